From an optimization exercise on the open Yosys and OpenROAD flow, aimed at a short achievable clock period and few clock cycles per item; shortcuts taken in it are not production practice.
Where RTL was checked, it was by simulation tests only, not by an equivalence proof against the original.
Order is by start time. A run may have started before the one above it ended, and the first run may already hold edits.
Not every run is shown, and edits may drop behaviour that the tests do not exercise.
For runs 1 to 3, 5 to 8 and 12, only the layout was checked, not whether the RTL still works.

File: run.sh
#!/bin/bash
# synth_recipe.tcl (not shown) runs the flow's synth.tcl, then flattens the netlist and writes it again
# the make line also repeats each setting of config.mk as NAME=value (left out here)
make -C /OpenROAD-flow-scripts/flow DESIGN_CONFIG=/design/flow/config.mk WORK_HOME=/design/flow/orfs CLKGATE_MAP_FILE= SYNTH_SCRIPT=/design/flow/synth_recipe.tcl finish
File: config.mk
export PLATFORM = sky130hd
export DESIGN_NAME = csma_ca_mac_controller
export DESIGN_NICKNAME = csma_ca_mac_controller
export VERILOG_FILES = /design/flow/design.v
export SDC_FILE = /design/flow/constraint.sdc
export NUM_CORES = 4
export LEC_CHECK = 0
export CAP_MARGIN = 20
export CORE_MARGIN = 2
export CORE_UTILIZATION = 40
export SLEW_MARGIN = 20
File: constraint.sdc
create_clock -name core_clock -period 11.0 [get_ports {clk}]
set_input_delay 2.2000 -clock core_clock [delete_from_list [all_inputs] [get_ports {clk}]]
set_output_delay 2.2000 -clock core_clock [all_outputs]
set_load 0.01 [all_outputs]
File: design.v
package csma_pkg;
  localparam int SUB_SLOTS_DEF = 90;
  localparam int KIND_W = 3;
  localparam int MED_W = 2;
  localparam int ADDR_W = 48;
  localparam int DRAW_W = 32;
  localparam int ACT_W = 4;
  localparam int MST_W = 3;
  localparam int CFG_IDX_W = 3;
  localparam int CFG_DATA_W = 16;
  localparam int TIME_W = 16;
  localparam int CW_W = 10;
  localparam int RETRY_W = 4;
  localparam int CW_FULL_W = 26;
  localparam int CW_TOP = 1021;
  localparam logic [KIND_W-1:0] K_TICK = 3'd0;
  localparam logic [KIND_W-1:0] K_FRAME = 3'd1;
  localparam logic [KIND_W-1:0] K_MEDIUM = 3'd2;
  localparam logic [KIND_W-1:0] K_RX_END = 3'd3;
  localparam logic [KIND_W-1:0] K_TX_DONE = 3'd4;
  localparam logic [MED_W-1:0] MED_IDLE = 2'd0;
  localparam logic [MED_W-1:0] MED_RECV = 2'd2;
  localparam logic [MST_W-1:0] M_IDLE = 3'd0;
  localparam logic [MST_W-1:0] M_DEFER = 3'd1;
  localparam logic [MST_W-1:0] M_DIFS = 3'd2;
  localparam logic [MST_W-1:0] M_BACKOFF = 3'd3;
  localparam logic [MST_W-1:0] M_TRANSMIT = 3'd4;
  localparam logic [MST_W-1:0] M_ACKWAIT = 3'd5;
  localparam logic [MST_W-1:0] M_RECEIVE = 3'd6;
  localparam logic [MST_W-1:0] M_SIFS = 3'd7;
  localparam logic [ACT_W-1:0] A_NONE = 4'd0;
  localparam logic [ACT_W-1:0] A_SEND_DATA = 4'd1;
  localparam logic [ACT_W-1:0] A_SEND_ACK = 4'd2;
  localparam logic [ACT_W-1:0] A_DELIVER = 4'd3;
  localparam logic [ACT_W-1:0] A_DROP_FCS = 4'd4;
  localparam logic [ACT_W-1:0] A_DROP_ADDR = 4'd5;
  localparam logic [ACT_W-1:0] A_TX_OK = 4'd6;
  localparam logic [ACT_W-1:0] A_TX_BCAST = 4'd7;
  localparam logic [ACT_W-1:0] A_GIVE_UP = 4'd8;
  localparam logic [ACT_W-1:0] A_RETRY = 4'd9;
  localparam logic [CFG_IDX_W-1:0] R_USE_ACK = 3'd0;
  localparam logic [CFG_IDX_W-1:0] R_DIFS = 3'd1;
  localparam logic [CFG_IDX_W-1:0] R_SIFS = 3'd2;
  localparam logic [CFG_IDX_W-1:0] R_ACK_TO = 3'd3;
  localparam logic [CFG_IDX_W-1:0] R_CW_MIN = 3'd4;
  localparam logic [CFG_IDX_W-1:0] R_CW_MAX = 3'd5;
  localparam logic [CFG_IDX_W-1:0] R_CW_MC = 3'd6;
  localparam logic [CFG_IDX_W-1:0] R_RETRY = 3'd7;
endpackage
module csma_ctrl #(
  parameter int SUB_SLOTS = csma_pkg::SUB_SLOTS_DEF
) (
  input  logic                             clk,
  input  logic                             rst,
  input  logic                             in_valid,
  output logic                             in_ready,
  input  logic [csma_pkg::KIND_W-1:0]      kind,
  input  logic [csma_pkg::MED_W-1:0]       medium_req,
  input  logic                             fcs_ok,
  input  logic                             for_us,
  input  logic                             frame_is_ack,
  input  logic                             dest_broadcast,
  input  logic                             dest_multicast,
  input  logic [csma_pkg::ADDR_W-1:0]      source_address,
  input  logic [csma_pkg::DRAW_W-1:0]      random_draw,
  output logic                             out_valid,
  input  logic                             out_ready,
  output logic [csma_pkg::ACT_W-1:0]       action,
  output logic [csma_pkg::MST_W-1:0]       mac_state,
  output logic [csma_pkg::ADDR_W-1:0]      ack_destination,
  output logic                             want_frame,
  input  logic                             cfg_valid,
  input  logic [csma_pkg::CFG_IDX_W-1:0]   cfg_index,
  input  logic [csma_pkg::CFG_DATA_W-1:0]  cfg_data,
  output logic                             div_start,
  output logic [csma_pkg::CW_W-1:0]        div_c,
  output logic [csma_pkg::DRAW_W-1:0]      div_draw,
  input  logic                             div_last,
  input  logic                             div_last_next,
  input  logic [$clog2(csma_pkg::CW_TOP * SUB_SLOTS + 2)-1:0] div_rem,
  input  logic                             div_rem_z,
  input  logic                             div_rem_1
);
  localparam int DW = $clog2(csma_pkg::CW_TOP * SUB_SLOTS + 2);
  localparam int TW = (DW > csma_pkg::TIME_W) ? DW : csma_pkg::TIME_W;
  localparam int EW = (SUB_SLOTS > 1) ? $clog2(SUB_SLOTS) : 1;
  localparam int WW = csma_pkg::ACT_W + csma_pkg::MST_W + csma_pkg::ADDR_W + 1;
  logic                  use_ack;
  logic [csma_pkg::TIME_W-1:0]     difs_ticks, sifs_ticks, ack_timeout_ticks;
  logic [csma_pkg::CW_W-1:0]       cw_min, cw_max, cw_multicast;
  logic [csma_pkg::RETRY_W-1:0]    retry_limit;
  always_ff @(posedge clk) begin
    if (rst) begin
      use_ack <= 1'b1;
      difs_ticks <= '0; sifs_ticks <= '0; ack_timeout_ticks <= '0;
      cw_min <= csma_pkg::CW_W'(31); cw_max <= csma_pkg::CW_W'(1023);
      cw_multicast <= csma_pkg::CW_W'(31); retry_limit <= csma_pkg::RETRY_W'(7);
    end else if (cfg_valid) begin
      unique case (cfg_index)
        csma_pkg::R_USE_ACK: use_ack <= cfg_data[0];
        csma_pkg::R_DIFS:    difs_ticks <= cfg_data;
        csma_pkg::R_SIFS:    sifs_ticks <= cfg_data;
        csma_pkg::R_ACK_TO:  ack_timeout_ticks <= cfg_data;
        csma_pkg::R_CW_MIN:  cw_min <= cfg_data[csma_pkg::CW_W-1:0];
        csma_pkg::R_CW_MAX:  cw_max <= cfg_data[csma_pkg::CW_W-1:0];
        csma_pkg::R_CW_MC:   cw_multicast <= cfg_data[csma_pkg::CW_W-1:0];
        csma_pkg::R_RETRY:   retry_limit <= cfg_data[csma_pkg::RETRY_W-1:0];
        default: ;
      endcase
    end
  end
  logic                  difs_z, difs_1, sifs_z, sifs_1, ato_z, ato_1;
  logic [csma_pkg::CW_W-1:0]       ctab [0:15];    
  logic [csma_pkg::CW_W-1:0]       ctab_mc;        
  function automatic logic [csma_pkg::CW_W-1:0] cw_less2(input logic [csma_pkg::CW_W-1:0] c_min,
                                               input logic [csma_pkg::CW_W-1:0] c_max,
                                               input int r);
    logic [csma_pkg::CW_FULL_W-1:0] full;
    logic [csma_pkg::CW_W-1:0] w;
    full = ((csma_pkg::CW_FULL_W'(c_min) + csma_pkg::CW_FULL_W'(1)) << r) - csma_pkg::CW_FULL_W'(1);
    if (full > csma_pkg::CW_FULL_W'(c_max)) w = c_max;
    else w = full[csma_pkg::CW_W-1:0];
    if (w < csma_pkg::CW_W'(2)) w = csma_pkg::CW_W'(2);
    cw_less2 = w - csma_pkg::CW_W'(2);
  endfunction
  always_ff @(posedge clk) begin
    difs_z <= (difs_ticks == '0); difs_1 <= (difs_ticks == csma_pkg::TIME_W'(1));
    sifs_z <= (sifs_ticks == '0); sifs_1 <= (sifs_ticks == csma_pkg::TIME_W'(1));
    ato_z <= (ack_timeout_ticks == '0); ato_1 <= (ack_timeout_ticks == csma_pkg::TIME_W'(1));
    for (int r = 0; r < 16; r++) ctab[r] <= cw_less2(cw_min, cw_max, r);
    ctab_mc <= (cw_multicast < csma_pkg::CW_W'(2)) ? '0 : cw_multicast - csma_pkg::CW_W'(2);
  end
  logic                  irv, in_ready_r;
  logic [csma_pkg::KIND_W-1:0]     i_kind;
  logic [csma_pkg::MED_W-1:0]      i_med;
  logic                  i_fcs, i_forus, i_isack, i_bc, i_mc;
  logic [csma_pkg::ADDR_W-1:0]     i_src;
  logic [csma_pkg::DRAW_W-1:0]     i_draw;
  assign in_ready = in_ready_r;
  always_ff @(posedge clk) begin
    if (in_ready_r) begin
      i_kind <= kind; i_med <= medium_req; i_fcs <= fcs_ok; i_forus <= for_us;
      i_isack <= frame_is_ack; i_bc <= dest_broadcast; i_mc <= dest_multicast;
      i_src <= source_address; i_draw <= random_draw;
    end
  end
  logic [csma_pkg::MST_W-1:0]      mst;
  logic                  held, fbc, fmc;      
  logic                  bv;                  
  logic [DW-1:0]         bl;                  
  logic                  blz, bl1, pbl;       
  logic [TW-1:0]         tl;                  
  logic                  tz, t1, ptl;         
  logic [EW-1:0]         et;                  
  logic [csma_pkg::RETRY_W-1:0]    rc;
  logic [csma_pkg::ADDR_W-1:0]     ack_addr;
  localparam logic [2:0] T_HOLD = 3'd0, T_DEC = 3'd1, T_ACK = 3'd2, T_SIFS = 3'd3,
                         T_DIFS = 3'd4, T_BL = 3'd5;
  localparam logic [1:0] B_HOLD = 2'd0, B_ZERO = 2'd1, B_REM = 2'd2, B_FRZ = 2'd3;
  localparam logic [1:0] E_HOLD = 2'd0, E_INC = 2'd1, E_ZERO = 2'd2;
  localparam logic [1:0] RC_HOLD = 2'd0, RC_ZERO = 2'd1, RC_INC = 2'd2;
  localparam logic [1:0] G_A = 2'd0, G_B = 2'd1, G_F = 2'd2;
  logic [csma_pkg::MST_W-1:0]      st;
  logic [csma_pkg::ACT_W-1:0]      act;
  logic                  n_held, n_fbc, n_fmc, n_bv;
  logic [2:0]            tl_sel;
  logic [1:0]            bl_sel, et_sel, rc_op, gsel;
  logic                  aa_ld, sf, eb, gen, frame_new;
  logic                  free_m, recv_m, tick, t_done, rc_ge, send_ack;
  always_comb begin
    free_m = (i_med == csma_pkg::MED_IDLE);
    recv_m = (i_med == csma_pkg::MED_RECV);
    tick = (i_kind == csma_pkg::K_TICK);
    t_done = tz | t1;
    rc_ge = (rc >= retry_limit);
    st = mst; act = csma_pkg::A_NONE;
    n_held = held; n_fbc = fbc; n_fmc = fmc; n_bv = bv;
    tl_sel = T_HOLD; bl_sel = B_HOLD; et_sel = E_HOLD; rc_op = RC_HOLD;
    aa_ld = 1'b0; sf = 1'b0; eb = 1'b0; gen = 1'b0; gsel = G_A; frame_new = 1'b0;
    if (i_kind == csma_pkg::K_FRAME) begin
      if (!held) begin
        n_held = 1'b1; n_fbc = i_bc; n_fmc = i_mc;
        n_bv = 1'b0; bl_sel = B_ZERO; rc_op = RC_ZERO; frame_new = 1'b1;
        if (mst == csma_pkg::M_IDLE) sf = 1'b1;
      end
    end else begin
      case (mst)
        csma_pkg::M_DEFER: begin
          if (i_kind == csma_pkg::K_MEDIUM) begin
            if (free_m) sf = 1'b1;
            else if (recv_m) st = csma_pkg::M_RECEIVE;
          end
        end
        csma_pkg::M_DIFS: begin
          if (tick) begin
            tl_sel = T_DEC;
            if (t_done) eb = 1'b1;
          end else if (i_kind == csma_pkg::K_MEDIUM) begin
            if (recv_m) st = csma_pkg::M_RECEIVE;
            else if (!free_m) st = csma_pkg::M_DEFER;
          end
        end
        csma_pkg::M_BACKOFF: begin
          if (tick) begin
            et_sel = E_INC; tl_sel = T_DEC;
            if (t_done) begin
              n_bv = 1'b0; bl_sel = B_ZERO;
              st = csma_pkg::M_TRANSMIT; act = csma_pkg::A_SEND_DATA;
            end
          end else if (i_kind == csma_pkg::K_MEDIUM && !free_m) begin
            bl_sel = B_FRZ; et_sel = E_ZERO;
            st = recv_m ? csma_pkg::M_RECEIVE : csma_pkg::M_DEFER;
          end
        end
        csma_pkg::M_TRANSMIT: begin
          if (i_kind == csma_pkg::K_TX_DONE) begin
            if (fbc || !use_ack) begin
              n_held = 1'b0; n_fbc = 1'b0; n_fmc = 1'b0; n_bv = 1'b0;
              bl_sel = B_ZERO; rc_op = RC_ZERO;
              st = csma_pkg::M_IDLE; act = fbc ? csma_pkg::A_TX_BCAST : csma_pkg::A_TX_OK;
            end else begin
              tl_sel = T_ACK; st = csma_pkg::M_ACKWAIT;
            end
          end
        end
        csma_pkg::M_ACKWAIT: begin
          if (i_kind == csma_pkg::K_RX_END) begin
            if (i_fcs && i_forus && i_isack) begin
              n_held = 1'b0; n_fbc = 1'b0; n_fmc = 1'b0; n_bv = 1'b0;
              bl_sel = B_ZERO; rc_op = RC_ZERO;
              st = csma_pkg::M_IDLE; act = csma_pkg::A_TX_OK;
            end
          end else if (tick) begin
            tl_sel = T_DEC;
            if (t_done) begin
              st = csma_pkg::M_IDLE;
              if (rc_ge) begin
                n_held = 1'b0; n_fbc = 1'b0; n_fmc = 1'b0; n_bv = 1'b0;
                bl_sel = B_ZERO; rc_op = RC_ZERO;
                act = csma_pkg::A_GIVE_UP;
              end else begin
                rc_op = RC_INC;
                gen = 1'b1; gsel = G_B; bl_sel = B_REM; n_bv = 1'b1;
                act = csma_pkg::A_RETRY;
              end
            end
          end
        end
        csma_pkg::M_RECEIVE: begin
          if (i_kind == csma_pkg::K_RX_END) begin
            st = csma_pkg::M_IDLE;
            if (!i_fcs) act = csma_pkg::A_DROP_FCS;
            else if (i_isack) act = csma_pkg::A_NONE;
            else if (i_bc) act = csma_pkg::A_DELIVER;
            else if (i_forus) begin
              act = csma_pkg::A_DELIVER;
              if (use_ack) begin
                aa_ld = 1'b1; tl_sel = T_SIFS; st = csma_pkg::M_SIFS;
              end
            end else act = csma_pkg::A_DROP_ADDR;
          end
        end
        csma_pkg::M_SIFS: begin
          if (tick) begin
            tl_sel = T_DEC;
            if (t_done) begin
              st = csma_pkg::M_IDLE; act = csma_pkg::A_SEND_ACK;
            end
          end
        end
        default: ;
      endcase
    end
    if (!sf && st == csma_pkg::M_IDLE) begin
      if (recv_m) st = csma_pkg::M_RECEIVE;
      else if (n_held) sf = 1'b1;
    end
    if (sf) begin
      if (!free_m) st = csma_pkg::M_DEFER;
      else if (use_ack) begin
        tl_sel = T_DIFS; st = csma_pkg::M_DIFS;
      end else eb = 1'b1;
    end
    if (eb) begin
      if (!n_bv) begin
        gen = 1'b1; gsel = frame_new ? G_F : G_A; bl_sel = B_REM; n_bv = 1'b1;
      end
      tl_sel = T_BL; et_sel = E_ZERO; st = csma_pkg::M_BACKOFF;
    end
    send_ack = (i_kind == csma_pkg::K_TICK) && (mst == csma_pkg::M_SIFS) && t_done;
  end
  logic [csma_pkg::CW_W-1:0]       c_a, c_b, c_f, c_sel;
  logic                  triv;
  always_comb begin
    c_a = (fbc | fmc) ? ctab_mc : ctab[rc];
    c_b = (fbc | fmc) ? ctab_mc : ctab[rc + csma_pkg::RETRY_W'(1)];
    c_f = (i_bc | i_mc) ? ctab_mc : ctab[0];
    case (gsel)
      G_B: c_sel = c_b;
      G_F: c_sel = c_f;
      default: c_sel = c_a;
    endcase
    triv = (c_sel == '0);
  end
  logic [DW-1:0]         bl_n;
  logic                  blz_n, bl1_n, pbl_n;
  logic [TW-1:0]         tl_n;
  logic                  tz_n, t1_n, ptl_n;
  logic [EW-1:0]         et_n;
  logic [csma_pkg::RETRY_W-1:0]    rc_n;
  always_comb begin
    unique case (bl_sel)
      B_ZERO: begin bl_n = '0; blz_n = 1'b1; bl1_n = 1'b0; pbl_n = 1'b0; end
      B_REM:  begin bl_n = '0; blz_n = 1'b1; bl1_n = 1'b0; pbl_n = !triv; end
      B_FRZ:  begin
        bl_n = DW'(tl) + DW'(et);
        blz_n = tz && (et == '0);
        bl1_n = (tz && (et == EW'(1))) || (t1 && (et == '0));
        pbl_n = ptl;
      end
      default: begin bl_n = bl; blz_n = blz; bl1_n = bl1; pbl_n = pbl; end
    endcase
    unique case (tl_sel)
      T_DEC:  begin
        tl_n = tz ? tl : tl - TW'(1);
        tz_n = tz | t1; t1_n = (tl == TW'(2)); ptl_n = ptl;
      end
      T_ACK:  begin tl_n = TW'(ack_timeout_ticks); tz_n = ato_z; t1_n = ato_1; ptl_n = 1'b0; end
      T_SIFS: begin tl_n = TW'(sifs_ticks); tz_n = sifs_z; t1_n = sifs_1; ptl_n = 1'b0; end
      T_DIFS: begin tl_n = TW'(difs_ticks); tz_n = difs_z; t1_n = difs_1; ptl_n = 1'b0; end
      T_BL:   begin tl_n = TW'(bl_n); tz_n = blz_n; t1_n = bl1_n; ptl_n = pbl_n; end
      default: begin tl_n = tl; tz_n = tz; t1_n = t1; ptl_n = ptl; end
    endcase
    unique case (et_sel)
      E_INC:  et_n = (et == EW'(SUB_SLOTS - 1)) ? '0 : et + EW'(1);
      E_ZERO: et_n = '0;
      default: et_n = et;
    endcase
    unique case (rc_op)
      RC_ZERO: rc_n = '0;
      RC_INC:  rc_n = rc + csma_pkg::RETRY_W'(1);
      default: rc_n = rc;
    endcase
  end
  logic                  ov0, ov1;
  logic [WW-1:0]         w0, w1, wn;
  logic                  stall, commit, pop;
  assign stall = div_last || (ptl && mst == csma_pkg::M_BACKOFF && i_kind == csma_pkg::K_TICK);
  assign commit = irv && !ov1 && !stall;
  assign pop = ov0 && out_ready;
  assign wn = {act, st, send_ack ? ack_addr : csma_pkg::ADDR_W'(0), (st == csma_pkg::M_IDLE) && !n_held};
  assign div_start = commit && gen && !triv;
  assign div_c = c_sel;
  assign div_draw = i_draw;
  always_ff @(posedge clk) begin
    if (rst) begin
      mst <= csma_pkg::M_IDLE; held <= 1'b0; fbc <= 1'b0; fmc <= 1'b0; bv <= 1'b0;
      bl <= '0; blz <= 1'b1; bl1 <= 1'b0; pbl <= 1'b0;
      tl <= '0; tz <= 1'b1; t1 <= 1'b0; ptl <= 1'b0;
      et <= '0; rc <= '0; ack_addr <= '0;
    end else if (commit) begin
      mst <= st; held <= n_held; fbc <= n_fbc; fmc <= n_fmc; bv <= n_bv;
      bl <= bl_n; blz <= blz_n; bl1 <= bl1_n; pbl <= pbl_n;
      tl <= tl_n; tz <= tz_n; t1 <= t1_n; ptl <= ptl_n;
      et <= et_n; rc <= rc_n;
      if (aa_ld) ack_addr <= i_src;
    end else if (div_last) begin
      if (pbl) begin
        bl <= div_rem; blz <= div_rem_z; bl1 <= div_rem_1; pbl <= 1'b0;
      end
      if (ptl) begin
        tl <= TW'(div_rem); tz <= div_rem_z; t1 <= div_rem_1; ptl <= 1'b0;
      end
    end
  end
  logic irv_n, ov1_n, ptl_nx, mst_bk_nx;
  always_comb begin
    irv_n = (in_valid && in_ready_r) || (irv && !commit);
    if (ov1) ov1_n = !pop;
    else ov1_n = commit && ov0 && !pop;
    ptl_nx = commit ? ptl_n : (div_last ? 1'b0 : ptl);
  end
  always_ff @(posedge clk) begin
    if (rst) begin
      irv <= 1'b0; ov0 <= 1'b0; ov1 <= 1'b0; in_ready_r <= 1'b1;
    end else begin
      irv <= irv_n;
      if (!ov0 || pop) ov0 <= ov1 || commit;
      ov1 <= ov1_n;
      in_ready_r <= !irv_n || (!ov1_n && !div_last_next && !ptl_nx);
    end
  end
  always_ff @(posedge clk) begin
    if (!ov0 || pop) w0 <= ov1 ? w1 : wn;
    if (!ov1) w1 <= wn;
  end
  assign out_valid = ov0;
  assign {action, mac_state, ack_destination, want_frame} = w0;
endmodule
module csma_dp #(
  parameter int SUB_SLOTS = csma_pkg::SUB_SLOTS_DEF
) (
  input  logic                           clk,
  input  logic                           rst,
  input  logic                           start,
  input  logic [csma_pkg::CW_W-1:0]      c,      
  input  logic [csma_pkg::DRAW_W-1:0]    draw,
  output logic                           last,
  output logic                           last_next,
  output logic [$clog2(csma_pkg::CW_TOP * SUB_SLOTS + 2)-1:0] rem,
  output logic                           rem_z,
  output logic                           rem_1
);
  localparam int DW = $clog2(csma_pkg::CW_TOP * SUB_SLOTS + 2);
  localparam int MW = DW + 4;
  localparam int NNIB = csma_pkg::DRAW_W / 4;
  localparam int CNT_W = $clog2(NNIB + 1);
  logic                          busy, setup;
  logic [CNT_W-1:0]              cnt;
  logic [csma_pkg::CW_W-1:0]     c_r;
  logic [csma_pkg::DRAW_W-1:0]   q;
  logic [DW-1:0]                 r;
  logic [MW-1:0]                 mult [1:15];
  logic [MW-1:0]                 mult_c [1:15];
  logic [CNT_W-1:0]              pre;
  always_comb begin
    for (int m = 1; m <= 15; m++)
      mult_c[m] = MW'(m * SUB_SLOTS) * MW'(c_r) + MW'(m);
    pre = '0;
    for (int j = 1; j < NNIB; j++) begin
      if ((64'(c_r) * 64'(SUB_SLOTS) + 64'd1) >= (64'd1 << (4 * j))) pre = CNT_W'(j);
    end
  end
  logic [MW-1:0]                 trial;
  logic [MW:0]                   diff [1:15];
  logic [15:1]                   ge;
  logic [DW-1:0]                 r_next;
  always_comb begin
    trial = {r, q[csma_pkg::DRAW_W-1 -: 4]};
    for (int m = 1; m <= 15; m++) begin
      diff[m] = {1'b0, trial} - {1'b0, mult[m]};
      ge[m] = !diff[m][MW];
    end
    r_next = ge[1] ? '0 : trial[DW-1:0];
    for (int m = 1; m <= 15; m++) begin
      if (ge[m] && (m == 15 || !ge[(m == 15) ? 15 : m + 1])) r_next = r_next | diff[m][DW-1:0];
    end
  end
  assign last = busy && !setup && (cnt == CNT_W'(1));
  assign last_next = busy && (setup ? (pre == CNT_W'(NNIB - 1)) : (cnt == CNT_W'(2)));
  assign rem = r_next;
  assign rem_z = (r_next == '0);
  assign rem_1 = (r_next == DW'(1));
  always_ff @(posedge clk) begin
    if (rst) begin
      busy <= 1'b0;
      setup <= 1'b0;
    end else if (start) begin
      busy <= 1'b1;
      setup <= 1'b1;
    end else if (setup) begin
      setup <= 1'b0;
    end else if (last) begin
      busy <= 1'b0;
    end
  end
  always_ff @(posedge clk) begin
    if (start) begin
      c_r <= c;
      q <= draw;
    end else if (setup) begin
      for (int m = 1; m <= 15; m++) mult[m] <= mult_c[m];
      r <= DW'(64'(q) >> (csma_pkg::DRAW_W - 4 * int'(pre)));
      q <= q << (4 * int'(pre));
      cnt <= CNT_W'(NNIB) - pre;
    end else if (busy) begin
      r <= r_next;
      q <= q << 4;
      cnt <= cnt - CNT_W'(1);
    end
  end
endmodule
module csma_ca_mac_controller #(
  parameter int SUB_SLOTS = csma_pkg::SUB_SLOTS_DEF
) (
  input  logic                             clk,
  input  logic                             rst,
  input  logic                             in_valid,
  output logic                             in_ready,
  input  logic [csma_pkg::KIND_W-1:0]      kind,
  input  logic [csma_pkg::MED_W-1:0]       medium_req,
  input  logic                             fcs_ok,
  input  logic                             for_us,
  input  logic                             frame_is_ack,
  input  logic                             dest_broadcast,
  input  logic                             dest_multicast,
  input  logic [csma_pkg::ADDR_W-1:0]      source_address,
  input  logic [csma_pkg::DRAW_W-1:0]      random_draw,
  output logic                             out_valid,
  input  logic                             out_ready,
  output logic [csma_pkg::ACT_W-1:0]       action,
  output logic [csma_pkg::MST_W-1:0]       mac_state,
  output logic [csma_pkg::ADDR_W-1:0]      ack_destination,
  output logic                             want_frame,
  input  logic                             cfg_valid,
  output logic                             cfg_ready,
  input  logic [csma_pkg::CFG_IDX_W-1:0]   cfg_index,
  input  logic [csma_pkg::CFG_DATA_W-1:0]  cfg_data
);
  localparam int DW = $clog2(csma_pkg::CW_TOP * SUB_SLOTS + 2);
  logic                          div_start;
  logic [csma_pkg::CW_W-1:0]     div_c;
  logic [csma_pkg::DRAW_W-1:0]   div_draw;
  logic                          div_last, div_last_next;
  logic [DW-1:0]                 div_rem;
  logic                          div_rem_z, div_rem_1;
  assign cfg_ready = 1'b1;
  csma_ctrl #(.SUB_SLOTS(SUB_SLOTS)) u_ctrl (
    .clk             (clk),
    .rst             (rst),
    .in_valid        (in_valid),
    .in_ready        (in_ready),
    .kind            (kind),
    .medium_req      (medium_req),
    .fcs_ok          (fcs_ok),
    .for_us          (for_us),
    .frame_is_ack    (frame_is_ack),
    .dest_broadcast  (dest_broadcast),
    .dest_multicast  (dest_multicast),
    .source_address  (source_address),
    .random_draw     (random_draw),
    .out_valid       (out_valid),
    .out_ready       (out_ready),
    .action          (action),
    .mac_state       (mac_state),
    .ack_destination (ack_destination),
    .want_frame      (want_frame),
    .cfg_valid       (cfg_valid),
    .cfg_index       (cfg_index),
    .cfg_data        (cfg_data),
    .div_start       (div_start),
    .div_c          (div_c),
    .div_draw        (div_draw),
    .div_last        (div_last),
    .div_last_next   (div_last_next),
    .div_rem         (div_rem),
    .div_rem_z       (div_rem_z),
    .div_rem_1       (div_rem_1)
  );
  csma_dp #(.SUB_SLOTS(SUB_SLOTS)) u_dp (
    .clk       (clk),
    .rst       (rst),
    .start     (div_start),
    .c         (div_c),
    .draw      (div_draw),
    .last      (div_last),
    .last_next (div_last_next),
    .rem       (div_rem),
    .rem_z     (div_rem_z),
    .rem_1     (div_rem_1)
  );
endmodule
==> reports/qor.yml, run 1 <==
grt:
  grt_use_met1_pct: 36.9
  antenna_found_initial: 4
  grt_pass1_wl_um: 327000
  grtUsageMet2_pct: 46.0
  grt_max_degree: 143
  grt_overflow_total: 0
  grt.total_usage_pct: 28.5
  grt.busiest_layer: "met2"
  grt_use_met3_pct: 4.37
  first_global_vias: 50288
worst_setup_path:
  reg2reg_depth: 20
  slowest_stage: "ha_1"
  max_stage_delay_ns: 1.06
  cp_max_fo: 39
  path_class: "register to register"
  cp-end-kind: "register"
  crit_path_cell_trace: "buf_4, ha_1, inv_1, fa_1, fa_1, inv_1, ha_1, nor2b_1, o21ai_0, a21boi_0, o31a_1, a2111oi_0, a211oi_1, a31oi_4, buf_4, inv_1, ha_1, mux4_2, a22oi_1, o21ai_0"
  required_ns: 11.43
  critPathCapture: "u_dp.r[3]"
  cp-start-kind: "register"
  cp_data_arrival_time_ns: 8.34
  r2r_start: "u_dp.c_r[1]"
  r2r_slack_ns: 3.09
  reg2reg_to: "u_dp.r[3]"
  worstSetupStartpoint: "u_dp.c_r[1]"
clocking:
  postCtsSetupBuffers: 0
  hold_buffers: 0
  cts_resized: 0
  clockRootBuffer: "clkbuf_16"
  cts_buffers: 84
  cts.clk_slew.worst_paths_ns: 0.06
  tritoncts: "built"
  insertion_delay_ns: 0.72
  clock_tree.buffer_depth: 3
  htreeDepth: 3
  cts.sinks: 738
flow_run:
  maxCapViolCount: 0
cells_and_area:
  drive_above_1_share_pct: 5.57
  fill_cells: 14470
  nNetsFinal: 7767
  area.growth.synth_to_final_pct: 12.1
timing:
  fin_skew_ns: 0.0577
  worst-slew-pin-transition_ns: 1.22
  min_period_ns: 7.91
  setup_viol: 0
  period_share_pct: 71.9
  finalHoldViolCount: 0
  finalSetupTns_ns: 0
  relSlewSlack_pct: 17.8
  final-max-slew-violation-count: 0
  rsz0062_at_grt: "no"
  fmax_mhz: 127
route:
  wirelength_um: 222000
  dr_total_vias: 52792
  via_per_inst: 5.97
  dr.pass1.iters: 8
  first_iter_violations: 5229
  wire_per_inst_um: 25.1
  drc: 0
  ant_nets: 0
die:
  dieArea_um2: 151000
  rows: 141
  die_h_um: 389
  start_util_pct: 40.2
  ios: 173
  core_um2: 147000
  dieWidth_um: 389
synth:
  syn_inst: 6732
  synth_edf_count: 351
  synth_area_leader_cell: "edfxtp_1"
  synthTopCellsByCount: "nand2_1, ha_1, inv_1, a21oi_1, nor2_1"
  synthTopCellsByArea: "edfxtp_1, ha_1, dfxtp_1"
  synth_ff_type: "dfxtp_1"
  ys_ff_latch: 738
  post-synth-top-count-cell: "nand2_1"
  syn_avg_cell_area_um2: 8.80
  seq_area_frac_synth_pct: 30.9
  async_flop_share_pct: 0
  synth_cell_types: 104
  ys_warn_count: 6
  synth_area_um2: 59300
  synth_top_cell_area_share_pct: 17.8
placement:
  place.gp.congestion: 1.08
  hpwl_um: 171000
  port_buffers: 171
outcome:
  status: "no timing/DRC/antenna violations"
hold_path:
  hold_class: "register to register"
-- flip-flops by register name (all words and copies together), names as in the netlist, 7 cells and up --
register	flops
u_ctrl.cw_max	10
u_ctrl.bl	17
u_ctrl.ctab	120
u_ctrl.w1	56
u_ctrl.sifs_ticks	16
u_ctrl.tl	17
u_dp.r	17
u_ctrl.ctab_mc	10
u_ctrl.difs_ticks	16
u_ctrl.cw_multicast	10
u_dp.q	32
u_dp.c_r	10
u_ctrl.ack_addr	48
u_ctrl.cw_min	10
u_dp.mult	142
u_ctrl.i_src	48
u_ctrl.ack_timeout_ticks	16
u_ctrl.w0	56
u_ctrl.et	7
u_ctrl.i_draw	32
-- critical path, delay by kind of cell, from the launching register on --
kind	cells	cell delay, ns
AO/OA/AOI/OAI	8	2.31
adder cells (fa/ha/maj)	5	2.93
buffers and inverters	5	1.44
flip-flops	1	0.35
multiplexers	1	0.41
AND/OR/NAND/NOR	1	0.14
-- routing by layer --
layer	routed length (um)	part of all wire, %	vias to the layer above
li1	-	-	24644
met1	92400	42	25425
met2	100000	45	2140
met3	15200	6.9	577
met4	13800	6.2	6
met5	37	0.017	-
-- worst min-delay path by stage --
stage	slack (ns)	endpoint	cells after the start	start
global route	0.47	u_ctrl.ack_addr[47]	2	u_ctrl.ack_addr[47]
CTS	0.46	u_ctrl.ack_addr[37]	2	u_ctrl.ack_addr[37]
floorplan	0.42	u_ctrl.w1[53]	2	u_ctrl.w1[53]
finish	0.45	u_ctrl.ack_addr[46]	2	u_ctrl.ack_addr[46]
detailed placement	0.45	u_ctrl.w1[53]	2	u_ctrl.w1[53]
global placement	0.44	u_ctrl.w1[53]	2	u_ctrl.w1[53]
-- cells by family after synthesis --
family                     count (synthesis)  synth area share, %
muxes                                    100                 1.89
xor gates and xnor gates                 492                 7.28
adders and majority gates                808                 18.8
other                                      1              0.00633
AOI/OAI and AO/OA                       1820                 20.5
and+or+nand+nor                         1942                 15.3
buffers and inverters                    831                 5.38
DFF                                      738                 30.9
-- final cells by class --
class	count	area [um2]	area share, %
antenna	1	2.50	0.00376
clock buffer	102	2290	3.44
clock inverter	53	821	1.23
inverter	582	2190	3.29
multi-input combinational	5163	38000	57.1
sequential	738	18300	27.5
tap	1930	2410	3.63
timing repair buffer	276	2510	3.78
-- metrics by stage --
stage	setup slack [ns]	hold slack [ns]	util, %	instance area, um2	cells
5_1_grt	2.62	0.467	45.1	66500	8844
3_3_place_gp	2.96	0.440	42.9	63300	8689
4_1_cts	2.80	0.455	45.0	66400	8844
6_report	3.09	0.453	45.1	66500	8845
3_5_place_dp	2.83	0.446	42.9	63300	8689
2_1_floorplan	2.25	0.418	-	59300	6732
-- placed cells by master, fill, tap and decap left out, types with 22 or more instances in the layout --
| cell | instances |
|---|---|
| nor4_1 | 45 |
| nand2_1 | 730 |
| a221oi_1 | 51 |
| o21ai_0 | 324 |
| a22oi_1 | 81 |
| o21a_1 | 70 |
| o21bai_1 | 64 |
| fa_1 | 134 |
| nand3_1 | 160 |
| a2111oi_0 | 23 |
| o221ai_1 | 22 |
| a21oi_1 | 517 |
| inv_1 | 573 |
| xor2_1 | 168 |
| ha_1 | 674 |
| a31oi_1 | 41 |
| or3_1 | 31 |
| edfxtp_1 | 351 |
| o211ai_1 | 54 |
| nor2b_1 | 47 |
| o22ai_1 | 28 |
| a22o_1 | 22 |
| o2111ai_1 | 22 |
| clkbuf_16 | 86 |
| and3_1 | 54 |
| and2_1 | 37 |
| or2_2 | 22 |
| a21o_1 | 110 |
| a222oi_1 | 31 |
| dfxtp_1 | 384 |
| a211o_1 | 41 |
| nor2_1 | 438 |
| nor3_1 | 132 |
| a211oi_1 | 81 |
| mux2i_1 | 75 |
| clkdlybuf4s50_1 | 170 |
| buf_4 | 104 |
| xnor2_1 | 320 |
| nand2b_1 | 46 |
| nand4_1 | 71 |
Power of run 1 is not shown: the default activity estimate is doubtful for this run.
==> run 2, diff against run 1 <==
--- a/config.mk
+++ b/config.mk
@@ -7,2 +7,3 @@
 export LEC_CHECK = 0
+export ABC_CLOCK_PERIOD_IN_PS = 2000
 export CAP_MARGIN = 20
@@ -10,2 +11,3 @@
 export CORE_UTILIZATION = 40
+export SETUP_SLACK_MARGIN = 5
 export SLEW_MARGIN = 20
==> reports/qor.yml, run 2 <==
outcome:
  status: "no timing/DRC/antenna violations"
route:
  wire_per_inst_um: 25.7  # +2.4%
  dr_total_vias: 53026  # +0.44%
  via_per_inst: 5.93  # -0.60%
  drc: 0  # unchanged
  wirelength_um: 229000  # +3.4%
  ant_nets: 0  # unchanged
  dr.pass1.iters: 8  # unchanged
  first_iter_violations: 4750  # -9.2%
grt:
  grt.total_usage_pct: 29.4  # +0.85 points
  grt_overflow_total: 0  # unchanged
  grtUsageMet2_pct: 48.7  # +2.7 points
  grt_use_met3_pct: 4.34  # -0.030 points
  antenna_found_initial: 6  # +2
  first_global_vias: 50552  # +0.52%
  grt.busiest_layer: "met2"
  grt_use_met1_pct: 37.1  # +0.21 points
  grt_max_degree: 114  # -20%
  grt_pass1_wl_um: 336000  # +2.7%
cells_and_area:
  largest_register_ffs: 142  # unchanged
  layout_common_cells: "nand2_1, ha_1, inv_1"
  area.growth.synth_to_final_pct: 14.5
  drive_above_1_share_pct: 8.02  # +2.5 points
  finalInstanceArea_um2: 67900  # +2.1%
  regMostFlops: "u_dp.mult"
  layout.cells.most_common: "nand2_1"
  nNetsFinal: 7862  # +1.2%
  fill_cells: 14352  # -0.82%
  top_regs: "u_dp.mult x142, u_ctrl.ctab x120"
die:
  core_um2: 147000  # unchanged
  start_util_pct: 40.2  # unchanged
  rows: 141  # unchanged
  ios: 173  # unchanged
  dieArea_um2: 151000  # unchanged
  die_h_um: 389  # unchanged
  dieWidth_um: 389  # unchanged
placement:
  hpwl_um: 176000  # +3.0%
  port_buffers: 171  # unchanged
  place.gp.congestion: 1.05  # -3.0%
  placed_area_um2: 63500  # +0.20%
worst_setup_path:
  cp-start-kind: "register"
  path_class: "register to register"
  cp_data_arrival_time_ns: 6.55  # -1.79 ns
  r2r_start: "u_dp.r[8]"
  worstSetupStartpoint: "u_dp.r[8]"
  cp_max_fo: 15  # -62%
  required_ns: 11.59  # +0.16 ns
  cp-end-kind: "register"
synth:
  synth_area_leader_cell: "edfxtp_1"
  synthTopCellsByCount: "nand2_1, ha_1, inv_1, a21oi_1, nor2_1"
  seq_area_frac_synth_pct: 30.9  # unchanged
  synth_area_um2: 59300  # unchanged
  syn_inst: 6732  # unchanged
  synth_ff_type: "dfxtp_1"
  async_flop_share_pct: 0  # unchanged
  syn_avg_cell_area_um2: 8.80  # unchanged
  post-synth-top-count-cell: "nand2_1"
  synth_top_cell_area_share_pct: 17.8  # unchanged
  synth_cell_types: 104  # unchanged
  synth_edf_count: 351  # unchanged
  synthTopCellsByArea: "edfxtp_1, ha_1, dfxtp_1"
  ys_warn_count: 6  # unchanged
  ys_ff_latch: 738  # unchanged
timing:
  worst-slew-pin-transition_ns: 1.19  # -0.0317 ns
  relSlewSlack_pct: 20.6  # +2.7 points
  fin_skew_ns: 0.0692  # +0.0115 ns
  holdWs_ns: 0.454  # +0.000502 ns
  finalSetupTns_ns: 0  # unchanged
  fmax_mhz: 168  # +33%
  finalHoldViolCount: 0  # unchanged
  period_share_pct: 54.1  # -18 points
  final-max-slew-violation-count: 0  # unchanged
  rsz0062_at_grt: "no"
  min_period_ns: 5.96  # -1.95 ns
  setup_viol: 0  # unchanged
clocking:
  tritoncts: "built"
  cts.sinks: 738  # unchanged
  cts_buffers: 83  # -1.2%
  htreeDepth: 3  # unchanged
  cts.clk_slew.worst_paths_ns: 0.06  # about the same
  clockRootBuffer: "clkbuf_16"
  hold_buffers: 0  # unchanged
  insertion_delay_ns: 0.72  # about the same
  clock_tree.buffer_depth: 3  # unchanged
flow_run:
  maxCapViolCount: 0  # unchanged
hold_path:
  min_from: "u_ctrl.ack_addr[25]"
  hold_class: "register to register"
[run 2: cell count changes in the layout (fill, tap and decap cells not counted), moves of 7 or more]
cell and delta:
buf_4 +64, ha_1 -11, bufinv_16 -9, clkbuf_1 +9
buf_12 +8, buf_6 +8, xor2_1 -8, xor2_2 +8
nor2_1 -7
[run 2: stage by stage]
step           setup slack [ns]  util (%)  std cells
6_report                   5.04      46.0       8938
5_1_grt                    4.97      46.0       8936
4_1_cts                    4.99      45.6       8911
3_5_place_dp               2.58      43.0       8700
3_3_place_gp               2.75      43.0       8697
2_1_floorplan              5.00         -       6732
[run 2: repair_timing]
action | in CTS | in global routing
setup endpoints to repair | 304 | 265
cloned | 7 | 4
pin swaps | 14 | 26
gates resized for setup | 80 | 83
setup buffers | 53 | 21
[run 2: path summary, 6_finish.rpt]
| path | cells after the start | slack [ns] | to |
|---|---|---|---|
| max | 15 | 5.04 | u_ctrl.bl1 |
| min | 2 | 0.45 | u_ctrl.ack_addr[25] |
| max reg2reg | 15 | 5.04 | u_ctrl.bl1 |
| min reg2reg | 2 | 0.45 | u_ctrl.ack_addr[25] |
[run 2: cell type report]
class                           count  area, um2  share of cell area [%]
Multi-Input combinational cell   5164      38600                    56.9
Sequential cell                   738      18300                    27.0
Timing Repair Buffer              370       3530                    5.20
Tap cell                         1930       2410                    3.56
Clock buffer                      109       2280                    3.35
Inverter                          582       2210                    3.26
Clock inverter                     42        489                   0.721
Timing Repair inverter              1       5.00                 0.00738
Antenna cell                        2       5.00                 0.00738
[run 2: worst max-delay path, stage by stage, from the launching register on]
cell	delay (ns)
edfxtp_1	0.89
buf_4	0.39
ha_1	0.34
nor2_1	0.07
o211a_1	0.11
nor3_1	0.28
o21a_1	0.50
a211oi_2	0.09
buf_4	0.24
o21ai_0	0.39
o2111ai_1	0.43
a2111oi_0	0.50
nand3_2	0.43
nor4_1	0.40
nand4_1	0.33
a221oi_1	0.38
[run 2: cells by family after synthesis]
| group | synth area share, % |
|---|---|
| simple gates | 15.3 |
| compound gates | 20.5 |
| buf+inv | 5.38 |
| fa+ha+maj | 18.8 |
| flops | 30.9 |
| xor+xnor | 7.28 |
| mux | 1.89 |
| other cells | 0.00633 |
[run 2: metal layers]
layer	part of all wire (%)	wire length, um	up-vias
li1	-	-	24860
met3	6.2	14200	528
met4	5.8	13300	4
met1	41	95000	25632
met5	0.011	25	-
met2	47	107000	2002
Power of run 2 is not shown: the default activity estimate is doubtful for this run.
==> run 3, diff against run 2 <==
--- a/design.v
+++ b/design.v
@@ -75,3 +75,3 @@
   output logic                             div_start,
-  output logic [csma_pkg::CW_W-1:0]        div_c,
+  output logic [csma_pkg::CW_W-1:0]        div_cw,
   output logic [csma_pkg::DRAW_W-1:0]      div_draw,
@@ -114,8 +114,10 @@
   logic [csma_pkg::CW_W-1:0]       ctab_mc;        
-  function automatic logic [csma_pkg::CW_W-1:0] cw_less2(input logic [csma_pkg::CW_W-1:0] c_min,
-                                               input logic [csma_pkg::CW_W-1:0] c_max,
-                                               input int r);
+  logic [15:0]           ttab;           
+  logic                  ttab_mc;
+  function automatic logic [csma_pkg::CW_W-1:0] cw_of(input logic [csma_pkg::CW_W-1:0] c_min,
+                                                    input logic [csma_pkg::CW_W-1:0] c_max,
+                                                    input int r);
     logic [csma_pkg::CW_FULL_W-1:0] full;
     logic [csma_pkg::CW_W-1:0] w;
-    full = ((csma_pkg::CW_FULL_W'(c_min) + csma_pkg::CW_FULL_W'(1)) << r) - csma_pkg::CW_FULL_W'(1);
+    full = (csma_pkg::CW_FULL_W'(c_min) << r) | ((csma_pkg::CW_FULL_W'(1) << r) - csma_pkg::CW_FULL_W'(1));
     if (full > csma_pkg::CW_FULL_W'(c_max)) w = c_max;
@@ -123,3 +125,3 @@
     if (w < csma_pkg::CW_W'(2)) w = csma_pkg::CW_W'(2);
-    cw_less2 = w - csma_pkg::CW_W'(2);
+    cw_of = w;
   endfunction
@@ -129,4 +131,8 @@
     ato_z <= (ack_timeout_ticks == '0); ato_1 <= (ack_timeout_ticks == csma_pkg::TIME_W'(1));
-    for (int r = 0; r < 16; r++) ctab[r] <= cw_less2(cw_min, cw_max, r);
-    ctab_mc <= (cw_multicast < csma_pkg::CW_W'(2)) ? '0 : cw_multicast - csma_pkg::CW_W'(2);
+    for (int r = 0; r < 16; r++) ctab[r] <= cw_of(cw_min, cw_max, r);
+    for (int r = 0; r < 16; r++)
+      ttab[r] <= (cw_max <= csma_pkg::CW_W'(2)) || (r == 0 && cw_min <= csma_pkg::CW_W'(2)) ||
+                 (r == 1 && cw_min == '0);
+    ttab_mc <= (cw_multicast <= csma_pkg::CW_W'(2));
+    ctab_mc <= (cw_multicast < csma_pkg::CW_W'(2)) ? csma_pkg::CW_W'(2) : cw_multicast;
   end
@@ -155,2 +161,3 @@
   logic [csma_pkg::RETRY_W-1:0]    rc;
+  logic                  rge;                 
   logic [csma_pkg::ADDR_W-1:0]     ack_addr;
@@ -174,3 +181,3 @@
     t_done = tz | t1;
-    rc_ge = (rc >= retry_limit);
+    rc_ge = rge;
     st = mst; act = csma_pkg::A_NONE;
@@ -292,3 +299,3 @@
   logic [csma_pkg::CW_W-1:0]       c_a, c_b, c_f, c_sel;
-  logic                  triv;
+  logic                  triv, tr_a, tr_b, tr_f;
   always_comb begin
@@ -297,8 +304,10 @@
     c_f = (i_bc | i_mc) ? ctab_mc : ctab[0];
+    tr_a = (fbc | fmc) ? ttab_mc : ttab[rc];
+    tr_b = (fbc | fmc) ? ttab_mc : ttab[rc + csma_pkg::RETRY_W'(1)];
+    tr_f = (i_bc | i_mc) ? ttab_mc : ttab[0];
     case (gsel)
-      G_B: c_sel = c_b;
-      G_F: c_sel = c_f;
-      default: c_sel = c_a;
+      G_B: begin c_sel = c_b; triv = tr_b; end
+      G_F: begin c_sel = c_f; triv = tr_f; end
+      default: begin c_sel = c_a; triv = tr_a; end
     endcase
-    triv = (c_sel == '0);
   end
@@ -310,2 +319,3 @@
   logic [csma_pkg::RETRY_W-1:0]    rc_n;
+  logic                  rge_n;
   always_comb begin
@@ -339,2 +349,7 @@
     unique case (rc_op)
+      RC_ZERO: rge_n = (retry_limit == '0);
+      RC_INC:  rge_n = (rc + csma_pkg::RETRY_W'(1) >= retry_limit);
+      default: rge_n = (rc >= retry_limit);
+    endcase
+    unique case (rc_op)
       RC_ZERO: rc_n = '0;
@@ -352,3 +367,3 @@
   assign div_start = commit && gen && !triv;
-  assign div_c = c_sel;
+  assign div_cw = c_sel;
   assign div_draw = i_draw;
@@ -359,3 +374,3 @@
       tl <= '0; tz <= 1'b1; t1 <= 1'b0; ptl <= 1'b0;
-      et <= '0; rc <= '0; ack_addr <= '0;
+      et <= '0; rc <= '0; rge <= 1'b0; ack_addr <= '0;
     end else if (commit) begin
@@ -364,5 +379,8 @@
       tl <= tl_n; tz <= tz_n; t1 <= t1_n; ptl <= ptl_n;
-      et <= et_n; rc <= rc_n;
+      et <= et_n; rc <= rc_n; rge <= rge_n;
       if (aa_ld) ack_addr <= i_src;
-    end else if (div_last) begin
+    end else begin
+      rge <= (rc >= retry_limit);
+    end
+    if (!rst && !commit && div_last) begin
       if (pbl) begin
@@ -405,3 +423,3 @@
   input  logic                           start,
-  input  logic [csma_pkg::CW_W-1:0]      c,      
+  input  logic [csma_pkg::CW_W-1:0]      cw,     
   input  logic [csma_pkg::DRAW_W-1:0]    draw,
@@ -414,52 +432,74 @@
   localparam int DW = $clog2(csma_pkg::CW_TOP * SUB_SLOTS + 2);
-  localparam int MW = DW + 4;
   localparam int NNIB = csma_pkg::DRAW_W / 4;
-  localparam int CNT_W = $clog2(NNIB + 1);
-  logic                          busy, setup;
-  logic [CNT_W-1:0]              cnt;
-  logic [csma_pkg::CW_W-1:0]     c_r;
+  localparam int CNT_W = $clog2(csma_pkg::DRAW_W + 1);
+  localparam int D1 = SUB_SLOTS + 1;           
+  localparam int D2 = 2 * SUB_SLOTS + 1;       
+  localparam int KW = $clog2(D2);              
+  localparam int PW = KW + 1;                  
+  localparam int SW = KW + 3;                  
+  function automatic int nib_res(input int d, input int i, input int n);
+    longint p;
+    p = 1;
+    for (int k = 0; k < i; k++) p = (p * 16) % d;
+    nib_res = int'((p * n) % d);
+  endfunction
+  localparam logic [2:0] P_IDLE = 3'd0, P_A = 3'd1, P_B = 3'd2, P_C = 3'd3, P_IT = 3'd4,
+                         P_D = 3'd5;
+  logic [2:0]                    ph;
+  logic [csma_pkg::CW_W-1:0]     cw_r;
   logic [csma_pkg::DRAW_W-1:0]   q;
-  logic [DW-1:0]                 r;
-  logic [MW-1:0]                 mult [1:15];
-  logic [MW-1:0]                 mult_c [1:15];
-  logic [CNT_W-1:0]              pre;
+  logic                          sel2;
+  logic [PW-1:0]                 p1 [0:3], p2 [0:3];
+  logic [SW-1:0]                 s1, s2;
+  logic [DW-1:0]                 d_r, r, d_a, d_b;
+  logic [CNT_W-1:0]              cnt;
+  logic                          fast;
+  assign fast = (cw_r == csma_pkg::CW_W'(3)) || (cw_r == csma_pkg::CW_W'(4));
+  logic [KW-1:0] v1 [0:NNIB-1], v2 [0:NNIB-1];
   always_comb begin
-    for (int m = 1; m <= 15; m++)
-      mult_c[m] = MW'(m * SUB_SLOTS) * MW'(c_r) + MW'(m);
-    pre = '0;
-    for (int j = 1; j < NNIB; j++) begin
-      if ((64'(c_r) * 64'(SUB_SLOTS) + 64'd1) >= (64'd1 << (4 * j))) pre = CNT_W'(j);
+    for (int i = 0; i < NNIB; i++) begin
+      v1[i] = '0; v2[i] = '0;
+      for (int n = 0; n < 16; n++) begin
+        if (q[4*i +: 4] == 4'(n)) begin
+          v1[i] = KW'(nib_res(D1, i, n));
+          v2[i] = KW'(nib_res(D2, i, n));
+        end
+      end
     end
   end
-  logic [MW-1:0]                 trial;
-  logic [MW:0]                   diff [1:15];
-  logic [15:1]                   ge;
-  logic [DW-1:0]                 r_next;
+  function automatic logic [KW-1:0] red8(input logic [SW-1:0] s, input int d);
+    logic [KW-1:0] res;
+    res = s[KW-1:0];
+    for (int m = 1; m < 8; m++)
+      if (s >= SW'(m * d)) res = KW'(s - SW'(m * d));
+    red8 = res;
+  endfunction
+  logic [KW-1:0]  rf1, rf2;
+  logic [DW:0]    trial;
+  logic [DW-1:0]  r_next;
   always_comb begin
-    trial = {r, q[csma_pkg::DRAW_W-1 -: 4]};
-    for (int m = 1; m <= 15; m++) begin
-      diff[m] = {1'b0, trial} - {1'b0, mult[m]};
-      ge[m] = !diff[m][MW];
-    end
-    r_next = ge[1] ? '0 : trial[DW-1:0];
-    for (int m = 1; m <= 15; m++) begin
-      if (ge[m] && (m == 15 || !ge[(m == 15) ? 15 : m + 1])) r_next = r_next | diff[m][DW-1:0];
-    end
-  end
-  assign last = busy && !setup && (cnt == CNT_W'(1));
-  assign last_next = busy && (setup ? (pre == CNT_W'(NNIB - 1)) : (cnt == CNT_W'(2)));
-  assign rem = r_next;
-  assign rem_z = (r_next == '0);
-  assign rem_1 = (r_next == DW'(1));
+    rf1 = red8(s1, D1);
+    rf2 = red8(s2, D2);
+    trial = {r, q[csma_pkg::DRAW_W-1]};
+    if (trial >= {1'b0, d_r}) r_next = DW'(trial - {1'b0, d_r});
+    else r_next = trial[DW-1:0];
+    if (ph == P_C) rem = sel2 ? DW'(rf2) : DW'(rf1);
+    else rem = r_next;
+  end
+  assign last = (ph == P_C) || (ph == P_IT && cnt == CNT_W'(1));
+  assign last_next = (ph == P_B) || (ph == P_IT && cnt == CNT_W'(2));
+  assign rem_z = (rem == '0);
+  assign rem_1 = (rem == DW'(1));
   always_ff @(posedge clk) begin
-    if (rst) begin
-      busy <= 1'b0;
-      setup <= 1'b0;
-    end else if (start) begin
-      busy <= 1'b1;
-      setup <= 1'b1;
-    end else if (setup) begin
-      setup <= 1'b0;
-    end else if (last) begin
-      busy <= 1'b0;
+    if (rst) ph <= P_IDLE;
+    else begin
+      unique case (ph)
+        P_IDLE: if (start) ph <= P_A;
+        P_A: ph <= fast ? P_B : P_D;
+        P_B: ph <= P_C;
+        P_C: ph <= P_IDLE;
+        P_D: ph <= P_IT;
+        P_IT: if (cnt == CNT_W'(1)) ph <= P_IDLE;
+        default: ph <= P_IDLE;
+      endcase
     end
@@ -467,13 +507,22 @@
   always_ff @(posedge clk) begin
-    if (start) begin
-      c_r <= c;
+    if (ph == P_IDLE) begin
+      cw_r <= cw;
       q <= draw;
-    end else if (setup) begin
-      for (int m = 1; m <= 15; m++) mult[m] <= mult_c[m];
-      r <= DW'(64'(q) >> (csma_pkg::DRAW_W - 4 * int'(pre)));
-      q <= q << (4 * int'(pre));
-      cnt <= CNT_W'(NNIB) - pre;
-    end else if (busy) begin
+    end else if (ph == P_IT) begin
+      q <= q << 1;
+    end
+    for (int k = 0; k < 4; k++) begin
+      p1[k] <= PW'(v1[2*k]) + PW'(v1[2*k+1]);
+      p2[k] <= PW'(v2[2*k]) + PW'(v2[2*k+1]);
+    end
+    s1 <= SW'(p1[0]) + SW'(p1[1]) + SW'(p1[2]) + SW'(p1[3]);
+    s2 <= SW'(p2[0]) + SW'(p2[1]) + SW'(p2[2]) + SW'(p2[3]);
+    sel2 <= (cw_r == csma_pkg::CW_W'(4));
+    d_a <= DW'(cw_r) * DW'(SUB_SLOTS);
+    d_b <= d_a - DW'(2 * SUB_SLOTS - 1);
+    if (ph == P_D) begin
+      r <= '0;
+      cnt <= CNT_W'(csma_pkg::DRAW_W);
+    end else if (ph == P_IT) begin
       r <= r_next;
-      q <= q << 4;
       cnt <= cnt - CNT_W'(1);
@@ -481,2 +530,3 @@
   end
+  assign d_r = d_b;
 endmodule
@@ -511,3 +561,3 @@
   logic                          div_start;
-  logic [csma_pkg::CW_W-1:0]     div_c;
+  logic [csma_pkg::CW_W-1:0]     div_cw;
   logic [csma_pkg::DRAW_W-1:0]   div_draw;
@@ -541,3 +591,3 @@
     .div_start       (div_start),
-    .div_c          (div_c),
+    .div_cw         (div_cw),
     .div_draw        (div_draw),
@@ -553,3 +603,3 @@
     .start     (div_start),
-    .c         (div_c),
+    .cw        (div_cw),
     .draw      (div_draw),
==> flow/run.sh (new file) <==
#!/bin/bash
# Standard layout, with the timing repair aiming further below the clock period.
set -e
export SETUP_SLACK_MARGIN=7
bash standard.sh > standard_flow.log 2>&1
==> standard.sh (new file) <==
#!/bin/bash
# synth_recipe.tcl (not shown) runs the flow's synth.tcl, then flattens the netlist and writes it again
# the make line also repeats each setting of config.mk as NAME=value (left out here)
make -C /OpenROAD-flow-scripts/flow DESIGN_CONFIG=/design/flow/config.mk WORK_HOME=/design/flow/orfs CLKGATE_MAP_FILE= SYNTH_SCRIPT=/design/flow/synth_recipe.tcl "${@:-finish}"
--- a/config.mk
+++ b/config.mk
@@ -7,3 +7,3 @@
 export LEC_CHECK = 0
-export ABC_CLOCK_PERIOD_IN_PS = 2000
+export ABC_CLOCK_PERIOD_IN_PS = 3000
 export CAP_MARGIN = 20
@@ -11,3 +11,2 @@
 export CORE_UTILIZATION = 40
-export SETUP_SLACK_MARGIN = 5
 export SLEW_MARGIN = 20
removed: run.sh
==> reports/qor.yml, run 3 <==
outcome:
  status: "no timing/DRC/antenna violations"
timing:
  finalSetupTns_ns: 0  # unchanged
  period_share_pct: 37.2  # -17 points
  finalHoldViolCount: 0  # unchanged
  final-max-slew-violation-count: 0  # unchanged
  relSlewSlack_pct: 25.1  # +4.6 points
  rsz0062_at_grt: "yes"
  min_period_ns: 4.09  # -1.86 ns
  fin_skew_ns: 0.0235  # -0.0456 ns
  worst-slew-pin-transition_ns: 1.12  # -0.0744 ns
  fmax_mhz: 244  # +46%
  setup_viol: 0  # unchanged
cells_and_area:
  largest_register_ffs: 120  # -15%
  layout.cells.most_common: "dfxtp_1"
  area.growth.synth_to_final_pct: 16.9
  fill_cells: 8975  # -37%
  regMostFlops: "u_ctrl.ctab"
  nNetsFinal: 4674  # -41%
  layout_common_cells: "dfxtp_1, nand2_1, a21oi_1"
  top_regs: "u_ctrl.ctab x120, u_ctrl.w0 x56, u_ctrl.w1 x56"
  drive_above_1_share_pct: 9.88  # +1.9 points
clocking:
  cts.sinks: 726  # -1.6%
  clock_tree.buffer_depth: 3  # unchanged
  clockRootBuffer: "clkbuf_16"
  insertion_delay_ns: 0.67  # -0.05 ns
  cts.clk_slew.worst_paths_ns: 0.06  # about the same
  hold_buffers: 0  # unchanged
  htreeDepth: 3  # unchanged
  tritoncts: "built"
  cts_buffers: 82  # -1.2%
die:
  rows: 113  # -20%
  die_h_um: 314  # -19%
  start_util_pct: 40.4  # +0.23 points
  core_um2: 95200  # -35%
  dieArea_um2: 98600  # -35%
  dieWidth_um: 314  # -19%
  ios: 173  # unchanged
synth:
  synth_edf_count: 188  # -46%
  syn_inst: 4198  # -38%
  synth_top_cell_area_share_pct: 28.0  # +10 points
  async_flop_share_pct: 0  # unchanged
  ys_warn_count: 7  # +1
  seq_area_frac_synth_pct: 42.7  # +12 points
  synth_area_leader_cell: "dfxtp_1"
  synthTopCellsByCount: "dfxtp_1, nand2_1, a21oi_1, inv_1, nor2_1"
  synth_cell_types: 92  # -12%
  synth_area_um2: 38500  # -35%
  ys_ff_latch: 726  # -1.6%
  synthTopCellsByArea: "dfxtp_1, edfxtp_1, ha_1"
  synth_ff_type: "dfxtp_1"
  post-synth-top-count-cell: "dfxtp_1"
  syn_avg_cell_area_um2: 9.16  # +4.1%
hold_path:
  min_from: "u_dp.d_a[1]"
  holdPathEnd: "u_dp.d_b[1]"
  hold_class: "register to register"
  holdPathStages: 0  # -2
placement:
  place.gp.congestion: 0.936  # -11%
  port_buffers: 171  # unchanged
  hpwl_um: 79500  # -55%
worst_setup_path:
  r2r_start: "u_ctrl.i_kind[2]"
  reg2reg_depth: 20  # +5
  cp-start-kind: "register"
  cp_max_fo: 7  # -8
  reg2reg_to: "u_ctrl.tl[4]"
  r2r_slack_ns: 6.91  # +1.86 ns
  cp_data_arrival_time_ns: 4.61  # -1.94 ns
  cp-end-kind: "register"
  required_ns: 11.52  # -0.07 ns
  path_class: "register to register"
grt:
  antenna_found_initial: 5  # -1
  grt_use_met3_pct: 3.79  # -0.55 points
  grt_overflow_total: 0  # unchanged
  grt_pass1_wl_um: 176000  # -48%
  grt.busiest_layer: "met2"
  first_global_vias: 29690  # -41%
  grt_max_degree: 66  # -42%
  grt.total_usage_pct: 22.7  # -6.7 points
  grtUsageMet2_pct: 35.6  # -13 points
  grt_use_met1_pct: 31.2  # -5.9 points
route:
  dr.pass1.iters: 6  # -2
  dr_total_vias: 31630  # -40%
  drc: 0  # unchanged
  first_iter_violations: 2918  # -39%
  wirelength_um: 116000  # -50%
  wire_per_inst_um: 20.6  # -20%
  via_per_inst: 5.64  # -4.9%
  ant_nets: 0  # unchanged
flow_run:
  maxCapViolCount: 0  # unchanged
## run 3: routing by layer
| layer | up-vias | wire length [um] |
|---|---|---|
| li1 | 15210 | - |
| met1 | 15019 | 51600 |
| met2 | 1143 | 52000 |
| met3 | 252 | 7870 |
| met4 | 6 | 4100 |
| met5 | - | 35 |
## run 3: worst max-delay path by stage
stage / startpoint / endpoint / cells after the start
finish: u_ctrl.i_kind[2] / u_ctrl.tl[4] / 20
global route: u_ctrl.i_kind[2] / u_ctrl.tl[4] / 20
CTS: u_ctrl.i_kind[0] / u_ctrl.tz / 19
detailed placement: u_ctrl.i_kind[2] / u_ctrl.tl[4] / 17
global placement: u_ctrl.i_kind[2] / u_ctrl.tl[4] / 17
floorplan: u_ctrl.i_kind[0] / u_ctrl.tz / 20
## run 3: logic make-up (layout without fill, tap and decap cells)
family                   Yosys count  in the layout  synth area share, %
other                              2              6               0.0195
multiplexers                     118            118                 3.26
AO/OA/AOI/OAI                   1144           1145                 19.9
flip-flops                       726            726                 42.7
buffers and inverters            531            669                 5.31
XOR/XNOR                         160            160                 3.64
AND/OR/NAND/NOR                 1226           1226                 14.9
adder cells (fa/ha/maj)          291            291                 10.3
## run 3: area by class of cell
cell class / count / area, um2 / share of cell area (%)
Sequential cell: 726 / 16400 / 36.5
Clock inverter: 39 / 612 / 1.36
Clock buffer: 113 / 2330 / 5.18
Tap cell: 1265 / 1580 / 3.52
Antenna cell: 1 / 2.50 / 0.00556
Timing Repair Buffer: 257 / 2420 / 5.39
Multi-Input combinational cell: 2945 / 20600 / 45.8
Inverter: 260 / 1000 / 2.23
## run 3: timing repair
| item | in CTS | in global routing |
|---|---|---|
| pin swaps | 24 | 46 |
| setup buffers | 28 | 20 |
| endpoints found under the setup margin | 60 | 47 |
| hold endpoints to repair | 0 | 0 |
| gates resized for setup | 65 | 73 |
| cloned | 1 | 1 |
## run 3: per-stage QoR
stage	hold WS (ns)	instance area [um2]	setup slack (ns)	util [%]	cells
2_1_floorplan	0.310	38500	7.02	-	4201
3_3_place_gp	0.314	41100	5.60	43.2	5401
3_5_place_dp	0.321	41100	5.53	43.2	5403
4_1_cts	0.330	44500	7.00	46.8	5584
5_1_grt	0.335	45000	6.72	47.3	5606
6_report	0.320	45000	6.91	47.3	5606
## run 3: critical path, cell delays in order (launching register included)
cell        delay [ns]
edfxtp_1          0.44
buf_6             0.15
or3b_4            0.37
or4_4             0.41
a211o_1           0.35
a21oi_4           0.17
or3_4             0.16
o21ai_4           0.07
buf_6             0.15
a21oi_4           0.13
nand2_2           0.07
inv_2             0.07
ha_4              0.15
buf_12            0.12
clkinvlp_4        0.10
nand2_4           0.09
o21ai_4           0.07
a222oi_1          0.32
o311ai_1          0.16
a221oi_1          0.31
nor3_1            0.08
Power of run 3 is not shown: the default activity estimate is doubtful for this run.
==> run 4, diff against run 3 <==
--- a/design.v
+++ b/design.v
@@ -361,5 +361,5 @@
   logic [WW-1:0]         w0, w1, wn;
-  logic                  stall, commit, pop;
-  assign stall = div_last || (ptl && mst == csma_pkg::M_BACKOFF && i_kind == csma_pkg::K_TICK);
-  assign commit = irv && !ov1 && !stall;
+  logic                  commit, pop;
+  logic                  commit_r;
+  assign commit = commit_r;
   assign pop = ov0 && out_ready;
@@ -393,3 +393,3 @@
   end
-  logic irv_n, ov1_n, ptl_nx, mst_bk_nx;
+  logic irv_n, ov1_n, ptl_nx, stall_nx;
   always_comb begin
@@ -399,2 +399,5 @@
     ptl_nx = commit ? ptl_n : (div_last ? 1'b0 : ptl);
+    stall_nx = div_last_next ||
+               (ptl_nx && (commit ? st : mst) == csma_pkg::M_BACKOFF &&
+                (in_ready_r ? kind : i_kind) == csma_pkg::K_TICK);
   end
@@ -402,3 +405,3 @@
     if (rst) begin
-      irv <= 1'b0; ov0 <= 1'b0; ov1 <= 1'b0; in_ready_r <= 1'b1;
+      irv <= 1'b0; ov0 <= 1'b0; ov1 <= 1'b0; in_ready_r <= 1'b1; commit_r <= 1'b0;
     end else begin
@@ -407,2 +410,3 @@
       ov1 <= ov1_n;
+      commit_r <= irv_n && !ov1_n && !stall_nx;
       in_ready_r <= !irv_n || (!ov1_n && !div_last_next && !ptl_nx);
@@ -488,3 +492,2 @@
   end
-  assign last = (ph == P_C) || (ph == P_IT && cnt == CNT_W'(1));
   assign last_next = (ph == P_B) || (ph == P_IT && cnt == CNT_W'(2));
@@ -493,2 +496,6 @@
   always_ff @(posedge clk) begin
+    if (rst) last <= 1'b0;
+    else last <= last_next;
+  end
+  always_ff @(posedge clk) begin
     if (rst) ph <= P_IDLE;
--- a/flow/run.sh
+++ b/flow/run.sh
@@ -3,3 +3,3 @@
 set -e
-export SETUP_SLACK_MARGIN=7
+export SETUP_SLACK_MARGIN=8
 bash standard.sh > standard_flow.log 2>&1
==> reports/qor.yml, run 4 <==
synth:
  async_flop_share_pct: 0  # unchanged
  synth_cell_types: 109  # +18%
  synthTopCellsByCount: "nand2_1, dfxtp_1, a21oi_1, nor2_1, inv_1"
  post-synth-top-count-cell: "nand2_1"
  synth_area_um2: 38800  # +0.98%
  synth_area_leader_cell: "dfxtp_1"
  syn_avg_cell_area_um2: 9.01  # -1.6%
  synth_ff_type: "dfxtp_1"
  synth_top_cell_area_share_pct: 28.0  # about the same
  ys_warn_count: 7  # unchanged
  syn_inst: 4310  # +2.7%
  synth_edf_count: 185  # -1.6%
  seq_area_frac_synth_pct: 42.3  # -0.39 points
  ys_ff_latch: 728  # +0.28%
  synthTopCellsByArea: "dfxtp_1, edfxtp_1, ha_1"
timing:
  final-max-slew-violation-count: 0  # unchanged
  setup_viol: 0  # unchanged
  fmax_mhz: 260  # +6.6%
  relSlewSlack_pct: 25.1  # -0.033 points
  period_share_pct: 34.9  # -2.3 points
  rsz0062_at_grt: "yes"
  finalSetupTns_ns: 0  # unchanged
  finalHoldViolCount: 0  # unchanged
  fin_skew_ns: 0.0310  # +0.00745 ns
  min_period_ns: 3.84  # -0.252 ns
  worst-slew-pin-transition_ns: 1.12  # +0.00244 ns
worst_setup_path:
  cp-start-kind: "register"
  required_ns: 11.52  # about the same
  cp_max_fo: 8  # +1
  cp_data_arrival_time_ns: 4.36  # -0.25 ns
  cp-end-kind: "register"
  path_class: "register to register"
hold_path:
  hold_class: "register to register"
cells_and_area:
  finalInstanceArea_um2: 48400  # +7.6%
  drive_above_1_share_pct: 20.9  # +11 points
  finalCoreUtilization_pct: 50.2  # +2.9 points
  layout.cells.most_common: "nand2_1"
  layout_common_cells: "nand2_1, dfxtp_1, a21oi_1"
  top_regs: "u_ctrl.ctab x120, u_ctrl.w0 x56, u_ctrl.w1 x56"
  regArea_um2: 16500  # +0.59%
  multi_input_area_um2: 22200  # +8.1%
  nNetsFinal: 4989  # +6.7%
  area.growth.synth_to_final_pct: 24.6
  fill_cells: 8902  # -0.81%
  regMostFlops: "u_ctrl.ctab"
  largest_register_ffs: 120  # unchanged
die:
  dieArea_um2: 99600  # +0.96%
  dieWidth_um: 316  # +0.48%
  die_h_um: 316  # +0.48%
  rows: 114  # +0.88%
  ios: 173  # unchanged
  start_util_pct: 40.3  # -0.14 points
  core_um2: 96400  # +1.3%
clocking:
  tritoncts: "built"
  cts.sinks: 728  # +0.28%
  cts.clk_slew.worst_paths_ns: 0.06  # about the same
  hold_buffers: 0  # unchanged
  clockRootBuffer: "clkbuf_16"
  clock_tree.buffer_depth: 3  # unchanged
  cts_buffers: 83  # +1.2%
  htreeDepth: 3  # unchanged
  insertion_delay_ns: 0.67  # about the same
route:
  dr_total_vias: 33482  # +5.9%
  first_iter_violations: 3530  # +21%
  wire_per_inst_um: 20.7  # +0.59%
  ant_nets: 0  # unchanged
  drc: 0  # unchanged
  via_per_inst: 5.64  # about the same
  wirelength_um: 123000  # +6.5%
  dr.pass1.iters: 7  # +1
grt:
  grt.total_usage_pct: 23.6  # +0.98 points
  first_global_vias: 31247  # +5.2%
  grt_overflow_total: 0  # unchanged
  grt_max_degree: 100  # +52%
  grt_pass1_wl_um: 185000  # +5.0%
  antenna_found_initial: 4  # -1
outcome:
  status: "no timing/DRC/antenna violations"
placement:
  hpwl_um: 80900  # +1.7%
  place.gp.congestion: 0.922  # -1.4%
  port_buffers: 171  # unchanged
  placed_area_um2: 41700  # +1.4%
flow_run:
  maxCapViolCount: 0  # unchanged
-- run 4: cell count changes after synthesis, moves of 12 or more --
cell	change
mux2i_1	-18
a211o_1	+24
nor2b_1	+18
o211ai_1	-16
a21oi_1	+16
a22oi_1	-24
a22o_1	-40
clkbuf_1	-12
nand2_1	+60
nor2_1	+31
o21ai_0	+56
or2_2	+18
-- run 4: cell type report --
| class | count | area share [%] |
|---|---|---|
| inverter | 260 | 2.19 |
| clock buffer | 117 | 5.11 |
| clock inverter | 36 | 0.748 |
| sequential | 728 | 34.2 |
| tap | 1276 | 3.30 |
| multi-input combinational | 3053 | 46.0 |
| antenna | 5 | 0.0259 |
| timing repair buffer | 461 | 8.47 |
-- run 4: layer usage --
| metal | GRT usage [%] | up-vias | routed length, um |
|---|---|---|---|
| li1 | - | 15894 | - |
| met2 | 37.0 | 1320 | 55100 |
| met1 | 32.8 | 15974 | 54300 |
| met5 | 0 | - | 13 |
| met4 | 8.86 | 2 | 4780 |
| met3 | 3.78 | 292 | 8910 |
-- run 4: worst paths after layout --
path | start | endpoint | slack (ns) | cells after the start
setup / recovery | u_ctrl.i_kind[2] | u_ctrl.ptl | 7.16 | 15
hold / removal | u_dp.d_a[1] | u_dp.d_b[1] | 0.32 | 0
setup reg to reg | u_ctrl.i_kind[2] | u_ctrl.ptl | 7.16 | 15
hold reg to reg | u_dp.d_a[1] | u_dp.d_b[1] | 0.32 | 0
-- run 4: stage by stage --
stage                     instances  hold WS, ns  setup slack (ns)
after floorplan                4313        0.310              7.36
after CTS                      5833        0.326              7.28
after global placement         5512        0.314              6.12
after detailed placement       5512        0.316              6.07
final                          5936        0.321              7.16
after global routing           5931        0.337              7.00
-- run 4: timing repair --
action                     CTS  global route
setup endpoints to repair  399           249
gates cloned                 7             3
resized for setup          553           176
pin swaps                  147           105
setup buffers              161            94
-- run 4: critical path, cell delays in order (launching register included) --
cell and delay [ns]:
dfxtp_4 0.40, and3b_2 0.27, a221oi_4 0.32, o31ai_2 0.12, a21o_1 0.24, o41ai_4 0.43, buf_4 0.19, nand2_4 0.05
or4_4 0.47, ha_4 0.29, o211ai_1 0.15, o31ai_4 0.15, a31o_4 0.25, a22oi_2 0.16, o21ai_2 0.09, nor2b_1 0.16
-- run 4: cells by family (layout without fill, tap and decap cells) --
family | Yosys count | count (layout) | synth area share [%]
muxes | 99 | 99 | 2.73
other | 2 | 10 | 0.0193
AOI/OAI and AO/OA | 1147 | 1148 | 19.5
adders and majority gates | 291 | 291 | 10.2
buffers and inverters | 538 | 874 | 5.38
xor gates and xnor gates | 161 | 161 | 3.63
DFF | 728 | 728 | 42.3
and+or+nand+nor | 1344 | 1349 | 16.2
Testbench counts for the RTL of run 4, summed over its fixed seeds: cycles 16,269, events 16,000.
Power of run 4 is not shown: the default activity estimate is doubtful for this run.
==> run 5, diff against run 4 <==
--- a/design.v
+++ b/design.v
@@ -75,3 +75,9 @@
   output logic                             div_start,
-  output logic [csma_pkg::CW_W-1:0]        div_cw,
+  output logic                             div_fast,
+  output logic                             div_kmc,      
+  output logic [csma_pkg::RETRY_W-1:0]     div_krc,      
+  output logic                             div_sel4,     
+  output logic [csma_pkg::CW_W-1:0]        div_cw_min,
+  output logic [csma_pkg::CW_W-1:0]        div_cw_max,
+  output logic [csma_pkg::CW_W-1:0]        div_cw_mc,
   output logic [csma_pkg::DRAW_W-1:0]      div_draw,
@@ -112,6 +118,8 @@
   logic                  difs_z, difs_1, sifs_z, sifs_1, ato_z, ato_1;
-  logic [csma_pkg::CW_W-1:0]       ctab [0:15];    
-  logic [csma_pkg::CW_W-1:0]       ctab_mc;        
+  logic [15:0]           f4tab;          
+  logic                  f4tab_mc;
   logic [15:0]           ttab;           
   logic                  ttab_mc;
+  logic [15:0]           ftab;           
+  logic                  ftab_mc;
   function automatic logic [csma_pkg::CW_W-1:0] cw_of(input logic [csma_pkg::CW_W-1:0] c_min,
@@ -131,3 +139,4 @@
     ato_z <= (ack_timeout_ticks == '0); ato_1 <= (ack_timeout_ticks == csma_pkg::TIME_W'(1));
-    for (int r = 0; r < 16; r++) ctab[r] <= cw_of(cw_min, cw_max, r);
+    for (int r = 0; r < 16; r++) f4tab[r] <= (cw_of(cw_min, cw_max, r) == csma_pkg::CW_W'(4));
+    f4tab_mc <= (cw_multicast == csma_pkg::CW_W'(4));
     for (int r = 0; r < 16; r++)
@@ -136,7 +145,10 @@
     ttab_mc <= (cw_multicast <= csma_pkg::CW_W'(2));
-    ctab_mc <= (cw_multicast < csma_pkg::CW_W'(2)) ? csma_pkg::CW_W'(2) : cw_multicast;
+    for (int r = 0; r < 16; r++)
+      ftab[r] <= (cw_of(cw_min, cw_max, r) == csma_pkg::CW_W'(3)) ||
+                 (cw_of(cw_min, cw_max, r) == csma_pkg::CW_W'(4));
+    ftab_mc <= (cw_multicast == csma_pkg::CW_W'(3)) || (cw_multicast == csma_pkg::CW_W'(4));
   end
   logic                  irv, in_ready_r;
-  logic [csma_pkg::KIND_W-1:0]     i_kind;
-  logic [csma_pkg::MED_W-1:0]      i_med;
+  logic                  i_kT, i_kF, i_kM, i_kR, i_kX;    
+  logic                  i_free, i_recv;                  
   logic                  i_fcs, i_forus, i_isack, i_bc, i_mc;
@@ -147,3 +159,7 @@
     if (in_ready_r) begin
-      i_kind <= kind; i_med <= medium_req; i_fcs <= fcs_ok; i_forus <= for_us;
+      i_kT <= (kind == csma_pkg::K_TICK); i_kF <= (kind == csma_pkg::K_FRAME);
+      i_kM <= (kind == csma_pkg::K_MEDIUM); i_kR <= (kind == csma_pkg::K_RX_END);
+      i_kX <= (kind == csma_pkg::K_TX_DONE);
+      i_free <= (medium_req == csma_pkg::MED_IDLE); i_recv <= (medium_req == csma_pkg::MED_RECV);
+      i_fcs <= fcs_ok; i_forus <= for_us;
       i_isack <= frame_is_ack; i_bc <= dest_broadcast; i_mc <= dest_multicast;
@@ -152,3 +168,3 @@
   end
-  logic [csma_pkg::MST_W-1:0]      mst;
+  logic [7:0]            s1h;                 
   logic                  held, fbc, fmc;      
@@ -159,2 +175,3 @@
   logic                  tz, t1, ptl;         
+  logic                  td;                  
   logic [EW-1:0]         et;                  
@@ -169,16 +186,29 @@
   localparam logic [1:0] G_A = 2'd0, G_B = 2'd1, G_F = 2'd2;
-  logic [csma_pkg::MST_W-1:0]      st;
-  logic [csma_pkg::ACT_W-1:0]      act;
-  logic                  n_held, n_fbc, n_fmc, n_bv;
-  logic [2:0]            tl_sel;
-  logic [1:0]            bl_sel, et_sel, rc_op, gsel;
-  logic                  aa_ld, sf, eb, gen, frame_new;
-  logic                  free_m, recv_m, tick, t_done, rc_ge, send_ack;
-  always_comb begin
-    free_m = (i_med == csma_pkg::MED_IDLE);
-    recv_m = (i_med == csma_pkg::MED_RECV);
-    tick = (i_kind == csma_pkg::K_TICK);
-    t_done = tz | t1;
-    rc_ge = rge;
-    st = mst; act = csma_pkg::A_NONE;
+  localparam int EVW = 40;
+  function automatic logic [DW-1:0] ks_add(input logic [DW-1:0] a, input logic [DW-1:0] b);
+    logic [DW-1:0] g, p, gg, pp, gn, pn;
+    g = a & b;
+    p = a ^ b;
+    gg = g; pp = p;
+    for (int d = 1; d < DW; d = d * 2) begin
+      gn = gg; pn = pp;
+      for (int i = d; i < DW; i++) begin
+        gn[i] = gg[i] | (pp[i] & gg[i - d]);
+        pn[i] = pp[i] & pp[i - d];
+      end
+      gg = gn; pp = pn;
+    end
+    ks_add = p ^ {gg[DW-2:0], 1'b0};
+  endfunction
+  function automatic logic [EVW-1:0] evalf(
+    input logic [2:0] ms,
+    input logic kT, kF, kM, kR, kX, free_m, recv_m,
+    input logic e_fcs, e_forus, e_isack, e_bc, e_mc,
+    input logic held, fbc, fmc, bv, td, rge, use_ack);
+    logic [csma_pkg::MST_W-1:0] st;
+    logic [csma_pkg::ACT_W-1:0] act;
+    logic n_held, n_fbc, n_fmc, n_bv, aa_ld, sf, eb, gen, frame_new;
+    logic [2:0] tl_sel;
+    logic [1:0] bl_sel, et_sel, rc_op, gsel;
+    st = ms; act = csma_pkg::A_NONE;
     n_held = held; n_fbc = fbc; n_fmc = fmc; n_bv = bv;
@@ -186,12 +216,12 @@
     aa_ld = 1'b0; sf = 1'b0; eb = 1'b0; gen = 1'b0; gsel = G_A; frame_new = 1'b0;
-    if (i_kind == csma_pkg::K_FRAME) begin
+    if (kF) begin
       if (!held) begin
-        n_held = 1'b1; n_fbc = i_bc; n_fmc = i_mc;
+        n_held = 1'b1; n_fbc = e_bc; n_fmc = e_mc;
         n_bv = 1'b0; bl_sel = B_ZERO; rc_op = RC_ZERO; frame_new = 1'b1;
-        if (mst == csma_pkg::M_IDLE) sf = 1'b1;
+        if (ms == csma_pkg::M_IDLE) sf = 1'b1;
       end
     end else begin
-      case (mst)
+      case (ms)
         csma_pkg::M_DEFER: begin
-          if (i_kind == csma_pkg::K_MEDIUM) begin
+          if (kM) begin
             if (free_m) sf = 1'b1;
@@ -201,6 +231,6 @@
         csma_pkg::M_DIFS: begin
-          if (tick) begin
+          if (kT) begin
             tl_sel = T_DEC;
-            if (t_done) eb = 1'b1;
-          end else if (i_kind == csma_pkg::K_MEDIUM) begin
+            if (td) eb = 1'b1;
+          end else if (kM) begin
             if (recv_m) st = csma_pkg::M_RECEIVE;
@@ -210,5 +240,5 @@
         csma_pkg::M_BACKOFF: begin
-          if (tick) begin
+          if (kT) begin
             et_sel = E_INC; tl_sel = T_DEC;
-            if (t_done) begin
+            if (td) begin
               n_bv = 1'b0; bl_sel = B_ZERO;
@@ -216,3 +246,3 @@
             end
-          end else if (i_kind == csma_pkg::K_MEDIUM && !free_m) begin
+          end else if (kM && !free_m) begin
             bl_sel = B_FRZ; et_sel = E_ZERO;
@@ -222,3 +252,3 @@
         csma_pkg::M_TRANSMIT: begin
-          if (i_kind == csma_pkg::K_TX_DONE) begin
+          if (kX) begin
             if (fbc || !use_ack) begin
@@ -233,4 +263,4 @@
         csma_pkg::M_ACKWAIT: begin
-          if (i_kind == csma_pkg::K_RX_END) begin
-            if (i_fcs && i_forus && i_isack) begin
+          if (kR) begin
+            if (e_fcs && e_forus && e_isack) begin
               n_held = 1'b0; n_fbc = 1'b0; n_fmc = 1'b0; n_bv = 1'b0;
@@ -239,7 +269,7 @@
             end
-          end else if (tick) begin
+          end else if (kT) begin
             tl_sel = T_DEC;
-            if (t_done) begin
+            if (td) begin
               st = csma_pkg::M_IDLE;
-              if (rc_ge) begin
+              if (rge) begin
                 n_held = 1'b0; n_fbc = 1'b0; n_fmc = 1'b0; n_bv = 1'b0;
@@ -256,8 +286,8 @@
         csma_pkg::M_RECEIVE: begin
-          if (i_kind == csma_pkg::K_RX_END) begin
+          if (kR) begin
             st = csma_pkg::M_IDLE;
-            if (!i_fcs) act = csma_pkg::A_DROP_FCS;
-            else if (i_isack) act = csma_pkg::A_NONE;
-            else if (i_bc) act = csma_pkg::A_DELIVER;
-            else if (i_forus) begin
+            if (!e_fcs) act = csma_pkg::A_DROP_FCS;
+            else if (e_isack) act = csma_pkg::A_NONE;
+            else if (e_bc) act = csma_pkg::A_DELIVER;
+            else if (e_forus) begin
               act = csma_pkg::A_DELIVER;
@@ -270,5 +300,5 @@
         csma_pkg::M_SIFS: begin
-          if (tick) begin
+          if (kT) begin
             tl_sel = T_DEC;
-            if (t_done) begin
+            if (td) begin
               st = csma_pkg::M_IDLE; act = csma_pkg::A_SEND_ACK;
@@ -296,10 +326,29 @@
     end
-    send_ack = (i_kind == csma_pkg::K_TICK) && (mst == csma_pkg::M_SIFS) && t_done;
-  end
-  logic [csma_pkg::CW_W-1:0]       c_a, c_b, c_f, c_sel;
-  logic                  triv, tr_a, tr_b, tr_f;
+    evalf = {st, act, n_held, n_fbc, n_fmc, n_bv, 8'(1) << st, 6'(1) << tl_sel, 4'(1) << bl_sel,
+             3'(1) << et_sel, 3'(1) << rc_op, 3'(1) << gsel, aa_ld, gen};
+  endfunction
+  logic [csma_pkg::MST_W-1:0]      st;
+  logic [csma_pkg::ACT_W-1:0]      act;
+  logic                  n_held, n_fbc, n_fmc, n_bv;
+  logic [7:0]            st_oh;
+  logic [5:0]            tl_oh;
+  logic [3:0]            bl_oh;
+  logic [2:0]            et_oh, rc_oh, gs_oh;
+  logic                  aa_ld, gen, send_ack;
+  logic [EVW-1:0]        ev;
+  always_comb begin
+    ev = '0;
+    for (int k = 0; k < 8; k++) begin
+      if (s1h[k])
+        ev = ev | evalf(3'(k), i_kT, i_kF, i_kM, i_kR, i_kX, i_free, i_recv,
+                        i_fcs, i_forus, i_isack, i_bc, i_mc,
+                        held, fbc, fmc, bv, td, rge, use_ack);
+    end
+    {st, act, n_held, n_fbc, n_fmc, n_bv, st_oh, tl_oh, bl_oh, et_oh, rc_oh, gs_oh, aa_ld, gen} = ev;
+    send_ack = i_kT && s1h[csma_pkg::M_SIFS] && td;
+  end
+  logic                  k_mc, triv, tr_a, tr_b, tr_f, fast, fa_a, fa_b, fa_f;
+  logic                  s4, s4_a, s4_b, s4_f;
+  logic [csma_pkg::RETRY_W-1:0]    k_rc;
   always_comb begin
-    c_a = (fbc | fmc) ? ctab_mc : ctab[rc];
-    c_b = (fbc | fmc) ? ctab_mc : ctab[rc + csma_pkg::RETRY_W'(1)];
-    c_f = (i_bc | i_mc) ? ctab_mc : ctab[0];
     tr_a = (fbc | fmc) ? ttab_mc : ttab[rc];
@@ -307,7 +356,15 @@
     tr_f = (i_bc | i_mc) ? ttab_mc : ttab[0];
-    case (gsel)
-      G_B: begin c_sel = c_b; triv = tr_b; end
-      G_F: begin c_sel = c_f; triv = tr_f; end
-      default: begin c_sel = c_a; triv = tr_a; end
-    endcase
+    fa_a = (fbc | fmc) ? ftab_mc : ftab[rc];
+    fa_b = (fbc | fmc) ? ftab_mc : ftab[rc + csma_pkg::RETRY_W'(1)];
+    fa_f = (i_bc | i_mc) ? ftab_mc : ftab[0];
+    s4_a = (fbc | fmc) ? f4tab_mc : f4tab[rc];
+    s4_b = (fbc | fmc) ? f4tab_mc : f4tab[rc + csma_pkg::RETRY_W'(1)];
+    s4_f = (i_bc | i_mc) ? f4tab_mc : f4tab[0];
+    if (gs_oh[G_B]) begin
+      k_mc = fbc | fmc; k_rc = rc + csma_pkg::RETRY_W'(1); triv = tr_b; fast = fa_b; s4 = s4_b;
+    end else if (gs_oh[G_F]) begin
+      k_mc = i_bc | i_mc; k_rc = '0; triv = tr_f; fast = fa_f; s4 = s4_f;
+    end else begin
+      k_mc = fbc | fmc; k_rc = rc; triv = tr_a; fast = fa_a; s4 = s4_a;
+    end
   end
@@ -317,2 +374,3 @@
   logic                  tz_n, t1_n, ptl_n;
+  logic [7:0]            s1h_n;
   logic [EW-1:0]         et_n;
@@ -321,39 +379,25 @@
   always_comb begin
-    unique case (bl_sel)
-      B_ZERO: begin bl_n = '0; blz_n = 1'b1; bl1_n = 1'b0; pbl_n = 1'b0; end
-      B_REM:  begin bl_n = '0; blz_n = 1'b1; bl1_n = 1'b0; pbl_n = !triv; end
-      B_FRZ:  begin
-        bl_n = DW'(tl) + DW'(et);
-        blz_n = tz && (et == '0);
-        bl1_n = (tz && (et == EW'(1))) || (t1 && (et == '0));
-        pbl_n = ptl;
-      end
-      default: begin bl_n = bl; blz_n = blz; bl1_n = bl1; pbl_n = pbl; end
-    endcase
-    unique case (tl_sel)
-      T_DEC:  begin
-        tl_n = tz ? tl : tl - TW'(1);
-        tz_n = tz | t1; t1_n = (tl == TW'(2)); ptl_n = ptl;
-      end
-      T_ACK:  begin tl_n = TW'(ack_timeout_ticks); tz_n = ato_z; t1_n = ato_1; ptl_n = 1'b0; end
-      T_SIFS: begin tl_n = TW'(sifs_ticks); tz_n = sifs_z; t1_n = sifs_1; ptl_n = 1'b0; end
-      T_DIFS: begin tl_n = TW'(difs_ticks); tz_n = difs_z; t1_n = difs_1; ptl_n = 1'b0; end
-      T_BL:   begin tl_n = TW'(bl_n); tz_n = blz_n; t1_n = bl1_n; ptl_n = pbl_n; end
-      default: begin tl_n = tl; tz_n = tz; t1_n = t1; ptl_n = ptl; end
-    endcase
-    unique case (et_sel)
-      E_INC:  et_n = (et == EW'(SUB_SLOTS - 1)) ? '0 : et + EW'(1);
-      E_ZERO: et_n = '0;
-      default: et_n = et;
-    endcase
-    unique case (rc_op)
-      RC_ZERO: rge_n = (retry_limit == '0);
-      RC_INC:  rge_n = (rc + csma_pkg::RETRY_W'(1) >= retry_limit);
-      default: rge_n = (rc >= retry_limit);
-    endcase
-    unique case (rc_op)
-      RC_ZERO: rc_n = '0;
-      RC_INC:  rc_n = rc + csma_pkg::RETRY_W'(1);
-      default: rc_n = rc;
-    endcase
+    bl_n = ({DW{bl_oh[B_FRZ]}} & ks_add(DW'(tl), DW'(et))) | ({DW{bl_oh[B_HOLD]}} & bl);
+    blz_n = bl_oh[B_ZERO] | bl_oh[B_REM] | (bl_oh[B_FRZ] & tz & (et == '0)) | (bl_oh[B_HOLD] & blz);
+    bl1_n = (bl_oh[B_FRZ] & ((tz & (et == EW'(1))) | (t1 & (et == '0)))) | (bl_oh[B_HOLD] & bl1);
+    pbl_n = (bl_oh[B_REM] & !triv) | (bl_oh[B_FRZ] & ptl) | (bl_oh[B_HOLD] & pbl);
+    tl_n = ({TW{tl_oh[T_DEC]}} & (tz ? tl : tl - TW'(1))) |
+           ({TW{tl_oh[T_ACK]}} & TW'(ack_timeout_ticks)) |
+           ({TW{tl_oh[T_SIFS]}} & TW'(sifs_ticks)) |
+           ({TW{tl_oh[T_DIFS]}} & TW'(difs_ticks)) |
+           ({TW{tl_oh[T_BL] & !bl_oh[B_REM]}} & TW'(bl)) |
+           ({TW{tl_oh[T_HOLD]}} & tl);
+    tz_n = (tl_oh[T_DEC] & td) | (tl_oh[T_ACK] & ato_z) | (tl_oh[T_SIFS] & sifs_z) |
+           (tl_oh[T_DIFS] & difs_z) | (tl_oh[T_BL] & (bl_oh[B_REM] | blz)) | (tl_oh[T_HOLD] & tz);
+    t1_n = (tl_oh[T_DEC] & (tl == TW'(2))) | (tl_oh[T_ACK] & ato_1) | (tl_oh[T_SIFS] & sifs_1) |
+           (tl_oh[T_DIFS] & difs_1) | (tl_oh[T_BL] & !bl_oh[B_REM] & bl1) | (tl_oh[T_HOLD] & t1);
+    ptl_n = (tl_oh[T_DEC] & ptl) | (tl_oh[T_BL] & (bl_oh[B_REM] ? !triv : pbl)) | (tl_oh[T_HOLD] & ptl);
+    s1h_n = st_oh;
+    et_n = ({EW{et_oh[E_INC]}} & ((et == EW'(SUB_SLOTS - 1)) ? '0 : et + EW'(1))) |
+           ({EW{et_oh[E_HOLD]}} & et);
+    rge_n = (rc_oh[RC_ZERO] & (retry_limit == '0)) |
+            (rc_oh[RC_INC] & (rc + csma_pkg::RETRY_W'(1) >= retry_limit)) |
+            (rc_oh[RC_HOLD] & (rc >= retry_limit));
+    rc_n = ({csma_pkg::RETRY_W{rc_oh[RC_INC]}} & (rc + csma_pkg::RETRY_W'(1))) |
+           ({csma_pkg::RETRY_W{rc_oh[RC_HOLD]}} & rc);
   end
@@ -367,3 +411,9 @@
   assign div_start = commit && gen && !triv;
-  assign div_cw = c_sel;
+  assign div_fast = fast;
+  assign div_kmc = k_mc;
+  assign div_krc = k_rc;
+  assign div_sel4 = s4;
+  assign div_cw_min = cw_min;
+  assign div_cw_max = cw_max;
+  assign div_cw_mc = cw_multicast;
   assign div_draw = i_draw;
@@ -371,10 +421,10 @@
     if (rst) begin
-      mst <= csma_pkg::M_IDLE; held <= 1'b0; fbc <= 1'b0; fmc <= 1'b0; bv <= 1'b0;
+      s1h <= 8'd1; held <= 1'b0; fbc <= 1'b0; fmc <= 1'b0; bv <= 1'b0;
       bl <= '0; blz <= 1'b1; bl1 <= 1'b0; pbl <= 1'b0;
-      tl <= '0; tz <= 1'b1; t1 <= 1'b0; ptl <= 1'b0;
+      tl <= '0; tz <= 1'b1; t1 <= 1'b0; ptl <= 1'b0; td <= 1'b1;
       et <= '0; rc <= '0; rge <= 1'b0; ack_addr <= '0;
     end else if (commit) begin
-      mst <= st; held <= n_held; fbc <= n_fbc; fmc <= n_fmc; bv <= n_bv;
+      s1h <= s1h_n; held <= n_held; fbc <= n_fbc; fmc <= n_fmc; bv <= n_bv;
       bl <= bl_n; blz <= blz_n; bl1 <= bl1_n; pbl <= pbl_n;
-      tl <= tl_n; tz <= tz_n; t1 <= t1_n; ptl <= ptl_n;
+      tl <= tl_n; tz <= tz_n; t1 <= t1_n; ptl <= ptl_n; td <= tz_n | t1_n;
       et <= et_n; rc <= rc_n; rge <= rge_n;
@@ -390,2 +440,3 @@
         tl <= TW'(div_rem); tz <= div_rem_z; t1 <= div_rem_1; ptl <= 1'b0;
+        td <= div_rem_z | div_rem_1;
       end
@@ -400,4 +451,4 @@
     stall_nx = div_last_next ||
-               (ptl_nx && (commit ? st : mst) == csma_pkg::M_BACKOFF &&
-                (in_ready_r ? kind : i_kind) == csma_pkg::K_TICK);
+               (ptl_nx && (commit ? s1h_n[csma_pkg::M_BACKOFF] : s1h[csma_pkg::M_BACKOFF]) &&
+                (in_ready_r ? (kind == csma_pkg::K_TICK) : i_kT));
   end
@@ -427,4 +478,12 @@
   input  logic                           start,
-  input  logic [csma_pkg::CW_W-1:0]      cw,     
+  input  logic                           fast,   
+  input  logic                           kmc,      
+  input  logic [csma_pkg::RETRY_W-1:0]   krc,      
+  input  logic                           sel4,     
+  input  logic [csma_pkg::CW_W-1:0]      cw_min,
+  input  logic [csma_pkg::CW_W-1:0]      cw_max,
+  input  logic [csma_pkg::CW_W-1:0]      cw_mc,
   input  logic [csma_pkg::DRAW_W-1:0]    draw,
+  input  logic                           cap,       
+  input  logic [csma_pkg::DRAW_W-1:0]    draw_in,   
   output logic                           last,
@@ -441,3 +500,2 @@
   localparam int KW = $clog2(D2);              
-  localparam int PW = KW + 1;                  
   localparam int SW = KW + 3;                  
@@ -449,26 +507,75 @@
   endfunction
-  localparam logic [2:0] P_IDLE = 3'd0, P_A = 3'd1, P_B = 3'd2, P_C = 3'd3, P_IT = 3'd4,
-                         P_D = 3'd5;
+  function automatic logic [KW-1:0] nib_tab(input int d, input int i, input logic [3:0] n);
+    logic [KW-1:0] t [0:15];
+    for (int k = 0; k < 16; k++) t[k] = KW'(nib_res(d, i, k));
+    nib_tab = t[n];
+  endfunction
+  function automatic logic [csma_pkg::CW_W-1:0] cw_clamp(input logic [csma_pkg::CW_FULL_W-1:0] full,
+                                                      input logic [csma_pkg::CW_W-1:0] c_max);
+    logic [csma_pkg::CW_W-1:0] w;
+    if (full > csma_pkg::CW_FULL_W'(c_max)) w = c_max;
+    else w = full[csma_pkg::CW_W-1:0];
+    if (w < csma_pkg::CW_W'(2)) w = csma_pkg::CW_W'(2);
+    cw_clamp = w;
+  endfunction
+  localparam logic [2:0] P_IDLE = 3'd0, P_A = 3'd1, P_B = 3'd2, P_D = 3'd3, P_IT = 3'd4,
+                         P_K = 3'd5;
   logic [2:0]                    ph;
+  logic                          kmc_r, sel4_r;
+  logic [csma_pkg::RETRY_W-1:0]  krc_r;
   logic [csma_pkg::CW_W-1:0]     cw_r;
+  logic [csma_pkg::CW_FULL_W-1:0] full_r;
   logic [csma_pkg::DRAW_W-1:0]   q;
-  logic                          sel2;
-  logic [PW-1:0]                 p1 [0:3], p2 [0:3];
   logic [SW-1:0]                 s1, s2;
-  logic [DW-1:0]                 d_r, r, d_a, d_b;
+  logic [DW-1:0]                 d_r, r, d_a, d_b, d_c;
   logic [CNT_W-1:0]              cnt;
-  logic                          fast;
-  assign fast = (cw_r == csma_pkg::CW_W'(3)) || (cw_r == csma_pkg::CW_W'(4));
-  logic [KW-1:0] v1 [0:NNIB-1], v2 [0:NNIB-1];
+  logic [KW-1:0]   n1 [0:NNIB-1], n2 [0:NNIB-1];
+  logic [4*SW-1:0] w1, w2;
   always_comb begin
     for (int i = 0; i < NNIB; i++) begin
-      v1[i] = '0; v2[i] = '0;
-      for (int n = 0; n < 16; n++) begin
-        if (q[4*i +: 4] == 4'(n)) begin
-          v1[i] = KW'(nib_res(D1, i, n));
-          v2[i] = KW'(nib_res(D2, i, n));
-        end
-      end
+      n1[i] = nib_tab(D1, i, draw_in[4*i +: 4]);
+      n2[i] = nib_tab(D2, i, draw_in[4*i +: 4]);
     end
   end
+  always_ff @(posedge clk) begin
+    if (cap) begin
+      w1 <= csa8to4({n1[7], n1[6], n1[5], n1[4], n1[3], n1[2], n1[1], n1[0]});
+      w2 <= csa8to4({n2[7], n2[6], n2[5], n2[4], n2[3], n2[2], n2[1], n2[0]});
+    end
+  end
+  function automatic logic [SW-1:0] ks_add(input logic [SW-1:0] a, input logic [SW-1:0] b);
+    logic [SW-1:0] g, p, gg, pp, gn, pn;
+    g = a & b;
+    p = a ^ b;
+    gg = g; pp = p;
+    for (int d = 1; d < SW; d = d * 2) begin
+      gn = gg; pn = pp;
+      for (int i = d; i < SW; i++) begin
+        gn[i] = gg[i] | (pp[i] & gg[i - d]);
+        pn[i] = pp[i] & pp[i - d];
+      end
+      gg = gn; pp = pn;
+    end
+    ks_add = p ^ {gg[SW-2:0], 1'b0};
+  endfunction
+  function automatic logic [2*SW-1:0] fa3(input logic [SW-1:0] x, input logic [SW-1:0] y,
+                                          input logic [SW-1:0] z);
+    fa3 = {x ^ y ^ z, ((x & y) | (x & z) | (y & z)) << 1};
+  endfunction
+  function automatic logic [4*SW-1:0] csa8to4(input logic [8*KW-1:0] v);
+    logic [SW-1:0] x [0:7];
+    logic [SW-1:0] a0, b0, a1, b1, a2, b2, a3, b3;
+    for (int i = 0; i < 8; i++) x[i] = SW'(v[KW*i +: KW]);
+    {a0, b0} = fa3(x[0], x[1], x[2]);
+    {a1, b1} = fa3(x[3], x[4], x[5]);
+    {a2, b2} = fa3(a0, b0, a1);
+    {a3, b3} = fa3(b1, x[6], x[7]);
+    csa8to4 = {a2, b2, a3, b3};
+  endfunction
+  function automatic logic [SW-1:0] sum4(input logic [4*SW-1:0] w);
+    logic [SW-1:0] a4, b4, a5, b5;
+    {a4, b4} = fa3(w[3*SW +: SW], w[2*SW +: SW], w[SW +: SW]);
+    {a5, b5} = fa3(a4, b4, w[0 +: SW]);
+    sum4 = ks_add(a5, b5);
+  endfunction
   function automatic logic [KW-1:0] red8(input logic [SW-1:0] s, input int d);
@@ -480,3 +587,2 @@
   endfunction
-  logic [KW-1:0]  rf1, rf2;
   logic [DW:0]    trial;
@@ -484,4 +590,2 @@
   always_comb begin
-    rf1 = red8(s1, D1);
-    rf2 = red8(s2, D2);
     trial = {r, q[csma_pkg::DRAW_W-1]};
@@ -489,8 +593,25 @@
     else r_next = trial[DW-1:0];
-    if (ph == P_C) rem = sel2 ? DW'(rf2) : DW'(rf1);
-    else rem = r_next;
+    if (ph == P_IT) rem = r_next;
+    else if (sel4_r) rem = DW'(red8(s2, D2));
+    else rem = DW'(red8(s1, D1));
+  end
+  assign last_next = (start && fast) || (ph == P_IT && cnt == CNT_W'(2));
+  function automatic logic is_res(input logic [SW-1:0] s, input int d, input int k);
+    logic hit;
+    hit = 1'b0;
+    for (int m = 0; m < 8; m++) if (s == SW'(m * d + k)) hit = 1'b1;
+    is_res = hit;
+  endfunction
+  always_comb begin
+    if (ph == P_IT) begin
+      rem_z = (r_next == '0);
+      rem_1 = (r_next == DW'(1));
+    end else if (sel4_r) begin
+      rem_z = is_res(s2, D2, 0);
+      rem_1 = is_res(s2, D2, 1);
+    end else begin
+      rem_z = is_res(s1, D1, 0);
+      rem_1 = is_res(s1, D1, 1);
+    end
   end
-  assign last_next = (ph == P_B) || (ph == P_IT && cnt == CNT_W'(2));
-  assign rem_z = (rem == '0);
-  assign rem_1 = (rem == DW'(1));
   always_ff @(posedge clk) begin
@@ -503,6 +624,6 @@
       unique case (ph)
-        P_IDLE: if (start) ph <= P_A;
-        P_A: ph <= fast ? P_B : P_D;
-        P_B: ph <= P_C;
-        P_C: ph <= P_IDLE;
+        P_IDLE: if (start && !fast) ph <= P_K;
+        P_K: ph <= P_A;
+        P_A: ph <= P_B;
+        P_B: ph <= P_D;
         P_D: ph <= P_IT;
@@ -515,3 +636,3 @@
     if (ph == P_IDLE) begin
-      cw_r <= cw;
+      kmc_r <= kmc; krc_r <= krc; sel4_r <= sel4;
       q <= draw;
@@ -520,11 +641,11 @@
     end
-    for (int k = 0; k < 4; k++) begin
-      p1[k] <= PW'(v1[2*k]) + PW'(v1[2*k+1]);
-      p2[k] <= PW'(v2[2*k]) + PW'(v2[2*k+1]);
-    end
-    s1 <= SW'(p1[0]) + SW'(p1[1]) + SW'(p1[2]) + SW'(p1[3]);
-    s2 <= SW'(p2[0]) + SW'(p2[1]) + SW'(p2[2]) + SW'(p2[3]);
-    sel2 <= (cw_r == csma_pkg::CW_W'(4));
-    d_a <= DW'(cw_r) * DW'(SUB_SLOTS);
-    d_b <= d_a - DW'(2 * SUB_SLOTS - 1);
+    s1 <= sum4(w1);
+    s2 <= sum4(w2);
+    full_r <= (csma_pkg::CW_FULL_W'(cw_min) << krc_r) |
+              ((csma_pkg::CW_FULL_W'(1) << krc_r) - csma_pkg::CW_FULL_W'(1));
+    if (kmc_r) cw_r <= (cw_mc < csma_pkg::CW_W'(2)) ? csma_pkg::CW_W'(2) : cw_mc;
+    else cw_r <= cw_clamp(full_r, cw_max);
+    d_a <= DW'(cw_r) * DW'(SUB_SLOTS & ~7);
+    d_c <= DW'(cw_r) * DW'(SUB_SLOTS & 7);
+    d_b <= d_a + d_c - DW'(2 * SUB_SLOTS - 1);
     if (ph == P_D) begin
@@ -567,4 +688,6 @@
   localparam int DW = $clog2(csma_pkg::CW_TOP * SUB_SLOTS + 2);
-  logic                          div_start;
-  logic [csma_pkg::CW_W-1:0]     div_cw;
+  logic                          div_start, div_fast;
+  logic                          div_kmc, div_sel4;
+  logic [csma_pkg::RETRY_W-1:0]  div_krc;
+  logic [csma_pkg::CW_W-1:0]     div_cw_min, div_cw_max, div_cw_mc;
   logic [csma_pkg::DRAW_W-1:0]   div_draw;
@@ -598,3 +721,9 @@
     .div_start       (div_start),
-    .div_cw         (div_cw),
+    .div_fast        (div_fast),
+    .div_kmc         (div_kmc),
+    .div_krc         (div_krc),
+    .div_sel4        (div_sel4),
+    .div_cw_min      (div_cw_min),
+    .div_cw_max      (div_cw_max),
+    .div_cw_mc       (div_cw_mc),
     .div_draw        (div_draw),
@@ -610,4 +739,12 @@
     .start     (div_start),
-    .cw        (div_cw),
+    .fast      (div_fast),
+    .kmc       (div_kmc),
+    .krc       (div_krc),
+    .sel4      (div_sel4),
+    .cw_min    (div_cw_min),
+    .cw_max    (div_cw_max),
+    .cw_mc     (div_cw_mc),
     .draw      (div_draw),
+    .cap       (in_ready),
+    .draw_in   (random_draw),
     .last      (div_last),
==> reports/qor.yml, run 5 <==
outcome:
  status: "no timing/DRC/antenna violations"
cells_and_area:
  layout.cells.most_common: "nand2_1"
  fill_cells: 8417  # -5.4%
  area.growth.synth_to_final_pct: 23.7
  top_regs: "u_ctrl.w0 x56, u_ctrl.w1 x56"
  layout_common_cells: "nand2_1, dfxtp_1, a21oi_1"
  drive_above_1_share_pct: 21.6  # +0.74 points
  nNetsFinal: 4534  # -9.1%
clocking:
  tritoncts: "built"
  cts.sinks: 666  # -8.5%
  insertion_delay_ns: 0.66  # about the same
  clockRootBuffer: "clkbuf_16"
  cts_buffers: 77  # -7.2%
  cts.clk_slew.worst_paths_ns: 0.05  # about the same
  htreeDepth: 3  # unchanged
  clock_tree.buffer_depth: 3  # unchanged
worst_setup_path:
  required_ns: 11.40  # -0.12 ns
  max_stage_delay_ns: 0.54  # +0.07 ns
  cp-end-kind: "register"
  reg2reg_to: "u_ctrl.blz"
  cp_data_arrival_time_ns: 4.11  # -0.25 ns
  cp_max_fo: 4  # -4
  r2r_start: "u_dp.q[31]"
  r2r_slack_ns: 7.75  # +0.59 ns
  crit_buf_inv: 3  # +2
  cp_top_family: "adder cells"
  critical_path.most_common_cell: "ha_4"
  cp-start-kind: "input pin"
  critPathCapture: "u_dp.w1[38]"
  worstSetupStartpoint: "random_draw[21]"
  path_class: "input pin to register"
  reg2reg_depth: 10  # -5
  crit_cells: 7  # -8
  slowest_stage: "mux4_2"
  crit_path_cell_trace: "buf_12, clkinvlp_4, ha_4, buf_4, mux4_2, ha_4, fa_2"
route:
  ant_nets: 0  # unchanged
  dr.pass1.iters: 8  # +1
  first_iter_violations: 2731  # -23%
  dr_total_vias: 30248  # -9.7%
  wirelength_um: 108000  # -12%
  wire_per_inst_um: 20.3  # -2.0%
  drc: 0  # unchanged
  via_per_inst: 5.67  # +0.57%
synth:
  synth_area_leader_cell: "dfxtp_1"
  ys_warn_count: 22  # +15
  synth_ff_type: "dfxtp_1"
  seq_area_frac_synth_pct: 42.8  # +0.53 points
  async_flop_share_pct: 0  # unchanged
  syn_inst: 3831  # -11%
  post-synth-top-count-cell: "nand2_1"
  synthTopCellsByCount: "nand2_1, dfxtp_1, a21oi_1, ha_1, nor2_1"
  synthTopCellsByArea: "dfxtp_1, edfxtp_1, ha_1"
  syn_avg_cell_area_um2: 9.65  # +7.1%
  synth_cell_types: 100  # -8.3%
  synth_edf_count: 249  # +35%
  synth_area_um2: 37000  # -4.8%
  synth_top_cell_area_share_pct: 22.6  # -5.4 points
  ys_ff_latch: 666  # -8.5%
die:
  dieArea_um2: 94800  # -4.8%
  die_h_um: 308  # -2.4%
  rows: 111  # -2.6%
  core_um2: 91700  # -4.9%
  start_util_pct: 40.3  # +0.041 points
  dieWidth_um: 308  # -2.4%
  ios: 173  # unchanged
hold_path:
  hold_class: "register to register"
timing:
  finalHoldViolCount: 0  # unchanged
  fin_skew_ns: 0.0259  # -0.00509 ns
  worst-slew-pin-transition_ns: 1.04  # -0.0775 ns
  final-max-slew-violation-count: 0  # unchanged
  setup_viol: 0  # unchanged
  relSlewSlack_pct: 30.5  # +5.4 points
  fmax_mhz: 269  # +3.3%
  min_period_ns: 3.72  # -0.124 ns
  rsz0062_at_grt: "yes"
  finalSetupTns_ns: 0  # unchanged
  period_share_pct: 33.8  # -1.1 points
grt:
  first_global_vias: 28696  # -8.2%
  grt.total_usage_pct: 22.2  # -1.4 points
  grt_pass1_wl_um: 167000  # -9.7%
  grt_max_degree: 150  # +50%
  antenna_found_initial: 4  # unchanged
  grt_overflow_total: 0  # unchanged
flow_run:
  maxCapViolCount: 0  # unchanged
placement:
  place.gp.congestion: 0.936  # +1.5%
  port_buffers: 171  # unchanged
  hpwl_um: 72600  # -10%
run 5: changes by cell type after synthesis, moves of 35 or more:
cell      before  now
fa_1          45   83
o21ai_0      250  191
a211oi_1      55   20
dfxtp_1      543  417
edfxtp_1     185  249
nand2_1      578  431
clkbuf_1     232  176
a22o_1        14   57
xnor2_1      118   60
run 5: timing repair:
action | 4_1_cts | 5_1_grt
resized for setup | 647 | 212
hold buffers | 0 | 0
setup buffers | 111 | 60
pin swaps | 78 | 105
setup endpoints to repair | 328 | 212
cloned | 6 | 2
run 5: worst min-delay path by stage:
stage / from / to / slack, ns / cells after the start
after CTS: u_dp.d_a[3] / u_dp.d_b[1] / 0.36 / 0
after global placement: u_dp.d_a[3] / u_dp.d_b[1] / 0.35 / 0
after floorplan: u_dp.d_a[3] / u_dp.d_b[1] / 0.33 / 0
after detailed placement: u_dp.d_a[3] / u_dp.d_b[1] / 0.36 / 0
after global routing: u_dp.d_a[3] / u_dp.d_b[1] / 0.37 / 0
final: u_dp.d_a[3] / u_dp.d_b[1] / 0.36 / 0
run 5: metrics by stage:
stage	cell area [um2]	worst slack (ns)	cells	hold slack [ns]	utilization [%]
global route	45700	7.26	5332	0.372	49.9
floorplan	37900	6.85	3831	0.331	-
CTS	44400	7.36	5268	0.361	48.4
detailed placement	40100	5.68	5007	0.355	43.7
finish	45700	7.28	5332	0.361	49.9
global placement	40100	5.75	5007	0.353	43.7
run 5: cell type report:
type                            instances  area (um2)  share of cell area [%]
Tap cell                             1186        1480                    3.25
Sequential cell                       666       15900                    34.8
Multi-Input combinational cell       2717       21500                    47.0
Clock inverter                         41         425                   0.931
Timing Repair Buffer                  371        3280                    7.18
Antenna cell                            2        5.00                  0.0109
Inverter                              246        1030                    2.26
Clock buffer                          103        2110                    4.62
run 5: routing by layer:
metal / part of all wire (%) / up-vias / GRT usage (%)
met3: 6.0 / 207 / 3.41
met2: 46 / 986 / 34.9
met1: 45 / 14691 / 31.3
li1: - / 14364 / -
met5: 0 / - / 0
met4: 3.2 / 0 / 7.14
run 5: kinds of logic (layout without fill, tap and decap cells):
kind of cell	count (synthesis)	after routing	synth area share (%)
AND/OR/NAND/NOR	1138	1142	14.6
flip-flops	666	666	42.8
multiplexers	127	127	4.27
other	2	4	0.0203
XOR/XNOR	98	98	2.32
AO/OA/AOI/OAI	1007	1007	18.1
adder cells (fa/ha/maj)	341	341	13.2
buffers and inverters	452	761	4.66
run 5: worst reg2reg max path, cell delays in order, from the launching register on:
cell and delay (ns):
edfxtp_1 0.46, fa_2 0.40, a21o_1 0.20, a311oi_2 0.27, o21ai_1 0.11, xor2_1 0.16
or4b_4 0.55, nor4_4 0.18, a41oi_2 0.17, or4_4 0.49, a31oi_1 0.19
Power of run 5 is not shown: the default activity estimate is doubtful for this run.
==> run 6, diff against run 5 <==
--- a/design.v
+++ b/design.v
@@ -521,3 +521,3 @@
   localparam logic [2:0] P_IDLE = 3'd0, P_A = 3'd1, P_B = 3'd2, P_D = 3'd3, P_IT = 3'd4,
-                         P_K = 3'd5;
+                         P_K = 3'd5, P_F = 3'd6;
   logic [2:0]                    ph;
@@ -528,3 +528,3 @@
   logic [csma_pkg::DRAW_W-1:0]   q;
-  logic [SW-1:0]                 s1, s2;
+  logic [SW-1:0]                 c1a, c1b, c2a, c2b;    
   logic [DW-1:0]                 d_r, r, d_a, d_b, d_c;
@@ -532,3 +532,3 @@
   logic [KW-1:0]   n1 [0:NNIB-1], n2 [0:NNIB-1];
-  logic [4*SW-1:0] w1, w2;
+  logic [6*SW-1:0] w1, w2;
   always_comb begin
@@ -541,4 +541,4 @@
     if (cap) begin
-      w1 <= csa8to4({n1[7], n1[6], n1[5], n1[4], n1[3], n1[2], n1[1], n1[0]});
-      w2 <= csa8to4({n2[7], n2[6], n2[5], n2[4], n2[3], n2[2], n2[1], n2[0]});
+      w1 <= csa8to6({n1[7], n1[6], n1[5], n1[4], n1[3], n1[2], n1[1], n1[0]});
+      w2 <= csa8to6({n2[7], n2[6], n2[5], n2[4], n2[3], n2[2], n2[1], n2[0]});
     end
@@ -564,5 +564,5 @@
   endfunction
-  function automatic logic [4*SW-1:0] csa8to4(input logic [8*KW-1:0] v);
+  function automatic logic [6*SW-1:0] csa8to6(input logic [8*KW-1:0] v);
     logic [SW-1:0] x [0:7];
-    logic [SW-1:0] a0, b0, a1, b1, a2, b2, a3, b3;
+    logic [SW-1:0] a0, b0, a1, b1;
     for (int i = 0; i < 8; i++) x[i] = SW'(v[KW*i +: KW]);
@@ -570,18 +570,38 @@
     {a1, b1} = fa3(x[3], x[4], x[5]);
-    {a2, b2} = fa3(a0, b0, a1);
-    {a3, b3} = fa3(b1, x[6], x[7]);
-    csa8to4 = {a2, b2, a3, b3};
-  endfunction
-  function automatic logic [SW-1:0] sum4(input logic [4*SW-1:0] w);
-    logic [SW-1:0] a4, b4, a5, b5;
-    {a4, b4} = fa3(w[3*SW +: SW], w[2*SW +: SW], w[SW +: SW]);
-    {a5, b5} = fa3(a4, b4, w[0 +: SW]);
-    sum4 = ks_add(a5, b5);
+    csa8to6 = {a0, b0, a1, b1, x[6], x[7]};
   endfunction
-  function automatic logic [KW-1:0] red8(input logic [SW-1:0] s, input int d);
+  function automatic logic [2*SW-1:0] csa6to2(input logic [6*SW-1:0] w);
+    logic [SW-1:0] a2, b2, a3, b3, a4, b4;
+    {a2, b2} = fa3(w[5*SW +: SW], w[4*SW +: SW], w[3*SW +: SW]);
+    {a3, b3} = fa3(w[2*SW +: SW], w[SW +: SW], w[0 +: SW]);
+    {a4, b4} = fa3(a2, b2, a3);
+    csa6to2 = fa3(a4, b4, b3);
+  endfunction
+  localparam int XW = SW + 1;                  
+  function automatic logic [XW-1:0] ks_addx(input logic [XW-1:0] a, input logic [XW-1:0] b);
+    logic [XW-1:0] g, p, gg, pp, gn, pn;
+    g = a & b;
+    p = a ^ b;
+    gg = g; pp = p;
+    for (int d = 1; d < XW; d = d * 2) begin
+      gn = gg; pn = pp;
+      for (int i = d; i < XW; i++) begin
+        gn[i] = gg[i] | (pp[i] & gg[i - d]);
+        pn[i] = pp[i] & pp[i - d];
+      end
+      gg = gn; pp = pn;
+    end
+    ks_addx = p ^ {gg[XW-2:0], 1'b0};
+  endfunction
+  function automatic logic [KW-1:0] red8cs(input logic [SW-1:0] a, input logic [SW-1:0] b,
+                                           input int d);
+    logic [XW-1:0] x, y, z, t;
     logic [KW-1:0] res;
-    res = s[KW-1:0];
-    for (int m = 1; m < 8; m++)
-      if (s >= SW'(m * d)) res = KW'(s - SW'(m * d));
-    red8 = res;
+    res = '0;
+    for (int m = 0; m < 8; m++) begin
+      x = XW'(a); y = XW'(b); z = XW'(-(m * d));
+      t = ks_addx(x ^ y ^ z, ((x & y) | (x & z) | (y & z)) << 1);
+      if (!t[XW-1]) res = t[KW-1:0];
+    end
+    red8cs = res;
   endfunction
@@ -593,11 +613,17 @@
     else r_next = trial[DW-1:0];
-    if (ph == P_IT) rem = r_next;
-    else if (sel4_r) rem = DW'(red8(s2, D2));
-    else rem = DW'(red8(s1, D1));
-  end
-  assign last_next = (start && fast) || (ph == P_IT && cnt == CNT_W'(2));
-  function automatic logic is_res(input logic [SW-1:0] s, input int d, input int k);
+    if (ph == P_F) rem = r;
+    else if (sel4_r) rem = DW'(red8cs(c2a, c2b, D2));
+    else rem = DW'(red8cs(c1a, c1b, D1));
+  end
+  assign last_next = (start && fast) || (ph == P_IT && cnt == CNT_W'(1));
+  function automatic logic sum_is(input logic [SW-1:0] a, input logic [SW-1:0] b, input int k);
+    logic [SW-1:0] kk;
+    kk = SW'(k);
+    sum_is = ((a ^ b ^ kk) == (((a & b) | ((a ^ b) & ~kk)) << 1));
+  endfunction
+  function automatic logic is_res(input logic [SW-1:0] a, input logic [SW-1:0] b,
+                                  input int d, input int k);
     logic hit;
     hit = 1'b0;
-    for (int m = 0; m < 8; m++) if (s == SW'(m * d + k)) hit = 1'b1;
+    for (int m = 0; m < 8; m++) if (sum_is(a, b, m * d + k)) hit = 1'b1;
     is_res = hit;
@@ -605,11 +631,11 @@
   always_comb begin
-    if (ph == P_IT) begin
-      rem_z = (r_next == '0);
-      rem_1 = (r_next == DW'(1));
+    if (ph == P_F) begin
+      rem_z = (r == '0);
+      rem_1 = (r == DW'(1));
     end else if (sel4_r) begin
-      rem_z = is_res(s2, D2, 0);
-      rem_1 = is_res(s2, D2, 1);
+      rem_z = is_res(c2a, c2b, D2, 0);
+      rem_1 = is_res(c2a, c2b, D2, 1);
     end else begin
-      rem_z = is_res(s1, D1, 0);
-      rem_1 = is_res(s1, D1, 1);
+      rem_z = is_res(c1a, c1b, D1, 0);
+      rem_1 = is_res(c1a, c1b, D1, 1);
     end
@@ -629,3 +655,4 @@
         P_D: ph <= P_IT;
-        P_IT: if (cnt == CNT_W'(1)) ph <= P_IDLE;
+        P_IT: if (cnt == CNT_W'(1)) ph <= P_F;
+        P_F: ph <= P_IDLE;
         default: ph <= P_IDLE;
@@ -641,4 +668,4 @@
     end
-    s1 <= sum4(w1);
-    s2 <= sum4(w2);
+    {c1a, c1b} <= csa6to2(w1);
+    {c2a, c2b} <= csa6to2(w2);
     full_r <= (csma_pkg::CW_FULL_W'(cw_min) << krc_r) |
--- a/config.mk
+++ b/config.mk
@@ -11,2 +11,4 @@
 export CORE_UTILIZATION = 40
+export CTS_CLUSTER_DIAMETER = 100
+export CTS_CLUSTER_SIZE = 25
 export SLEW_MARGIN = 20
==> reports/qor.yml, run 6 <==
timing:
  setup_viol: 0  # unchanged
  fmax_mhz: 291  # +8.3%
  worst-slew-pin-transition_ns: 1.05  # +0.0111 ns
  final-max-slew-violation-count: 0  # unchanged
  finalHoldViolCount: 0  # unchanged
  fin_skew_ns: 0.0425  # +0.0166 ns
  min_period_ns: 3.43  # -0.286 ns
  rsz0062_at_grt: "yes"
  period_share_pct: 31.2  # -2.6 points
  relSlewSlack_pct: 29.7  # -0.81 points
  finalSetupTns_ns: 0  # unchanged
placement:
  hpwl_um: 80000  # +10%
  port_buffers: 171  # unchanged
  place.gp.congestion: 0.948  # +1.3%
clocking:
  hold_buffers: 0  # unchanged
  cts.clk_slew.worst_paths_ns: 0.11  # +0.06 ns
  cts_buffers: 36  # -53%
  tritoncts: "built"
  insertion_delay_ns: 0.63  # -0.03 ns
  htreeDepth: 2  # -1
  clock_tree.buffer_depth: 3  # unchanged
  clockRootBuffer: "clkbuf_16"
  cts.sinks: 691  # +3.8%
synth:
  synth_area_um2: 39700  # +7.4%
  ys_ff_latch: 691  # +3.8%
  syn_inst: 4151  # +8.4%
  async_flop_share_pct: 0  # unchanged
  seq_area_frac_synth_pct: 41.4  # -1.4 points
  syn_avg_cell_area_um2: 9.56  # -0.86%
  post-synth-top-count-cell: "nand2_1"
  synthTopCellsByArea: "dfxtp_1, edfxtp_1, ha_1"
  synth_cell_types: 93  # -7.0%
  ys_warn_count: 22  # unchanged
  synth_top_cell_area_share_pct: 21.7  # -0.91 points
  synthTopCellsByCount: "nand2_1, dfxtp_1, inv_1, ha_1, a21oi_1"
  synth_area_leader_cell: "dfxtp_1"
  synth_edf_count: 261  # +4.8%
  synth_ff_type: "dfxtp_1"
worst_setup_path:
  cp-start-kind: "register"
  cp_max_fo: 6  # +2
  cp-end-kind: "register"
  cp_data_arrival_time_ns: 3.99  # -0.12 ns
  required_ns: 11.56  # +0.16 ns
  path_class: "register to register"
cells_and_area:
  fill_cells: 9218  # +9.5%
  top_regs: "u_ctrl.w0 x56, u_ctrl.w1 x56"
  finalCoreUtilization_pct: 48.7  # -1.2 points
  drive_above_1_share_pct: 20.0  # -1.7 points
  area.growth.synth_to_final_pct: 20.7
  nNetsFinal: 4924  # +8.6%
  layout_common_cells: "nand2_1, dfxtp_1, inv_1"
  layout.cells.most_common: "nand2_1"
route:
  first_iter_violations: 2843  # +4.1%
  via_per_inst: 5.65  # -0.47%
  dr_total_vias: 32247  # +6.6%
  drc: 0  # unchanged
  wire_per_inst_um: 20.3  # about the same
  dr.pass1.iters: 9  # +1
  wirelength_um: 116000  # +7.1%
  ant_nets: 0  # unchanged
grt:
  grt_max_degree: 77  # -49%
  first_global_vias: 30529  # +6.4%
  grt_pass1_wl_um: 178000  # +6.8%
  grt.total_usage_pct: 21.8  # -0.36 points
  grt_overflow_total: 0  # unchanged
  antenna_found_initial: 3  # -1
hold_path:
  hold_class: "register to register"
die:
  die_h_um: 319  # +3.6%
  start_util_pct: 40.3  # about the same
  rows: 115  # +3.6%
  ios: 173  # unchanged
  dieWidth_um: 319  # +3.6%
  core_um2: 98400  # +7.4%
  dieArea_um2: 102000  # +7.3%
outcome:
  status: "no timing/DRC/antenna violations"
flow_run:
  maxCapViolCount: 0  # unchanged
## run 6: cell types whose count changed after synthesis, moves of 24 or more
cell	previous run	this run
ha_1	258	315
nand3_1	60	87
nor2_1	254	282
nand2_1	431	463
inv_1	245	326
a211oi_1	20	44
## run 6: path summary, 6_finish.rpt
check,cells after the start,end,slack [ns],from
setup / recovery,15,u_ctrl.bl[0],7.57,u_dp.c2a[2]
hold / removal,1,u_dp.d_b[2],0.38,u_dp.d_c[2]
setup reg to reg,15,u_ctrl.bl[0],7.57,u_dp.c2a[2]
hold reg to reg,1,u_dp.d_b[2],0.38,u_dp.d_c[2]
## run 6: cell families after synthesis
family	synth area share [%]
xor gates and xnor gates	2.58
DFF	41.4
adders and majority gates	15.0
AOI/OAI and AO/OA	16.8
other	0.0189
and+or+nand+nor	14.9
muxes	4.16
buffers and inverters	5.12
## run 6: layout make-up
type                    instances  area, um2  share of cell area, %
diodes                          3       7.51                 0.0157
clock buffers                  53        986                   2.06
clock inverters                11        199                  0.415
inverters                     331       1320                   2.76
multi-input cells            2938      23700                   49.5
flip-flops and latches        691      16500                   34.4
well taps                    1287       1610                   3.36
repair buffers                397       3570                   7.45
## run 6: repair_timing
item | in CTS | in global routing
setup buffers | 135 | 60
setup endpoints to repair | 406 | 208
pin swaps | 114 | 125
resized for setup | 662 | 175
gates cloned | 5 | 7
## run 6: per-stage QoR
step / setup WS [ns] / instances / hold WS [ns] / cell area, um2
2_1_floorplan: 7.27 / 4151 / 0.331 / 40700
3_3_place_gp: 5.96 / 5436 / 0.368 / 43200
3_5_place_dp: 5.92 / 5436 / 0.371 / 43200
4_1_cts: 7.58 / 5640 / 0.389 / 46600
5_1_grt: 7.49 / 5711 / 0.390 / 47900
6_report: 7.57 / 5711 / 0.382 / 47900
## run 6: metal layers
layer  vias to the layer above  part of all wire [%]  global-route usage [%]
met2                      1085                    46                    35.4
met4                         0                   2.5                    5.80
met5                         -                     0                       0
met3                       190                   6.0                    2.73
li1                      15303                     -                       -
met1                     15669                    45                    30.7
## run 6: critical path, cell delays in order (launching register included)
cell,delay [ns]
dfxtp_2,0.35
inv_2,0.04
ha_4,0.28
clkinvlp_4,0.12
buf_12,0.15
fa_2,0.38
a21oi_2,0.20
nor2_4,0.06
a221oi_4,0.35
buf_6,0.17
o21a_4,0.15
o211ai_1,0.12
a211oi_2,0.27
nor4b_2,0.08
a311o_1,0.43
o22ai_1,0.19
Power of run 6 is not shown: the default activity estimate is doubtful for this run.
==> run 7, diff against run 6 <==
--- a/config.mk
+++ b/config.mk
@@ -11,4 +11,2 @@
 export CORE_UTILIZATION = 40
-export CTS_CLUSTER_DIAMETER = 100
-export CTS_CLUSTER_SIZE = 25
 export SLEW_MARGIN = 20
==> reports/qor.yml, run 7 <==
outcome:
  status: "no timing/DRC/antenna violations"
grt:
  grt_max_degree: 77  # unchanged
  grt.total_usage_pct: 22.2  # +0.36 points
  antenna_found_initial: 4  # +1
  grt_overflow_total: 0  # unchanged
  grt_pass1_wl_um: 180000  # +1.2%
  first_global_vias: 31061  # +1.7%
cells_and_area:
  fin_cells: 5782  # +1.2%
  drive_above_1_share_pct: 21.0  # +1.1 points
  nNetsFinal: 4956  # +0.65%
  area.growth.synth_to_final_pct: 24.4
  top_regs: "u_ctrl.w0 x56, u_ctrl.w1 x56"
  fill_cells: 9103  # -1.2%
  layout_common_cells: "nand2_1, dfxtp_1, inv_1"
  layout.cells.most_common: "nand2_1"
timing:
  worst-slew-pin-transition_ns: 1.03  # -0.0181 ns
  setup_ws_ns: 7.51  # -0.0630 ns
  finalHoldViolCount: 0  # unchanged
  min_period_ns: 3.49  # +0.0630 ns
  final-max-slew-violation-count: 0  # unchanged
  finalSetupTns_ns: 0  # unchanged
  relSlewSlack_pct: 30.9  # +1.2 points
  rsz0062_at_grt: "yes"
  period_share_pct: 31.8  # +0.57 points
  fin_skew_ns: 0.0325  # -0.0101 ns
  fmax_mhz: 286  # -1.8%
  setup_viol: 0  # unchanged
route:
  ant_nets: 0  # unchanged
  wirelength_um: 118000  # +1.6%
  dr.pass1.iters: 6  # -3
  dr_total_vias: 32605  # +1.1%
  drc: 0  # unchanged
  via_per_inst: 5.64  # -0.13%
  first_iter_violations: 2742  # -3.6%
  wire_per_inst_um: 20.4  # +0.32%
synth:
  synth_area_leader_cell: "dfxtp_1"
  synth_comb_area_leader: "compound AO/OA/AOI/OAI gates"
  synth_mux_area_share_pct: 4.16  # unchanged
  synthSimpleGateAreaFrac_pct: 14.9  # unchanged
  synth-compound-area-share_pct: 16.8  # unchanged
  synth_ff_type: "dfxtp_1"
  synth_top_cell_area_share_pct: 21.7  # unchanged
  synthTopCellsByCount: "nand2_1, dfxtp_1, inv_1, ha_1, a21oi_1"
  syn_inst: 4151  # unchanged
  async_flop_share_pct: 0  # unchanged
  seq_area_frac_synth_pct: 41.4  # unchanged
  synth-xor-area-share_pct: 2.58  # unchanged
  synthTopCellsByArea: "dfxtp_1, edfxtp_1, ha_1"
  post-synth-top-count-cell: "nand2_1"
  ys_warn_count: 22  # unchanged
  synth_edf_count: 261  # unchanged
  syn_avg_cell_area_um2: 9.56  # unchanged
  synth_cell_types: 93  # unchanged
  synth_area_um2: 39700  # unchanged
  synthAdderAreaFrac_pct: 15.0  # unchanged
  ys_ff_latch: 691  # unchanged
clocking:
  clockRootBuffer: "clkbuf_16"
  cts.clk_slew.worst_paths_ns: 0.06  # -0.05 ns
  insertion_delay_ns: 0.65  # +0.02 ns
  htreeDepth: 3  # +1
  cts.sinks: 691  # unchanged
  hold_buffers: 0  # unchanged
  tritoncts: "built"
  cts_buffers: 80  # +120%
  clock_tree.buffer_depth: 3  # unchanged
die:
  dieWidth_um: 319  # unchanged
  core_um2: 98400  # unchanged
  dieArea_um2: 102000  # unchanged
  die_h_um: 319  # unchanged
  rows: 115  # unchanged
  ios: 173  # unchanged
  start_util_pct: 40.3  # unchanged
placement:
  dp_cells: 5436  # unchanged
  place.gp.congestion: 0.948  # unchanged
  pre_cts_ws_ns: 5.92  # unchanged
  port_buffers: 171  # unchanged
  hpwl_um: 80000  # unchanged
worst_setup_path:
  cp_data_arrival_time_ns: 4.02  # +0.03 ns
  cp_max_fo: 5  # -1
  cp-end-kind: "register"
  required_ns: 11.52  # -0.04 ns
  path_class: "register to register"
  cp-start-kind: "register"
flow_run:
  maxCapViolCount: 0  # unchanged
hold_path:
  hold_class: "register to register"
-- run 7: path summary, 6_finish.rpt --
check / from / end / slack [ns] / cells after the start
hold / removal: u_dp.d_c[2] / u_dp.d_b[2] / 0.39 / 1
setup / recovery: u_dp.c1a[2] / u_ctrl.tl[2] / 7.51 / 16
hold reg to reg: u_dp.d_c[2] / u_dp.d_b[2] / 0.39 / 1
setup reg to reg: u_dp.c1a[2] / u_ctrl.tl[2] / 7.51 / 16
-- run 7: kinds of logic after synthesis --
group | Yosys count
muxes | 136
and+or+nand+nor | 1248
AOI/OAI and AO/OA | 1013
xor gates and xnor gates | 117
buffers and inverters | 529
DFF | 691
adders and majority gates | 415
other | 2
-- run 7: timing repair --
action | 4_1_cts | 5_1_grt
setup buffers | 122 | 64
pin swaps | 94 | 108
endpoints found under the setup margin | 408 | 202
gates cloned | 4 | 5
resized for setup | 652 | 199
-- run 7: through the flow --
step	instance area (um2)	utilization, %	hold WS [ns]
after CTS	48000	48.7	0.384
after global routing	49400	50.2	0.396
final	49400	50.2	0.386
after detailed placement	43200	43.8	0.371
after floorplan	40700	-	0.331
after global placement	43200	43.8	0.368
-- run 7: cell type report --
cell class / instances / area, um2 / share of cell area (%)
multi-input combinational: 2936 / 23800 / 48.2
clock buffer: 115 / 2310 / 4.67
sequential: 691 / 16500 / 33.4
timing repair buffer: 387 / 3470 / 7.02
inverter: 331 / 1320 / 2.68
antenna: 3 / 7.51 / 0.0152
clock inverter: 32 / 382 / 0.773
tap: 1287 / 1610 / 3.26
-- run 7: critical path, cell delays in order (launching register included) --
cell and delay [ns]:
dfxtp_2 0.35, inv_2 0.05, ha_4 0.28, clkinvlp_4 0.11
buf_6 0.14, fa_2 0.38, inv_2 0.10, nand3_2 0.08
o31a_1 0.39, o41a_1 0.43, buf_4 0.18, buf_6 0.12
nand4_1 0.08, o211ai_1 0.17, o211ai_1 0.22, buf_4 0.19
a311oi_2 0.08
-- run 7: routing by layer --
| layer | global-route usage [%] | wire [um] | vias up |
|---|---|---|---|
| met5 | 0 | 0 | - |
| met4 | 6.68 | 3320 | 0 |
| met3 | 2.94 | 7110 | 239 |
| met2 | 35.8 | 55100 | 1140 |
| met1 | 30.9 | 52400 | 15803 |
| li1 | - | - | 15423 |
Power of run 7 is not shown: the default activity estimate is doubtful for this run.
==> run 8, diff against run 7 <==
--- a/config.mk
+++ b/config.mk
@@ -10,3 +10,5 @@
 export CORE_MARGIN = 2
-export CORE_UTILIZATION = 40
+export CORE_UTILIZATION = 60
+export CTS_CLUSTER_DIAMETER = 100
+export CTS_CLUSTER_SIZE = 25
 export SLEW_MARGIN = 20
==> reports/qor.yml, run 8 <==
timing:
  worst-slew-pin-transition_ns: 1.06  # +0.0282 ns
  finalHoldViolCount: 0  # unchanged
  setup_viol: 0  # unchanged
  period_share_pct: 32.2  # +0.46 points
  holdWs_ns: 0.361  # -0.0248 ns
  min_period_ns: 3.54  # +0.0509 ns
  final-max-slew-violation-count: 0  # unchanged
  fin_skew_ns: 0.0179  # -0.0146 ns
  fmax_mhz: 282  # -1.4%
  rsz0062_at_grt: "yes"
  relSlewSlack_pct: 28.4  # -2.6 points
  finalSetupTns_ns: 0  # unchanged
worst_setup_path:
  crit_cells: 1  # -15
  cp_max_fo: 1  # -4
  slowest_stage: "edfxtp_1"
  required_ns: 8.80  # -2.72 ns
  max_stage_delay_ns: 0.54  # +0.11 ns
  reg2reg_depth: 16  # unchanged
  cp_top_family: "flip-flops"
  r2r_slack_ns: 7.65  # +0.14 ns
  r2r_start: "u_dp.c1b[3]"
  cp-start-kind: "register"
  worstSetupStartpoint: "u_ctrl.w0[49]"
  path_class: "register to output port"
  reg2reg_to: "u_ctrl.tl[3]"
  cp_data_arrival_time_ns: 1.34  # -2.68 ns
  critPathCapture: "mac_state[0]"
  cp-end-kind: "output port"
  crit_path_cell_trace: "buf_2"
  crit_buf_inv: 1  # -6
die:
  die_h_um: 261  # -18%
  ios: 173  # unchanged
  dieArea_um2: 68200  # -33%
  dieWidth_um: 261  # -18%
  start_util_pct: 60.5  # +20 points
  rows: 94  # -18%
  core_um2: 65600  # -33%
synth:
  synth-compound-area-share_pct: 16.8  # unchanged
  syn_inst: 4151  # unchanged
  post-synth-top-count-cell: "nand2_1"
  synth_area_leader_cell: "dfxtp_1"
  synth_comb_area_leader: "compound AO/OA/AOI/OAI gates"
  synth_area_um2: 39700  # unchanged
  synth_top_cell_area_share_pct: 21.7  # unchanged
  synth-xor-area-share_pct: 2.58  # unchanged
  synthSimpleGateAreaFrac_pct: 14.9  # unchanged
  synthTopCellsByCount: "nand2_1, dfxtp_1, inv_1, ha_1, a21oi_1"
  synth_cell_types: 93  # unchanged
  synth_edf_count: 261  # unchanged
  ys_ff_latch: 691  # unchanged
  async_flop_share_pct: 0  # unchanged
  ys_warn_count: 22  # unchanged
  synth_mux_area_share_pct: 4.16  # unchanged
  synthAdderAreaFrac_pct: 15.0  # unchanged
  syn_avg_cell_area_um2: 9.56  # unchanged
  synthTopCellsByArea: "dfxtp_1, edfxtp_1, ha_1"
  seq_area_frac_synth_pct: 41.4  # unchanged
  synth_ff_type: "dfxtp_1"
route:
  first_iter_violations: 3630  # +32%
  wire_per_inst_um: 22.1  # +8.2%
  via_per_inst: 6.23  # +10%
  dr_total_vias: 33004  # +1.2%
  wirelength_um: 117000  # -0.88%
  dr.pass1.iters: 9  # +3
  drc: 0  # unchanged
  ant_nets: 0  # unchanged
clocking:
  cts_buffers: 36  # -55%
  clock_tree.buffer_depth: 3  # unchanged
  hold_buffers: 0  # unchanged
  cts.sinks: 691  # unchanged
  clockRootBuffer: "clkbuf_16"
  insertion_delay_ns: 0.61  # -0.04 ns
  cts.clk_slew.worst_paths_ns: 0.10  # +0.04 ns
  htreeDepth: 2  # -1
  tritoncts: "built"
cells_and_area:
  area.growth.synth_to_final_pct: 20.3
  drive_above_1_share_pct: 20.9  # -0.15 points
  multi_input_area_um2: 24000  # +0.71%
  regArea_um2: 16500  # +0.11%
  top_regs: "u_ctrl.w0 x56, u_ctrl.w1 x56"
  layout_common_cells: "nand2_1, dfxtp_1, inv_1"
  nNetsFinal: 4939  # -0.34%
  layout.cells.most_common: "nand2_1"
  fill_cells: 4798  # -47%
placement:
  place.gp.congestion: 0.976  # +3.0%
  port_buffers: 171  # unchanged
  hpwl_um: 78700  # -1.6%
grt:
  first_global_vias: 30980  # -0.26%
  grt_pass1_wl_um: 176000  # -2.5%
  grt.total_usage_pct: 32.6  # +10 points
  grt_overflow_total: 0  # unchanged
  antenna_found_initial: 3  # -1
  grt_max_degree: 82  # +6.5%
outcome:
  status: "no timing/DRC/antenna violations"
flow_run:
  maxCapViolCount: 0  # unchanged
hold_path:
  hold_class: "register to register"
run 8: changes by cell type in the layout (fill, tap and decap cells not counted), moves of 9 or more:
cell	previous run	this run
buf_4	167	177
clkinv_2	11	2
buf_6	39	65
clkbuf_16	87	37
clkbuf_8	9	0
clkbuf_1	22	13
run 8: cells by family after synthesis:
| logic type | after synthesis |
|---|---|
| DFF | 691 |
| muxes | 136 |
| AOI/OAI and AO/OA | 1013 |
| and+or+nand+nor | 1248 |
| adders and majority gates | 415 |
| other | 2 |
| buffers and inverters | 529 |
| xor gates and xnor gates | 117 |
run 8: routing by layer:
metal / share of wire (%) / wire length [um] / global-route usage (%)
met5: 0 / 0 / 0
met2: 48 / 55900 / 54.3
met1: 42 / 49000 / 44.6
met4: 3.8 / 4470 / 10.9
met3: 6.5 / 7550 / 3.65
run 8: what timing repair did:
| action | 4_1_cts | 5_1_grt |
|---|---|---|
| cloned | 6 | 3 |
| endpoints found under the hold margin | 0 | 0 |
| setup endpoints to repair | 415 | 272 |
| gates resized for setup | 710 | 224 |
| pin swaps | 111 | 110 |
| setup buffers | 126 | 86 |
run 8: final cells by class:
| cell class | count | area share, % |
|---|---|---|
| timing repair buffer | 414 | 7.89 |
| inverter | 331 | 2.78 |
| tap | 864 | 2.26 |
| sequential | 691 | 34.5 |
| clock buffer | 49 | 1.99 |
| multi-input combinational | 2936 | 50.2 |
| clock inverter | 12 | 0.317 |
| antenna | 2 | 0.0105 |
run 8: worst min path at each step:
stage                     cells past startpoint     endpoint  slack, ns        start
after floorplan                               0  u_dp.d_b[1]       0.33  u_dp.d_a[3]
after global placement                        0  u_dp.d_b[1]       0.35  u_dp.d_a[3]
after detailed placement                      0  u_dp.d_b[1]       0.35  u_dp.d_a[3]
after CTS                                     0  u_dp.d_b[1]       0.36  u_dp.d_a[3]
after global routing                          0  u_dp.d_b[1]       0.37  u_dp.d_a[3]
final                                         0  u_dp.d_b[1]       0.36  u_dp.d_a[3]
run 8: metrics by stage:
step	cells	utilization (%)	cell area (um2)	worst slack [ns]
2_1_floorplan	4151	-	40700	7.27
3_3_place_gp	5015	65.0	42600	6.02
3_5_place_dp	5015	65.0	42600	5.99
4_1_cts	5208	70.3	46100	7.46
5_1_grt	5297	72.8	47800	7.45
6_report	5299	72.8	47800	7.46
Power of run 8 is not shown: the default activity estimate is doubtful for this run.
==> run 9, diff against run 8 <==
--- a/design.v
+++ b/design.v
@@ -525,3 +525,3 @@
   logic [csma_pkg::RETRY_W-1:0]  krc_r;
-  logic [csma_pkg::CW_W-1:0]     cw_r;
+  logic [csma_pkg::CW_W-1:0]     cw_r, cwmin_r, cwmax_r, cwmc_r;
   logic [csma_pkg::CW_FULL_W-1:0] full_r;
@@ -664,2 +664,3 @@
       kmc_r <= kmc; krc_r <= krc; sel4_r <= sel4;
+      cwmin_r <= cw_min; cwmax_r <= cw_max; cwmc_r <= cw_mc;
       q <= draw;
@@ -670,6 +671,6 @@
     {c2a, c2b} <= csa6to2(w2);
-    full_r <= (csma_pkg::CW_FULL_W'(cw_min) << krc_r) |
+    full_r <= (csma_pkg::CW_FULL_W'(cwmin_r) << krc_r) |
               ((csma_pkg::CW_FULL_W'(1) << krc_r) - csma_pkg::CW_FULL_W'(1));
-    if (kmc_r) cw_r <= (cw_mc < csma_pkg::CW_W'(2)) ? csma_pkg::CW_W'(2) : cw_mc;
-    else cw_r <= cw_clamp(full_r, cw_max);
+    if (kmc_r) cw_r <= (cwmc_r < csma_pkg::CW_W'(2)) ? csma_pkg::CW_W'(2) : cwmc_r;
+    else cw_r <= cw_clamp(full_r, cwmax_r);
     d_a <= DW'(cw_r) * DW'(SUB_SLOTS & ~7);
--- a/config.mk
+++ b/config.mk
@@ -10,3 +10,3 @@
 export CORE_MARGIN = 2
-export CORE_UTILIZATION = 60
+export CORE_UTILIZATION = 40
 export CTS_CLUSTER_DIAMETER = 100
==> reports/qor.yml, run 9 <==
timing:
  finalHoldViolCount: 0  # unchanged
  fmax_mhz: 292  # +3.4%
  relSlewSlack_pct: 30.2  # +1.8 points
  finalSetupTns_ns: 0  # unchanged
  period_share_pct: 31.2  # -1.1 points
  final-max-slew-violation-count: 0  # unchanged
  fin_skew_ns: 0.0446  # +0.0267 ns
  worst-slew-pin-transition_ns: 1.05  # -0.0172 ns
  rsz0062_at_grt: "yes"
  setup_viol: 0  # unchanged
  min_period_ns: 3.43  # -0.118 ns
die:
  rows: 117  # +24%
  ios: 173  # unchanged
  die_h_um: 323  # +24%
  start_util_pct: 40.2  # -20 points
  dieWidth_um: 323  # +24%
  dieArea_um2: 104000  # +53%
  core_um2: 101000  # +54%
worst_setup_path:
  crit_path_cell_trace: "inv_2, ha_4, buf_6, buf_6, ha_4, a211o_1, a311oi_2, buf_4, buf_6, o31ai_4, a21oi_2, a2111o_1, a211o_4, nor3b_2, o2bb2ai_1"
  required_ns: 11.53  # +2.73 ns
  reg2reg_to: "u_ctrl.tl[7]"
  cp_max_fo: 5  # +4
  slowest_stage: "a2111o_1"
  cp-end-kind: "register"
  cp-start-kind: "register"
  r2r_start: "u_dp.c2b[3]"
  cp_data_arrival_time_ns: 3.95  # +2.61 ns
  path_class: "register to register"
  reg2reg_depth: 15  # -1
  r2r_slack_ns: 7.57  # -0.08 ns
  critical_path.most_common_cell: "buf_6"
  max_stage_delay_ns: 0.44  # -0.10 ns
placement:
  place.gp.congestion: 0.916  # -6.1%
  port_buffers: 171  # unchanged
  placed_area_um2: 44100  # +3.4%
  hpwl_um: 81200  # +3.2%
  dp_cells: 5525  # +10%
route:
  wire_per_inst_um: 20.5  # -7.1%
  wl_met2_um: 58700  # +4.9%
  first_iter_violations: 2572  # -29%
  routed.top_layer: "met4"
  dr.pass1.iters: 5  # -4
  wl_met3_um: 5430  # -28%
  dr_total_vias: 32354  # -2.0%
  wirelength_um: 119000  # +1.8%
  via_per_inst: 5.57  # -11%
  wl_met1_um: 51000  # +4.1%
  drc: 0  # unchanged
  ant_nets: 0  # unchanged
hold_path:
  hold_class: "register to register"
  holdPathEnd: "u_dp.d_b[1]"
  holdPathStages: 0  # unchanged
  min_from: "u_dp.d_a[3]"
clocking:
  clock_tree.buffer_depth: 3  # unchanged
  clockRootBuffer: "clkbuf_16"
  cts.clk_slew.worst_paths_ns: 0.10  # about the same
  tritoncts: "built"
  cts_buffers: 37  # +2.8%
  htreeDepth: 2  # unchanged
  insertion_delay_ns: 0.63  # +0.02 ns
  cts.sinks: 721  # +4.3%
grt:
  first_global_vias: 31408  # +1.4%
  grt_max_degree: 140  # +71%
  grt_overflow_total: 0  # unchanged
  antenna_found_initial: 0  # -3
  grt.total_usage_pct: 22.1  # -11 points
  grt_pass1_wl_um: 182000  # +3.6%
outcome:
  status: "no timing/DRC/antenna violations"
cells_and_area:
  drive_above_1_share_pct: 19.9  # -0.99 points
  area.growth.synth_to_final_pct: 20.5
  n_antenna_cell: 0  # -2
  layout_common_cells: "dfxtp_1, nand2_1, inv_1"
  fin_cells: 5806  # +9.6%
  finalInstanceArea_um2: 49100  # +2.7%
  finalCoreUtilization_pct: 48.4  # -24 points
  layout.cells.most_common: "dfxtp_1"
  top_regs: "u_ctrl.w0 x56, u_ctrl.w1 x56"
  nNetsFinal: 4939  # unchanged
synth:
  synthAdderAreaFrac_pct: 14.6  # -0.37 points
  synth_comb_area_leader: "compound AO/OA/AOI/OAI gates"
  ys_warn_count: 22  # unchanged
  synthTopCellsByArea: "edfxtp_1, dfxtp_1, ha_1"
  seq_area_frac_synth_pct: 42.6  # +1.2 points
  synth-xor-area-share_pct: 2.54  # -0.042 points
  synth_ff_type: "dfxtp_1"
  synth-compound-area-share_pct: 16.9  # +0.073 points
  synth_top_cell_area_share_pct: 21.5  # -0.22 points
  async_flop_share_pct: 0  # unchanged
  syn_inst: 4162  # +0.26%
  synthSimpleGateAreaFrac_pct: 14.3  # -0.56 points
  synth_edf_count: 291  # +11%
  synth_mux_area_share_pct: 3.94  # -0.21 points
  post-synth-top-count-cell: "dfxtp_1"
  synth_area_um2: 40700  # +2.5%
  synth_cell_types: 106  # +14%
  ys_ff_latch: 721  # +4.3%
  synth_area_leader_cell: "edfxtp_1"
  synthTopCellsByCount: "dfxtp_1, nand2_1, inv_1, ha_1, edfxtp_1"
  syn_avg_cell_area_um2: 9.78  # +2.3%
flow_run:
  maxCapViolCount: 0  # unchanged
[run 9: cell count changes after synthesis, moves of 10 or more]
cell / delta
mux2i_1: -18
o21ai_1: +12
edfxtp_1: +30
and2_1: -11
a32oi_1: +11
a221o_1: +12
o31ai_1: -11
nor3_1: +10
a211oi_1: -11
nor2b_1: +11
a22oi_1: +17
a31oi_1: -13
buf_2: +12
nand2_1: -47
[run 9: repair_timing]
action                     in CTS  in global routing
cloned                         11                  2
setup buffers                 140                 61
resized for setup             740                145
hold buffers                    0                  0
pin swaps                     120                100
setup endpoints to repair     377                234
[run 9: metrics by stage]
stage               setup slack, ns  hold WS [ns]
floorplan                      7.22         0.331
global placement               5.79         0.354
detailed placement             5.78         0.356
CTS                            7.57         0.373
global route                   7.51         0.374
finish                         7.57         0.376
[run 9: worst max-delay path by stage]
stage / cells past startpoint / slack, ns / startpoint / end
4_1_cts: 1 / 7.57 / u_ctrl.in_ready_r / in_ready
3_5_place_dp: 8 / 5.78 / rst / u_ctrl.bl[5]
2_1_floorplan: 5 / 7.22 / random_draw[21] / u_dp.w1[33]
3_3_place_gp: 8 / 5.79 / rst / u_ctrl.bl[16]
5_1_grt: 16 / 7.51 / u_dp.c2b[3] / u_ctrl.bl[2]
6_report: 15 / 7.57 / u_dp.c2b[3] / u_ctrl.tl[7]
[run 9: area by class of cell]
class,instances,area (um2)
clock buffers,56,1030
clock inverters,11,129
fillers,9404,52200
inverters,335,1320
multi-input cells,2913,23800
flip-flops and latches,721,17400
well taps,1368,1710
repair buffers,402,3700
[run 9: critical path: cells and delay by family, from the launching register on]
family | cells | cell delay, ns
simple gates | 1 | 0.16
flops | 1 | 0.36
buf+inv | 5 | 0.55
fa+ha+maj | 2 | 0.53
compound gates | 7 | 1.74
[run 9: logic make-up (layout without fill, tap and decap cells)]
logic type,after synthesis,after routing
AO/OA/AOI/OAI,1030,1031
XOR/XNOR,118,118
adder cells (fa/ha/maj),415,415
buffers and inverters,534,804
flip-flops,721,721
multiplexers,126,126
other,2,2
AND/OR/NAND/NOR,1216,1221
[run 9: per-layer routing]
metal	vias to the layer above	track usage (%)
li1	15410	-
met1	15722	29.0
met2	1004	38.3
met3	218	2.11
met4	0	6.76
met5	-	0
Testbench counts for the RTL of run 9, summed over its fixed seeds: cycles 16,164, events 16,000.
Power of run 9 is not shown: the default activity estimate is doubtful for this run.
==> run 10, diff against run 9 <==
--- a/design.v
+++ b/design.v
@@ -521,3 +521,3 @@
   localparam logic [2:0] P_IDLE = 3'd0, P_A = 3'd1, P_B = 3'd2, P_D = 3'd3, P_IT = 3'd4,
-                         P_K = 3'd5, P_F = 3'd6;
+                         P_K = 3'd5, P_F = 3'd6, P_R = 3'd7;
   logic [2:0]                    ph;
@@ -531,31 +531,11 @@
   logic [CNT_W-1:0]              cnt;
-  logic [KW-1:0]   n1 [0:NNIB-1], n2 [0:NNIB-1];
-  logic [6*SW-1:0] w1, w2;
-  always_comb begin
-    for (int i = 0; i < NNIB; i++) begin
-      n1[i] = nib_tab(D1, i, draw_in[4*i +: 4]);
-      n2[i] = nib_tab(D2, i, draw_in[4*i +: 4]);
-    end
-  end
+  logic [8*KW-1:0] w1, w2;
   always_ff @(posedge clk) begin
     if (cap) begin
-      w1 <= csa8to6({n1[7], n1[6], n1[5], n1[4], n1[3], n1[2], n1[1], n1[0]});
-      w2 <= csa8to6({n2[7], n2[6], n2[5], n2[4], n2[3], n2[2], n2[1], n2[0]});
-    end
-  end
-  function automatic logic [SW-1:0] ks_add(input logic [SW-1:0] a, input logic [SW-1:0] b);
-    logic [SW-1:0] g, p, gg, pp, gn, pn;
-    g = a & b;
-    p = a ^ b;
-    gg = g; pp = p;
-    for (int d = 1; d < SW; d = d * 2) begin
-      gn = gg; pn = pp;
-      for (int i = d; i < SW; i++) begin
-        gn[i] = gg[i] | (pp[i] & gg[i - d]);
-        pn[i] = pp[i] & pp[i - d];
+      for (int i = 0; i < NNIB; i++) begin
+        w1[KW*i +: KW] <= nib_tab(D1, i, draw_in[4*i +: 4]);
+        w2[KW*i +: KW] <= nib_tab(D2, i, draw_in[4*i +: 4]);
       end
-      gg = gn; pp = pn;
     end
-    ks_add = p ^ {gg[SW-2:0], 1'b0};
-  endfunction
+  end
   function automatic logic [2*SW-1:0] fa3(input logic [SW-1:0] x, input logic [SW-1:0] y,
@@ -564,5 +544,5 @@
   endfunction
-  function automatic logic [6*SW-1:0] csa8to6(input logic [8*KW-1:0] v);
+  function automatic logic [2*SW-1:0] csa8to2(input logic [8*KW-1:0] v);
     logic [SW-1:0] x [0:7];
-    logic [SW-1:0] a0, b0, a1, b1;
+    logic [SW-1:0] a0, b0, a1, b1, a2, b2, a3, b3, a4, b4;
     for (int i = 0; i < 8; i++) x[i] = SW'(v[KW*i +: KW]);
@@ -570,10 +550,6 @@
     {a1, b1} = fa3(x[3], x[4], x[5]);
-    csa8to6 = {a0, b0, a1, b1, x[6], x[7]};
-  endfunction
-  function automatic logic [2*SW-1:0] csa6to2(input logic [6*SW-1:0] w);
-    logic [SW-1:0] a2, b2, a3, b3, a4, b4;
-    {a2, b2} = fa3(w[5*SW +: SW], w[4*SW +: SW], w[3*SW +: SW]);
-    {a3, b3} = fa3(w[2*SW +: SW], w[SW +: SW], w[0 +: SW]);
+    {a2, b2} = fa3(a0, b0, a1);
+    {a3, b3} = fa3(b1, x[6], x[7]);
     {a4, b4} = fa3(a2, b2, a3);
-    csa6to2 = fa3(a4, b4, b3);
+    csa8to2 = fa3(a4, b4, b3);
   endfunction
@@ -608,3 +584,3 @@
   logic [DW:0]    trial;
-  logic [DW-1:0]  r_next;
+  logic [DW-1:0]  r_next, r_fast;
   always_comb begin
@@ -613,31 +589,8 @@
     else r_next = trial[DW-1:0];
-    if (ph == P_F) rem = r;
-    else if (sel4_r) rem = DW'(red8cs(c2a, c2b, D2));
-    else rem = DW'(red8cs(c1a, c1b, D1));
-  end
-  assign last_next = (start && fast) || (ph == P_IT && cnt == CNT_W'(1));
-  function automatic logic sum_is(input logic [SW-1:0] a, input logic [SW-1:0] b, input int k);
-    logic [SW-1:0] kk;
-    kk = SW'(k);
-    sum_is = ((a ^ b ^ kk) == (((a & b) | ((a ^ b) & ~kk)) << 1));
-  endfunction
-  function automatic logic is_res(input logic [SW-1:0] a, input logic [SW-1:0] b,
-                                  input int d, input int k);
-    logic hit;
-    hit = 1'b0;
-    for (int m = 0; m < 8; m++) if (sum_is(a, b, m * d + k)) hit = 1'b1;
-    is_res = hit;
-  endfunction
-  always_comb begin
-    if (ph == P_F) begin
-      rem_z = (r == '0);
-      rem_1 = (r == DW'(1));
-    end else if (sel4_r) begin
-      rem_z = is_res(c2a, c2b, D2, 0);
-      rem_1 = is_res(c2a, c2b, D2, 1);
-    end else begin
-      rem_z = is_res(c1a, c1b, D1, 0);
-      rem_1 = is_res(c1a, c1b, D1, 1);
-    end
+    r_fast = sel4_r ? DW'(red8cs(c2a, c2b, D2)) : DW'(red8cs(c1a, c1b, D1));
+    rem = r;
   end
+  assign last_next = (ph == P_R) || (ph == P_IT && cnt == CNT_W'(1));
+  assign rem_z = (r == '0);
+  assign rem_1 = (r == DW'(1));
   always_ff @(posedge clk) begin
@@ -650,3 +603,4 @@
       unique case (ph)
-        P_IDLE: if (start && !fast) ph <= P_K;
+        P_IDLE: if (start) ph <= fast ? P_R : P_K;
+        P_R: ph <= P_F;
         P_K: ph <= P_A;
@@ -669,4 +623,4 @@
     end
-    {c1a, c1b} <= csa6to2(w1);
-    {c2a, c2b} <= csa6to2(w2);
+    {c1a, c1b} <= csa8to2(w1);
+    {c2a, c2b} <= csa8to2(w2);
     full_r <= (csma_pkg::CW_FULL_W'(cwmin_r) << krc_r) |
@@ -684,2 +638,4 @@
       cnt <= cnt - CNT_W'(1);
+    end else if (ph == P_R) begin
+      r <= r_fast;
     end
--- a/flow/run.sh
+++ b/flow/run.sh
@@ -3,3 +3,3 @@
 set -e
-export SETUP_SLACK_MARGIN=8
+export SETUP_SLACK_MARGIN=9
 bash standard.sh > standard_flow.log 2>&1
==> reports/qor.yml, run 10 <==
outcome:
  status: "no timing/DRC/antenna violations"
cells_and_area:
  fill_cells: 8333  # -11%
  regArea_um2: 17300  # -0.36%
  nNetsFinal: 5292  # +7.1%
  drive_above_1_share_pct: 35.8  # +16 points
  layout.cells.most_common: "nand2_1"
  multi_input_area_um2: 25800  # +8.7%
  layout_common_cells: "nand2_1, dfxtp_1, buf_4"
  area.growth.synth_to_final_pct: 38.6
  top_regs: "u_ctrl.w0 x56, u_ctrl.w1 x56"
clocking:
  cts.sinks: 715  # -0.83%
  hold_buffers: 0  # unchanged
  htreeDepth: 2  # unchanged
  cts_buffers: 36  # -2.7%
  clockRootBuffer: "clkbuf_16"
  clock_tree.buffer_depth: 3  # unchanged
  tritoncts: "built"
  cts.clk_slew.worst_paths_ns: 0.10  # about the same
  insertion_delay_ns: 0.62  # about the same
route:
  dr.pass1.iters: 7  # +2
  drc: 0  # unchanged
  ant_nets: 0  # unchanged
  via_per_inst: 5.66  # +1.5%
  dr_total_vias: 34453  # +6.5%
  wire_per_inst_um: 21.4  # +4.5%
  wirelength_um: 130000  # +9.6%
  first_iter_violations: 3286  # +28%
worst_setup_path:
  slowest_stage: "edfxtp_1"
  cp-start-kind: "register"
  cp_max_fo: 1  # -4
  max_stage_delay_ns: 0.41  # -0.03 ns
  crit_cells: 1  # -14
  cp-end-kind: "output port"
  required_ns: 8.80  # -2.73 ns
  reg2reg_depth: 15  # unchanged
  crit_buf_inv: 1  # -4
  crit_path_cell_trace: "buf_2"
  r2r_start: "u_dp.c2a[3]"
  cp_data_arrival_time_ns: 1.17  # -2.78 ns
  worstSetupStartpoint: "u_ctrl.w0[0]"
  cp_top_family: "flip-flops"
  path_class: "register to output port"
placement:
  pre_cts_ws_ns: 6.43  # +0.647 ns
  hpwl_um: 79900  # -1.6%
  port_buffers: 171  # unchanged
  place.gp.congestion: 0.891  # -2.8%
timing:
  min_period_ns: 3.37  # -0.0609 ns
  finalSetupTns_ns: 0  # unchanged
  period_share_pct: 30.6  # -0.55 points
  relSlewSlack_pct: 30.9  # +0.68 points
  setup_viol: 0  # unchanged
  fin_skew_ns: 0.0455  # +0.000972 ns
  finalHoldViolCount: 0  # unchanged
  rsz0062_at_grt: "yes"
  final-max-slew-violation-count: 0  # unchanged
  setup_ws_ns: 7.63  # +0.0609 ns
  worst-slew-pin-transition_ns: 1.04  # -0.00905 ns
  fmax_mhz: 297  # +1.8%
synth:
  async_flop_share_pct: 0  # unchanged
  ys_ff_latch: 715  # -0.83%
  synth_top_cell_area_share_pct: 21.4  # -0.022 points
  ys_warn_count: 20  # -9.1%
  synth_cell_types: 105  # -0.94%
  syn_inst: 4202  # +0.96%
  synthTopCellsByCount: "nand2_1, dfxtp_1, inv_1, ha_1, a21oi_1"
  synthTopCellsByArea: "dfxtp_1, edfxtp_1, ha_1"
  synth_area_um2: 40100  # -1.4%
  synth_ff_type: "dfxtp_1"
  synth_edf_count: 285  # -2.1%
  syn_avg_cell_area_um2: 9.55  # -2.3%
  synth_area_leader_cell: "dfxtp_1"
  seq_area_frac_synth_pct: 42.8  # +0.15 points
  post-synth-top-count-cell: "nand2_1"
grt:
  grt_overflow_total: 0  # unchanged
  grt_pass1_wl_um: 193000  # +5.9%
  first_global_vias: 32424  # +3.2%
  grt_max_degree: 163  # +16%
  grt.total_usage_pct: 23.9  # +1.8 points
  antenna_found_initial: 6  # +6
hold_path:
  hold_class: "register to register"
  min_from: "u_dp.d_a[3]"
  holdPathStages: 0  # unchanged
die:
  die_h_um: 321  # -0.69%
  core_um2: 99700  # -1.6%
  rows: 116  # -0.85%
  ios: 173  # unchanged
  start_util_pct: 40.3  # +0.074 points
  dieWidth_um: 321  # -0.69%
  dieArea_um2: 103000  # -1.4%
flow_run:
  maxCapViolCount: 0  # unchanged
[run 10: repair_timing]
item                                    CTS  global route
pin swaps                               280           271
endpoints found under the hold margin     0             0
setup endpoints to repair               767           565
setup buffers                           324           147
gates resized for setup                1409           450
cloned                                   49            11
[run 10: logic make-up (layout without fill, tap and decap cells)]
kind of cell	count (synthesis)	after routing	synth area share [%]
muxes	110	110	3.45
and+or+nand+nor	1302	1310	14.9
DFF	715	715	42.8
adders and majority gates	413	413	14.7
AOI/OAI and AO/OA	973	973	16.1
xor gates and xnor gates	108	108	2.36
other	2	5	0.0187
buffers and inverters	579	1160	5.63
[run 10: area by class of cell]
cell class	instances	share of cell area [%]
clock inverter	6	0.128
multi-input combinational	2916	46.4
clock buffer	58	1.82
timing repair inverter	1	0.0135
sequential	715	31.2
inverter	381	2.92
antenna	3	0.0135
timing repair buffer	714	14.6
tap	1298	2.92
[run 10: stage by stage]
| stage | cell area (um2) | std cells | util [%] | hold slack, ns |
|---|---|---|---|---|
| 3_5_place_dp | 44700 | 5494 | 44.8 | 0.349 |
| 6_report | 55600 | 6092 | 55.8 | 0.378 |
| 5_1_grt | 55600 | 6090 | 55.8 | 0.388 |
| 3_3_place_gp | 44700 | 5494 | 44.8 | 0.350 |
| 2_1_floorplan | 42800 | 4202 | - | 0.331 |
| 4_1_cts | 52400 | 5931 | 52.6 | 0.379 |
[run 10: final timing paths]
path                                     to  slack [ns]
worst max register to register    u_dp.r[5]        7.82
worst min-delay path            u_dp.d_b[1]        0.38
worst min register to register  u_dp.d_b[1]        0.38
worst max-delay path             want_frame        7.63
[run 10: metal layers]
metal  GRT usage (%)  up-vias  wire length (um)
met3            2.98      208              8990
met5               0        -                 0
li1                -    16032                 -
met4            4.29        0              2760
met1            35.0    16926             58800
met2            38.1     1287             59800
Testbench counts for the RTL of run 10, summed over its fixed seeds: cycles 16,197, events 16,000.
Power of run 10 is not shown: the default activity estimate is doubtful for this run.
==> run 11, diff against run 10 <==
--- a/flow/run.sh
+++ b/flow/run.sh
@@ -3,3 +3,3 @@
 set -e
-export SETUP_SLACK_MARGIN=9
+export SETUP_SLACK_MARGIN=8
 bash standard.sh > standard_flow.log 2>&1
==> reports/qor.yml, run 11 <==
outcome:
  status: "no timing/DRC/antenna violations"
worst_setup_path:
  required_ns: 8.80  # about the same
  cp-end-kind: "output port"
  slowest_stage: "edfxtp_1"
  crit_path_cell_trace: "buf_6"
  cp-start-kind: "register"
  cp_top_family: "flip-flops"
  path_class: "register to output port"
  crit_buf_inv: 1  # unchanged
  cp_data_arrival_time_ns: 1.16  # about the same
  max_stage_delay_ns: 0.41  # about the same
  cp_max_fo: 1  # unchanged
grt:
  first_global_vias: 31045  # -4.3%
  grt_max_degree: 91  # -44%
  grt_overflow_total: 0  # unchanged
  grt_pass1_wl_um: 178000  # -7.7%
  grt.total_usage_pct: 21.7  # -2.2 points
  antenna_found_initial: 8  # +2
cells_and_area:
  nNetsFinal: 4953  # -6.4%
  area.growth.synth_to_final_pct: 18.6
  layout.cells.most_common: "nand2_1"
  top_regs: "u_ctrl.w0 x56, u_ctrl.w1 x56"
  layout_common_cells: "nand2_1, dfxtp_1, inv_1"
  drive_above_1_share_pct: 17.4  # -18 points
  fill_cells: 9259  # +11%
clocking:
  cts_buffers: 38  # +5.6%
  clock_tree.buffer_depth: 3  # unchanged
  insertion_delay_ns: 0.61  # about the same
  cts.sinks: 715  # unchanged
  htreeDepth: 2  # unchanged
  tritoncts: "built"
  cts.clk_slew.worst_paths_ns: 0.10  # about the same
  clockRootBuffer: "clkbuf_16"
route:
  via_per_inst: 5.58  # -1.3%
  ant_nets: 0  # unchanged
  wire_per_inst_um: 20.1  # -6.0%
  first_iter_violations: 2708  # -18%
  dr_total_vias: 32115  # -6.8%
  drc: 0  # unchanged
  wirelength_um: 116000  # -11%
  dr.pass1.iters: 8  # +1
synth:
  synthTopCellsByCount: "nand2_1, dfxtp_1, inv_1, ha_1, a21oi_1"
  syn_avg_cell_area_um2: 9.55  # unchanged
  synth_area_um2: 40100  # unchanged
  synth_ff_type: "dfxtp_1"
  syn_inst: 4202  # unchanged
  synth_edf_count: 285  # unchanged
  synth_cell_types: 105  # unchanged
  synthTopCellsByArea: "dfxtp_1, edfxtp_1, ha_1"
  ys_warn_count: 20  # unchanged
  async_flop_share_pct: 0  # unchanged
  synth_area_leader_cell: "dfxtp_1"
  synth_top_cell_area_share_pct: 21.4  # unchanged
  ys_ff_latch: 715  # unchanged
  seq_area_frac_synth_pct: 42.8  # unchanged
  post-synth-top-count-cell: "nand2_1"
timing:
  relSlewSlack_pct: 29.9  # -0.94 points
  setup_viol: 0  # unchanged
  worst-slew-pin-transition_ns: 1.05  # +0.0116 ns
  finalSetupTns_ns: 0  # unchanged
  rsz0062_at_grt: "yes"
  fin_skew_ns: 0.0295  # -0.0160 ns
  min_period_ns: 3.36  # -0.00550 ns
  finalHoldViolCount: 0  # unchanged
  final-max-slew-violation-count: 0  # unchanged
  fmax_mhz: 298  # +0.16%
  period_share_pct: 30.5  # -0.050 points
hold_path:
  hold_class: "register to register"
die:
  die_h_um: 321  # unchanged
  dieWidth_um: 321  # unchanged
  ios: 173  # unchanged
  core_um2: 99700  # unchanged
  dieArea_um2: 103000  # unchanged
  start_util_pct: 40.3  # unchanged
  rows: 116  # unchanged
placement:
  place.gp.congestion: 0.905  # +1.6%
  hpwl_um: 80400  # +0.66%
  port_buffers: 171  # unchanged
flow_run:
  maxCapViolCount: 0  # unchanged
-- run 11: cell counts after synthesis --
Identical to the previous run, type by type.
-- run 11: per-layer routing --
layer,vias to the layer above,GRT usage (%),share of wire [%]
met5,-,0,0.022
met3,228,2.12,4.9
met1,15652,27.8,42
met4,4,6.52,3.2
li1,15272,-,-
met2,959,38.5,50
-- run 11: cell families after synthesis --
group           count (synthesis)  synth area share (%)
compound gates                973                  16.1
simple gates                 1302                  14.9
xor+xnor                      108                  2.36
fa+ha+maj                     413                  14.7
buf+inv                       579                  5.63
flops                         715                  42.8
other cells                     2                0.0187
mux                           110                  3.45
-- run 11: path summary, 6_finish.rpt --
path | startpoint | endpoint | slack (ns) | depth (start not counted)
worst min register to register | u_dp.d_a[3] | u_dp.d_b[1] | 0.36 | 0
worst max-delay path | u_ctrl.w0[53] | action[1] | 7.64 | 1
worst max register to register | u_dp.c1b[2] | u_dp.r[5] | 7.82 | 14
worst min-delay path | u_dp.d_a[3] | u_dp.d_b[1] | 0.36 | 0
-- run 11: timing repair --
action,CTS,global route
endpoints found under the hold margin,0,0
gates resized for setup,614,149
cloned,9,4
hold buffers,0,0
pin swaps,112,127
setup buffers,110,62
endpoints found under the setup margin,331,164
-- run 11: metrics by stage --
stage / cells / util (%) / hold WS (ns) / cell area [um2] / worst slack (ns)
floorplan: 4202 / - / 0.331 / 40800 / 7.40
global placement: 5498 / 43.4 / 0.357 / 43300 / 6.62
detailed placement: 5499 / 43.4 / 0.354 / 43300 / 6.58
CTS: 5687 / 46.6 / 0.360 / 46500 / 7.60
global route: 5755 / 47.8 / 0.363 / 47600 / 7.58
finish: 5755 / 47.8 / 0.358 / 47600 / 7.64
-- run 11: cell type report --
| type | count | area (um2) | share of cell area (%) |
|---|---|---|---|
| repair buffers | 376 | 3320 | 6.97 |
| well taps | 1298 | 1620 | 3.41 |
| inverters | 381 | 1480 | 3.12 |
| multi-input cells | 2914 | 22700 | 47.8 |
| clock inverters | 14 | 168 | 0.352 |
| diodes | 2 | 5.00 | 0.0105 |
| flip-flops and latches | 715 | 17200 | 36.2 |
| clock buffers | 55 | 1060 | 2.22 |
Power of run 11 is not shown: the default activity estimate is doubtful for this run.
==> run 12, diff against run 11 <==
--- a/design.v
+++ b/design.v
@@ -74,2 +74,3 @@
   input  logic [csma_pkg::CFG_DATA_W-1:0]  cfg_data,
+  output logic                             ir_load,      
   output logic                             div_start,
@@ -150,3 +151,3 @@
   end
-  logic                  irv, in_ready_r;
+  logic                  irv, in_ready_r, commit;
   logic                  i_kT, i_kF, i_kM, i_kR, i_kX;    
@@ -157,4 +158,5 @@
   assign in_ready = in_ready_r;
+  assign ir_load = !irv || commit;
   always_ff @(posedge clk) begin
-    if (in_ready_r) begin
+    if (ir_load) begin
       i_kT <= (kind == csma_pkg::K_TICK); i_kF <= (kind == csma_pkg::K_FRAME);
@@ -404,4 +406,4 @@
   logic                  ov0, ov1;
-  logic [WW-1:0]         w0, w1, wn;
-  logic                  commit, pop;
+  logic [WW-1:0]         w0, wh, w1, wn;
+  logic                  pop;
   logic                  commit_r;
@@ -452,3 +454,3 @@
                (ptl_nx && (commit ? s1h_n[csma_pkg::M_BACKOFF] : s1h[csma_pkg::M_BACKOFF]) &&
-                (in_ready_r ? (kind == csma_pkg::K_TICK) : i_kT));
+                (ir_load ? (kind == csma_pkg::K_TICK) : i_kT));
   end
@@ -466,5 +468,9 @@
   always_ff @(posedge clk) begin
-    if (!ov0 || pop) w0 <= ov1 ? w1 : wn;
+    w0 <= (!ov0 || pop) ? (ov1 ? w1 : wn) : wh;
     if (!ov1) w1 <= wn;
   end
+  always_ff @(posedge clk) begin
+    if (rst) wh <= '0;
+    else if (!ov0 || pop) wh <= ov1 ? w1 : wn;
+  end
   assign out_valid = ov0;
@@ -573,10 +579,13 @@
                                            input int d);
-    logic [XW-1:0] x, y, z, t;
+    logic [XW-1:0] x, y, z;
+    logic [XW-1:0] t [0:8];
     logic [KW-1:0] res;
-    res = '0;
     for (int m = 0; m < 8; m++) begin
       x = XW'(a); y = XW'(b); z = XW'(-(m * d));
-      t = ks_addx(x ^ y ^ z, ((x & y) | (x & z) | (y & z)) << 1);
-      if (!t[XW-1]) res = t[KW-1:0];
+      t[m] = ks_addx(x ^ y ^ z, ((x & y) | (x & z) | (y & z)) << 1);
     end
+    t[8] = '1;   
+    res = '0;
+    for (int m = 0; m < 8; m++)
+      res = res | ({KW{!t[m][XW-1] && t[m + 1][XW-1]}} & t[m][KW-1:0]);
     red8cs = res;
@@ -672,3 +681,3 @@
   localparam int DW = $clog2(csma_pkg::CW_TOP * SUB_SLOTS + 2);
-  logic                          div_start, div_fast;
+  logic                          ir_load, div_start, div_fast;
   logic                          div_kmc, div_sel4;
@@ -704,2 +713,3 @@
     .cfg_data        (cfg_data),
+    .ir_load         (ir_load),
     .div_start       (div_start),
@@ -731,3 +741,3 @@
     .draw      (div_draw),
-    .cap       (in_ready),
+    .cap       (ir_load),
     .draw_in   (random_draw),
==> reports/qor.yml, run 12 <==
die:
  rows: 117  # +0.86%
  dieArea_um2: 106000  # +3.0%
  core_um2: 102000  # +2.5%
  dieWidth_um: 326  # +1.5%
  die_h_um: 326  # +1.5%
  ios: 173  # unchanged
  start_util_pct: 40.5  # +0.21 points
cells_and_area:
  area.growth.synth_to_final_pct: 16.8
  nNetsFinal: 4977  # +0.48%
  layout.cells.most_common: "nand2_1"
  layout_common_cells: "nand2_1, dfxtp_1, inv_1"
  drive_above_1_share_pct: 15.2  # -2.2 points
  top_regs: "u_ctrl.w0 x56, u_ctrl.w1 x56, u_ctrl.wh x56"
synth:
  synth_top_cell_area_share_pct: 26.2  # +4.8 points
  synth_area_um2: 41300  # +3.0%
  async_flop_share_pct: 0  # unchanged
  ys_ff_latch: 771  # +7.8%
  synthTopCellsByCount: "dfxtp_1, nand2_1, inv_1, ha_1, a21oi_1"
  seq_area_frac_synth_pct: 42.9  # +0.11 points
  synth_cell_types: 97  # -7.6%
  synthTopCellsByArea: "dfxtp_1, edfxtp_1, ha_1"
  synth_ff_type: "dfxtp_1"
  ys_warn_count: 22  # +10%
  syn_inst: 4313  # +2.6%
  synth_edf_count: 229  # -20%
  syn_avg_cell_area_um2: 9.59  # +0.36%
  post-synth-top-count-cell: "dfxtp_1"
  synth_area_leader_cell: "dfxtp_1"
grt:
  grt.total_usage_pct: 20.5  # -1.2 points
  first_global_vias: 30183  # -2.8%
  grt_pass1_wl_um: 176000  # -1.5%
  grt_overflow_total: 0  # unchanged
  antenna_found_initial: 5  # -3
  grt_max_degree: 79  # -13%
worst_setup_path:
  cp-start-kind: "register"
  slowest_stage: "fa_2"
  cp-end-kind: "register"
  path_class: "register to register"
  max_stage_delay_ns: 0.42  # about the same
  r2r_slack_ns: 7.60  # -0.22 ns
  crit_buf_inv: 4  # +3
  required_ns: 11.57  # +2.77 ns
  crit_path_cell_trace: "inv_2, ha_4, ha_4, fa_2, a21o_1, a221o_1, buf_4, a2111oi_2, buf_4, buf_4, a31oi_1, a32o_1, nand4_1, a221o_1"
  cp_max_fo: 6  # +5
  cp_data_arrival_time_ns: 3.97  # +2.81 ns
  cp_top_family: "compound AO/OA/AOI/OAI gates"
  critical_path.most_common_cell: "buf_4"
placement:
  hpwl_um: 77800  # -3.2%
  place.gp.congestion: 0.918  # +1.4%
  port_buffers: 171  # unchanged
timing:
  relSlewSlack_pct: 33.1  # +3.2 points
  worst-slew-pin-transition_ns: 1.00  # -0.0455 ns
  period_share_pct: 30.9  # +0.38 points
  final-max-slew-violation-count: 0  # unchanged
  rsz0062_at_grt: "yes"
  setup_viol: 0  # unchanged
  fin_skew_ns: 0.0362  # +0.00675 ns
  finalSetupTns_ns: 0  # unchanged
  min_period_ns: 3.40  # +0.0421 ns
  finalHoldViolCount: 0  # unchanged
  fmax_mhz: 294  # -1.2%
clocking:
  clockRootBuffer: "clkbuf_16"
  cts_buffers: 40  # +5.3%
  insertion_delay_ns: 0.64  # +0.03 ns
  cts.sinks: 771  # +7.8%
  htreeDepth: 2  # unchanged
  hold_buffers: 0  # unchanged
  tritoncts: "built"
  cts.clk_slew.worst_paths_ns: 0.10  # about the same
  clock_tree.buffer_depth: 3  # unchanged
route:
  drc: 0  # unchanged
  first_iter_violations: 2807  # +3.7%
  dr_total_vias: 31648  # -1.5%
  dr.pass1.iters: 7  # -1
  wire_per_inst_um: 19.2  # -4.6%
  ant_nets: 0  # unchanged
  wirelength_um: 112000  # -3.1%
  via_per_inst: 5.41  # -3.1%
flow_run:
  maxCapViolCount: 0  # unchanged
outcome:
  status: "no timing/DRC/antenna violations"
hold_path:
  hold_class: "register to register"
## run 12: cell types whose count changed in the layout (fill, tap and decap cells not counted), moves of 48 or more
cell and change:
and2_1 +54, mux2_4 +55, dfxtp_1 +71, edfxtp_1 -56, nand2_1 -48, buf_4 -70
## run 12: worst paths after layout
path | from | to | cells past startpoint
setup / recovery | u_dp.c1b[3] | u_dp.r[7] | 14
hold / removal | u_dp.d_a[3] | u_dp.d_b[1] | 0
setup reg to reg | u_dp.c1b[3] | u_dp.r[7] | 14
hold reg to reg | u_dp.d_a[3] | u_dp.d_b[1] | 0
## run 12: through the flow
step	setup slack (ns)	util (%)	hold slack (ns)	instance area (um2)	cells
6_report	7.60	47.3	0.396	48300	5850
5_1_grt	7.51	47.3	0.395	48300	5850
4_1_cts	7.60	46.6	0.404	47600	5804
3_5_place_dp	6.60	44.0	0.392	44900	5676
3_3_place_gp	6.59	44.0	0.390	44900	5676
2_1_floorplan	7.67	-	0.331	42400	4313
## run 12: layout make-up
cell class / instances / area [um2]
Clock buffer: 58 / 1100
Fill cell: 9672 / 53900
Clock inverter: 12 / 189
Timing Repair Buffer: 298 / 3060
Multi-Input combinational cell: 2951 / 22900
Antenna cell: 3 / 7.51
Sequential cell: 771 / 17800
Inverter: 389 / 1490
Tap cell: 1368 / 1710
## run 12: logic make-up after synthesis
| logic type | share of synthesized area, % |
|---|---|
| adders and majority gates | 14.3 |
| buffers and inverters | 5.48 |
| DFF | 42.9 |
| xor gates and xnor gates | 2.14 |
| muxes | 4.93 |
| and+or+nand+nor | 15.1 |
| other | 0.0182 |
| AOI/OAI and AO/OA | 15.2 |
## run 12: metal layers
metal / GRT usage (%) / up-vias / wire [um]
met3: 2.10 / 127 / 5530
met1: 30.0 / 15292 / 53400
met2: 32.8 / 843 / 51100
met5: 0 / - / 11
met4: 4.35 / 2 / 2120
li1: - / 15384 / -
## run 12: what timing repair did
| action | in CTS | in global routing |
|---|---|---|
| pin swaps | 45 | 71 |
| resized for setup | 555 | 101 |
| endpoints found under the setup margin | 368 | 173 |
| setup buffers | 51 | 40 |
| gates cloned | 7 | 3 |
Power of run 12 is not shown: the default activity estimate is doubtful for this run.
==> run 13, diff against run 12 <==
--- a/design.v
+++ b/design.v
@@ -579,13 +579,10 @@
                                            input int d);
-    logic [XW-1:0] x, y, z;
-    logic [XW-1:0] t [0:8];
+    logic [XW-1:0] x, y, z, t;
     logic [KW-1:0] res;
+    res = '0;
     for (int m = 0; m < 8; m++) begin
       x = XW'(a); y = XW'(b); z = XW'(-(m * d));
-      t[m] = ks_addx(x ^ y ^ z, ((x & y) | (x & z) | (y & z)) << 1);
+      t = ks_addx(x ^ y ^ z, ((x & y) | (x & z) | (y & z)) << 1);
+      if (!t[XW-1]) res = t[KW-1:0];
     end
-    t[8] = '1;   
-    res = '0;
-    for (int m = 0; m < 8; m++)
-      res = res | ({KW{!t[m][XW-1] && t[m + 1][XW-1]}} & t[m][KW-1:0]);
     red8cs = res;
==> reports/qor.yml, run 13 <==
clocking:
  clockRootBuffer: "clkbuf_16"
  tritoncts: "built"
  insertion_delay_ns: 0.68  # +0.04 ns
  hold_buffers: 0  # unchanged
  cts_buffers: 44  # +10%
  cts.clk_slew.worst_paths_ns: 0.10  # about the same
  cts.sinks: 771  # unchanged
  htreeDepth: 2  # unchanged
  clock_tree.buffer_depth: 3  # unchanged
worst_setup_path:
  r2r_slack_ns: 7.73  # +0.13 ns
  worstSetupStartpoint: "u_ctrl.w0[0]"
  path_class: "register to output port"
  cp_top_family: "flip-flops"
  cp_data_arrival_time_ns: 1.14  # -2.83 ns
  slowest_stage: "dfxtp_2"
  cp_max_fo: 1  # -5
  max_stage_delay_ns: 0.37  # -0.05 ns
  r2r_start: "u_dp.c2a[2]"
  reg2reg_depth: 13  # -1
  crit_cells: 1  # -13
  crit_path_cell_trace: "buf_6"
  critPathCapture: "want_frame"
  reg2reg_to: "u_dp.r[5]"
  required_ns: 8.80  # -2.77 ns
  crit_buf_inv: 1  # -3
  cp-start-kind: "register"
  cp-end-kind: "output port"
synth:
  async_flop_share_pct: 0  # unchanged
  ys_warn_count: 20  # -9.1%
  synth-compound-area-share_pct: 15.6  # +0.40 points
  synth_edf_count: 229  # unchanged
  post-synth-top-count-cell: "dfxtp_1"
  synth_top_cell_area_share_pct: 25.9  # -0.31 points
  synthTopCellsByCount: "dfxtp_1, nand2_1, inv_1, ha_1, a21oi_1"
  syn_inst: 4329  # +0.37%
  syn_avg_cell_area_um2: 9.67  # +0.82%
  seq_area_frac_synth_pct: 42.4  # -0.51 points
  synth_cell_types: 103  # +6.2%
  synth_mux_area_share_pct: 5.30  # +0.38 points
  synthSimpleGateAreaFrac_pct: 14.9  # -0.15 points
  synth_ff_type: "dfxtp_1"
  synth_comb_area_leader: "compound AO/OA/AOI/OAI gates"
  synthAdderAreaFrac_pct: 14.1  # -0.12 points
  synth_area_um2: 41800  # +1.2%
  ys_ff_latch: 771  # unchanged
  synthTopCellsByArea: "dfxtp_1, edfxtp_1, ha_1"
  synth-xor-area-share_pct: 2.22  # +0.079 points
  synth_area_leader_cell: "dfxtp_1"
route:
  wire_per_inst_um: 19.5  # +1.8%
  drc: 0  # unchanged
  wirelength_um: 115000  # +2.9%
  dr.pass1.iters: 8  # +1
  first_iter_violations: 2616  # -6.8%
  dr_total_vias: 32316  # +2.1%
  ant_nets: 0  # unchanged
  via_per_inst: 5.46  # +0.95%
grt:
  first_global_vias: 31385  # +4.0%
  grt.total_usage_pct: 20.9  # +0.38 points
  antenna_found_initial: 1  # -4
  grt_pass1_wl_um: 180000  # +2.4%
  grt_max_degree: 138  # +75%
  grt_overflow_total: 0  # unchanged
hold_path:
  min_from: "u_dp.d_a[3]"
  hold_class: "register to register"
die:
  dieArea_um2: 107000  # +1.2%
  die_h_um: 327  # +0.59%
  ios: 173  # unchanged
  start_util_pct: 40.4  # -0.095 points
  dieWidth_um: 327  # +0.59%
  rows: 118  # +0.85%
  core_um2: 104000  # +1.4%
placement:
  port_buffers: 171  # unchanged
  place.gp.congestion: 0.901  # -1.9%
  placed_area_um2: 45300  # +0.74%
  hpwl_um: 78500  # +0.83%
timing:
  final-max-slew-violation-count: 0  # unchanged
  fin_skew_ns: 0.0665  # +0.0303 ns
  worst-slew-pin-transition_ns: 1.04  # +0.0352 ns
  period_share_pct: 30.4  # -0.57 points
  finalSetupTns_ns: 0  # unchanged
  setup_viol: 0  # unchanged
  rsz0062_at_grt: "yes"
  relSlewSlack_pct: 30.8  # -2.3 points
  min_period_ns: 3.34  # -0.0629 ns
  finalHoldViolCount: 0  # unchanged
  fmax_mhz: 299  # +1.9%
cells_and_area:
  layout.cells.most_common: "dfxtp_1"
  area.growth.synth_to_final_pct: 17.7
  top_regs: "u_ctrl.w0 x56, u_ctrl.w1 x56, u_ctrl.wh x56"
  layout_common_cells: "dfxtp_1, nand2_1, inv_1"
  nNetsFinal: 5030  # +1.1%
  finalInstanceArea_um2: 49200  # +1.9%
  fill_cells: 9816  # +1.5%
  drive_above_1_share_pct: 17.6  # +2.4 points
flow_run:
  maxCapViolCount: 0  # unchanged
outcome:
  status: "no timing/DRC/antenna violations"
==> run 13: logic make-up (layout without fill, tap and decap cells) <==
family / count (synthesis) / after routing
and+or+nand+nor: 1291 / 1297
AOI/OAI and AO/OA: 978 / 981
DFF: 771 / 771
buffers and inverters: 586 / 784
adders and majority gates: 413 / 413
muxes: 182 / 182
xor gates and xnor gates: 106 / 106
other: 2 / 3
==> run 13: cell type report <==
| type | instances | area, um2 | share of cell area (%) |
|---|---|---|---|
| Multi-Input combinational cell | 2981 | 23600 | 47.8 |
| Sequential cell | 771 | 17800 | 36.2 |
| Clock inverter | 16 | 289 | 0.587 |
| Antenna cell | 1 | 2.50 | 0.00508 |
| Inverter | 386 | 1490 | 3.02 |
| Timing Repair Buffer | 319 | 3160 | 6.43 |
| Tap cell | 1380 | 1730 | 3.51 |
| Clock buffer | 63 | 1170 | 2.38 |
==> run 13: through the flow <==
| stage | worst slack (ns) | std cells | utilization [%] | hold slack (ns) |
|---|---|---|---|---|
| after detailed placement | 6.50 | 5704 | 43.7 | 0.349 |
| after floorplan | 7.68 | 4329 | - | 0.331 |
| after global routing | 7.61 | 5917 | 47.5 | 0.375 |
| final | 7.66 | 5917 | 47.5 | 0.369 |
| after global placement | 6.59 | 5704 | 43.7 | 0.352 |
| after CTS | 7.60 | 5873 | 46.8 | 0.371 |
==> run 13: worst min-delay path by stage <==
| stage | endpoint | slack (ns) | cells after the start |
|---|---|---|---|
| 2_1_floorplan | u_dp.d_b[1] | 0.33 | 0 |
| 3_3_place_gp | u_dp.d_b[1] | 0.35 | 0 |
| 3_5_place_dp | u_dp.d_b[1] | 0.35 | 0 |
| 4_1_cts | u_dp.d_b[1] | 0.37 | 0 |
| 5_1_grt | u_dp.d_b[1] | 0.37 | 0 |
| 6_report | u_dp.d_b[1] | 0.37 | 0 |
==> run 13: layer usage <==
metal	global-route usage, %	vias up	part of all wire [%]
met5	0	-	0
met2	35.1	896	47
met3	2.59	202	4.9
li1	-	15564	-
met4	6.34	0	3.0
met1	28.1	15654	45
==> run 13: what timing repair did <==
| item | 4_1_cts | 5_1_grt |
|---|---|---|
| pin swaps | 85 | 43 |
| setup endpoints to repair | 447 | 137 |
| gates cloned | 15 | 2 |
| gates resized for setup | 603 | 105 |
| setup buffers | 75 | 41 |
Testbench counts for the RTL of run 13, summed over its fixed seeds: cycles 16,197, events 16,000.
Power of run 13 is not shown: the default activity estimate is doubtful for this run.
==> run 14, diff against run 13 <==
--- a/design.v
+++ b/design.v
@@ -526,5 +526,5 @@
   endfunction
-  localparam logic [2:0] P_IDLE = 3'd0, P_A = 3'd1, P_B = 3'd2, P_D = 3'd3, P_IT = 3'd4,
-                         P_K = 3'd5, P_F = 3'd6, P_R = 3'd7;
-  logic [2:0]                    ph;
+  localparam logic [3:0] P_IDLE = 4'd0, P_A = 4'd1, P_B = 4'd2, P_D = 4'd3, P_IT = 4'd4,
+                         P_K = 4'd5, P_F = 4'd6, P_R = 4'd7, P_S = 4'd8;
+  logic [3:0]                    ph;
   logic                          kmc_r, sel4_r;
@@ -535,2 +535,3 @@
   logic [SW-1:0]                 c1a, c1b, c2a, c2b;    
+  logic [SW:0]                   tm [0:7];              
   logic [DW-1:0]                 d_r, r, d_a, d_b, d_c;
@@ -577,13 +578,7 @@
   endfunction
-  function automatic logic [KW-1:0] red8cs(input logic [SW-1:0] a, input logic [SW-1:0] b,
-                                           input int d);
-    logic [XW-1:0] x, y, z, t;
-    logic [KW-1:0] res;
-    res = '0;
-    for (int m = 0; m < 8; m++) begin
-      x = XW'(a); y = XW'(b); z = XW'(-(m * d));
-      t = ks_addx(x ^ y ^ z, ((x & y) | (x & z) | (y & z)) << 1);
-      if (!t[XW-1]) res = t[KW-1:0];
-    end
-    red8cs = res;
+  function automatic logic [XW-1:0] cand(input logic [SW-1:0] a, input logic [SW-1:0] b,
+                                         input int d, input int m);
+    logic [XW-1:0] x, y, z;
+    x = XW'(a); y = XW'(b); z = XW'(-(m * d));
+    cand = ks_addx(x ^ y ^ z, ((x & y) | (x & z) | (y & z)) << 1);
   endfunction
@@ -595,6 +590,8 @@
     else r_next = trial[DW-1:0];
-    r_fast = sel4_r ? DW'(red8cs(c2a, c2b, D2)) : DW'(red8cs(c1a, c1b, D1));
+    r_fast = '0;
+    for (int m = 0; m < 8; m++)
+      if (!tm[m][XW-1]) r_fast = DW'(tm[m][KW-1:0]);
     rem = r;
   end
-  assign last_next = (ph == P_R) || (ph == P_IT && cnt == CNT_W'(1));
+  assign last_next = (ph == P_S) || (ph == P_IT && cnt == CNT_W'(1));
   assign rem_z = (r == '0);
@@ -610,3 +607,4 @@
         P_IDLE: if (start) ph <= fast ? P_R : P_K;
-        P_R: ph <= P_F;
+        P_R: ph <= P_S;
+        P_S: ph <= P_F;
         P_K: ph <= P_A;
@@ -629,2 +627,3 @@
     end
+    for (int m = 0; m < 8; m++) tm[m] <= sel4_r ? cand(c2a, c2b, D2, m) : cand(c1a, c1b, D1, m);
     {c1a, c1b} <= csa8to2(w1);
@@ -644,3 +643,3 @@
       cnt <= cnt - CNT_W'(1);
-    end else if (ph == P_R) begin
+    end else if (ph == P_S) begin
       r <= r_fast;
==> reports/qor.yml, run 14 <==
timing:
  fmax_mhz: 299  # about the same
  period_share_pct: 30.4  # about the same
  worst-slew-pin-transition_ns: 1.10  # +0.0654 ns
  min_period_ns: 3.34  # -0.000380 ns
  finalSetupTns_ns: 0  # unchanged
  fin_skew_ns: 0.0275  # -0.0390 ns
  relSlewSlack_pct: 26.4  # -4.4 points
  rsz0062_at_grt: "yes"
  setup_viol: 0  # unchanged
  final-max-slew-violation-count: 0  # unchanged
  finalHoldViolCount: 0  # unchanged
route:
  dr_total_vias: 30784  # -4.7%
  dr.pass1.iters: 8  # unchanged
  ant_nets: 0  # unchanged
  first_iter_violations: 2460  # -6.0%
  wirelength_um: 109000  # -5.3%
  wire_per_inst_um: 18.8  # -3.6%
  drc: 0  # unchanged
  via_per_inst: 5.30  # -3.0%
synth:
  synthTopCellsByCount: "dfxtp_1, nand2_1, inv_1, a21oi_1, ha_1"
  synth_area_um2: 42400  # +1.4%
  ys_warn_count: 21  # +5.0%
  synth_area_leader_cell: "dfxtp_1"
  synth_edf_count: 229  # unchanged
  async_flop_share_pct: 0  # unchanged
  synth_ff_type: "dfxtp_1"
  post-synth-top-count-cell: "dfxtp_1"
  synth_cell_types: 98  # -4.9%
  synth_top_cell_area_share_pct: 28.5  # +2.6 points
  synthTopCellsByArea: "dfxtp_1, edfxtp_1, ha_1"
  ys_ff_latch: 834  # +8.2%
  syn_inst: 4313  # -0.37%
  seq_area_frac_synth_pct: 44.8  # +2.4 points
  syn_avg_cell_area_um2: 9.84  # +1.8%
outcome:
  status: "no timing/DRC/antenna violations"
grt:
  antenna_found_initial: 1  # unchanged
  grt_pass1_wl_um: 171000  # -5.0%
  grt_max_degree: 143  # +3.6%
  first_global_vias: 30048  # -4.3%
  grt_overflow_total: 0  # unchanged
  grt.total_usage_pct: 19.7  # -1.2 points
flow_run:
  maxCapViolCount: 0  # unchanged
clocking:
  hold_buffers: 0  # unchanged
  cts.sinks: 834  # +8.2%
  htreeDepth: 2  # unchanged
  clockRootBuffer: "clkbuf_16"
  cts_buffers: 43  # -2.3%
  insertion_delay_ns: 0.65  # -0.03 ns
  cts.clk_slew.worst_paths_ns: 0.10  # about the same
  clock_tree.buffer_depth: 3  # unchanged
  tritoncts: "built"
worst_setup_path:
  crit_path_cell_trace: "buf_6"
  r2r_slack_ns: 8.09  # +0.36 ns
  cp_max_fo: 1  # unchanged
  critPathCapture: "ack_destination[40]"
  worstSetupStartpoint: "u_ctrl.w0[41]"
  required_ns: 8.80  # about the same
  r2r_start: "u_ctrl.i_kF"
  cp_top_family: "flip-flops"
  path_class: "register to output port"
  crit_cells: 1  # unchanged
  slowest_stage: "dfxtp_4"
  cp_data_arrival_time_ns: 1.14  # about the same
  reg2reg_depth: 9  # -4
  crit_buf_inv: 1  # unchanged
  cp-start-kind: "register"
  max_stage_delay_ns: 0.37  # about the same
  cp-end-kind: "output port"
  reg2reg_to: "u_ctrl.tl[11]"
die:
  dieWidth_um: 330  # +0.69%
  core_um2: 105000  # +1.6%
  start_util_pct: 40.3  # -0.061 points
  rows: 119  # +0.85%
  dieArea_um2: 109000  # +1.4%
  die_h_um: 330  # +0.69%
  ios: 173  # unchanged
cells_and_area:
  area.growth.synth_to_final_pct: 13.4
  nNetsFinal: 4911  # -2.4%
  layout.cells.most_common: "dfxtp_1"
  drive_above_1_share_pct: 11.8  # -5.9 points
  largest_register_ffs: 62
  fill_cells: 9918  # +1.0%
  regMostFlops: "u_dp.tm"
  layout_common_cells: "dfxtp_1, nand2_1, inv_1"
placement:
  port_buffers: 171  # unchanged
  hpwl_um: 77700  # -0.96%
  place.gp.congestion: 0.924  # +2.5%
hold_path:
  hold_class: "register to register"
-- run 14: cell count changes after synthesis, sizes merged, moves of 16 or more --
cell    before  now
a221oi      32   16
a211o       36    8
mux2i       51   80
nor2b      138   44
nor2       278  237
a22oi       22   38
and2        27   81
a21oi      305  323
dfxtp      542  605
o21ai      186  251
-- run 14: routing by layer --
metal	global-route usage, %	vias up	part of all wire [%]
met1	27.2	14882	46
li1	-	15137	-
met4	4.77	0	2.3
met5	0	-	0
met3	2.63	117	4.6
met2	32.9	648	47
-- run 14: metrics by stage --
stage | area, um2 | std cells | setup slack [ns] | util [%] | hold WS [ns]
floorplan | 43400 | 4313 | 7.46 | - | 0.331
global placement | 45800 | 5694 | 6.44 | 43.5 | 0.342
detailed placement | 45800 | 5695 | 6.39 | 43.6 | 0.342
CTS | 47700 | 5788 | 7.62 | 45.3 | 0.358
global route | 48100 | 5813 | 7.61 | 45.7 | 0.363
finish | 48100 | 5813 | 7.66 | 45.7 | 0.356
-- run 14: cell type report --
class | count | area [um2] | share of cell area, %
antenna | 1 | 2.50 | 0.00520
clock buffer | 62 | 1180 | 2.45
clock inverter | 15 | 221 | 0.460
inverter | 392 | 1540 | 3.19
multi-input combinational | 2885 | 21900 | 45.5
sequential | 834 | 19100 | 39.6
tap | 1391 | 1740 | 3.62
timing repair buffer | 233 | 2450 | 5.10
-- run 14: how the worst min path moves through the flow --
| stage | start | endpoint | slack, ns | cells after the start |
|---|---|---|---|---|
| floorplan | u_dp.d_a[3] | u_dp.d_b[1] | 0.33 | 0 |
| global placement | u_dp.d_a[3] | u_dp.d_b[1] | 0.34 | 0 |
| detailed placement | u_dp.d_a[3] | u_dp.d_b[1] | 0.34 | 0 |
| CTS | u_dp.d_a[3] | u_dp.d_b[1] | 0.36 | 0 |
| global route | u_dp.d_a[3] | u_dp.d_b[1] | 0.36 | 0 |
| finish | u_dp.d_a[3] | u_dp.d_b[1] | 0.36 | 0 |
-- run 14: cells by family after synthesis --
kind of cell / Yosys count / synth area share [%]
buf+inv: 597 / 5.43
mux: 206 / 5.68
simple gates: 1144 / 12.8
compound gates: 986 / 14.7
other cells: 2 / 0.0177
flops: 834 / 44.8
fa+ha+maj: 408 / 13.8
xor+xnor: 136 / 2.81
-- run 14: repair_timing --
item	in CTS	in global routing
pin swaps	5	15
resized for setup	439	66
gates cloned	6	2
setup endpoints to repair	347	191
setup buffers	10	22
Testbench counts for the RTL of run 14, summed over its fixed seeds: cycles 16,269, events 16,000.
Power of run 14 is not shown: the default activity estimate is doubtful for this run.

-- what the ideal ports hide --
How much do the figures lean on ideal ports? The routed layouts below were timed once more, with nothing changed but the port constraints.
Step 1 assumes that a clkbuf_16 drives the clock port and a buf_2 every other input.
Step 2 times the ports against the registers' clock, not the clock port: input delays grow and output delays shrink by t, the midpoint of the rising clock arrivals with the driver on.
Three values: no drivers, after step 1, after step 2; two values: the first two.
| run | t, ns | setup WS [ns] | worst setup path at the end |
|---|---|---|---|
| run 1 | 0.773 | 3.095 / 3.095 / 3.095 | register to register |
| run 2 | 0.764 | 5.044 / 5.044 / 5.044 | register to register |
| run 3 | 0.726 | 6.907 / 6.907 / 6.704 | input to register |
| run 4 | 0.721 | 7.159 / 7.159 / 6.699 | input to register |
| run 5 | 0.712 | 7.283 / 7.289 / 6.578 | input to register |
| run 6 | 0.680 | 7.569 / 7.546 / 6.969 | input to register |
| run 7 | 0.702 | 7.506 / 7.506 / 6.949 | input to register |
| run 8 | 0.671 | 7.455 / 7.386 / 6.926 | input to register |
| run 9 | 0.669 | 7.573 / 7.562 / 6.930 | input to register |
| run 10 | 0.669 | 7.634 / 7.562 / 7.310 | input to register |
| run 11 | 0.663 | 7.640 / 7.572 / 7.282 | input to register |
| run 12 | 0.691 | 7.598 / 7.598 / 7.251 | input to register |
| run 13 | 0.724 | 7.661 / 7.583 / 7.172 | input to register |
| run 14 | 0.701 | 7.661 / 7.596 / 7.277 | input to register |
After both steps setup and hold are still met in every run listed. For run 5, which loses most, drivers alone change the setup slack by +0.006 ns; drivers and shift together by -0.705 ns.
